This is an optimization exercise on Yosys and OpenROAD, whose aim is small area, a short achievable clock period and few clock cycles per item, not a production implementation.
Where RTL was checked, it was by simulation tests only, not by an equivalence proof against the original.
Order is by start time. A run may have started before the one above it ended, and the first run may already hold edits.
The series may have gaps, and a smaller design here may also do less where the tests do not look.
Only the layout flow was run in runs 2 to 5 and 8; the RTL was not checked for function there.

## design.v

```verilog
`timescale 1ns/1ps
module aes_inv_key_sched (
  input  logic                clk_sys,
  input  logic                rst_n,
  input  logic [127:0]        key_last,
  input  logic                key_load,
  input  logic                key_step,
  output logic [127:0]        key_prev
);
  localparam int STATE_W = 128;
  localparam int WORD_W = 32;
  localparam int BYTE_W = 8;
  localparam logic sbox_fwd = 1'b0;
  localparam logic sbox_inv = 1'b1;
  localparam logic [7:0] RCON_LAST = 8'h36;
  localparam logic [63:0] ISO_MAP = 64'hA0DE_ACAE_C69E_5243;
  localparam logic [63:0] ISO_INV = 64'hE244_6276_3E9E_3075;
  function automatic logic [7:0] gf_xtime(logic [7:0] b);
    gf_xtime = {b[6:0], 1'b0} ^ (b[7] ? 8'h1b : 8'h00);
  endfunction
  function automatic logic [7:0] gf_div2(logic [7:0] b);
    logic [8:0] tmp;
    tmp = {1'b0, b} ^ (b[0] ? 9'h11b : 9'h000);
    gf_div2 = tmp[8:1];
  endfunction
  function automatic logic [7:0] rotl8(logic [7:0] x, int n);
    logic [15:0] d;
    d = {x, x} << n;
    rotl8 = d[15:8];
  endfunction
  function automatic logic [7:0] gf_bitmat(logic [7:0] x, logic [63:0] m);
    logic [7:0] y;
    for (int i = 0; i < 8; i++) begin
      y[i] = ^(x & m[8*i +: 8]);
    end
    gf_bitmat = y;
  endfunction
  function automatic logic [1:0] gf2_mul(logic [1:0] a, logic [1:0] b);
    logic [1:0] y;
    y[1] = (a[1] & b[1]) ^ (a[0] & b[1]) ^ (a[1] & b[0]);
    y[0] = (a[1] & b[1]) ^ (a[0] & b[0]);
    gf2_mul = y;
  endfunction
  function automatic logic [3:0] gf4_mul(logic [3:0] a, logic [3:0] b);
    logic [1:0] hh;
    logic [1:0] mm;
    logic [1:0] ll;
    logic [1:0] phi;
    hh = gf2_mul(a[3:2], b[3:2]);
    mm = gf2_mul(a[3:2] ^ a[1:0], b[3:2] ^ b[1:0]);
    ll = gf2_mul(a[1:0], b[1:0]);
    phi = {hh[1] ^ hh[0], hh[1]};
    gf4_mul = {mm ^ ll, phi ^ ll};
  endfunction
  function automatic logic [3:0] gf4_inv(logic [3:0] a);
    case (a)
      4'h0: gf4_inv = 4'h0;
      4'h1: gf4_inv = 4'h1;
      4'h2: gf4_inv = 4'h3;
      4'h3: gf4_inv = 4'h2;
      4'h4: gf4_inv = 4'hf;
      4'h5: gf4_inv = 4'hc;
      4'h6: gf4_inv = 4'h9;
      4'h7: gf4_inv = 4'hb;
      4'h8: gf4_inv = 4'ha;
      4'h9: gf4_inv = 4'h6;
      4'ha: gf4_inv = 4'h8;
      4'hb: gf4_inv = 4'h7;
      4'hc: gf4_inv = 4'h5;
      4'hd: gf4_inv = 4'he;
      4'he: gf4_inv = 4'hd;
      default: gf4_inv = 4'h4;
    endcase
  endfunction
  function automatic logic [7:0] gf8_inv(logic [7:0] x);
    logic [7:0]      iso;
    logic [3:0] sq;
    logic [3:0] lam;
    logic [3:0] sum;
    logic [3:0] d_inv;
    iso = gf_bitmat(x, ISO_MAP);
    sq = {iso[7], iso[7] ^ iso[6], iso[6] ^ iso[5], iso[7] ^ iso[5] ^ iso[4]};
    lam = {sq[2] ^ sq[0], ^sq, sq[3], sq[2]};
    sum = iso[7:4] ^ iso[3:0];
    d_inv = gf4_inv(lam ^ gf4_mul(sum, iso[3:0]));
    gf8_inv = gf_bitmat({gf4_mul(iso[7:4], d_inv), gf4_mul(sum, d_inv)}, ISO_INV);
  endfunction
  function automatic logic [7:0] affine_fwd(logic [7:0] x);
    affine_fwd = x ^ rotl8(x, 1) ^ rotl8(x, 2) ^ rotl8(x, 3) ^ rotl8(x, 4) ^ 8'h63;
  endfunction
  function automatic logic [7:0] affine_inv(logic [7:0] x);
    affine_inv = rotl8(x, 1) ^ rotl8(x, 3) ^ rotl8(x, 6) ^ 8'h05;
  endfunction
  function automatic logic [7:0] sbox(logic [7:0] x, logic dir);
    logic [7:0] inv;
    inv = gf8_inv((dir == sbox_inv) ? affine_inv(x) : x);
    sbox = (dir == sbox_fwd) ? affine_fwd(inv) : inv;
  endfunction
  function automatic logic [31:0] inv_mix_column(logic [31:0] col);
    logic [7:0] a  [4];
    logic [7:0] x2 [4];
    logic [7:0] x4 [4];
    logic [7:0] x8 [4];
    logic [7:0] m9 [4];
    logic [7:0] mb [4];
    logic [7:0] md [4];
    logic [7:0] me [4];
    for (int i = 0; i < 4; i++) begin
      a[i] = col[32-1-8*i -: 8];
      x2[i] = gf_xtime(a[i]);
      x4[i] = gf_xtime(x2[i]);
      x8[i] = gf_xtime(x4[i]);
      m9[i] = x8[i] ^ a[i];
      mb[i] = x8[i] ^ x2[i] ^ a[i];
      md[i] = x8[i] ^ x4[i] ^ a[i];
      me[i] = x8[i] ^ x4[i] ^ x2[i];
    end
    inv_mix_column = {me[0] ^ mb[1] ^ md[2] ^ m9[3],
            m9[0] ^ me[1] ^ mb[2] ^ md[3],
            md[0] ^ m9[1] ^ me[2] ^ mb[3],
            mb[0] ^ md[1] ^ m9[2] ^ me[3]};
  endfunction
  localparam int BYTES_PER_WORD = WORD_W / BYTE_W;
  logic [127:0] key_q;
  logic [7:0]  rcon_q;
  logic [31:0] w0;
  logic [31:0] w1;
  logic [31:0] w2;
  logic [31:0] w3;
  logic [31:0] p0;
  logic [31:0] p1;
  logic [31:0] p2;
  logic [31:0] p3;
  logic [31:0] rot_w;
  logic [31:0] sub_w;
  assign {w0, w1, w2, w3} = key_q;
  assign p3 = w3 ^ w2;
  assign p2 = w2 ^ w1;
  assign p1 = w1 ^ w0;
  assign rot_w = {p3[WORD_W-BYTE_W-1:0], p3[WORD_W-1 -: BYTE_W]};
  always_comb begin
    for (int b = 0; b < BYTES_PER_WORD; b++) begin
      sub_w[BYTE_W*b +: BYTE_W] = sbox(rot_w[BYTE_W*b +: BYTE_W], sbox_fwd);
    end
  end
  assign p0 = w0 ^ sub_w ^ {rcon_q, {(WORD_W-BYTE_W){1'b0}}};
  assign key_prev = key_load ? key_last : {p0, p1, p2, p3};
  always_ff @(posedge clk_sys or negedge rst_n) begin
    if (!rst_n) begin
      rcon_q <= RCON_LAST;
    end else if (key_load) begin
      rcon_q <= RCON_LAST;
    end else if (key_step) begin
      rcon_q <= gf_div2(rcon_q);
    end
  end
  always_ff @(posedge clk_sys) begin
    if (key_load || key_step) begin
      key_q <= key_prev;
    end
  end
endmodule
`timescale 1ns/1ps
module aes_inv_round (
  input  logic [127:0]        state,
  input  logic                first_round,
  output logic [127:0]        round_out
);
  localparam int STATE_W = 128;
  localparam int WORD_W = 32;
  localparam int BYTE_W = 8;
  localparam logic sbox_fwd = 1'b0;
  localparam logic sbox_inv = 1'b1;
  localparam logic [7:0] RCON_LAST = 8'h36;
  localparam logic [63:0] ISO_MAP = 64'hA0DE_ACAE_C69E_5243;
  localparam logic [63:0] ISO_INV = 64'hE244_6276_3E9E_3075;
  function automatic logic [7:0] gf_xtime(logic [7:0] b);
    gf_xtime = {b[6:0], 1'b0} ^ (b[7] ? 8'h1b : 8'h00);
  endfunction
  function automatic logic [7:0] gf_div2(logic [7:0] b);
    logic [8:0] tmp;
    tmp = {1'b0, b} ^ (b[0] ? 9'h11b : 9'h000);
    gf_div2 = tmp[8:1];
  endfunction
  function automatic logic [7:0] rotl8(logic [7:0] x, int n);
    logic [15:0] d;
    d = {x, x} << n;
    rotl8 = d[15:8];
  endfunction
  function automatic logic [7:0] gf_bitmat(logic [7:0] x, logic [63:0] m);
    logic [7:0] y;
    for (int i = 0; i < 8; i++) begin
      y[i] = ^(x & m[8*i +: 8]);
    end
    gf_bitmat = y;
  endfunction
  function automatic logic [1:0] gf2_mul(logic [1:0] a, logic [1:0] b);
    logic [1:0] y;
    y[1] = (a[1] & b[1]) ^ (a[0] & b[1]) ^ (a[1] & b[0]);
    y[0] = (a[1] & b[1]) ^ (a[0] & b[0]);
    gf2_mul = y;
  endfunction
  function automatic logic [3:0] gf4_mul(logic [3:0] a, logic [3:0] b);
    logic [1:0] hh;
    logic [1:0] mm;
    logic [1:0] ll;
    logic [1:0] phi;
    hh = gf2_mul(a[3:2], b[3:2]);
    mm = gf2_mul(a[3:2] ^ a[1:0], b[3:2] ^ b[1:0]);
    ll = gf2_mul(a[1:0], b[1:0]);
    phi = {hh[1] ^ hh[0], hh[1]};
    gf4_mul = {mm ^ ll, phi ^ ll};
  endfunction
  function automatic logic [3:0] gf4_inv(logic [3:0] a);
    case (a)
      4'h0: gf4_inv = 4'h0;
      4'h1: gf4_inv = 4'h1;
      4'h2: gf4_inv = 4'h3;
      4'h3: gf4_inv = 4'h2;
      4'h4: gf4_inv = 4'hf;
      4'h5: gf4_inv = 4'hc;
      4'h6: gf4_inv = 4'h9;
      4'h7: gf4_inv = 4'hb;
      4'h8: gf4_inv = 4'ha;
      4'h9: gf4_inv = 4'h6;
      4'ha: gf4_inv = 4'h8;
      4'hb: gf4_inv = 4'h7;
      4'hc: gf4_inv = 4'h5;
      4'hd: gf4_inv = 4'he;
      4'he: gf4_inv = 4'hd;
      default: gf4_inv = 4'h4;
    endcase
  endfunction
  function automatic logic [7:0] gf8_inv(logic [7:0] x);
    logic [7:0]      iso;
    logic [3:0] sq;
    logic [3:0] lam;
    logic [3:0] sum;
    logic [3:0] d_inv;
    iso = gf_bitmat(x, ISO_MAP);
    sq = {iso[7], iso[7] ^ iso[6], iso[6] ^ iso[5], iso[7] ^ iso[5] ^ iso[4]};
    lam = {sq[2] ^ sq[0], ^sq, sq[3], sq[2]};
    sum = iso[7:4] ^ iso[3:0];
    d_inv = gf4_inv(lam ^ gf4_mul(sum, iso[3:0]));
    gf8_inv = gf_bitmat({gf4_mul(iso[7:4], d_inv), gf4_mul(sum, d_inv)}, ISO_INV);
  endfunction
  function automatic logic [7:0] affine_fwd(logic [7:0] x);
    affine_fwd = x ^ rotl8(x, 1) ^ rotl8(x, 2) ^ rotl8(x, 3) ^ rotl8(x, 4) ^ 8'h63;
  endfunction
  function automatic logic [7:0] affine_inv(logic [7:0] x);
    affine_inv = rotl8(x, 1) ^ rotl8(x, 3) ^ rotl8(x, 6) ^ 8'h05;
  endfunction
  function automatic logic [7:0] sbox(logic [7:0] x, logic dir);
    logic [7:0] inv;
    inv = gf8_inv((dir == sbox_inv) ? affine_inv(x) : x);
    sbox = (dir == sbox_fwd) ? affine_fwd(inv) : inv;
  endfunction
  function automatic logic [31:0] inv_mix_column(logic [31:0] col);
    logic [7:0] a  [4];
    logic [7:0] x2 [4];
    logic [7:0] x4 [4];
    logic [7:0] x8 [4];
    logic [7:0] m9 [4];
    logic [7:0] mb [4];
    logic [7:0] md [4];
    logic [7:0] me [4];
    for (int i = 0; i < 4; i++) begin
      a[i] = col[32-1-8*i -: 8];
      x2[i] = gf_xtime(a[i]);
      x4[i] = gf_xtime(x2[i]);
      x8[i] = gf_xtime(x4[i]);
      m9[i] = x8[i] ^ a[i];
      mb[i] = x8[i] ^ x2[i] ^ a[i];
      md[i] = x8[i] ^ x4[i] ^ a[i];
      me[i] = x8[i] ^ x4[i] ^ x2[i];
    end
    inv_mix_column = {me[0] ^ mb[1] ^ md[2] ^ m9[3],
            m9[0] ^ me[1] ^ mb[2] ^ md[3],
            md[0] ^ m9[1] ^ me[2] ^ mb[3],
            mb[0] ^ md[1] ^ m9[2] ^ me[3]};
  endfunction
  localparam int NUM_COLS = STATE_W / WORD_W;
  localparam int NUM_ROWS = WORD_W / BYTE_W;
  logic [127:0] mixed;
  logic [127:0] shifted;
  always_comb begin
    for (int c = 0; c < NUM_COLS; c++) begin
      if (first_round) begin
        mixed[STATE_W-1-WORD_W*c -: WORD_W] = state[STATE_W-1-WORD_W*c -: WORD_W];
      end else begin
        mixed[STATE_W-1-WORD_W*c -: WORD_W] =
          inv_mix_column(state[STATE_W-1-WORD_W*c -: WORD_W]);
      end
    end
  end
  always_comb begin
    for (int c = 0; c < NUM_COLS; c++) begin
      for (int r = 0; r < NUM_ROWS; r++) begin
        shifted[STATE_W-1-BYTE_W*(NUM_ROWS*c+r) -: BYTE_W] =
          mixed[STATE_W-1-BYTE_W*(NUM_ROWS*((c-r+NUM_COLS)%NUM_COLS)+r) -: BYTE_W];
      end
    end
  end
  always_comb begin
    for (int i = 0; i < NUM_COLS*NUM_ROWS; i++) begin
      round_out[BYTE_W*i +: BYTE_W] = sbox(shifted[BYTE_W*i +: BYTE_W], sbox_inv);
    end
  end
endmodule
`timescale 1ns/1ps
module aes_inv_control (
  input  logic                clk_sys,
  input  logic                rst_n,
  input  logic                req,
  input  logic [127:0]        cipher_text,
  input  logic [127:0]        key_prev,
  input  logic [127:0]        round_out,
  output logic                ack,
  output logic [127:0]        plain_text,
  output logic [127:0]        state,
  output logic                first_round,
  output logic                key_load,
  output logic                key_step
);
  localparam int NUM_ROUNDS = 10;
  localparam logic [1:0] ctrl_idle = 2'd0;
  localparam logic [1:0] ctrl_run  = 2'd1;
  localparam logic [1:0] ctrl_done = 2'd2;
  logic [1:0]  ctrl_q;
  logic [1:0]  ctrl_d;
  logic [3:0]  round_q;
  logic [127:0]      data_q;
  logic        last_round;
  assign last_round = (round_q == 4'(NUM_ROUNDS - 1));
  always_comb begin
    ctrl_d = ctrl_q;
    case (ctrl_q)
      ctrl_idle: begin
        if (req) begin
          ctrl_d = ctrl_run;
        end
      end
      ctrl_run: begin
        if (last_round) begin
          ctrl_d = ctrl_done;
        end
      end
      ctrl_done: begin
        if (!req) begin
          ctrl_d = ctrl_idle;
        end
      end
      default: ctrl_d = ctrl_idle;
    endcase
  end
  always_ff @(posedge clk_sys or negedge rst_n) begin
    if (!rst_n) begin
      ctrl_q <= ctrl_idle;
    end else begin
      ctrl_q <= ctrl_d;
    end
  end
  always_ff @(posedge clk_sys or negedge rst_n) begin
    if (!rst_n) begin
      round_q <= '0;
    end else if (key_load) begin
      round_q <= '0;
    end else if (key_step) begin
      round_q <= round_q + 1'b1;
    end
  end
  always_ff @(posedge clk_sys) begin
    if (key_load) begin
      data_q <= cipher_text ^ key_prev;
    end else if (key_step) begin
      data_q <= round_out ^ key_prev;
    end
  end
  assign key_load = (ctrl_q == ctrl_idle) && req;
  assign key_step = (ctrl_q == ctrl_run);
  assign first_round = key_step && (round_q == '0);
  assign state = data_q;
  assign plain_text = data_q;
  assign ack = (ctrl_q == ctrl_done);
endmodule
`timescale 1ns/1ps
module aes_inv_top (
  input  logic                clk_sys,
  input  logic                rst_n,
  input  logic                req,
  input  logic [127:0]        cipher_text,
  input  logic [127:0]        key_last,
  output logic                ack,
  output logic [127:0]        plain_text
);
  logic   key_load;
  logic   key_step;
  logic   first_round;
  logic [127:0] key_prev;
  logic [127:0] state;
  logic [127:0] round_out;
  aes_inv_control u_control (
    .clk_sys     (clk_sys),
    .rst_n       (rst_n),
    .req         (req),
    .cipher_text (cipher_text),
    .key_prev    (key_prev),
    .round_out   (round_out),
    .ack         (ack),
    .plain_text  (plain_text),
    .state       (state),
    .first_round (first_round),
    .key_load    (key_load),
    .key_step    (key_step)
  );
  aes_inv_round u_round (
    .state       (state),
    .first_round (first_round),
    .round_out   (round_out)
  );
  aes_inv_key_sched u_key_sched (
    .clk_sys  (clk_sys),
    .rst_n    (rst_n),
    .key_last (key_last),
    .key_load (key_load),
    .key_step (key_step),
    .key_prev (key_prev)
  );
endmodule
```

## config.mk

```make
export PLATFORM = sky130hd
export DESIGN_NAME = aes_inv_top
export DESIGN_NICKNAME = aes_inv_top
export VERILOG_FILES = /design/flow/design.v
export SDC_FILE = /design/flow/constraint.sdc
export NUM_CORES = 4
export LEC_CHECK = 0
export CAP_MARGIN = 20
export CORE_MARGIN = 2
export CORE_UTILIZATION = 40
export SLEW_MARGIN = 20
```

## constraint.sdc

```tcl
create_clock -name core_clock -period 8.0 [get_ports {clk_sys}]
set_input_delay 1.6000 -clock core_clock [delete_from_list [all_inputs] [get_ports {clk_sys}]]
set_output_delay 1.6000 -clock core_clock [all_outputs]
set_load 0.01 [all_outputs]
```

## run.sh

```bash
#!/bin/bash
# synth_recipe.tcl (not shown) runs the flow's synth.tcl, then flattens the netlist and writes it again
# the make line also repeats each setting of config.mk as NAME=value (left out here)
make -C /OpenROAD-flow-scripts/flow DESIGN_CONFIG=/design/flow/config.mk WORK_HOME=/design/flow/orfs CLKGATE_MAP_FILE= SYNTH_SCRIPT=/design/flow/synth_recipe.tcl finish
```

==> results.cfg, run 1 <==
[status]
status = no timing/DRC/antenna violations

[route]
top_layer_used = met5
routed-wl-met3_um = 16400
drt_wl_total_um = 197600
vias = 45520
ant_nets = 0
dr.first_iter.drc_count = 3890
drc = 0
first_pass_iters = 5
via_per_inst = 5.402
wl_per_cell_um = 23.45
met1_length_um = 86380
wl_met2_um = 88200

[synthesis]
synth_cell_types = 111
postSynthAreaPerCell_sq_um = 9.228
synth_fp_nets = 6177
netlist_top_cells_count = 1369 x xnor2_1, 580 x xor2_1, 454 x nor2_1
yosys.cell_count.top_type = xnor2_1
synth-seq-area-share_pct = 15.07
netlist_area_sq_um = 53360
yosys.area.top_type_share_pct = 22.47
ys_top_cells_by_area = xnor2_1 22%, edfxtp_1 14%, xnor3_1 13%
yosys_warnings = 35
synth_edf_count = 256
synth-seq-cells = 270
ys_async_sr_fraction_pct = 5.185
synth_ff_type = edfxtp_1
synth_cells = 5783
synth_largest_area_cell = xnor2_1

[clock_tree]
cts_max_level = 2
clock-root-buffer = clkbuf_16
path_clk_slew_ns = 0.06
cts_sinks = 270
tritoncts = built
clk_path_buf_depth = 3
cts_inserted_buffers = 37
worstSkewPairLatency_ns = 0.60

[global_routing]
grt_pass1_wl_um = 284600
grt_pass1_vias = 43230
antenna_found_initial = 17
grt_max_degree = 163
grt_usage_pct = 27.81
grt_overflow = 0

[cells_and_area]
syn2layout_area_growth_pct = 23.50
fin_area_sq_um = 65910
fillers = 12400
final_nets = 7013
multi_input_area_sq_um = 44860
regArea_sq_um = 8043
drive_gt1_share_pct = 16.62

[worst_setup_path]
cp_slowest_cell = xnor3_2
reg2reg_from = u_control.data_q[53]$_DFFE_PP_
endpoint_kind = flop
critPathLaunchType = flop
cpPeakStageDelay_ns = 0.50
worst-path-max-fanout = 7
cp.required_ns = 8.35
crit_arrival_ns = 8.14
path_class = reg2reg
startpoint = u_control.data_q[53]$_DFFE_PP_

[hold_path]
worstHoldPathType = reg2reg
min_from = u_key_sched.rcon_q[5]$_DFFE_PN1P_

[floorplanning]
start_util_pct = 40.14
pin_count = 388
core_sq_um = 133000
die_height_um = 369.3
dieArea_sq_um = 136300
std_cell_rows = 134
die_w_um = 369.3

[sta]
slew_headroom_pct = 22.38
worst_pin_slew_ns = 1.157
achievable-frequency_mhz = 128.3
post-route-min-period_ns = 7.791
slew_violations = 0
hold_viol_final = 0
period_share_pct = 97.39
fin_skew_ns = 0.05431
finalSetupViolations = 0
fin_hold_ws_ns = 0.5039
rsz0062_at_grt = true

[placed_design]
gp_congestion = 0.9916
dp.final_hpwl_um = 161900
dpl-instance-area_sq_um = 62630
io_buffers = 387

[run]
max_cap_viol_count = 0
[per-stage QoR]
stage / util [%] / instances / TNS [ns] / setup slack, ns
5_1_grt: 49.56 / 8421 / -0.3701 / -0.07045
2_1_floorplan: - / 5783 / 0 / 0.01758
3_3_place_gp: 47.10 / 8246 / -0.8210 / -0.3029
6_report: 49.57 / 8427 / 0 / 0.2087
3_5_place_dp: 47.11 / 8247 / -1.560 / -0.2972
4_1_cts: 48.20 / 8334 / -0.03653 / -0.03653
[state kept, by name, summed over array words and instances, names as in the netlist]
name / cells
u_control.ctrl_q: 2
u_control.data_q: 128
u_control.round_q: 4
u_key_sched.key_q: 128
u_key_sched.rcon_q: 8
[worst max-delay path, delay by kind of cell, from the launching register on]
kind	cells	cell delay [ns]
xor+xnor	13	4.13
flops	1	0.47
buf+inv	1	0.08
fa+ha+maj	1	0.29
compound gates	4	0.98
mux	2	0.55
simple gates	6	1.04
[layer usage]
| layer | vias up | track usage (%) |
|---|---|---|
| met5 | - | 0 |
| met1 | 22190 | 38.24 |
| met2 | 1609 | 43.80 |
| met4 | 16 | 8.736 |
| li1 | 21460 | - |
| met3 | 244 | 5.425 |
[area by class of cell]
| cell class | count | share of cell area, % |
|---|---|---|
| Antenna cell | 11 | 0.04177 |
| Clock buffer | 49 | 1.521 |
| Clock inverter | 19 | 0.2259 |
| Inverter | 167 | 0.9511 |
| Multi-Input combinational cell | 5099 | 68.07 |
| Sequential cell | 270 | 12.20 |
| Tap cell | 1768 | 3.356 |
| Timing Repair Buffer | 1044 | 13.63 |
[cell families (layout without fill, tap and decap cells)]
family          count (synthesis)  in the layout  share of synthesized area, %
simple gates                 1338           1338                         11.41
flops                         270            270                         15.07
compound gates                963            963                         11.29
xor+xnor                     2379           2379                         49.72
other cells                     0             11                             0
buf+inv                       414           1279                         3.285
fa+ha+maj                     135            135                         3.165
mux                           284            284                         6.066
[placed cells by master, fill, tap and decap left out, types with 32 or more instances in the layout]
cell / count
nand2b_1: 65
o22ai_1: 53
a211oi_1: 38
nand3_1: 58
inv_1: 165
a21oi_1: 283
edfxtp_1: 256
nor2_1: 451
and2_1: 40
o21ai_0: 245
buf_4: 640
xnor2_1: 1282
xor2_1: 555
nor3_1: 59
nand2_1: 440
xnor3_1: 300
o21ai_1: 33
o211ai_1: 32
nor2b_1: 59
xor3_1: 57
clkdlybuf4s50_1: 387
mux2i_1: 183
xor2_2: 35
ha_1: 133
clkbuf_16: 38
xnor2_2: 117
mux2_2: 54
[repair_timing]
item / in CTS / in global routing
resized for setup: 25 / 179
hold buffers: 0 / 0
setup buffers: 19 / 82
pin swaps: 3 / 33
setup endpoints to repair: 22 / 112
[worst paths after layout]
check | slack, ns | depth (start not counted) | end
worst max register to register | 0.21 | 27 | u_control.data_q[108]$_DFFE_PP_
max in group asynchronous | 6.12 | 1 | u_key_sched.rcon_q[7]$_DFFE_PN0P_
worst min register to register | 0.50 | 2 | u_key_sched.rcon_q[4]$_DFFE_PN1P_
worst min-delay path | 0.50 | 2 | u_key_sched.rcon_q[4]$_DFFE_PN1P_
min in group asynchronous | 1.43 | 1 | u_control.ctrl_q[0]$_DFFE_PN0P_
worst max-delay path | 0.21 | 27 | u_control.data_q[108]$_DFFE_PP_
Testbench counts, summed over its fixed seeds: cycles 4,600, blocks 384.
Power of run 1 is left out: the tool's default activity adds up to more than one toggle a clock period on the data nets, which glitch-free logic cannot reach.
==> run 2: changes to the inputs <==
==> design.v (replaced) <==
`timescale 1ns/1ps
module aes_inv_key_sched (
  input  logic                clk_sys,
  input  logic [127:0]        key_last,
  input  logic                first,
  input  logic                step,
  input  logic [3:0]          round,
  output logic [127:0]        key_q
);
  localparam int WORD_W = 32;
  localparam int BYTE_W = 8;
  logic [7:0]  rcon;
  logic [127:0] key_cur;
  logic [31:0] w0;
  logic [31:0] w1;
  logic [31:0] w2;
  logic [31:0] w3;
  logic [31:0] p0;
  logic [31:0] p1;
  logic [31:0] p2;
  logic [31:0] p3;
  logic [31:0] rot_w;
  logic [31:0] sub_w;
  always_comb begin
    if (first) begin
      rcon = 8'h36;
    end else begin
      case (round)
        4'd1:    rcon = 8'h1b;
        4'd2:    rcon = 8'h80;
        4'd3:    rcon = 8'h40;
        4'd4:    rcon = 8'h20;
        4'd5:    rcon = 8'h10;
        4'd6:    rcon = 8'h08;
        4'd7:    rcon = 8'h04;
        4'd8:    rcon = 8'h02;
        4'd9:    rcon = 8'h01;
        default: rcon = 8'h00;
      endcase
    end
  end
  assign key_cur = first ? key_last : key_q;
  assign {w0, w1, w2, w3} = key_cur;
  assign p3 = w3 ^ w2;
  assign p2 = w2 ^ w1;
  assign p1 = w1 ^ w0;
  assign rot_w = {p3[WORD_W-BYTE_W-1:0], p3[WORD_W-1 -: BYTE_W]};
  for (genvar b = 0; b < 4; b++) begin : g_sub
    aes_sbox_fwd u_sbox (
      .a (rot_w[BYTE_W*b +: BYTE_W]),
      .y (sub_w[BYTE_W*b +: BYTE_W])
    );
  end
  assign p0 = w0 ^ sub_w ^ {rcon, {(WORD_W-BYTE_W){1'b0}}};
  always_ff @(posedge clk_sys) begin
    if (first || step) begin
      key_q <= {p0, p1, p2, p3};
    end
  end
endmodule
module aes_sbox_fwd (
  input  logic [7:0] a,
  output logic [7:0] y
);
  logic T1, T2, T3, T4, T5, T6, T7, T8, T9, T10, T11, T12, T13, T14, T15, T16, T17, T18, T19, T20, T21, T22, T23, T24, T25, T26, T27, U7;
  logic M1, M2, M3, M4, M5, M6, M7, M8, M9, M10, M11, M12, M13, M14, M15, M16, M17, M18, M19, M20, M21, M22, M23, M24, M25, M26, M27, M28, M29, M30, M31, M32, M33, M34, M35, M36, M37, M38, M39, M40, M41, M42, M43, M44, M45, M46, M47, M48, M49, M50, M51, M52, M53, M54, M55, M56, M57, M58, M59, M60, M61, M62, M63;
  assign T1 = a[7] ^ a[4];
  assign T2 = a[7] ^ a[2];
  assign T3 = a[7] ^ a[1];
  assign T4 = a[4] ^ a[2];
  assign T5 = a[3] ^ a[1];
  assign T6 = a[7] ^ a[4] ^ a[3] ^ a[1];
  assign T7 = a[6] ^ a[5];
  assign T8 = a[7] ^ a[4] ^ a[3] ^ a[1] ^ a[0];
  assign T9 = a[6] ^ a[5] ^ a[0];
  assign T10 = a[7] ^ a[6] ^ a[5] ^ a[4] ^ a[3] ^ a[1];
  assign T11 = a[6] ^ a[2];
  assign T12 = a[5] ^ a[2];
  assign T13 = a[7] ^ a[4] ^ a[2] ^ a[1];
  assign T14 = a[7] ^ a[6] ^ a[4] ^ a[3] ^ a[2] ^ a[1];
  assign T15 = a[6] ^ a[3] ^ a[2] ^ a[1];
  assign T16 = a[5] ^ a[3] ^ a[2] ^ a[1];
  assign T17 = a[6] ^ a[3] ^ a[2] ^ a[1] ^ a[0];
  assign T18 = a[4] ^ a[0];
  assign T19 = a[6] ^ a[5] ^ a[4] ^ a[0];
  assign T20 = a[7] ^ a[6] ^ a[5] ^ a[0];
  assign T21 = a[1] ^ a[0];
  assign T22 = a[6] ^ a[5] ^ a[1] ^ a[0];
  assign T23 = a[7] ^ a[6] ^ a[5] ^ a[2] ^ a[1] ^ a[0];
  assign T24 = a[6] ^ a[5] ^ a[4] ^ a[3] ^ a[2] ^ a[1];
  assign T25 = a[7] ^ a[5] ^ a[3] ^ a[2] ^ a[1];
  assign T26 = a[7] ^ a[5] ^ a[3] ^ a[2];
  assign T27 = a[7] ^ a[5] ^ a[4] ^ a[2];
  assign U7 = a[0];
  assign M1 = T13 & T6;
  assign M2 = T23 & T8;
  assign M3 = T14 ^ M1;
  assign M4 = T19 & U7;
  assign M5 = M4 ^ M1;
  assign M6 = T3 & T16;
  assign M7 = T22 & T9;
  assign M8 = T26 ^ M6;
  assign M9 = T20 & T17;
  assign M10 = M9 ^ M6;
  assign M11 = T1 & T15;
  assign M12 = T4 & T27;
  assign M13 = M12 ^ M11;
  assign M14 = T2 & T10;
  assign M15 = M14 ^ M11;
  assign M16 = M3 ^ M2;
  assign M17 = M5 ^ T24;
  assign M18 = M8 ^ M7;
  assign M19 = M10 ^ M15;
  assign M20 = M16 ^ M13;
  assign M21 = M17 ^ M15;
  assign M22 = M18 ^ M13;
  assign M23 = M19 ^ T25;
  assign M24 = M22 ^ M23;
  assign M25 = M22 & M20;
  assign M26 = M21 ^ M25;
  assign M27 = M20 ^ M21;
  assign M28 = M23 ^ M25;
  assign M29 = M28 & M27;
  assign M30 = M26 & M24;
  assign M31 = M20 & M23;
  assign M32 = M27 & M31;
  assign M33 = M27 ^ M25;
  assign M34 = M21 & M22;
  assign M35 = M24 & M34;
  assign M36 = M24 ^ M25;
  assign M37 = M21 ^ M29;
  assign M38 = M32 ^ M33;
  assign M39 = M23 ^ M30;
  assign M40 = M35 ^ M36;
  assign M41 = M38 ^ M40;
  assign M42 = M37 ^ M39;
  assign M43 = M37 ^ M38;
  assign M44 = M39 ^ M40;
  assign M45 = M42 ^ M41;
  assign M46 = M44 & T6;
  assign M47 = M40 & T8;
  assign M48 = M39 & U7;
  assign M49 = M43 & T16;
  assign M50 = M38 & T9;
  assign M51 = M37 & T17;
  assign M52 = M42 & T15;
  assign M53 = M45 & T27;
  assign M54 = M41 & T10;
  assign M55 = M44 & T13;
  assign M56 = M40 & T23;
  assign M57 = M39 & T19;
  assign M58 = M43 & T3;
  assign M59 = M38 & T22;
  assign M60 = M37 & T20;
  assign M61 = M42 & T1;
  assign M62 = M45 & T4;
  assign M63 = M41 & T2;
  assign y[0] = ~(M46 ^ M48 ^ M49 ^ M51 ^ M58 ^ M59 ^ M61 ^ M62);
  assign y[1] = ~(M50 ^ M51 ^ M53 ^ M54 ^ M58 ^ M59 ^ M61 ^ M62);
  assign y[2] = M46 ^ M48 ^ M49 ^ M50 ^ M53 ^ M54 ^ M56 ^ M57 ^ M58 ^ M60 ^ M61 ^ M62;
  assign y[3] = M47 ^ M48 ^ M50 ^ M51 ^ M55 ^ M56 ^ M61 ^ M62;
  assign y[4] = M46 ^ M47 ^ M49 ^ M50 ^ M55 ^ M56 ^ M61 ^ M62;
  assign y[5] = ~(M46 ^ M48 ^ M52 ^ M54 ^ M58 ^ M60 ^ M61 ^ M63);
  assign y[6] = ~(M46 ^ M47 ^ M52 ^ M53 ^ M55 ^ M56 ^ M61 ^ M62);
  assign y[7] = M49 ^ M50 ^ M52 ^ M53 ^ M55 ^ M56 ^ M61 ^ M62;
endmodule
`timescale 1ns/1ps
module aes_inv_round (
  input  logic [127:0]        data_q,
  input  logic [127:0]        key_q,
  input  logic [127:0]        cipher_text,
  input  logic [127:0]        key_last,
  input  logic                first,
  output logic [127:0]        round_out
);
  localparam int STATE_W = 128;
  localparam int WORD_W = 32;
  localparam int BYTE_W = 8;
  localparam int NUM_COLS = STATE_W / WORD_W;
  localparam int NUM_ROWS = WORD_W / BYTE_W;
  function automatic logic [7:0] gf_xtime(logic [7:0] b);
    gf_xtime = {b[6:0], 1'b0} ^ (b[7] ? 8'h1b : 8'h00);
  endfunction
  function automatic logic [31:0] inv_mix_column(logic [31:0] col);
    logic [7:0] a  [4];
    logic [7:0] x2 [4];
    logic [7:0] x4 [4];
    logic [7:0] x8 [4];
    logic [7:0] m9 [4];
    logic [7:0] mb [4];
    logic [7:0] md [4];
    logic [7:0] me [4];
    for (int i = 0; i < 4; i++) begin
      a[i] = col[32-1-8*i -: 8];
      x2[i] = gf_xtime(a[i]);
      x4[i] = gf_xtime(x2[i]);
      x8[i] = gf_xtime(x4[i]);
      m9[i] = x8[i] ^ a[i];
      mb[i] = x8[i] ^ x2[i] ^ a[i];
      md[i] = x8[i] ^ x4[i] ^ a[i];
      me[i] = x8[i] ^ x4[i] ^ x2[i];
    end
    inv_mix_column = {me[0] ^ mb[1] ^ md[2] ^ m9[3],
            m9[0] ^ me[1] ^ mb[2] ^ md[3],
            md[0] ^ m9[1] ^ me[2] ^ mb[3],
            mb[0] ^ md[1] ^ m9[2] ^ me[3]};
  endfunction
  logic [127:0] added;
  logic [127:0] mixed;
  logic [127:0] shifted;
  assign added = data_q ^ key_q;
  always_comb begin
    for (int c = 0; c < NUM_COLS; c++) begin
      mixed[STATE_W-1-WORD_W*c -: WORD_W] = inv_mix_column(added[STATE_W-1-WORD_W*c -: WORD_W]);
    end
  end
  always_comb begin
    for (int c = 0; c < NUM_COLS; c++) begin
      for (int r = 0; r < NUM_ROWS; r++) begin
        shifted[STATE_W-1-BYTE_W*(NUM_ROWS*c+r) -: BYTE_W] =
          first ? (cipher_text[STATE_W-1-BYTE_W*(NUM_ROWS*((c-r+NUM_COLS)%NUM_COLS)+r) -: BYTE_W] ^
                   key_last[STATE_W-1-BYTE_W*(NUM_ROWS*((c-r+NUM_COLS)%NUM_COLS)+r) -: BYTE_W])
                : mixed[STATE_W-1-BYTE_W*(NUM_ROWS*((c-r+NUM_COLS)%NUM_COLS)+r) -: BYTE_W];
      end
    end
  end
  for (genvar i = 0; i < NUM_COLS*NUM_ROWS; i++) begin : g_sub
    aes_sbox_inv u_sbox (
      .a (shifted[BYTE_W*i +: BYTE_W]),
      .y (round_out[BYTE_W*i +: BYTE_W])
    );
  end
endmodule
module aes_sbox_inv (
  input  logic [7:0] a,
  output logic [7:0] y
);
  logic T1, T2, T3, T4, T5, T6, T7, T8, T9, T10, T11, T12, T13, T14, T15, T16, T17, T18, T19, T20, T21, T22, T23, T24, T25, T26, T27, U7;
  logic M1, M2, M3, M4, M5, M6, M7, M8, M9, M10, M11, M12, M13, M14, M15, M16, M17, M18, M19, M20, M21, M22, M23, M24, M25, M26, M27, M28, M29, M30, M31, M32, M33, M34, M35, M36, M37, M38, M39, M40, M41, M42, M43, M44, M45, M46, M47, M48, M49, M50, M51, M52, M53, M54, M55, M56, M57, M58, M59, M60, M61, M62, M63;
  assign T1 = a[4] ^ a[3];
  assign T2 = ~(a[7] ^ a[6]);
  assign T3 = a[4] ^ a[3] ^ a[1] ^ a[0];
  assign T4 = ~(a[7] ^ a[6] ^ a[4] ^ a[3]);
  assign T5 = a[6] ^ a[5] ^ a[3] ^ a[2];
  assign T6 = a[6] ^ a[5] ^ a[4] ^ a[2];
  assign T7 = a[7] ^ a[5] ^ a[4] ^ a[3] ^ a[2] ^ a[0];
  assign T8 = ~(a[7] ^ a[6] ^ a[4]);
  assign T9 = ~(a[4] ^ a[3] ^ a[0]);
  assign T10 = a[7] ^ a[6] ^ a[3] ^ a[0];
  assign T11 = ~(a[7] ^ a[5] ^ a[4] ^ a[3] ^ a[1] ^ a[0]);
  assign T12 = ~(a[2] ^ a[1]);
  assign T13 = ~(a[7] ^ a[6] ^ a[1] ^ a[0]);
  assign T14 = ~(a[7] ^ a[6] ^ a[3] ^ a[2] ^ a[1] ^ a[0]);
  assign T15 = ~(a[7] ^ a[6] ^ a[4] ^ a[2] ^ a[1] ^ a[0]);
  assign T16 = ~(a[6] ^ a[5] ^ a[3] ^ a[1]);
  assign T17 = a[6] ^ a[5] ^ a[4] ^ a[1] ^ a[0];
  assign T18 = ~(a[7] ^ a[6] ^ a[5] ^ a[3] ^ a[2] ^ a[1]);
  assign T19 = ~(a[6] ^ a[4] ^ a[1] ^ a[0]);
  assign T20 = ~(a[6] ^ a[3] ^ a[1] ^ a[0]);
  assign T21 = ~(a[7] ^ a[6] ^ a[5] ^ a[3] ^ a[2] ^ a[0]);
  assign T22 = ~(a[6] ^ a[4]);
  assign T23 = a[7] ^ a[4];
  assign T24 = ~(a[3] ^ a[0]);
  assign T25 = ~(a[5] ^ a[4] ^ a[3]);
  assign T26 = ~(a[6] ^ a[5] ^ a[4] ^ a[0]);
  assign T27 = ~(a[4] ^ a[3] ^ a[2] ^ a[1]);
  assign U7 = ~(a[7] ^ a[5] ^ a[2]);
  assign M1 = T13 & T6;
  assign M2 = T23 & T8;
  assign M3 = T14 ^ M1;
  assign M4 = T19 & U7;
  assign M5 = M4 ^ M1;
  assign M6 = T3 & T16;
  assign M7 = T22 & T9;
  assign M8 = T26 ^ M6;
  assign M9 = T20 & T17;
  assign M10 = M9 ^ M6;
  assign M11 = T1 & T15;
  assign M12 = T4 & T27;
  assign M13 = M12 ^ M11;
  assign M14 = T2 & T10;
  assign M15 = M14 ^ M11;
  assign M16 = M3 ^ M2;
  assign M17 = M5 ^ T24;
  assign M18 = M8 ^ M7;
  assign M19 = M10 ^ M15;
  assign M20 = M16 ^ M13;
  assign M21 = M17 ^ M15;
  assign M22 = M18 ^ M13;
  assign M23 = M19 ^ T25;
  assign M24 = M22 ^ M23;
  assign M25 = M22 & M20;
  assign M26 = M21 ^ M25;
  assign M27 = M20 ^ M21;
  assign M28 = M23 ^ M25;
  assign M29 = M28 & M27;
  assign M30 = M26 & M24;
  assign M31 = M20 & M23;
  assign M32 = M27 & M31;
  assign M33 = M27 ^ M25;
  assign M34 = M21 & M22;
  assign M35 = M24 & M34;
  assign M36 = M24 ^ M25;
  assign M37 = M21 ^ M29;
  assign M38 = M32 ^ M33;
  assign M39 = M23 ^ M30;
  assign M40 = M35 ^ M36;
  assign M41 = M38 ^ M40;
  assign M42 = M37 ^ M39;
  assign M43 = M37 ^ M38;
  assign M44 = M39 ^ M40;
  assign M45 = M42 ^ M41;
  assign M46 = M44 & T6;
  assign M47 = M40 & T8;
  assign M48 = M39 & U7;
  assign M49 = M43 & T16;
  assign M50 = M38 & T9;
  assign M51 = M37 & T17;
  assign M52 = M42 & T15;
  assign M53 = M45 & T27;
  assign M54 = M41 & T10;
  assign M55 = M44 & T13;
  assign M56 = M40 & T23;
  assign M57 = M39 & T19;
  assign M58 = M43 & T3;
  assign M59 = M38 & T22;
  assign M60 = M37 & T20;
  assign M61 = M42 & T1;
  assign M62 = M45 & T4;
  assign M63 = M41 & T2;
  assign y[0] = M55 ^ M57 ^ M61 ^ M63;
  assign y[1] = M49 ^ M50 ^ M52 ^ M53 ^ M58 ^ M59 ^ M61 ^ M62;
  assign y[2] = M46 ^ M47 ^ M50 ^ M51 ^ M52 ^ M54 ^ M58 ^ M59 ^ M61 ^ M62;
  assign y[3] = M46 ^ M48 ^ M50 ^ M51 ^ M52 ^ M53 ^ M56 ^ M57 ^ M58 ^ M59 ^ M61 ^ M63;
  assign y[4] = M46 ^ M48 ^ M52 ^ M54 ^ M58 ^ M59 ^ M61 ^ M62;
  assign y[5] = M47 ^ M48 ^ M49 ^ M50 ^ M52 ^ M54 ^ M56 ^ M57 ^ M58 ^ M60 ^ M61 ^ M62;
  assign y[6] = M47 ^ M48 ^ M49 ^ M50 ^ M52 ^ M54 ^ M55 ^ M56 ^ M59 ^ M60 ^ M61 ^ M63;
  assign y[7] = M49 ^ M51 ^ M52 ^ M54 ^ M58 ^ M59 ^ M61 ^ M62;
endmodule
`timescale 1ns/1ps
module aes_inv_control (
  input  logic                clk_sys,
  input  logic                rst_n,
  input  logic                req,
  input  logic [127:0]        round_out,
  input  logic [127:0]        key_q,
  output logic                ack,
  output logic [127:0]        plain_text,
  output logic [127:0]        data_q,
  output logic                first,
  output logic                step,
  output logic [3:0]          round
);
  localparam logic [1:0] ctrl_idle = 2'd0;
  localparam logic [1:0] ctrl_run  = 2'd1;
  localparam logic [1:0] ctrl_done = 2'd2;
  logic [1:0]  ctrl_q;
  logic [1:0]  ctrl_d;
  logic [3:0]  round_q;
  logic        last_round;
  assign last_round = (round_q == 4'd9);
  always_comb begin
    ctrl_d = ctrl_q;
    case (ctrl_q)
      ctrl_idle: begin
        if (req) begin
          ctrl_d = ctrl_run;
        end
      end
      ctrl_run: begin
        if (last_round) begin
          ctrl_d = ctrl_done;
        end
      end
      ctrl_done: begin
        if (!req) begin
          ctrl_d = ctrl_idle;
        end
      end
      default: ctrl_d = ctrl_idle;
    endcase
  end
  always_ff @(posedge clk_sys or negedge rst_n) begin
    if (!rst_n) begin
      ctrl_q <= ctrl_idle;
    end else begin
      ctrl_q <= ctrl_d;
    end
  end
  assign first = (ctrl_q == ctrl_idle) && req;
  assign step  = (ctrl_q == ctrl_run);
  always_ff @(posedge clk_sys) begin
    if (first) begin
      round_q <= 4'd1;
    end else if (step) begin
      round_q <= round_q + 1'b1;
    end
  end
  always_ff @(posedge clk_sys) begin
    if (first || step) begin
      data_q <= round_out;
    end
  end
  assign round = round_q;
  assign plain_text = data_q ^ key_q;
  assign ack = (ctrl_q == ctrl_done);
endmodule
`timescale 1ns/1ps
module aes_inv_top (
  input  logic                clk_sys,
  input  logic                rst_n,
  input  logic                req,
  input  logic [127:0]        cipher_text,
  input  logic [127:0]        key_last,
  output logic                ack,
  output logic [127:0]        plain_text
);
  logic         first;
  logic         step;
  logic [3:0]   round;
  logic [127:0] key_q;
  logic [127:0] data_q;
  logic [127:0] round_out;
  aes_inv_control u_control (
    .clk_sys     (clk_sys),
    .rst_n       (rst_n),
    .req         (req),
    .round_out   (round_out),
    .key_q       (key_q),
    .ack         (ack),
    .plain_text  (plain_text),
    .data_q      (data_q),
    .first       (first),
    .step        (step),
    .round       (round)
  );
  aes_inv_round u_round (
    .data_q      (data_q),
    .key_q       (key_q),
    .cipher_text (cipher_text),
    .key_last    (key_last),
    .first       (first),
    .round_out   (round_out)
  );
  aes_inv_key_sched u_key_sched (
    .clk_sys  (clk_sys),
    .key_last (key_last),
    .first    (first),
    .step     (step),
    .round    (round),
    .key_q    (key_q)
  );
endmodule
--- a/config.mk
+++ b/config.mk
@@ -5,7 +5,9 @@
 export SDC_FILE = /design/flow/constraint.sdc
 export NUM_CORES = 4
 export LEC_CHECK = 0
+export ABC_CLOCK_PERIOD_IN_PS = 5000
 export CAP_MARGIN = 20
 export CORE_MARGIN = 2
 export CORE_UTILIZATION = 40
+export SETUP_SLACK_MARGIN = 2.0
 export SLEW_MARGIN = 20
==> run 2 against run 1 <==
  * Still clean
  * Die area rose by 18%
  * Setup slack improved by 1.6 ns
  * Register-to-register slack gained 1.6 ns
  * Global-route usage up 4.8 points
  * Utilization up 6.5 points
  * Via count increased by 43%
  * Routed wire length increased by 44%
  * Sequential share of layout area down 3.1 points
  * Cell count is 32% higher
  * Flip-flop and latch count did not move
  * Critical path type unchanged
  * Highest routed layer unchanged
==> results.cfg, run 2 <==
[worst_setup_path]
critPathLaunchType = flop
cp.required_ns = 8.37
worst-path-max-fanout = 5
path_class = reg2reg
crit_arrival_ns = 6.51
endpoint_kind = flop

[global_routing]
grt_max_degree = 159
grt_overflow = 0
antenna_found_initial = 13
grt_pass1_wl_um = 398700
grt_usage_pct = 32.61
grt_pass1_vias = 59310

[route]
wl_per_cell_um = 25.54
vias = 65120
via_per_inst = 5.855
drc = 0
dr.first_iter.drc_count = 6927
first_pass_iters = 9
drt_wl_total_um = 284000
ant_nets = 0

[sta]
finalSetupViolations = 0
slew_headroom_pct = 18.85
slew_violations = 0
hold_viol_final = 0
worst_pin_slew_ns = 1.183
period_share_pct = 76.84
achievable-frequency_mhz = 162.7
fin_skew_ns = 0.04576
tns_ns = 0
post-route-min-period_ns = 6.148
final.setup.worst_slack_ns = 1.852
rsz0062_at_grt = true

[clock_tree]
worstSkewPairLatency_ns = 0.62
cts_max_level = 2
cts_sinks = 270
tritoncts = built
hold_buffers = 0
cts_inserted_buffers = 38
clk_path_buf_depth = 3
path_clk_slew_ns = 0.06
clock-root-buffer = clkbuf_16

[synthesis]
synth_fp_nets = 8161
ys_top_cells_by_area = xnor2_1 25%, edfxtp_1 12%, xnor3_1 9.0%
synth_cell_types = 111
synth-seq-cells = 270
synth_cells = 7896
postSynthAreaPerCell_sq_um = 7.985
yosys_warnings = 35
synth-seq-area-share_pct = 12.65
synth_largest_area_cell = xnor2_1
yosys.area.top_type_share_pct = 24.91
synth_ff_type = edfxtp_1
ys_async_sr_fraction_pct = 0.7407
netlist_top_cells_count = 1793 x xnor2_1, 751 x nand2_1, 727 x nor2_1
netlist_area_sq_um = 63050
yosys.cell_count.top_type = xnor2_1
synth_edf_count = 256

[placed_design]
dpl-instance-area_sq_um = 72120
gp_congestion = 0.9952
pre_cts_ws_ns = 0.3495
io_buffers = 387
dp.final_hpwl_um = 216700

[cells_and_area]
final_cell_mix = 1372 x xnor2_1, 917 x buf_4, 725 x nand2_1
syn2layout_area_growth_pct = 39.15
drive_gt1_share_pct = 26.70
final_nets = 9298
final_common_cell = xnor2_1
fin_area_sq_um = 87730
reg.largest.list = u_control.data_q x128, u_key_sched.key_q x128, u_control.round_q x4

[floorplanning]
dieArea_sq_um = 160800
start_util_pct = 40.31
std_cell_rows = 145
die_height_um = 401.0
die_w_um = 401.0
pin_count = 388
core_sq_um = 156400

[run]
max_cap_viol_count = 0

[hold_path]
worstHoldPathType = reg2reg

[status]
status = no timing/DRC/antenna violations
## run 2: changes by cell type after synthesis, sizes merged, moves of 49 or more
cell / change
nor2: +275
xnor3: -60
ha: -129
o21ai: +251
nand2: +307
clkbuf: +117
nor3: +73
xnor2: +441
o221ai: +49
a21oi: +238
nand3: +69
## run 2: cells by family after synthesis
family / after synthesis / synth area share, %
compound gates: 1936 / 19.68
xor+xnor: 2731 / 44.92
fa+ha+maj: 21 / 0.3572
buf+inv: 579 / 3.636
flops: 270 / 12.65
mux: 255 / 4.150
simple gates: 2104 / 14.61
## run 2: final timing paths
| path | from | cells after the start | to | slack, ns |
|---|---|---|---|---|
| worst min register to register | u_control.round_q[3]$_SDFFE_PN0P_ | 2 | u_control.round_q[3]$_SDFFE_PN0P_ | 0.63 |
| max in group asynchronous | rst_n | 1 | u_control.ctrl_q[0]$_DFFE_PN0P_ | 6.68 |
| worst max register to register | u_key_sched.key_q[89]$_DFFE_PP_ | 20 | u_control.data_q[14]$_DFFE_PP_ | 1.85 |
| worst min-delay path | u_control.round_q[3]$_SDFFE_PN0P_ | 2 | u_control.round_q[3]$_SDFFE_PN0P_ | 0.63 |
| worst max-delay path | u_key_sched.key_q[89]$_DFFE_PP_ | 20 | u_control.data_q[14]$_DFFE_PP_ | 1.85 |
| min in group asynchronous | rst_n | 1 | u_control.ctrl_q[1]$_DFFE_PN0P_ | 1.18 |
## run 2: final cells by class
cell class                      instances  area, sq um
Multi-Input combinational cell       7057        62120
Timing Repair Buffer                 1455        13030
Clock inverter                         21        167.7
Sequential cell                       270         7978
Antenna cell                            5        12.51
Clock buffer                           45         1008
Fill cell                           13960        68660
Inverter                              211        834.6
Tap cell                             2058         2575
## run 2: critical path: stages (launching register included)
cell	delay, ns
edfxtp_1	0.53
xnor2_2	0.19
buf_6	0.15
xnor3_2	0.46
xnor3_2	0.46
xnor3_2	0.47
xor2_4	0.21
o21a_4	0.26
xnor2_4	0.15
a211o_1	0.33
a221oi_4	0.39
xnor3_2	0.49
buf_12	0.17
xnor2_4	0.24
xnor2_2	0.13
o221ai_4	0.26
mux2_4	0.34
a22oi_2	0.18
xor2_1	0.24
xnor2_1	0.12
xnor2_1	0.13
## run 2: what timing repair did
action,4_1_cts,5_1_grt
gates cloned,5,17
setup buffers,271,396
pin swaps,145,336
endpoints found under the hold margin,0,0
resized for setup,652,796
endpoints found under the setup margin,160,156
## run 2: metrics by stage
stage,util [%],std cells,hold WS [ns]
floorplan,-,7896,0.5700
global placement,46.11,10360,0.6149
detailed placement,46.11,10360,0.6051
CTS,51.02,10700,0.6235
global route,56.10,11120,0.6614
finish,56.10,11120,0.6330
## run 2: layer usage
layer  track usage (%)  part of all wire (%)  up-vias
met1             43.73                    41    31650
li1                  -                     -    29820
met2             51.05                    45     3041
met5                 0                 0.032        -
met4             15.62                   6.0       14
met3             5.238                   8.5      597
Power of run 2 is left out for the same reason.
==> run 3: changes to the inputs <==
--- a/config.mk
+++ b/config.mk
@@ -5,9 +5,7 @@
 export SDC_FILE = /design/flow/constraint.sdc
 export NUM_CORES = 4
 export LEC_CHECK = 0
-export ABC_CLOCK_PERIOD_IN_PS = 5000
 export CAP_MARGIN = 20
 export CORE_MARGIN = 2
 export CORE_UTILIZATION = 40
-export SETUP_SLACK_MARGIN = 2.0
 export SLEW_MARGIN = 20
==> run 3 against run 2 <==
  * Still clean on timing, DRC and antenna
  * Design area is 16% lower
  * Global-route usage is 1.4 points lower
  * Non-clock buffer count is 579 lower
  * Clock-buffer cell count stayed put
  * Register-to-register slack got worse by 1.4 ns
  * Worst hold slack improved by 0.027 ns
  * Critical endpoint is now u_control.data_q[103]$_DFFE_PP_
  * Largest cell class unchanged
==> results.cfg, run 3 <==
[status]
status = no timing/DRC/antenna violations

[route]
ant_nets = 0
drt_wl_total_um = 261900
vias = 61560
drc = 0
first_pass_iters = 9
via_per_inst = 5.841
wl_per_cell_um = 24.85
dr.first_iter.drc_count = 6753

[sta]
achievable-frequency_mhz = 132.6
rsz0062_at_grt = false
post-route-min-period_ns = 7.544
slew_headroom_pct = 22.92
worst_pin_slew_ns = 1.124
hold_viol_final = 0
period_share_pct = 94.30
tns_ns = 0
finalSetupViolations = 0
slew_violations = 0
fin_skew_ns = 0.05286

[cells_and_area]
drive_gt1_share_pct = 9.146
final_common_cell = xnor2_1
reg.largest.list = u_control.data_q x128, u_key_sched.key_q x128, u_control.round_q x4
fillers = 15430
final_nets = 8710
final_cell_mix = 1785 x xnor2_1, 750 x nand2_1, 726 x nor2_1
syn2layout_area_growth_pct = 16.38

[synthesis]
netlist_top_cells_count = 1793 x xnor2_1, 751 x nand2_1, 727 x nor2_1
yosys.area_share.simple_pct = 14.61
synth_xor_area_share_pct = 44.92
synth_edf_count = 256
synth_fp_nets = 8161
muxShareOfSynthArea_pct = 4.150
synth_comb_area_leader = XOR/XNOR gates
yosys_warnings = 35
synth_cell_types = 111
synth-seq-area-share_pct = 12.65
ys_top_cells_by_area = xnor2_1 25%, edfxtp_1 12%, xnor3_1 9.0%
ys_async_sr_fraction_pct = 0.7407
yosys.cell_count.top_type = xnor2_1
yosys.area.top_type_share_pct = 24.91
synthAdderAreaFrac_pct = 0.3572
postSynthAreaPerCell_sq_um = 7.985
synth_ff_type = edfxtp_1
synth_compound_area_share_pct = 19.68
synth_cells = 7896
synth_largest_area_cell = xnor2_1
synth-seq-cells = 270
netlist_area_sq_um = 63050

[clock_tree]
tritoncts = built
path_clk_slew_ns = 0.07
postCtsSetupBuffers = 0
cts_sinks = 270
clock-root-buffer = clkbuf_16
post_cts_resized = 0
clk_path_buf_depth = 3
hold_buffers = 0
cts_max_level = 2
cts_inserted_buffers = 39
worstSkewPairLatency_ns = 0.62

[global_routing]
grt_max_degree = 163
grt_pass1_wl_um = 383100
antenna_found_initial = 18
grt_overflow = 0
grt_usage_pct = 31.19
grt_pass1_vias = 57810

[floorplanning]
dieArea_sq_um = 160800
die_w_um = 401.0
start_util_pct = 40.31
std_cell_rows = 145
core_sq_um = 156400
die_height_um = 401.0
pin_count = 388

[worst_setup_path]
cp_slowest_cell = xnor2_4
cpPeakStageDelay_ns = 0.70
cp.required_ns = 8.36
worst-path-max-fanout = 8
path_buf_inv = 0
path_cells = xnor2_4 > xnor3_1 > xnor3_1 > xnor3_1 > xnor3_1 > a21oi_1 > xnor2_1 > mux2i_1 > xor2_1 > xnor2_1 > xor2_1 > nand2_1 > a2111oi_0 > a211oi_1 > o211ai_1 > xor2_1 > xnor2_1 > xnor2_1
endpoint_kind = flop
critPathLaunchType = flop
crit_arrival_ns = 7.90
path_class = reg2reg
path_delay_family = XOR/XNOR gates

[placed_design]
dp.final_hpwl_um = 214200
io_buffers = 387
gp_congestion = 0.9962

[hold_path]
worstHoldPathType = reg2reg

[run]
max_cap_viol_count = 0
-- run 3: final cells by class --
cell class                      count  area [sq um]  share of cell area (%)
Clock inverter                     25         374.1                  0.5099
Multi-Input combinational cell   7047         52900                   72.10
Clock buffer                       45          1030                   1.403
Inverter                          211         792.0                   1.079
Tap cell                         2058          2575                   3.509
Timing Repair Buffer              876          7707                   10.50
Sequential cell                   270          7978                   10.87
Antenna cell                        7         17.52                 0.02387
-- run 3: tightest hold or removal path: stages, from the launching register on --
cell,delay [ns]
dfxtp_1,0.36
o21ai_0,0.18
a21oi_1,0.07
-- run 3: cells by family after synthesis --
| group | Yosys count |
|---|---|
| adders and majority gates | 21 |
| DFF | 270 |
| AOI/OAI and AO/OA | 1936 |
| muxes | 255 |
| xor gates and xnor gates | 2731 |
| buffers and inverters | 579 |
| and+or+nand+nor | 2104 |
-- run 3: metrics by stage --
step / hold slack, ns / cells / utilization (%) / cell area, sq um / worst slack [ns]
final: 0.6598 / 10540 / 46.92 / 73370 / 0.4561
after global routing: 0.6999 / 10540 / 46.91 / 73370 / 0.08150
after CTS: 0.6573 / 10530 / 46.91 / 73350 / 0.6067
after detailed placement: 0.6433 / 10460 / 46.01 / 71950 / 0.5886
after global placement: 0.6121 / 10460 / 46.00 / 71940 / 0.3210
after floorplan: 0.5700 / 7896 / - / 63050 / 1.131
-- run 3: per-layer routing --
layer	up-vias	GRT usage, %	part of all wire (%)
met1	29670	42.12	42
met3	422	5.485	8.7
met2	2805	48.15	44
met5	-	0	0.026
met4	12	14.77	5.3
li1	28650	-	-
-- run 3: path summary, 6_finish.rpt --
path | start | to | slack, ns | cells after the start
worst min-delay path | u_control.round_q[0]$_SDFFE_PN1P_ | flop | 0.66 | 2
worst max register to register | u_key_sched.key_q[79]$_DFFE_PP_ | u_control.data_q[103]$_DFFE_PP_ | 0.46 | 18
worst min register to register | u_control.round_q[0]$_SDFFE_PN1P_ | flop | 0.66 | 2
worst max-delay path | u_key_sched.key_q[79]$_DFFE_PP_ | u_control.data_q[103]$_DFFE_PP_ | 0.46 | 18
max in group asynchronous | rst_n | u_control.ctrl_q[0]$_DFFE_PN0P_ | 6.72 | 1
min in group asynchronous | rst_n | u_control.ctrl_q[1]$_DFFE_PN0P_ | 1.15 | 1
Power of run 3 is left out for the same reason.
==> run 4: changes to the inputs <==
--- a/design.v
+++ b/design.v
@@ -3,13 +3,13 @@
   input  logic                clk_sys,
   input  logic [127:0]        key_last,
   input  logic                first,
-  input  logic                step,
   input  logic [3:0]          round,
-  output logic [127:0]        key_q
+  output logic [127:0]        key_prev
 );
   localparam int WORD_W = 32;
   localparam int BYTE_W = 8;
-  logic [7:0]  rcon;
+  logic [7:0]   rcon;
+  logic [127:0] key_q;
   logic [127:0] key_cur;
   logic [31:0] w0;
   logic [31:0] w1;
@@ -52,10 +52,9 @@
     );
   end
   assign p0 = w0 ^ sub_w ^ {rcon, {(WORD_W-BYTE_W){1'b0}}};
+  assign key_prev = {p0, p1, p2, p3};
   always_ff @(posedge clk_sys) begin
-    if (first || step) begin
-      key_q <= {p0, p1, p2, p3};
-    end
+    key_q <= key_prev;
   end
 endmodule
 module aes_sbox_fwd (
@@ -166,8 +165,7 @@
 endmodule
 `timescale 1ns/1ps
 module aes_inv_round (
-  input  logic [127:0]        data_q,
-  input  logic [127:0]        key_q,
+  input  logic [127:0]        state,
   input  logic [127:0]        cipher_text,
   input  logic [127:0]        key_last,
   input  logic                first,
@@ -182,36 +180,31 @@
     gf_xtime = {b[6:0], 1'b0} ^ (b[7] ? 8'h1b : 8'h00);
   endfunction
   function automatic logic [31:0] inv_mix_column(logic [31:0] col);
-    logic [7:0] a  [4];
-    logic [7:0] x2 [4];
-    logic [7:0] x4 [4];
-    logic [7:0] x8 [4];
-    logic [7:0] m9 [4];
-    logic [7:0] mb [4];
-    logic [7:0] md [4];
-    logic [7:0] me [4];
+    logic [7:0] a [4];
+    logic [7:0] b [4];
+    logic [7:0] u;
+    logic [7:0] v;
+    logic [7:0] t;
     for (int i = 0; i < 4; i++) begin
       a[i] = col[32-1-8*i -: 8];
-      x2[i] = gf_xtime(a[i]);
-      x4[i] = gf_xtime(x2[i]);
-      x8[i] = gf_xtime(x4[i]);
-      m9[i] = x8[i] ^ a[i];
-      mb[i] = x8[i] ^ x2[i] ^ a[i];
-      md[i] = x8[i] ^ x4[i] ^ a[i];
-      me[i] = x8[i] ^ x4[i] ^ x2[i];
     end
-    inv_mix_column = {me[0] ^ mb[1] ^ md[2] ^ m9[3],
-            m9[0] ^ me[1] ^ mb[2] ^ md[3],
-            md[0] ^ m9[1] ^ me[2] ^ mb[3],
-            mb[0] ^ md[1] ^ m9[2] ^ me[3]};
+    u = gf_xtime(gf_xtime(a[0] ^ a[2]));
+    v = gf_xtime(gf_xtime(a[1] ^ a[3]));
+    b[0] = a[0] ^ u;
+    b[1] = a[1] ^ v;
+    b[2] = a[2] ^ u;
+    b[3] = a[3] ^ v;
+    t = b[0] ^ b[1] ^ b[2] ^ b[3];
+    inv_mix_column = {b[0] ^ t ^ gf_xtime(b[0] ^ b[1]),
+                      b[1] ^ t ^ gf_xtime(b[1] ^ b[2]),
+                      b[2] ^ t ^ gf_xtime(b[2] ^ b[3]),
+                      b[3] ^ t ^ gf_xtime(b[3] ^ b[0])};
   endfunction
-  logic [127:0] added;
   logic [127:0] mixed;
   logic [127:0] shifted;
-  assign added = data_q ^ key_q;
   always_comb begin
     for (int c = 0; c < NUM_COLS; c++) begin
-      mixed[STATE_W-1-WORD_W*c -: WORD_W] = inv_mix_column(added[STATE_W-1-WORD_W*c -: WORD_W]);
+      mixed[STATE_W-1-WORD_W*c -: WORD_W] = inv_mix_column(state[STATE_W-1-WORD_W*c -: WORD_W]);
     end
   end
   always_comb begin
@@ -343,10 +336,10 @@
   input  logic                rst_n,
   input  logic                req,
   input  logic [127:0]        round_out,
-  input  logic [127:0]        key_q,
+  input  logic [127:0]        key_prev,
   output logic                ack,
   output logic [127:0]        plain_text,
-  output logic [127:0]        data_q,
+  output logic [127:0]        state,
   output logic                first,
   output logic                step,
   output logic [3:0]          round
@@ -357,6 +350,7 @@
   logic [1:0]  ctrl_q;
   logic [1:0]  ctrl_d;
   logic [3:0]  round_q;
+  logic [127:0] data_q;
   logic        last_round;
   assign last_round = (round_q == 4'd9);
   always_comb begin
@@ -392,17 +386,18 @@
   always_ff @(posedge clk_sys) begin
     if (first) begin
       round_q <= 4'd1;
-    end else if (step) begin
+    end else begin
       round_q <= round_q + 1'b1;
     end
   end
   always_ff @(posedge clk_sys) begin
     if (first || step) begin
-      data_q <= round_out;
+      data_q <= round_out ^ key_prev;
     end
   end
   assign round = round_q;
-  assign plain_text = data_q ^ key_q;
+  assign state = data_q;
+  assign plain_text = data_q;
   assign ack = (ctrl_q == ctrl_done);
 endmodule
 `timescale 1ns/1ps
@@ -418,25 +413,24 @@
   logic         first;
   logic         step;
   logic [3:0]   round;
-  logic [127:0] key_q;
-  logic [127:0] data_q;
+  logic [127:0] key_prev;
+  logic [127:0] state;
   logic [127:0] round_out;
   aes_inv_control u_control (
     .clk_sys     (clk_sys),
     .rst_n       (rst_n),
     .req         (req),
     .round_out   (round_out),
-    .key_q       (key_q),
+    .key_prev    (key_prev),
     .ack         (ack),
     .plain_text  (plain_text),
-    .data_q      (data_q),
+    .state       (state),
     .first       (first),
     .step        (step),
     .round       (round)
   );
   aes_inv_round u_round (
-    .data_q      (data_q),
-    .key_q       (key_q),
+    .state       (state),
     .cipher_text (cipher_text),
     .key_last    (key_last),
     .first       (first),
@@ -446,8 +440,7 @@
     .clk_sys  (clk_sys),
     .key_last (key_last),
     .first    (first),
-    .step     (step),
     .round    (round),
-    .key_q    (key_q)
+    .key_prev (key_prev)
   );
 endmodule
--- a/config.mk
+++ b/config.mk
@@ -5,6 +5,7 @@
 export SDC_FILE = /design/flow/constraint.sdc
 export NUM_CORES = 4
 export LEC_CHECK = 0
+export ABC_AREA = 1
 export CAP_MARGIN = 20
 export CORE_MARGIN = 2
 export CORE_UTILIZATION = 40
==> run 4 against run 3 <==
  * Still clean
  * Via count grew 30%
  * Routed wire length grew 7.4%
  * Sequential share of layout area shrank 1.7 points
  * Maximum frequency grew 6.5%
  * Clock skew shrank 0.016 ns
  * Highest routed layer unchanged
  * First-iteration DRC count grew 5.3%
  * Die area grew 3.5%
  * Global-route usage grew 1.2 points
  * Largest cell class unchanged
==> results.cfg, run 4 <==
[clock_tree]
cts_inserted_buffers = 42
tritoncts = built
cts_max_level = 2
cts_sinks = 270
worstSkewPairLatency_ns = 0.66
clock-root-buffer = clkbuf_16
post_cts_resized = 0
hold_buffers = 0
clk_path_buf_depth = 3
postCtsSetupBuffers = 0
path_clk_slew_ns = 0.06

[route]
drc = 0
via_per_inst = 5.257
ant_nets = 0
drt_wl_total_um = 281300
wl_per_cell_um = 18.50
first_pass_iters = 6
dr.first_iter.drc_count = 7114
vias = 79950

[global_routing]
grt_pass1_wl_um = 420300
grt_pass1_vias = 71470
grt_max_degree = 111
grt_usage_pct = 32.41
grt_overflow = 0
antenna_found_initial = 10

[synthesis]
synth_edf_count = 128
postSynthAreaPerCell_sq_um = 5.178
yosys.area.top_type_share_pct = 38.50
synth-seq-area-share_pct = 10.26
ys_top_cells_by_area = nand2_1 39%, nand3_1 14%, xor2_1 8.2%
yosys_warnings = 11
synth_largest_area_cell = nand2_1
synth_cells = 12610
netlist_area_sq_um = 65290
synth-seq-cells = 270
synth_ff_type = dfxtp_1
netlist_top_cells_count = 6697 x nand2_1, 1865 x nand3_1, 1247 x inv_1
ys_async_sr_fraction_pct = 0.7407
synth_cell_types = 66
yosys.cell_count.top_type = nand2_1
synth_fp_nets = 12870

[worst_setup_path]
path_class = in2reg
cp_slowest_cell = clkdlybuf4s50_1
endpoint_kind = flop
crit_arrival_ns = 7.47
worst-path-max-fanout = 46
critPathLaunchType = input port
worst_path_most_repeated_cell = nand2_1
cpPeakStageDelay_ns = 0.60
cp.required_ns = 8.39

[sta]
achievable-frequency_mhz = 141.2
slew_headroom_pct = 17.49
rsz0062_at_grt = false
fin_skew_ns = 0.03644
tns_ns = 0
period_share_pct = 88.55
fin_hold_ws_ns = 0.4930
hold_viol_final = 0
slew_violations = 0
finalSetupViolations = 0
post-route-min-period_ns = 7.084
worst_pin_slew_ns = 1.225

[cells_and_area]
final_nets = 13260
fillers = 17850
final_util_pct = 45.01
final_cell_mix = 6696 x nand2_1, 1865 x nand3_1, 1247 x inv_1
final_common_cell = nand2_1
drive_gt1_share_pct = 6.570
reg.largest.list = u_control.data_q x128, u_key_sched.key_q x128, u_control.round_q x4
syn2layout_area_growth_pct = 11.97

[placed_design]
io_buffers = 387
dp.final_hpwl_um = 239900
gp_congestion = 1.007

[run]
max_cap_viol_count = 0

[hold_path]
worstHoldPathType = reg2reg

[floorplanning]
dieArea_sq_um = 166500
std_cell_rows = 148
start_util_pct = 40.20
pin_count = 388
core_sq_um = 162400
die_w_um = 408.0
die_height_um = 408.0

[status]
status = no timing/DRC/antenna violations
[run 4: changes by cell type after synthesis, moves of 235 or more]
cell      previous run  this run
inv_1              193      1247
xnor3_1            251        16
a21oi_1            522        37
nand2_1            751      6697
nand3_1            128      1865
nor2_1             727       261
clkbuf_1           251        14
xnor2_1           1793       363
nand2_2              0       314
o21ai_0            472        55
[run 4: final timing paths]
path                                            startpoint                              end  slack, ns  cells past startpoint
setup / recovery                                       req    u_control.data_q[9]$_DFFE_PP_       0.92                     32
hold / removal             u_control.round_q[0]$_SDFF_PN1_                             flop       0.49                      1
setup reg to reg            u_control.data_q[78]$_DFFE_PP_    u_control.data_q[9]$_DFFE_PP_       1.43                     35
hold reg to reg            u_control.round_q[0]$_SDFF_PN1_                             flop       0.49                      1
max in group asynchronous                            rst_n  u_control.ctrl_q[0]$_DFFE_PN0P_       6.76                      1
min in group asynchronous                            rst_n  u_control.ctrl_q[1]$_DFFE_PN0P_       1.12                      1
[run 4: per-layer routing]
layer	GRT usage [%]	part of all wire, %
met2	52.85	44
met1	42.19	43
met4	16.97	6.1
met5	0	0.0096
met3	3.206	6.4
[run 4: worst max-delay path: cells and delay by family]
family | cells | cell delay, ns
AO/OA/AOI/OAI | 1 | 0.32
buffers and inverters | 4 | 1.63
AND/OR/NAND/NOR | 27 | 3.75
[run 4: through the flow]
| stage | worst slack [ns] | instance area, sq um | cells |
|---|---|---|---|
| after global routing | 0.5845 | 73090 | 15210 |
| final | 0.9163 | 73100 | 15210 |
| after floorplan | 0.8437 | 65290 | 12610 |
| after global placement | 0.5015 | 71630 | 15130 |
| after CTS | 1.133 | 73090 | 15200 |
| after detailed placement | 0.4734 | 71630 | 15130 |
[run 4: kinds of logic (layout without fill, tap and decap cells)]
group	after synthesis	count (layout)	share of synthesized area (%)
AO/OA/AOI/OAI	180	180	1.867
AND/OR/NAND/NOR	9608	9608	62.60
buffers and inverters	1439	1860	8.734
other	0	5	0
XOR/XNOR	1063	1063	15.75
adder cells (fa/ha/maj)	6	6	0.1150
multiplexers	41	41	0.6689
flip-flops	270	270	10.26
[run 4: layout make-up]
cell class,count,area [sq um],share of cell area [%]
multi-input cells,10900,52900,72.37
flip-flops and latches,270,6696,9.161
well taps,2175,2721,3.723
diodes,5,12.51,0.01712
repair buffers,423,4194,5.738
clock inverters,27,287.8,0.3937
inverters,1359,5112,6.994
clock buffers,51,1170,1.600
Power of run 4 is left out for the same reason.
==> run 5: changes to the inputs <==
==> flow/run.sh (new file) <==
#!/bin/bash
# Own layout flow: the standard layout (standard.sh, unchanged steps and
# settings), except that Yosys's ABC maps the logic with flow/abc.script
# instead of ORFS's abc_speed.script. Registers come from dfflibmap before
# ABC, so they are the standard synthesis's.
set -euo pipefail
W=$(pwd)
sed 's#log_cmd abc {\*}\$abc_args#log_cmd abc {*}[lreplace $abc_args 1 1 '"$W"'/flow/abc.script]#' \
  "$FLOW_HOME/scripts/synth.tcl" > "$W/flow_synth_orfs.tcl"
grep -q "flow/abc.script" "$W/flow_synth_orfs.tcl"
sed "s#\$::env(SCRIPTS_DIR)/synth.tcl#$W/flow_synth_orfs.tcl#" "$W/synth_recipe.tcl" > "$W/flow_synth.tcl"
grep -q "flow_synth_orfs.tcl" "$W/flow_synth.tcl"
bash standard.sh SYNTH_SCRIPT="$W/flow_synth.tcl" finish > "$W/standard.log" 2>&1
==> flow/abc.script (new file) <==
strash
dc2
dch -f
map -a
topo
stime -c
buffer -c
upsize -c
dnsize -c
==> standard.sh (new file) <==
#!/bin/bash
# synth_recipe.tcl (not shown) runs the flow's synth.tcl, then flattens the netlist and writes it again
# the make line also repeats each setting of config.mk as NAME=value (left out here)
make -C /OpenROAD-flow-scripts/flow DESIGN_CONFIG=/design/flow/config.mk WORK_HOME=/design/flow/orfs CLKGATE_MAP_FILE= SYNTH_SCRIPT=/design/flow/synth_recipe.tcl "${@:-finish}"
--- a/config.mk
+++ b/config.mk
@@ -5,7 +5,6 @@
 export SDC_FILE = /design/flow/constraint.sdc
 export NUM_CORES = 4
 export LEC_CHECK = 0
-export ABC_AREA = 1
 export CAP_MARGIN = 20
 export CORE_MARGIN = 2
 export CORE_UTILIZATION = 40
removed: run.sh
==> run 5 against run 4 <==
  * Routed wire length is 41% lower
  * Global-route usage is 3.7 points lower
  * Utilization is 2.5 points higher
  * First-iteration DRC count is 56% lower
  * Critical path type unchanged
==> results.cfg, run 5 <==
[global_routing]
grt_max_degree = 69
grt_util_met1_pct = 39.57
grt_busiest_layer = met2
grt_overflow = 0
use_met3_pct = 3.235
antenna_found_initial = 7
grt_pass1_vias = 38340
grt_pass1_wl_um = 242400
grt_usage_pct = 28.71
grtUsageMet2_pct = 47.17

[clock_tree]
worstSkewPairLatency_ns = 0.60
path_clk_slew_ns = 0.06
clk_path_buf_depth = 3
hold_buffers = 0
cts_inserted_buffers = 38
cts_sinks = 270
postCtsSetupBuffers = 0
cts_max_level = 2
tritoncts = built
clock-root-buffer = clkbuf_16

[sta]
hold_viol_final = 0
rsz0062_at_grt = false
tns_ns = 0
achievable-frequency_mhz = 134.4
period_share_pct = 93.04
fin_hold_ws_ns = 0.5145
post-route-min-period_ns = 7.443
finalSetupViolations = 0
worst_pin_slew_ns = 1.238
slew_headroom_pct = 16.61
fin_skew_ns = 0.03576
slew_violations = 0

[synthesis]
ys_async_sr_fraction_pct = 0.7407
yosys_warnings = 11
synth-seq-cells = 270
synth_compound_area_share_pct = 4.811
synth_fp_nets = 6410
synth-seq-area-share_pct = 15.15
synth_comb_area_leader = XOR/XNOR gates
synthAdderAreaFrac_pct = 0.1699
postSynthAreaPerCell_sq_um = 7.191
synth_ff_type = dfxtp_1
synth_xor_area_share_pct = 50.33
yosys.area.top_type_share_pct = 33.32
netlist_top_cells_count = 1681 x xor2_1, 1603 x nand2_1, 713 x xnor2_1
muxShareOfSynthArea_pct = 0.9967
synth_cells = 6145
netlist_area_sq_um = 44190
synth_largest_area_cell = xor2_1
synth_edf_count = 128
yosys.area_share.simple_pct = 22.75
yosys.cell_count.top_type = xor2_1
ys_top_cells_by_area = xor2_1 33%, xnor2_1 14%, nand2_1 14%
synth_cell_types = 63

[cells_and_area]
syn2layout_area_growth_pct = 17.48
reg.largest.list = u_control.data_q x128, u_key_sched.key_q x128, u_control.round_q x4
final_util_pct = 47.56
drive_gt1_share_pct = 8.437
final_common_cell = xor2_1
final_cells = 8152
final_cell_mix = 1681 x xor2_1, 1602 x nand2_1, 712 x xnor2_1
final_nets = 6908

[worst_setup_path]
cp_slowest_cell = clkdlybuf4s50_1
worst_path_most_repeated_cell = xor2_1
endpoint_kind = flop
worst-path-max-fanout = 30
path_class = in2reg
crit_arrival_ns = 7.78
critPathLaunchType = input port
cp.required_ns = 8.34
cpPeakStageDelay_ns = 0.49

[placed_design]
dp.final_hpwl_um = 144200
io_buffers = 387
gp_congestion = 1.018
dp_cells = 8079

[route]
drt_wl_total_um = 167400
first_pass_iters = 6
wl_per_cell_um = 20.53
drc = 0
via_per_inst = 4.901
vias = 39950
ant_nets = 0
dr.first_iter.drc_count = 3113

[hold_path]
worstHoldPathType = reg2reg

[run]
max_cap_viol_count = 0

[floorplanning]
start_util_pct = 40.48
die_w_um = 336.4
std_cell_rows = 121
pin_count = 388
core_sq_um = 109200
dieArea_sq_um = 113100
die_height_um = 336.4

[status]
status = no timing/DRC/antenna violations
[run 5: cell families after synthesis]
| kind of cell | count (synthesis) |
|---|---|
| compound gates | 362 |
| fa+ha+maj | 6 |
| simple gates | 2356 |
| xor+xnor | 2468 |
| mux | 44 |
| buf+inv | 639 |
| flops | 270 |
[run 5: stage by stage]
step | worst slack (ns) | instance area (sq um)
after floorplan | 1.019 | 44190
final | 0.5568 | 51910
after global placement | 0.1111 | 50630
after detailed placement | 0.03756 | 50630
after CTS | 0.6454 | 51900
after global routing | 0.04224 | 51910
[run 5: layout make-up]
| type | instances | area, sq um |
|---|---|---|
| fill | 11080 | 57240 |
| clock buffer | 54 | 1115 |
| sequential | 270 | 6696 |
| antenna | 3 | 7.507 |
| timing repair buffer | 513 | 4920 |
| clock inverter | 16 | 156.4 |
| inverter | 584 | 2225 |
| tap | 1476 | 1847 |
| multi-input combinational | 5236 | 34950 |
[run 5: critical path, delay by kind of cell]
family	cells	cell delay [ns]
compound gates	2	0.30
xor+xnor	12	2.51
buf+inv	10	1.46
simple gates	9	1.85
[run 5: timing repair]
item	in CTS	in global routing
gates resized for setup	0	1
endpoints found under the hold margin	0	0
setup endpoints to repair	0	1
[run 5: worst paths after layout]
path	start	endpoint	slack, ns	cells past startpoint
setup / recovery	req	u_control.data_q[105]$_DFFE_PP_	0.56	33
hold / removal	u_control.round_q[3]$_SDFF_PN0_	u_control.ctrl_q[1]$_DFFE_PN0P_	0.51	2
setup reg to reg	u_control.data_q[55]$_DFFE_PP_	u_control.data_q[18]$_DFFE_PP_	0.93	31
hold reg to reg	u_control.round_q[3]$_SDFF_PN0_	u_control.ctrl_q[1]$_DFFE_PN0P_	0.51	2
max in group asynchronous	rst_n	u_control.ctrl_q[0]$_DFFE_PN0P_	6.71	1
min in group asynchronous	rst_n	u_control.ctrl_q[1]$_DFFE_PN0P_	1.17	1
[run 5: per-layer routing]
metal | wire [um] | share of wire, %
met5 | 68 | 0.041
met4 | 4944 | 3.0
met3 | 10350 | 6.2
met2 | 75830 | 45
met1 | 76180 | 46
Power of run 5 is left out for the same reason.
==> run 6: changes to the inputs <==
--- a/design.v
+++ b/design.v
@@ -3,12 +3,13 @@
   input  logic                clk_sys,
   input  logic [127:0]        key_last,
   input  logic                first,
-  input  logic [3:0]          round,
-  output logic [127:0]        key_prev
+  output logic [127:0]        key_prev,
+  output logic                last_round
 );
   localparam int WORD_W = 32;
   localparam int BYTE_W = 8;
   logic [7:0]   rcon;
+  logic [7:0]   rcon_q;
   logic [127:0] key_q;
   logic [127:0] key_cur;
   logic [31:0] w0;
@@ -21,24 +22,17 @@
   logic [31:0] p3;
   logic [31:0] rot_w;
   logic [31:0] sub_w;
-  always_comb begin
-    if (first) begin
-      rcon = 8'h36;
-    end else begin
-      case (round)
-        4'd1:    rcon = 8'h1b;
-        4'd2:    rcon = 8'h80;
-        4'd3:    rcon = 8'h40;
-        4'd4:    rcon = 8'h20;
-        4'd5:    rcon = 8'h10;
-        4'd6:    rcon = 8'h08;
-        4'd7:    rcon = 8'h04;
-        4'd8:    rcon = 8'h02;
-        4'd9:    rcon = 8'h01;
-        default: rcon = 8'h00;
-      endcase
-    end
+  logic [31:0] w0_rc;
+  function automatic logic [7:0] gf_div2(logic [7:0] b);
+    logic [8:0] tmp;
+    tmp = {1'b0, b} ^ (b[0] ? 9'h11b : 9'h000);
+    gf_div2 = tmp[8:1];
+  endfunction
+  assign rcon = first ? 8'h36 : rcon_q;
+  always_ff @(posedge clk_sys) begin
+    rcon_q <= gf_div2(rcon);
   end
+  assign last_round = (rcon_q == 8'h01);
   assign key_cur = first ? key_last : key_q;
   assign {w0, w1, w2, w3} = key_cur;
   assign p3 = w3 ^ w2;
@@ -51,7 +45,8 @@
       .y (sub_w[BYTE_W*b +: BYTE_W])
     );
   end
-  assign p0 = w0 ^ sub_w ^ {rcon, {(WORD_W-BYTE_W){1'b0}}};
+  assign w0_rc = w0 ^ {rcon, {(WORD_W-BYTE_W){1'b0}}};
+  assign p0 = sub_w ^ w0_rc;
   assign key_prev = {p0, p1, p2, p3};
   always_ff @(posedge clk_sys) begin
     key_q <= key_prev;
@@ -184,7 +179,7 @@
     logic [7:0] b [4];
     logic [7:0] u;
     logic [7:0] v;
-    logic [7:0] t;
+    logic [7:0] d [4];
     for (int i = 0; i < 4; i++) begin
       a[i] = col[32-1-8*i -: 8];
     end
@@ -194,11 +189,13 @@
     b[1] = a[1] ^ v;
     b[2] = a[2] ^ u;
     b[3] = a[3] ^ v;
-    t = b[0] ^ b[1] ^ b[2] ^ b[3];
-    inv_mix_column = {b[0] ^ t ^ gf_xtime(b[0] ^ b[1]),
-                      b[1] ^ t ^ gf_xtime(b[1] ^ b[2]),
-                      b[2] ^ t ^ gf_xtime(b[2] ^ b[3]),
-                      b[3] ^ t ^ gf_xtime(b[3] ^ b[0])};
+    for (int i = 0; i < 4; i++) begin
+      d[i] = b[i] ^ b[(i+1)%4];
+    end
+    inv_mix_column = {b[1] ^ d[2] ^ gf_xtime(d[0]),
+                      b[2] ^ d[3] ^ gf_xtime(d[1]),
+                      b[3] ^ d[0] ^ gf_xtime(d[2]),
+                      b[0] ^ d[1] ^ gf_xtime(d[3])};
   endfunction
   logic [127:0] mixed;
   logic [127:0] shifted;
@@ -337,22 +334,19 @@
   input  logic                req,
   input  logic [127:0]        round_out,
   input  logic [127:0]        key_prev,
+  input  logic                last_round,
   output logic                ack,
   output logic [127:0]        plain_text,
   output logic [127:0]        state,
   output logic                first,
-  output logic                step,
-  output logic [3:0]          round
+  output logic                step
 );
   localparam logic [1:0] ctrl_idle = 2'd0;
   localparam logic [1:0] ctrl_run  = 2'd1;
   localparam logic [1:0] ctrl_done = 2'd2;
   logic [1:0]  ctrl_q;
   logic [1:0]  ctrl_d;
-  logic [3:0]  round_q;
   logic [127:0] data_q;
-  logic        last_round;
-  assign last_round = (round_q == 4'd9);
   always_comb begin
     ctrl_d = ctrl_q;
     case (ctrl_q)
@@ -381,21 +375,13 @@
       ctrl_q <= ctrl_d;
     end
   end
-  assign first = (ctrl_q == ctrl_idle) && req;
+  assign first = (ctrl_q == ctrl_idle);
   assign step  = (ctrl_q == ctrl_run);
   always_ff @(posedge clk_sys) begin
-    if (first) begin
-      round_q <= 4'd1;
-    end else begin
-      round_q <= round_q + 1'b1;
-    end
-  end
-  always_ff @(posedge clk_sys) begin
-    if (first || step) begin
+    if (ctrl_q != ctrl_done) begin
       data_q <= round_out ^ key_prev;
     end
   end
-  assign round = round_q;
   assign state = data_q;
   assign plain_text = data_q;
   assign ack = (ctrl_q == ctrl_done);
@@ -412,7 +398,7 @@
 );
   logic         first;
   logic         step;
-  logic [3:0]   round;
+  logic         last_round;
   logic [127:0] key_prev;
   logic [127:0] state;
   logic [127:0] round_out;
@@ -422,12 +408,12 @@
     .req         (req),
     .round_out   (round_out),
     .key_prev    (key_prev),
+    .last_round  (last_round),
     .ack         (ack),
     .plain_text  (plain_text),
     .state       (state),
     .first       (first),
-    .step        (step),
-    .round       (round)
+    .step        (step)
   );
   aes_inv_round u_round (
     .state       (state),
@@ -437,10 +423,10 @@
     .round_out   (round_out)
   );
   aes_inv_key_sched u_key_sched (
-    .clk_sys  (clk_sys),
-    .key_last (key_last),
-    .first    (first),
-    .round    (round),
-    .key_prev (key_prev)
+    .clk_sys    (clk_sys),
+    .key_last   (key_last),
+    .first      (first),
+    .key_prev   (key_prev),
+    .last_round (last_round)
   );
 endmodule
==> flow/run.sh (replaced) <==
#!/bin/bash
# Own layout flow: the standard layout (standard.sh, unchanged steps and
# settings), except that Yosys's ABC maps the logic with flow/abc.script
# instead of ORFS's abc_speed.script, and the port buffers that global
# placement inserts on every input and output are buf_1 cells. Registers
# come from dfflibmap before ABC, so they are the standard synthesis's.
set -euo pipefail
W=$(pwd)
sed 's#log_cmd abc {\*}\$abc_args#log_cmd abc {*}[lreplace $abc_args 1 1 '"$W"'/flow/abc.script]#' \
  "$FLOW_HOME/scripts/synth.tcl" > "$W/flow_synth_orfs.tcl"
grep -q "flow/abc.script" "$W/flow_synth_orfs.tcl"
sed "s#\$::env(SCRIPTS_DIR)/synth.tcl#$W/flow_synth_orfs.tcl#" "$W/synth_recipe.tcl" > "$W/flow_synth.tcl"
grep -q "flow_synth_orfs.tcl" "$W/flow_synth.tcl"
bash standard.sh SYNTH_SCRIPT="$W/flow_synth.tcl" \
  "BUFFER_PORTS_ARGS=-buffer_cell sky130_fd_sc_hd__buf_1" finish > "$W/standard.log" 2>&1
--- a/config.mk
+++ b/config.mk
@@ -7,5 +7,5 @@
 export LEC_CHECK = 0
 export CAP_MARGIN = 20
 export CORE_MARGIN = 2
-export CORE_UTILIZATION = 40
+export CORE_UTILIZATION = 60
 export SLEW_MARGIN = 20
==> run 6 against run 5 <==
  * Non-clock buffer count fell by 109
  * Setup slack improved by 0.47 ns
  * Clock-buffer cell count fell by 7
  * Maximum frequency rose by 6.8%
  * Cell count fell by 9.1%
  * Critical path depth fell by 5
  * Flip-flop and latch count fell by 4
  * First-iteration DRC count rose by 4.1%
  * Synthesized cell count fell by 1.8%
==> results.cfg, run 6 <==
[status]
status = no timing/DRC/antenna violations

[cells_and_area]
reg.largest.list = u_control.data_q x128, u_key_sched.key_q x128, u_key_sched.rcon_q x8
final_nets = 6683
drive_gt1_share_pct = 7.803
final_common_cell = xor2_1
syn2layout_area_growth_pct = 8.329
final_cell_mix = 1671 x xor2_1, 1473 x nand2_1, 662 x xnor2_1

[synthesis]
postSynthAreaPerCell_sq_um = 7.325
synth-seq-cells = 266
netlist_area_sq_um = 44200
synth_largest_area_cell = xor2_1
yosys.cell_count.top_type = xor2_1
yosys.area.top_type_share_pct = 33.11
synth_cell_types = 62
netlist_top_cells_count = 1671 x xor2_1, 1473 x nand2_1, 662 x xnor2_1
synth_edf_count = 128
synth_cells = 6034
synth_ff_type = dfxtp_1
ys_top_cells_by_area = xor2_1 33%, xnor2_1 13%, nand2_1 13%
yosys_warnings = 15
synth_fp_nets = 6297
synth-seq-area-share_pct = 14.97
ys_async_sr_fraction_pct = 0.7519

[floorplanning]
die_height_um = 275.4
core_sq_um = 72960
pin_count = 388
dieArea_sq_um = 75850
std_cell_rows = 99
die_w_um = 275.4
start_util_pct = 60.58

[route]
wl_per_cell_um = 20.16
drc = 0
ant_nets = 0
vias = 39290
dr.first_iter.drc_count = 3242
drt_wl_total_um = 149300
first_pass_iters = 6
via_per_inst = 5.303

[sta]
period_share_pct = 87.11
post-route-min-period_ns = 6.968
hold_viol_final = 0
achievable-frequency_mhz = 143.5
fin_skew_ns = 0.02439
finalSetupViolations = 0
tns_ns = 0
worst_pin_slew_ns = 1.219
slew_violations = 0
rsz0062_at_grt = false
slew_headroom_pct = 17.89

[global_routing]
grt_pass1_wl_um = 217200
antenna_found_initial = 4
grt_pass1_vias = 36940
grt_overflow = 0
grt_max_degree = 99
grt_usage_pct = 38.16

[clock_tree]
cts_sinks = 266
clock-root-buffer = clkbuf_16
hold_buffers = 0
cts_max_level = 2
clk_path_buf_depth = 3
post_cts_resized = 0
worstSkewPairLatency_ns = 0.57
postCtsSetupBuffers = 0
tritoncts = built
cts_inserted_buffers = 36
path_clk_slew_ns = 0.06

[worst_setup_path]
cp.required_ns = 8.30
cp_slowest_cell = o21ai_0
endpoint_kind = flop
cpPeakStageDelay_ns = 0.64
crit_arrival_ns = 7.27
critPathLaunchType = flop
worst_path_most_repeated_cell = nand2_1
worst-path-max-fanout = 4
path_class = reg2reg

[hold_path]
worstHoldPathType = reg2reg

[placed_design]
dp.final_hpwl_um = 127100
io_buffers = 387
gp_congestion = 1.013

[run]
max_cap_viol_count = 0
-- run 6: cell types whose count changed in the layout (fill, tap and decap cells not counted), moves of 54 or more --
cell and delta:
buf_4 -104, buf_1 +387, or2_2 -54, clkdlybuf4s50_1 -387, o21ai_1 +63, nand2_1 -129
-- run 6: layer usage --
| layer | part of all wire [%] | track usage, % | up-vias |
|---|---|---|---|
| met2 | 45 | 62.04 | 1427 |
| met5 | 0 | 0 | - |
| met1 | 42 | 49.91 | 18380 |
| li1 | - | - | 19190 |
| met4 | 5.5 | 18.71 | 0 |
| met3 | 7.2 | 4.906 | 293 |
-- run 6: logic make-up after synthesis --
family,synth area share (%)
buffers and inverters,5.917
adders and majority gates,0.1132
DFF,14.97
muxes,0.8493
xor gates and xnor gates,51.63
AOI/OAI and AO/OA,6.109
and+or+nand+nor,20.41
-- run 6: cell type report --
class | instances | area, sq um
Fill cell | 6820 | 25080
Clock buffer | 47 | 1028
Multi-Input combinational cell | 5113 | 34960
Sequential cell | 266 | 6616
Timing Repair Buffer | 404 | 1618
Antenna cell | 3 | 7.507
Inverter | 599 | 2258
Clock inverter | 17 | 183.9
Tap cell | 959 | 1200
-- run 6: worst paths after layout --
check                                             endpoint  depth (start not counted)  slack [ns]                             from
max                          u_control.data_q[2]$_DFFE_PN_                         28        1.03  u_control.data_q[111]$_DFFE_PN_
min                          u_key_sched.rcon_q[2]$_DFF_P_                          1        0.44    u_key_sched.rcon_q[0]$_DFF_P_
max reg2reg                  u_control.data_q[2]$_DFFE_PN_                         28        1.03  u_control.data_q[111]$_DFFE_PN_
min reg2reg                  u_key_sched.rcon_q[2]$_DFF_P_                          1        0.44    u_key_sched.rcon_q[0]$_DFF_P_
max in group asynchronous  u_control.ctrl_q[1]$_DFFE_PN0P_                          1        7.07                            rst_n
min in group asynchronous  u_control.ctrl_q[0]$_DFFE_PN0P_                          1        0.81                            rst_n
-- run 6: per-stage QoR --
step	instance area [sq um]	setup WS, ns	utilization (%)	hold slack, ns	std cells
6_report	47880	1.032	65.62	0.4404	7408
5_1_grt	47870	0.6951	65.62	0.4783	7407
4_1_cts	47870	1.331	65.61	0.4414	7405
3_5_place_dp	46660	0.9823	63.95	0.4347	7341
3_3_place_gp	46660	1.052	63.95	0.4240	7341
2_1_floorplan	44200	1.914	-	0.4102	6034
-- run 6: worst max-delay path, delay by kind of cell, from the launching register on --
family / cells / cell delay (ns)
XOR/XNOR: 9 / 2.86
AO/OA/AOI/OAI: 3 / 1.21
flip-flops: 1 / 0.58
AND/OR/NAND/NOR: 13 / 1.75
buffers and inverters: 3 / 0.29
Testbench counts for the RTL of run 6, summed over its fixed seeds: cycles 4,216, blocks 384.
Power of run 6 is left out for the same reason.
==> run 7: changes to the inputs <==
--- a/design.v
+++ b/design.v
@@ -56,35 +56,68 @@
   input  logic [7:0] a,
   output logic [7:0] y
 );
+  logic [30:0] tx;
+  logic [33:0] bx;
   logic T1, T2, T3, T4, T5, T6, T7, T8, T9, T10, T11, T12, T13, T14, T15, T16, T17, T18, T19, T20, T21, T22, T23, T24, T25, T26, T27, U7;
   logic M1, M2, M3, M4, M5, M6, M7, M8, M9, M10, M11, M12, M13, M14, M15, M16, M17, M18, M19, M20, M21, M22, M23, M24, M25, M26, M27, M28, M29, M30, M31, M32, M33, M34, M35, M36, M37, M38, M39, M40, M41, M42, M43, M44, M45, M46, M47, M48, M49, M50, M51, M52, M53, M54, M55, M56, M57, M58, M59, M60, M61, M62, M63;
-  assign T1 = a[7] ^ a[4];
-  assign T2 = a[7] ^ a[2];
-  assign T3 = a[7] ^ a[1];
-  assign T4 = a[4] ^ a[2];
-  assign T5 = a[3] ^ a[1];
-  assign T6 = a[7] ^ a[4] ^ a[3] ^ a[1];
-  assign T7 = a[6] ^ a[5];
-  assign T8 = a[7] ^ a[4] ^ a[3] ^ a[1] ^ a[0];
-  assign T9 = a[6] ^ a[5] ^ a[0];
-  assign T10 = a[7] ^ a[6] ^ a[5] ^ a[4] ^ a[3] ^ a[1];
-  assign T11 = a[6] ^ a[2];
-  assign T12 = a[5] ^ a[2];
-  assign T13 = a[7] ^ a[4] ^ a[2] ^ a[1];
-  assign T14 = a[7] ^ a[6] ^ a[4] ^ a[3] ^ a[2] ^ a[1];
-  assign T15 = a[6] ^ a[3] ^ a[2] ^ a[1];
-  assign T16 = a[5] ^ a[3] ^ a[2] ^ a[1];
-  assign T17 = a[6] ^ a[3] ^ a[2] ^ a[1] ^ a[0];
-  assign T18 = a[4] ^ a[0];
-  assign T19 = a[6] ^ a[5] ^ a[4] ^ a[0];
-  assign T20 = a[7] ^ a[6] ^ a[5] ^ a[0];
-  assign T21 = a[1] ^ a[0];
-  assign T22 = a[6] ^ a[5] ^ a[1] ^ a[0];
-  assign T23 = a[7] ^ a[6] ^ a[5] ^ a[2] ^ a[1] ^ a[0];
-  assign T24 = a[6] ^ a[5] ^ a[4] ^ a[3] ^ a[2] ^ a[1];
-  assign T25 = a[7] ^ a[5] ^ a[3] ^ a[2] ^ a[1];
-  assign T26 = a[7] ^ a[5] ^ a[3] ^ a[2];
-  assign T27 = a[7] ^ a[5] ^ a[4] ^ a[2];
+  assign tx[0] = a[1] ^ a[3];
+  assign tx[1] = a[5] ^ a[6];
+  assign tx[2] = a[4] ^ a[7];
+  assign tx[3] = a[2] ^ a[5];
+  assign tx[4] = a[2] ^ a[6];
+  assign tx[5] = a[0] ^ tx[1];
+  assign tx[6] = tx[0] ^ tx[4];
+  assign tx[7] = a[1] ^ a[2];
+  assign tx[8] = a[2] ^ a[4];
+  assign tx[9] = tx[0] ^ tx[3];
+  assign tx[10] = tx[0] ^ tx[2];
+  assign tx[11] = a[0] ^ a[1];
+  assign tx[12] = a[2] ^ a[7];
+  assign tx[13] = a[0] ^ a[4];
+  assign tx[14] = a[3] ^ a[7];
+  assign tx[15] = a[1] ^ a[7];
+  assign tx[16] = tx[3] ^ tx[14];
+  assign tx[17] = tx[2] ^ tx[7];
+  assign tx[18] = tx[0] ^ tx[1];
+  assign tx[19] = a[7] ^ tx[7];
+  assign tx[20] = tx[2] ^ tx[3];
+  assign tx[21] = tx[1] ^ tx[10];
+  assign tx[22] = a[0] ^ tx[10];
+  assign tx[23] = a[4] ^ tx[5];
+  assign tx[24] = a[0] ^ tx[6];
+  assign tx[25] = a[7] ^ tx[9];
+  assign tx[26] = tx[8] ^ tx[18];
+  assign tx[27] = a[1] ^ tx[5];
+  assign tx[28] = tx[2] ^ tx[6];
+  assign tx[29] = tx[5] ^ tx[19];
+  assign tx[30] = a[7] ^ tx[5];
+  assign T1 = tx[2];
+  assign T2 = tx[12];
+  assign T3 = tx[15];
+  assign T4 = tx[8];
+  assign T5 = tx[0];
+  assign T6 = tx[10];
+  assign T7 = tx[1];
+  assign T8 = tx[22];
+  assign T9 = tx[5];
+  assign T10 = tx[21];
+  assign T11 = tx[4];
+  assign T12 = tx[3];
+  assign T13 = tx[17];
+  assign T14 = tx[28];
+  assign T15 = tx[6];
+  assign T16 = tx[9];
+  assign T17 = tx[24];
+  assign T18 = tx[13];
+  assign T19 = tx[23];
+  assign T20 = tx[30];
+  assign T21 = tx[11];
+  assign T22 = tx[27];
+  assign T23 = tx[29];
+  assign T24 = tx[26];
+  assign T25 = tx[25];
+  assign T26 = tx[16];
+  assign T27 = tx[20];
   assign U7 = a[0];
   assign M1 = T13 & T6;
   assign M2 = T23 & T8;
@@ -149,14 +182,48 @@
   assign M61 = M42 & T1;
   assign M62 = M45 & T4;
   assign M63 = M41 & T2;
-  assign y[0] = ~(M46 ^ M48 ^ M49 ^ M51 ^ M58 ^ M59 ^ M61 ^ M62);
-  assign y[1] = ~(M50 ^ M51 ^ M53 ^ M54 ^ M58 ^ M59 ^ M61 ^ M62);
-  assign y[2] = M46 ^ M48 ^ M49 ^ M50 ^ M53 ^ M54 ^ M56 ^ M57 ^ M58 ^ M60 ^ M61 ^ M62;
-  assign y[3] = M47 ^ M48 ^ M50 ^ M51 ^ M55 ^ M56 ^ M61 ^ M62;
-  assign y[4] = M46 ^ M47 ^ M49 ^ M50 ^ M55 ^ M56 ^ M61 ^ M62;
-  assign y[5] = ~(M46 ^ M48 ^ M52 ^ M54 ^ M58 ^ M60 ^ M61 ^ M63);
-  assign y[6] = ~(M46 ^ M47 ^ M52 ^ M53 ^ M55 ^ M56 ^ M61 ^ M62);
-  assign y[7] = M49 ^ M50 ^ M52 ^ M53 ^ M55 ^ M56 ^ M61 ^ M62;
+  assign bx[0] = M61 ^ M62;
+  assign bx[1] = M50 ^ bx[0];
+  assign bx[2] = M55 ^ M56;
+  assign bx[3] = M48 ^ M58;
+  assign bx[4] = M46 ^ M49;
+  assign bx[5] = M47 ^ bx[2];
+  assign bx[6] = M53 ^ bx[1];
+  assign bx[7] = M54 ^ M60;
+  assign bx[8] = M51 ^ M59;
+  assign bx[9] = M46 ^ M52;
+  assign bx[10] = bx[3] ^ bx[7];
+  assign bx[11] = bx[1] ^ bx[5];
+  assign bx[12] = M56 ^ M57;
+  assign bx[13] = M49 ^ M52;
+  assign bx[14] = M48 ^ M51;
+  assign bx[15] = M61 ^ M63;
+  assign bx[16] = M54 ^ M58;
+  assign bx[17] = bx[4] ^ bx[12];
+  assign bx[18] = M53 ^ bx[0];
+  assign bx[19] = bx[3] ^ bx[8];
+  assign bx[20] = bx[2] ^ bx[13];
+  assign bx[21] = bx[0] ^ bx[4];
+  assign bx[22] = bx[8] ^ bx[16];
+  assign bx[23] = bx[9] ^ bx[15];
+  assign bx[24] = bx[9] ^ bx[18];
+  assign bx[25] = bx[10] ^ bx[23];
+  assign bx[26] = bx[10] ^ bx[17];
+  assign bx[27] = bx[19] ^ bx[21];
+  assign bx[28] = bx[6] ^ bx[26];
+  assign bx[29] = bx[6] ^ bx[20];
+  assign bx[30] = bx[4] ^ bx[11];
+  assign bx[31] = bx[5] ^ bx[24];
+  assign bx[32] = bx[6] ^ bx[22];
+  assign bx[33] = bx[11] ^ bx[14];
+  assign y[0] = ~bx[27];
+  assign y[1] = ~bx[32];
+  assign y[2] = bx[28];
+  assign y[3] = bx[33];
+  assign y[4] = bx[30];
+  assign y[5] = ~bx[25];
+  assign y[6] = ~bx[31];
+  assign y[7] = bx[29];
 endmodule
 `timescale 1ns/1ps
 module aes_inv_round (
@@ -171,38 +238,13 @@
   localparam int BYTE_W = 8;
   localparam int NUM_COLS = STATE_W / WORD_W;
   localparam int NUM_ROWS = WORD_W / BYTE_W;
-  function automatic logic [7:0] gf_xtime(logic [7:0] b);
-    gf_xtime = {b[6:0], 1'b0} ^ (b[7] ? 8'h1b : 8'h00);
-  endfunction
-  function automatic logic [31:0] inv_mix_column(logic [31:0] col);
-    logic [7:0] a [4];
-    logic [7:0] b [4];
-    logic [7:0] u;
-    logic [7:0] v;
-    logic [7:0] d [4];
-    for (int i = 0; i < 4; i++) begin
-      a[i] = col[32-1-8*i -: 8];
-    end
-    u = gf_xtime(gf_xtime(a[0] ^ a[2]));
-    v = gf_xtime(gf_xtime(a[1] ^ a[3]));
-    b[0] = a[0] ^ u;
-    b[1] = a[1] ^ v;
-    b[2] = a[2] ^ u;
-    b[3] = a[3] ^ v;
-    for (int i = 0; i < 4; i++) begin
-      d[i] = b[i] ^ b[(i+1)%4];
-    end
-    inv_mix_column = {b[1] ^ d[2] ^ gf_xtime(d[0]),
-                      b[2] ^ d[3] ^ gf_xtime(d[1]),
-                      b[3] ^ d[0] ^ gf_xtime(d[2]),
-                      b[0] ^ d[1] ^ gf_xtime(d[3])};
-  endfunction
   logic [127:0] mixed;
   logic [127:0] shifted;
-  always_comb begin
-    for (int c = 0; c < NUM_COLS; c++) begin
-      mixed[STATE_W-1-WORD_W*c -: WORD_W] = inv_mix_column(state[STATE_W-1-WORD_W*c -: WORD_W]);
-    end
+  for (genvar c = 0; c < NUM_COLS; c++) begin : g_mix
+    aes_inv_mix_col u_mix (
+      .a (state[STATE_W-1-WORD_W*c -: WORD_W]),
+      .y (mixed[STATE_W-1-WORD_W*c -: WORD_W])
+    );
   end
   always_comb begin
     for (int c = 0; c < NUM_COLS; c++) begin
@@ -225,36 +267,75 @@
   input  logic [7:0] a,
   output logic [7:0] y
 );
+  logic [36:0] tx;
+  logic [35:0] bx;
   logic T1, T2, T3, T4, T5, T6, T7, T8, T9, T10, T11, T12, T13, T14, T15, T16, T17, T18, T19, T20, T21, T22, T23, T24, T25, T26, T27, U7;
   logic M1, M2, M3, M4, M5, M6, M7, M8, M9, M10, M11, M12, M13, M14, M15, M16, M17, M18, M19, M20, M21, M22, M23, M24, M25, M26, M27, M28, M29, M30, M31, M32, M33, M34, M35, M36, M37, M38, M39, M40, M41, M42, M43, M44, M45, M46, M47, M48, M49, M50, M51, M52, M53, M54, M55, M56, M57, M58, M59, M60, M61, M62, M63;
-  assign T1 = a[4] ^ a[3];
-  assign T2 = ~(a[7] ^ a[6]);
-  assign T3 = a[4] ^ a[3] ^ a[1] ^ a[0];
-  assign T4 = ~(a[7] ^ a[6] ^ a[4] ^ a[3]);
-  assign T5 = a[6] ^ a[5] ^ a[3] ^ a[2];
-  assign T6 = a[6] ^ a[5] ^ a[4] ^ a[2];
-  assign T7 = a[7] ^ a[5] ^ a[4] ^ a[3] ^ a[2] ^ a[0];
-  assign T8 = ~(a[7] ^ a[6] ^ a[4]);
-  assign T9 = ~(a[4] ^ a[3] ^ a[0]);
-  assign T10 = a[7] ^ a[6] ^ a[3] ^ a[0];
-  assign T11 = ~(a[7] ^ a[5] ^ a[4] ^ a[3] ^ a[1] ^ a[0]);
-  assign T12 = ~(a[2] ^ a[1]);
-  assign T13 = ~(a[7] ^ a[6] ^ a[1] ^ a[0]);
-  assign T14 = ~(a[7] ^ a[6] ^ a[3] ^ a[2] ^ a[1] ^ a[0]);
-  assign T15 = ~(a[7] ^ a[6] ^ a[4] ^ a[2] ^ a[1] ^ a[0]);
-  assign T16 = ~(a[6] ^ a[5] ^ a[3] ^ a[1]);
-  assign T17 = a[6] ^ a[5] ^ a[4] ^ a[1] ^ a[0];
-  assign T18 = ~(a[7] ^ a[6] ^ a[5] ^ a[3] ^ a[2] ^ a[1]);
-  assign T19 = ~(a[6] ^ a[4] ^ a[1] ^ a[0]);
-  assign T20 = ~(a[6] ^ a[3] ^ a[1] ^ a[0]);
-  assign T21 = ~(a[7] ^ a[6] ^ a[5] ^ a[3] ^ a[2] ^ a[0]);
-  assign T22 = ~(a[6] ^ a[4]);
-  assign T23 = a[7] ^ a[4];
-  assign T24 = ~(a[3] ^ a[0]);
-  assign T25 = ~(a[5] ^ a[4] ^ a[3]);
-  assign T26 = ~(a[6] ^ a[5] ^ a[4] ^ a[0]);
-  assign T27 = ~(a[4] ^ a[3] ^ a[2] ^ a[1]);
-  assign U7 = ~(a[7] ^ a[5] ^ a[2]);
+  assign tx[0] = a[0] ^ a[6];
+  assign tx[1] = a[3] ^ a[4];
+  assign tx[2] = a[1] ^ a[7];
+  assign tx[3] = a[2] ^ a[5];
+  assign tx[4] = a[4] ^ a[6];
+  assign tx[5] = a[3] ^ a[6];
+  assign tx[6] = a[7] ^ tx[3];
+  assign tx[7] = a[3] ^ tx[0];
+  assign tx[8] = a[0] ^ tx[1];
+  assign tx[9] = a[4] ^ tx[0];
+  assign tx[10] = a[1] ^ a[2];
+  assign tx[11] = a[0] ^ a[3];
+  assign tx[12] = a[4] ^ a[7];
+  assign tx[13] = a[1] ^ a[5];
+  assign tx[14] = a[6] ^ a[7];
+  assign tx[15] = a[5] ^ tx[2];
+  assign tx[16] = tx[3] ^ tx[5];
+  assign tx[17] = tx[1] ^ tx[10];
+  assign tx[18] = tx[1] ^ tx[14];
+  assign tx[19] = tx[3] ^ tx[4];
+  assign tx[20] = a[2] ^ tx[2];
+  assign tx[21] = tx[0] ^ tx[2];
+  assign tx[22] = a[5] ^ tx[1];
+  assign tx[23] = a[7] ^ tx[4];
+  assign tx[24] = tx[5] ^ tx[13];
+  assign tx[25] = a[1] ^ tx[7];
+  assign tx[26] = a[1] ^ tx[9];
+  assign tx[27] = tx[7] ^ tx[20];
+  assign tx[28] = a[5] ^ tx[9];
+  assign tx[29] = tx[2] ^ tx[16];
+  assign tx[30] = tx[9] ^ tx[13];
+  assign tx[31] = a[7] ^ tx[7];
+  assign tx[32] = tx[8] ^ tx[15];
+  assign tx[33] = a[1] ^ tx[8];
+  assign tx[34] = tx[9] ^ tx[20];
+  assign tx[35] = tx[6] ^ tx[7];
+  assign tx[36] = tx[6] ^ tx[8];
+  assign T1 = tx[1];
+  assign T2 = ~tx[14];
+  assign T3 = tx[33];
+  assign T4 = ~tx[18];
+  assign T5 = tx[16];
+  assign T6 = tx[19];
+  assign T7 = tx[36];
+  assign T8 = ~tx[23];
+  assign T9 = ~tx[8];
+  assign T10 = tx[31];
+  assign T11 = ~tx[32];
+  assign T12 = ~tx[10];
+  assign T13 = ~tx[21];
+  assign T14 = ~tx[27];
+  assign T15 = ~tx[34];
+  assign T16 = ~tx[24];
+  assign T17 = tx[30];
+  assign T18 = ~tx[29];
+  assign T19 = ~tx[26];
+  assign T20 = ~tx[25];
+  assign T21 = ~tx[35];
+  assign T22 = ~tx[4];
+  assign T23 = tx[12];
+  assign T24 = ~tx[11];
+  assign T25 = ~tx[22];
+  assign T26 = ~tx[28];
+  assign T27 = ~tx[17];
+  assign U7 = ~tx[6];
   assign M1 = T13 & T6;
   assign M2 = T23 & T8;
   assign M3 = T14 ^ M1;
@@ -318,14 +399,260 @@
   assign M61 = M42 & T1;
   assign M62 = M45 & T4;
   assign M63 = M41 & T2;
-  assign y[0] = M55 ^ M57 ^ M61 ^ M63;
-  assign y[1] = M49 ^ M50 ^ M52 ^ M53 ^ M58 ^ M59 ^ M61 ^ M62;
-  assign y[2] = M46 ^ M47 ^ M50 ^ M51 ^ M52 ^ M54 ^ M58 ^ M59 ^ M61 ^ M62;
-  assign y[3] = M46 ^ M48 ^ M50 ^ M51 ^ M52 ^ M53 ^ M56 ^ M57 ^ M58 ^ M59 ^ M61 ^ M63;
-  assign y[4] = M46 ^ M48 ^ M52 ^ M54 ^ M58 ^ M59 ^ M61 ^ M62;
-  assign y[5] = M47 ^ M48 ^ M49 ^ M50 ^ M52 ^ M54 ^ M56 ^ M57 ^ M58 ^ M60 ^ M61 ^ M62;
-  assign y[6] = M47 ^ M48 ^ M49 ^ M50 ^ M52 ^ M54 ^ M55 ^ M56 ^ M59 ^ M60 ^ M61 ^ M63;
-  assign y[7] = M49 ^ M51 ^ M52 ^ M54 ^ M58 ^ M59 ^ M61 ^ M62;
+  assign bx[0] = M58 ^ M61;
+  assign bx[1] = M52 ^ M54;
+  assign bx[2] = M59 ^ M62;
+  assign bx[3] = M49 ^ M50;
+  assign bx[4] = M48 ^ M56;
+  assign bx[5] = bx[0] ^ bx[2];
+  assign bx[6] = M59 ^ M63;
+  assign bx[7] = M52 ^ M53;
+  assign bx[8] = M50 ^ M51;
+  assign bx[9] = M47 ^ M60;
+  assign bx[10] = M55 ^ M61;
+  assign bx[11] = M57 ^ bx[4];
+  assign bx[12] = bx[1] ^ bx[3];
+  assign bx[13] = M46 ^ bx[8];
+  assign bx[14] = bx[1] ^ bx[5];
+  assign bx[15] = M49 ^ M51;
+  assign bx[16] = M46 ^ M48;
+  assign bx[17] = M57 ^ M63;
+  assign bx[18] = bx[9] ^ bx[10];
+  assign bx[19] = M62 ^ bx[9];
+  assign bx[20] = bx[6] ^ bx[7];
+  assign bx[21] = bx[3] ^ bx[7];
+  assign bx[22] = bx[10] ^ bx[17];
+  assign bx[23] = bx[4] ^ bx[6];
+  assign bx[24] = bx[0] ^ bx[11];
+  assign bx[25] = bx[5] ^ bx[21];
+  assign bx[26] = bx[12] ^ bx[23];
+  assign bx[27] = M47 ^ bx[13];
+  assign bx[28] = bx[12] ^ bx[19];
+  assign bx[29] = bx[13] ^ bx[20];
+  assign bx[30] = bx[24] ^ bx[29];
+  assign bx[31] = bx[24] ^ bx[28];
+  assign bx[32] = bx[14] ^ bx[15];
+  assign bx[33] = bx[14] ^ bx[16];
+  assign bx[34] = bx[18] ^ bx[26];
+  assign bx[35] = bx[14] ^ bx[27];
+  assign y[0] = bx[22];
+  assign y[1] = bx[25];
+  assign y[2] = bx[35];
+  assign y[3] = bx[30];
+  assign y[4] = bx[33];
+  assign y[5] = bx[31];
+  assign y[6] = bx[34];
+  assign y[7] = bx[32];
+endmodule
+module aes_inv_mix_col (
+  input  logic [31:0] a,
+  output logic [31:0] y
+);
+  logic [171:0] x;
+  assign x[0] = a[29] ^ a[5];
+  assign x[1] = a[21] ^ a[13];
+  assign x[2] = a[30] ^ a[14];
+  assign x[3] = a[22] ^ a[6];
+  assign x[4] = x[0] ^ x[1];
+  assign x[5] = a[23] ^ a[7];
+  assign x[6] = a[31] ^ a[3];
+  assign x[7] = a[19] ^ a[15];
+  assign x[8] = a[26] ^ x[3];
+  assign x[9] = a[2] ^ x[2];
+  assign x[10] = a[20] ^ a[4];
+  assign x[11] = a[25] ^ a[9];
+  assign x[12] = a[16] ^ a[0];
+  assign x[13] = a[17] ^ a[1];
+  assign x[14] = a[24] ^ a[8];
+  assign x[15] = a[28] ^ a[12];
+  assign x[16] = a[18] ^ a[10];
+  assign x[17] = a[27] ^ a[11];
+  assign x[18] = a[7] ^ x[4];
+  assign x[19] = a[23] ^ x[4];
+  assign x[20] = x[5] ^ x[17];
+  assign x[21] = x[6] ^ x[7];
+  assign x[22] = x[8] ^ x[9];
+  assign x[23] = a[31] ^ a[15];
+  assign x[24] = a[29] ^ x[15];
+  assign x[25] = a[27] ^ x[11];
+  assign x[26] = x[6] ^ x[13];
+  assign x[27] = x[7] ^ x[13];
+  assign x[28] = a[22] ^ x[10];
+  assign x[29] = x[12] ^ x[14];
+  assign x[30] = a[11] ^ x[11];
+  assign x[31] = x[3] ^ x[14];
+  assign x[32] = a[5] ^ x[15];
+  assign x[33] = a[6] ^ x[10];
+  assign x[34] = x[2] ^ x[12];
+  assign x[35] = x[20] ^ x[21];
+  assign x[36] = x[18] ^ x[30];
+  assign x[37] = x[16] ^ x[22];
+  assign x[38] = a[30] ^ a[13];
+  assign x[39] = a[16] ^ a[15];
+  assign x[40] = a[21] ^ a[14];
+  assign x[41] = a[31] ^ a[8];
+  assign x[42] = a[10] ^ x[10];
+  assign x[43] = a[28] ^ x[1];
+  assign x[44] = a[12] ^ x[0];
+  assign x[45] = a[18] ^ x[15];
+  assign x[46] = x[2] ^ x[11];
+  assign x[47] = x[3] ^ x[13];
+  assign x[48] = a[25] ^ x[16];
+  assign x[49] = x[5] ^ x[24];
+  assign x[50] = x[23] ^ x[32];
+  assign x[51] = x[9] ^ x[45];
+  assign x[52] = x[8] ^ x[27];
+  assign x[53] = x[17] ^ x[29];
+  assign x[54] = a[0] ^ x[19];
+  assign x[55] = x[3] ^ x[35];
+  assign x[56] = x[19] ^ x[25];
+  assign x[57] = a[24] ^ a[15];
+  assign x[58] = a[31] ^ a[17];
+  assign x[59] = a[9] ^ a[10];
+  assign x[60] = a[20] ^ a[5];
+  assign x[61] = a[29] ^ a[4];
+  assign x[62] = a[20] ^ a[13];
+  assign x[63] = a[8] ^ a[1];
+  assign x[64] = a[9] ^ a[1];
+  assign x[65] = a[13] ^ a[14];
+  assign x[66] = a[25] ^ a[0];
+  assign x[67] = a[26] ^ a[18];
+  assign x[68] = a[21] ^ a[4];
+  assign x[69] = a[30] ^ a[23];
+  assign x[70] = a[24] ^ a[9];
+  assign x[71] = a[19] ^ a[10];
+  assign x[72] = a[31] ^ a[16];
+  assign x[73] = x[2] ^ x[7];
+  assign x[74] = x[5] ^ x[14];
+  assign x[75] = x[41] ^ x[66];
+  assign x[76] = x[6] ^ x[71];
+  assign x[77] = x[1] ^ x[2];
+  assign x[78] = a[7] ^ x[40];
+  assign x[79] = x[39] ^ x[63];
+  assign x[80] = a[24] ^ x[58];
+  assign x[81] = x[12] ^ x[23];
+  assign x[82] = x[0] ^ x[2];
+  assign x[83] = a[3] ^ x[67];
+  assign x[84] = a[18] ^ x[64];
+  assign x[85] = a[15] ^ x[38];
+  assign x[86] = a[17] ^ x[59];
+  assign x[87] = a[1] ^ x[23];
+  assign x[88] = x[39] ^ x[70];
+  assign x[89] = a[31] ^ x[65];
+  assign x[90] = a[17] ^ x[5];
+  assign x[91] = x[3] ^ x[16];
+  assign x[92] = a[21] ^ x[69];
+  assign x[93] = x[8] ^ x[48];
+  assign x[94] = x[28] ^ x[85];
+  assign x[95] = x[44] ^ x[68];
+  assign x[96] = x[21] ^ x[44];
+  assign x[97] = x[26] ^ x[91];
+  assign x[98] = a[28] ^ x[8];
+  assign x[99] = x[26] ^ x[42];
+  assign x[100] = a[12] ^ x[42];
+  assign x[101] = x[9] ^ x[29];
+  assign x[102] = x[9] ^ x[48];
+  assign x[103] = x[20] ^ x[60];
+  assign x[104] = x[28] ^ x[78];
+  assign x[105] = x[34] ^ x[41];
+  assign x[106] = x[47] ^ x[75];
+  assign x[107] = x[74] ^ x[84];
+  assign x[108] = x[46] ^ x[80];
+  assign x[109] = x[33] ^ x[77];
+  assign x[110] = x[34] ^ x[57];
+  assign x[111] = x[21] ^ x[43];
+  assign x[112] = a[15] ^ x[31];
+  assign x[113] = x[24] ^ x[40];
+  assign x[114] = x[33] ^ x[92];
+  assign x[115] = x[29] ^ x[73];
+  assign x[116] = x[47] ^ x[88];
+  assign x[117] = a[20] ^ x[26];
+  assign x[118] = x[46] ^ x[79];
+  assign x[119] = x[33] ^ x[89];
+  assign x[120] = x[31] ^ x[90];
+  assign x[121] = x[34] ^ x[87];
+  assign x[122] = x[32] ^ x[38];
+  assign x[123] = x[31] ^ x[72];
+  assign x[124] = a[4] ^ x[27];
+  assign x[125] = x[28] ^ x[82];
+  assign x[126] = x[81] ^ x[86];
+  assign x[127] = x[52] ^ x[53];
+  assign x[128] = x[93] ^ x[121];
+  assign x[129] = x[52] ^ x[100];
+  assign x[130] = x[83] ^ x[115];
+  assign x[131] = x[22] ^ x[126];
+  assign x[132] = x[51] ^ x[124];
+  assign x[133] = x[35] ^ x[125];
+  assign x[134] = x[49] ^ x[94];
+  assign x[135] = x[62] ^ x[96];
+  assign x[136] = x[19] ^ x[116];
+  assign x[137] = x[51] ^ x[117];
+  assign x[138] = x[61] ^ x[111];
+  assign x[139] = x[43] ^ x[103];
+  assign x[140] = x[19] ^ x[105];
+  assign x[141] = x[18] ^ x[118];
+  assign x[142] = x[20] ^ x[95];
+  assign x[143] = x[50] ^ x[114];
+  assign x[144] = x[53] ^ x[97];
+  assign x[145] = x[98] ^ x[99];
+  assign x[146] = x[22] ^ x[107];
+  assign x[147] = x[76] ^ x[101];
+  assign x[148] = x[102] ^ x[120];
+  assign x[149] = x[18] ^ x[106];
+  assign x[150] = x[49] ^ x[119];
+  assign x[151] = x[18] ^ x[123];
+  assign x[152] = a[2] ^ x[19];
+  assign x[153] = x[35] ^ x[109];
+  assign x[154] = x[18] ^ x[110];
+  assign x[155] = x[50] ^ x[104];
+  assign x[156] = x[37] ^ x[142];
+  assign x[157] = x[37] ^ x[139];
+  assign x[158] = x[36] ^ x[145];
+  assign x[159] = x[56] ^ x[147];
+  assign x[160] = x[56] ^ x[137];
+  assign x[161] = x[36] ^ x[130];
+  assign x[162] = x[37] ^ x[138];
+  assign x[163] = x[55] ^ x[122];
+  assign x[164] = x[18] ^ x[144];
+  assign x[165] = x[127] ^ x[152];
+  assign x[166] = x[37] ^ x[135];
+  assign x[167] = x[54] ^ x[108];
+  assign x[168] = x[55] ^ x[113];
+  assign x[169] = x[54] ^ x[112];
+  assign x[170] = x[36] ^ x[132];
+  assign x[171] = x[56] ^ x[129];
+  assign y[24] = x[140];
+  assign y[25] = x[136];
+  assign y[26] = x[148];
+  assign y[27] = x[161];
+  assign y[28] = x[171];
+  assign y[29] = x[157];
+  assign y[30] = x[168];
+  assign y[31] = x[134];
+  assign y[16] = x[169];
+  assign y[17] = x[141];
+  assign y[18] = x[131];
+  assign y[19] = x[164];
+  assign y[20] = x[170];
+  assign y[21] = x[166];
+  assign y[22] = x[153];
+  assign y[23] = x[155];
+  assign y[8] = x[154];
+  assign y[9] = x[149];
+  assign y[10] = x[146];
+  assign y[11] = x[159];
+  assign y[12] = x[158];
+  assign y[13] = x[156];
+  assign y[14] = x[163];
+  assign y[15] = x[150];
+  assign y[0] = x[151];
+  assign y[1] = x[167];
+  assign y[2] = x[128];
+  assign y[3] = x[165];
+  assign y[4] = x[160];
+  assign y[5] = x[162];
+  assign y[6] = x[133];
+  assign y[7] = x[143];
 endmodule
 `timescale 1ns/1ps
 module aes_inv_control (
==> run 7 against run 6 <==
  * Clock skew about the same
  * Via count fell by 6.9%
  * Synthesized area decreased by 4.6%
  * Clock-buffer cell count rose by 3
  * Critical path type unchanged
  * Die area fell by 4.6%
  * Global-route usage is 0.62 points lower
  * Utilization rose by 0.22 points
  * Flip-flop and latch count did not move
  * Still clean
  * Sequential share of layout area rose by 0.58 points
  * First-iteration DRC count fell by 6.5%
  * Critical endpoint is now u_control.data_q[76]$_DFFE_PN_
==> results.cfg, run 7 <==
[clock_tree]
post_cts_resized = 0
cts_inserted_buffers = 38
path_clk_slew_ns = 0.06
cts_max_level = 2
clk_path_buf_depth = 3
clock-root-buffer = clkbuf_16
cts_sinks = 266
worstSkewPairLatency_ns = 0.58
postCtsSetupBuffers = 0
hold_buffers = 0
tritoncts = built

[cells_and_area]
reg.largest.list = u_control.data_q x128, u_key_sched.key_q x128, u_key_sched.rcon_q x8
final_common_cell = xor2_1
final_cell_mix = 1502 x xor2_1, 1340 x nand2_1, 731 x xnor2_1
drive_gt1_share_pct = 8.565
fillers = 6436
final_cells = 7012
final_nets = 6308
syn2layout_area_growth_pct = 8.997

[worst_setup_path]
path_class = reg2reg
cp_slowest_cell = xor2_1
critPathLaunchType = flop
path_buf_inv = 8
endpoint_kind = flop
path_delay_family = XOR/XNOR gates
cp.required_ns = 8.29
crit_arrival_ns = 7.17
worst-path-max-fanout = 6
cpPeakStageDelay_ns = 0.62

[floorplanning]
core_sq_um = 69790
die_height_um = 269.1
dieArea_sq_um = 72390
std_cell_rows = 97
pin_count = 388
start_util_pct = 60.40
die_w_um = 269.1

[route]
ant_nets = 0
first_pass_iters = 6
drt_wl_total_um = 139300
via_per_inst = 5.215
drc = 0
dr.first_iter.drc_count = 3031
vias = 36570
wl_per_cell_um = 19.86

[synthesis]
synth-seq-cells = 266
synth-seq-area-share_pct = 15.70
synth_largest_area_cell = xor2_1
yosys.area.top_type_share_pct = 31.21
synth_ff_type = dfxtp_1
ys_async_sr_fraction_pct = 0.7519
yosys_warnings = 3
netlist_area_sq_um = 42150
ys_top_cells_by_area = xor2_1 31%, xnor2_1 15%, nand2_1 12%
yosys.cell_count.top_type = xor2_1
synth_edf_count = 128
synth_fp_nets = 5916
netlist_top_cells_count = 1502 x xor2_1, 1340 x nand2_1, 731 x xnor2_1
postSynthAreaPerCell_sq_um = 7.462
synth_cell_types = 64
synth_cells = 5649

[sta]
tns_ns = 0
achievable-frequency_mhz = 145.3
hold_viol_final = 0
post-route-min-period_ns = 6.884
rsz0062_at_grt = false
period_share_pct = 86.05
finalSetupViolations = 0
slew_violations = 0
slew_headroom_pct = 17.29
worst_pin_slew_ns = 1.228
fin_skew_ns = 0.02480

[status]
status = no timing/DRC/antenna violations

[global_routing]
grt_usage_pct = 37.54
grt_overflow = 0
grt_pass1_wl_um = 202900
antenna_found_initial = 12
grt_pass1_vias = 34000
grt_max_degree = 102

[run]
max_cap_viol_count = 0

[placed_design]
gp_congestion = 1.030
io_buffers = 387
dp_cells = 6941
dp.final_hpwl_um = 117900

[hold_path]
worstHoldPathType = reg2reg
[run 7: cell count changes after synthesis, sizes merged, moves of 12 or more]
cell   delta
nand3    -51
a21oi    -12
nand2   -132
xor2    -162
o21ai    -59
or2      -14
inv      -45
xnor2    +74
[run 7: stage by stage]
stage | utilization (%) | hold slack (ns) | setup WS [ns] | instance area (sq um)
after floorplan | - | 0.4102 | 1.906 | 42150
after global placement | 63.92 | 0.4361 | 1.010 | 44610
after detailed placement | 63.92 | 0.4313 | 0.8675 | 44610
after CTS | 65.83 | 0.4525 | 1.192 | 45940
after global routing | 65.84 | 0.4742 | 0.4136 | 45950
final | 65.84 | 0.4527 | 1.116 | 45950
[run 7: layout make-up]
| cell class | instances | area, sq um | share of cell area (%) |
|---|---|---|---|
| multi-input cells | 4765 | 33040 | 71.91 |
| clock buffers | 50 | 1080 | 2.350 |
| repair buffers | 414 | 1680 | 3.657 |
| clock inverters | 20 | 252.7 | 0.5501 |
| diodes | 1 | 2.502 | 0.005446 |
| flip-flops and latches | 266 | 6616 | 14.40 |
| well taps | 940 | 1176 | 2.560 |
| inverters | 556 | 2097 | 4.564 |
[run 7: logic make-up after synthesis]
| logic type | share of synthesized area [%] |
|---|---|
| buf+inv | 5.922 |
| mux | 0.9350 |
| flops | 15.70 |
| fa+ha+maj | 0.2375 |
| simple gates | 19.48 |
| compound gates | 5.405 |
| xor+xnor | 52.33 |
[run 7: layer usage]
metal,track usage (%),share of wire [%]
met3,5.534,7.1
met4,16.65,4.9
met5,0,0.041
met2,60.97,45
met1,49.43,43
[run 7: worst paths after layout]
check	startpoint	endpoint	slack (ns)	cells after the start
setup / recovery	u_control.data_q[7]$_DFFE_PN_	u_control.data_q[76]$_DFFE_PN_	1.12	35
hold / removal	u_key_sched.rcon_q[0]$_DFF_P_	u_key_sched.rcon_q[2]$_DFF_P_	0.45	1
setup reg to reg	u_control.data_q[7]$_DFFE_PN_	u_control.data_q[76]$_DFFE_PN_	1.12	35
hold reg to reg	u_key_sched.rcon_q[0]$_DFF_P_	u_key_sched.rcon_q[2]$_DFF_P_	0.45	1
max in group asynchronous	rst_n	u_control.ctrl_q[1]$_DFFE_PN0P_	7.08	1
min in group asynchronous	rst_n	u_control.ctrl_q[0]$_DFFE_PN0P_	0.79	1
Testbench counts for the RTL of run 7, summed over its fixed seeds: cycles 4,216, blocks 384.
Power of run 7 is left out for the same reason.
==> run 8: changes to the inputs <==
--- a/design.v
+++ b/design.v
@@ -56,68 +56,35 @@
   input  logic [7:0] a,
   output logic [7:0] y
 );
-  logic [30:0] tx;
-  logic [33:0] bx;
   logic T1, T2, T3, T4, T5, T6, T7, T8, T9, T10, T11, T12, T13, T14, T15, T16, T17, T18, T19, T20, T21, T22, T23, T24, T25, T26, T27, U7;
   logic M1, M2, M3, M4, M5, M6, M7, M8, M9, M10, M11, M12, M13, M14, M15, M16, M17, M18, M19, M20, M21, M22, M23, M24, M25, M26, M27, M28, M29, M30, M31, M32, M33, M34, M35, M36, M37, M38, M39, M40, M41, M42, M43, M44, M45, M46, M47, M48, M49, M50, M51, M52, M53, M54, M55, M56, M57, M58, M59, M60, M61, M62, M63;
-  assign tx[0] = a[1] ^ a[3];
-  assign tx[1] = a[5] ^ a[6];
-  assign tx[2] = a[4] ^ a[7];
-  assign tx[3] = a[2] ^ a[5];
-  assign tx[4] = a[2] ^ a[6];
-  assign tx[5] = a[0] ^ tx[1];
-  assign tx[6] = tx[0] ^ tx[4];
-  assign tx[7] = a[1] ^ a[2];
-  assign tx[8] = a[2] ^ a[4];
-  assign tx[9] = tx[0] ^ tx[3];
-  assign tx[10] = tx[0] ^ tx[2];
-  assign tx[11] = a[0] ^ a[1];
-  assign tx[12] = a[2] ^ a[7];
-  assign tx[13] = a[0] ^ a[4];
-  assign tx[14] = a[3] ^ a[7];
-  assign tx[15] = a[1] ^ a[7];
-  assign tx[16] = tx[3] ^ tx[14];
-  assign tx[17] = tx[2] ^ tx[7];
-  assign tx[18] = tx[0] ^ tx[1];
-  assign tx[19] = a[7] ^ tx[7];
-  assign tx[20] = tx[2] ^ tx[3];
-  assign tx[21] = tx[1] ^ tx[10];
-  assign tx[22] = a[0] ^ tx[10];
-  assign tx[23] = a[4] ^ tx[5];
-  assign tx[24] = a[0] ^ tx[6];
-  assign tx[25] = a[7] ^ tx[9];
-  assign tx[26] = tx[8] ^ tx[18];
-  assign tx[27] = a[1] ^ tx[5];
-  assign tx[28] = tx[2] ^ tx[6];
-  assign tx[29] = tx[5] ^ tx[19];
-  assign tx[30] = a[7] ^ tx[5];
-  assign T1 = tx[2];
-  assign T2 = tx[12];
-  assign T3 = tx[15];
-  assign T4 = tx[8];
-  assign T5 = tx[0];
-  assign T6 = tx[10];
-  assign T7 = tx[1];
-  assign T8 = tx[22];
-  assign T9 = tx[5];
-  assign T10 = tx[21];
-  assign T11 = tx[4];
-  assign T12 = tx[3];
-  assign T13 = tx[17];
-  assign T14 = tx[28];
-  assign T15 = tx[6];
-  assign T16 = tx[9];
-  assign T17 = tx[24];
-  assign T18 = tx[13];
-  assign T19 = tx[23];
-  assign T20 = tx[30];
-  assign T21 = tx[11];
-  assign T22 = tx[27];
-  assign T23 = tx[29];
-  assign T24 = tx[26];
-  assign T25 = tx[25];
-  assign T26 = tx[16];
-  assign T27 = tx[20];
+  assign T1 = a[7] ^ a[4];
+  assign T2 = a[7] ^ a[2];
+  assign T3 = a[7] ^ a[1];
+  assign T4 = a[4] ^ a[2];
+  assign T5 = a[3] ^ a[1];
+  assign T6 = a[7] ^ a[4] ^ a[3] ^ a[1];
+  assign T7 = a[6] ^ a[5];
+  assign T8 = a[7] ^ a[4] ^ a[3] ^ a[1] ^ a[0];
+  assign T9 = a[6] ^ a[5] ^ a[0];
+  assign T10 = a[7] ^ a[6] ^ a[5] ^ a[4] ^ a[3] ^ a[1];
+  assign T11 = a[6] ^ a[2];
+  assign T12 = a[5] ^ a[2];
+  assign T13 = a[7] ^ a[4] ^ a[2] ^ a[1];
+  assign T14 = a[7] ^ a[6] ^ a[4] ^ a[3] ^ a[2] ^ a[1];
+  assign T15 = a[6] ^ a[3] ^ a[2] ^ a[1];
+  assign T16 = a[5] ^ a[3] ^ a[2] ^ a[1];
+  assign T17 = a[6] ^ a[3] ^ a[2] ^ a[1] ^ a[0];
+  assign T18 = a[4] ^ a[0];
+  assign T19 = a[6] ^ a[5] ^ a[4] ^ a[0];
+  assign T20 = a[7] ^ a[6] ^ a[5] ^ a[0];
+  assign T21 = a[1] ^ a[0];
+  assign T22 = a[6] ^ a[5] ^ a[1] ^ a[0];
+  assign T23 = a[7] ^ a[6] ^ a[5] ^ a[2] ^ a[1] ^ a[0];
+  assign T24 = a[6] ^ a[5] ^ a[4] ^ a[3] ^ a[2] ^ a[1];
+  assign T25 = a[7] ^ a[5] ^ a[3] ^ a[2] ^ a[1];
+  assign T26 = a[7] ^ a[5] ^ a[3] ^ a[2];
+  assign T27 = a[7] ^ a[5] ^ a[4] ^ a[2];
   assign U7 = a[0];
   assign M1 = T13 & T6;
   assign M2 = T23 & T8;
@@ -182,48 +149,14 @@
   assign M61 = M42 & T1;
   assign M62 = M45 & T4;
   assign M63 = M41 & T2;
-  assign bx[0] = M61 ^ M62;
-  assign bx[1] = M50 ^ bx[0];
-  assign bx[2] = M55 ^ M56;
-  assign bx[3] = M48 ^ M58;
-  assign bx[4] = M46 ^ M49;
-  assign bx[5] = M47 ^ bx[2];
-  assign bx[6] = M53 ^ bx[1];
-  assign bx[7] = M54 ^ M60;
-  assign bx[8] = M51 ^ M59;
-  assign bx[9] = M46 ^ M52;
-  assign bx[10] = bx[3] ^ bx[7];
-  assign bx[11] = bx[1] ^ bx[5];
-  assign bx[12] = M56 ^ M57;
-  assign bx[13] = M49 ^ M52;
-  assign bx[14] = M48 ^ M51;
-  assign bx[15] = M61 ^ M63;
-  assign bx[16] = M54 ^ M58;
-  assign bx[17] = bx[4] ^ bx[12];
-  assign bx[18] = M53 ^ bx[0];
-  assign bx[19] = bx[3] ^ bx[8];
-  assign bx[20] = bx[2] ^ bx[13];
-  assign bx[21] = bx[0] ^ bx[4];
-  assign bx[22] = bx[8] ^ bx[16];
-  assign bx[23] = bx[9] ^ bx[15];
-  assign bx[24] = bx[9] ^ bx[18];
-  assign bx[25] = bx[10] ^ bx[23];
-  assign bx[26] = bx[10] ^ bx[17];
-  assign bx[27] = bx[19] ^ bx[21];
-  assign bx[28] = bx[6] ^ bx[26];
-  assign bx[29] = bx[6] ^ bx[20];
-  assign bx[30] = bx[4] ^ bx[11];
-  assign bx[31] = bx[5] ^ bx[24];
-  assign bx[32] = bx[6] ^ bx[22];
-  assign bx[33] = bx[11] ^ bx[14];
-  assign y[0] = ~bx[27];
-  assign y[1] = ~bx[32];
-  assign y[2] = bx[28];
-  assign y[3] = bx[33];
-  assign y[4] = bx[30];
-  assign y[5] = ~bx[25];
-  assign y[6] = ~bx[31];
-  assign y[7] = bx[29];
+  assign y[0] = ~(M46 ^ M48 ^ M49 ^ M51 ^ M58 ^ M59 ^ M61 ^ M62);
+  assign y[1] = ~(M50 ^ M51 ^ M53 ^ M54 ^ M58 ^ M59 ^ M61 ^ M62);
+  assign y[2] = M46 ^ M48 ^ M49 ^ M50 ^ M53 ^ M54 ^ M56 ^ M57 ^ M58 ^ M60 ^ M61 ^ M62;
+  assign y[3] = M47 ^ M48 ^ M50 ^ M51 ^ M55 ^ M56 ^ M61 ^ M62;
+  assign y[4] = M46 ^ M47 ^ M49 ^ M50 ^ M55 ^ M56 ^ M61 ^ M62;
+  assign y[5] = ~(M46 ^ M48 ^ M52 ^ M54 ^ M58 ^ M60 ^ M61 ^ M63);
+  assign y[6] = ~(M46 ^ M47 ^ M52 ^ M53 ^ M55 ^ M56 ^ M61 ^ M62);
+  assign y[7] = M49 ^ M50 ^ M52 ^ M53 ^ M55 ^ M56 ^ M61 ^ M62;
 endmodule
 `timescale 1ns/1ps
 module aes_inv_round (
@@ -267,75 +200,36 @@
   input  logic [7:0] a,
   output logic [7:0] y
 );
-  logic [36:0] tx;
-  logic [35:0] bx;
   logic T1, T2, T3, T4, T5, T6, T7, T8, T9, T10, T11, T12, T13, T14, T15, T16, T17, T18, T19, T20, T21, T22, T23, T24, T25, T26, T27, U7;
   logic M1, M2, M3, M4, M5, M6, M7, M8, M9, M10, M11, M12, M13, M14, M15, M16, M17, M18, M19, M20, M21, M22, M23, M24, M25, M26, M27, M28, M29, M30, M31, M32, M33, M34, M35, M36, M37, M38, M39, M40, M41, M42, M43, M44, M45, M46, M47, M48, M49, M50, M51, M52, M53, M54, M55, M56, M57, M58, M59, M60, M61, M62, M63;
-  assign tx[0] = a[0] ^ a[6];
-  assign tx[1] = a[3] ^ a[4];
-  assign tx[2] = a[1] ^ a[7];
-  assign tx[3] = a[2] ^ a[5];
-  assign tx[4] = a[4] ^ a[6];
-  assign tx[5] = a[3] ^ a[6];
-  assign tx[6] = a[7] ^ tx[3];
-  assign tx[7] = a[3] ^ tx[0];
-  assign tx[8] = a[0] ^ tx[1];
-  assign tx[9] = a[4] ^ tx[0];
-  assign tx[10] = a[1] ^ a[2];
-  assign tx[11] = a[0] ^ a[3];
-  assign tx[12] = a[4] ^ a[7];
-  assign tx[13] = a[1] ^ a[5];
-  assign tx[14] = a[6] ^ a[7];
-  assign tx[15] = a[5] ^ tx[2];
-  assign tx[16] = tx[3] ^ tx[5];
-  assign tx[17] = tx[1] ^ tx[10];
-  assign tx[18] = tx[1] ^ tx[14];
-  assign tx[19] = tx[3] ^ tx[4];
-  assign tx[20] = a[2] ^ tx[2];
-  assign tx[21] = tx[0] ^ tx[2];
-  assign tx[22] = a[5] ^ tx[1];
-  assign tx[23] = a[7] ^ tx[4];
-  assign tx[24] = tx[5] ^ tx[13];
-  assign tx[25] = a[1] ^ tx[7];
-  assign tx[26] = a[1] ^ tx[9];
-  assign tx[27] = tx[7] ^ tx[20];
-  assign tx[28] = a[5] ^ tx[9];
-  assign tx[29] = tx[2] ^ tx[16];
-  assign tx[30] = tx[9] ^ tx[13];
-  assign tx[31] = a[7] ^ tx[7];
-  assign tx[32] = tx[8] ^ tx[15];
-  assign tx[33] = a[1] ^ tx[8];
-  assign tx[34] = tx[9] ^ tx[20];
-  assign tx[35] = tx[6] ^ tx[7];
-  assign tx[36] = tx[6] ^ tx[8];
-  assign T1 = tx[1];
-  assign T2 = ~tx[14];
-  assign T3 = tx[33];
-  assign T4 = ~tx[18];
-  assign T5 = tx[16];
-  assign T6 = tx[19];
-  assign T7 = tx[36];
-  assign T8 = ~tx[23];
-  assign T9 = ~tx[8];
-  assign T10 = tx[31];
-  assign T11 = ~tx[32];
-  assign T12 = ~tx[10];
-  assign T13 = ~tx[21];
-  assign T14 = ~tx[27];
-  assign T15 = ~tx[34];
-  assign T16 = ~tx[24];
-  assign T17 = tx[30];
-  assign T18 = ~tx[29];
-  assign T19 = ~tx[26];
-  assign T20 = ~tx[25];
-  assign T21 = ~tx[35];
-  assign T22 = ~tx[4];
-  assign T23 = tx[12];
-  assign T24 = ~tx[11];
-  assign T25 = ~tx[22];
-  assign T26 = ~tx[28];
-  assign T27 = ~tx[17];
-  assign U7 = ~tx[6];
+  assign T1 = a[4] ^ a[3];
+  assign T2 = ~(a[7] ^ a[6]);
+  assign T3 = a[4] ^ a[3] ^ a[1] ^ a[0];
+  assign T4 = ~(a[7] ^ a[6] ^ a[4] ^ a[3]);
+  assign T5 = a[6] ^ a[5] ^ a[3] ^ a[2];
+  assign T6 = a[6] ^ a[5] ^ a[4] ^ a[2];
+  assign T7 = a[7] ^ a[5] ^ a[4] ^ a[3] ^ a[2] ^ a[0];
+  assign T8 = ~(a[7] ^ a[6] ^ a[4]);
+  assign T9 = ~(a[4] ^ a[3] ^ a[0]);
+  assign T10 = a[7] ^ a[6] ^ a[3] ^ a[0];
+  assign T11 = ~(a[7] ^ a[5] ^ a[4] ^ a[3] ^ a[1] ^ a[0]);
+  assign T12 = ~(a[2] ^ a[1]);
+  assign T13 = ~(a[7] ^ a[6] ^ a[1] ^ a[0]);
+  assign T14 = ~(a[7] ^ a[6] ^ a[3] ^ a[2] ^ a[1] ^ a[0]);
+  assign T15 = ~(a[7] ^ a[6] ^ a[4] ^ a[2] ^ a[1] ^ a[0]);
+  assign T16 = ~(a[6] ^ a[5] ^ a[3] ^ a[1]);
+  assign T17 = a[6] ^ a[5] ^ a[4] ^ a[1] ^ a[0];
+  assign T18 = ~(a[7] ^ a[6] ^ a[5] ^ a[3] ^ a[2] ^ a[1]);
+  assign T19 = ~(a[6] ^ a[4] ^ a[1] ^ a[0]);
+  assign T20 = ~(a[6] ^ a[3] ^ a[1] ^ a[0]);
+  assign T21 = ~(a[7] ^ a[6] ^ a[5] ^ a[3] ^ a[2] ^ a[0]);
+  assign T22 = ~(a[6] ^ a[4]);
+  assign T23 = a[7] ^ a[4];
+  assign T24 = ~(a[3] ^ a[0]);
+  assign T25 = ~(a[5] ^ a[4] ^ a[3]);
+  assign T26 = ~(a[6] ^ a[5] ^ a[4] ^ a[0]);
+  assign T27 = ~(a[4] ^ a[3] ^ a[2] ^ a[1]);
+  assign U7 = ~(a[7] ^ a[5] ^ a[2]);
   assign M1 = T13 & T6;
   assign M2 = T23 & T8;
   assign M3 = T14 ^ M1;
@@ -399,50 +293,14 @@
   assign M61 = M42 & T1;
   assign M62 = M45 & T4;
   assign M63 = M41 & T2;
-  assign bx[0] = M58 ^ M61;
-  assign bx[1] = M52 ^ M54;
-  assign bx[2] = M59 ^ M62;
-  assign bx[3] = M49 ^ M50;
-  assign bx[4] = M48 ^ M56;
-  assign bx[5] = bx[0] ^ bx[2];
-  assign bx[6] = M59 ^ M63;
-  assign bx[7] = M52 ^ M53;
-  assign bx[8] = M50 ^ M51;
-  assign bx[9] = M47 ^ M60;
-  assign bx[10] = M55 ^ M61;
-  assign bx[11] = M57 ^ bx[4];
-  assign bx[12] = bx[1] ^ bx[3];
-  assign bx[13] = M46 ^ bx[8];
-  assign bx[14] = bx[1] ^ bx[5];
-  assign bx[15] = M49 ^ M51;
-  assign bx[16] = M46 ^ M48;
-  assign bx[17] = M57 ^ M63;
-  assign bx[18] = bx[9] ^ bx[10];
-  assign bx[19] = M62 ^ bx[9];
-  assign bx[20] = bx[6] ^ bx[7];
-  assign bx[21] = bx[3] ^ bx[7];
-  assign bx[22] = bx[10] ^ bx[17];
-  assign bx[23] = bx[4] ^ bx[6];
-  assign bx[24] = bx[0] ^ bx[11];
-  assign bx[25] = bx[5] ^ bx[21];
-  assign bx[26] = bx[12] ^ bx[23];
-  assign bx[27] = M47 ^ bx[13];
-  assign bx[28] = bx[12] ^ bx[19];
-  assign bx[29] = bx[13] ^ bx[20];
-  assign bx[30] = bx[24] ^ bx[29];
-  assign bx[31] = bx[24] ^ bx[28];
-  assign bx[32] = bx[14] ^ bx[15];
-  assign bx[33] = bx[14] ^ bx[16];
-  assign bx[34] = bx[18] ^ bx[26];
-  assign bx[35] = bx[14] ^ bx[27];
-  assign y[0] = bx[22];
-  assign y[1] = bx[25];
-  assign y[2] = bx[35];
-  assign y[3] = bx[30];
-  assign y[4] = bx[33];
-  assign y[5] = bx[31];
-  assign y[6] = bx[34];
-  assign y[7] = bx[32];
+  assign y[0] = M55 ^ M57 ^ M61 ^ M63;
+  assign y[1] = M49 ^ M50 ^ M52 ^ M53 ^ M58 ^ M59 ^ M61 ^ M62;
+  assign y[2] = M46 ^ M47 ^ M50 ^ M51 ^ M52 ^ M54 ^ M58 ^ M59 ^ M61 ^ M62;
+  assign y[3] = M46 ^ M48 ^ M50 ^ M51 ^ M52 ^ M53 ^ M56 ^ M57 ^ M58 ^ M59 ^ M61 ^ M63;
+  assign y[4] = M46 ^ M48 ^ M52 ^ M54 ^ M58 ^ M59 ^ M61 ^ M62;
+  assign y[5] = M47 ^ M48 ^ M49 ^ M50 ^ M52 ^ M54 ^ M56 ^ M57 ^ M58 ^ M60 ^ M61 ^ M62;
+  assign y[6] = M47 ^ M48 ^ M49 ^ M50 ^ M52 ^ M54 ^ M55 ^ M56 ^ M59 ^ M60 ^ M61 ^ M63;
+  assign y[7] = M49 ^ M51 ^ M52 ^ M54 ^ M58 ^ M59 ^ M61 ^ M62;
 endmodule
 module aes_inv_mix_col (
   input  logic [31:0] a,
==> run 8 against run 7 <==
  * Die area increased by 2.8%
  * Via count rose by 7.0%
  * Synthesized cell count up 5.9%
  * Clock-buffer cell count stayed put
  * First-iteration DRC count is 13% higher
  * Clock skew up 0.0042 ns
  * Critical path depth is 1 higher
  * Utilization is 0.12 points lower
  * Routed wire length grew 5.6%
==> results.cfg, run 8 <==
[status]
status = no timing/DRC/antenna violations

[synthesis]
synth-seq-area-share_pct = 15.27
synth_edf_count = 128
netlist_area_sq_um = 43340
synth_ff_type = dfxtp_1
synth_cell_types = 65
postSynthAreaPerCell_sq_um = 7.242
synth_largest_area_cell = xor2_1
synth_cells = 5984
yosys.area.top_type_share_pct = 34.86
synth-seq-cells = 266
synth_fp_nets = 6247
ys_top_cells_by_area = xor2_1 35%, xnor2_1 15%, nand2_1 12%
yosys.cell_count.top_type = xor2_1
yosys_warnings = 3
ys_async_sr_fraction_pct = 0.7519
netlist_top_cells_count = 1725 x xor2_1, 1417 x nand2_1, 719 x xnor2_1

[cells_and_area]
final_nets = 6625
drive_gt1_share_pct = 5.542
final_cell_mix = 1725 x xor2_1, 1417 x nand2_1, 719 x xnor2_1
diodes = 0
final_common_cell = xor2_1
syn2layout_area_growth_pct = 8.408
final_cells = 7338
reg.largest.list = u_control.data_q x128, u_key_sched.key_q x128, u_key_sched.rcon_q x8

[sta]
finalSetupViolations = 0
slew_headroom_pct = 23.75
fin_skew_ns = 0.02895
rsz0062_at_grt = false
worst_pin_slew_ns = 1.132
slew_violations = 0
achievable-frequency_mhz = 144.7
hold_viol_final = 0
period_share_pct = 86.36
tns_ns = 0
post-route-min-period_ns = 6.909

[global_routing]
grt_usage_pct = 38.17
antenna_found_initial = 8
grt_max_degree = 112
grt_overflow = 0
grt_pass1_vias = 36010
grt_pass1_wl_um = 215600

[worst_setup_path]
endpoint_kind = flop
worst-path-max-fanout = 5
cp_slowest_cell = xor2_1
startpoint = u_control.data_q[13]$_DFFE_PN_
crit_arrival_ns = 7.16
worst_path_most_repeated_cell = nand2_1
critPathLaunchType = flop
reg2reg_from = u_control.data_q[13]$_DFFE_PN_
path_class = reg2reg
cpPeakStageDelay_ns = 0.63
cp.required_ns = 8.26

[floorplanning]
dieArea_sq_um = 74390
die_height_um = 272.8
core_sq_um = 71490
pin_count = 388
start_util_pct = 60.62
die_w_um = 272.8
std_cell_rows = 98

[route]
vias = 39140
drc = 0
via_per_inst = 5.333
first_pass_iters = 6
drt_wl_total_um = 147000
wl_per_cell_um = 20.04
dr.first_iter.drc_count = 3437
ant_nets = 0

[clock_tree]
tritoncts = built
hold_buffers = 0
postCtsSetupBuffers = 0
post_cts_resized = 0
worstSkewPairLatency_ns = 0.57
cts_sinks = 266
clk_path_buf_depth = 3
clock-root-buffer = clkbuf_16
cts_inserted_buffers = 36
path_clk_slew_ns = 0.06
cts_max_level = 2

[run]
max_cap_viol_count = 0

[placed_design]
io_buffers = 387
dp_cells = 7273
gp_congestion = 1.043
dp.final_hpwl_um = 124200

[hold_path]
min_from = u_key_sched.rcon_q[0]$_DFF_P_
worstHoldPathType = reg2reg
## run 8: cell types whose count changed in the layout (fill, tap and decap cells not counted), sizes merged, moves of 8 or more
cell	change
mux2i	+12
clkinv	-10
xnor2	-41
o21ai	+49
inv	+9
buf	-8
xor2	+170
nand2	+42
nor2	+28
nand3	+53
## run 8: logic make-up after synthesis
| kind of cell | synth area share (%) |
|---|---|
| xor+xnor | 51.82 |
| simple gates | 19.95 |
| buf+inv | 5.803 |
| compound gates | 5.870 |
| flops | 15.27 |
| mux | 1.166 |
| fa+ha+maj | 0.1155 |
## run 8: critical path, delay by kind of cell, from the launching register on
kind / cells / cell delay, ns
xor+xnor: 8 / 2.35
compound gates: 4 / 0.81
buf+inv: 7 / 0.59
flops: 1 / 0.56
simple gates: 17 / 2.26
## run 8: cell type report
| cell class | instances | area, sq um |
|---|---|---|
| clock inverter | 14 | 188.9 |
| clock buffer | 50 | 1047 |
| tap | 950 | 1189 |
| timing repair buffer | 406 | 1618 |
| inverter | 561 | 2116 |
| fill | 6548 | 24510 |
| sequential | 266 | 6616 |
| multi-input combinational | 5091 | 34210 |
## run 8: through the flow
stage,area (sq um),util (%),hold WS [ns],setup WS [ns]
6_report,46980,65.72,0.4716,1.091
5_1_grt,46980,65.72,0.4975,0.4522
4_1_cts,46980,65.71,0.4693,1.226
3_5_place_dp,45740,63.98,0.4583,0.6665
3_3_place_gp,45740,63.98,0.4419,0.7504
2_1_floorplan,43340,-,0.4316,1.812
## run 8: final timing paths
| check | end | slack (ns) | depth (start not counted) |
|---|---|---|---|
| min reg2reg | u_key_sched.rcon_q[2]$_DFF_P_ | 0.47 | 1 |
| min in group asynchronous | u_control.ctrl_q[0]$_DFFE_PN0P_ | 0.81 | 1 |
| max reg2reg | u_control.data_q[75]$_DFFE_PN_ | 1.09 | 36 |
| max in group asynchronous | u_control.ctrl_q[1]$_DFFE_PN0P_ | 7.07 | 1 |
| min | u_key_sched.rcon_q[2]$_DFF_P_ | 0.47 | 1 |
| max | u_control.data_q[75]$_DFFE_PN_ | 1.09 | 36 |
## run 8: metal layers
layer / global-route usage, % / vias up / routed length, um
met2: 61.55 / 1484 / 65460
met1: 50.77 / 18300 / 62740
met5: 0 / - / 37
met3: 5.096 / 274 / 11260
met4: 17.15 / 6 / 7537
li1: - / 19070 / -
Power of run 8 is left out for the same reason.
==> run 9: changes to the inputs <==
==> design.v: back to that of run 7 <==
==> flow/run.sh (replaced) <==
#!/bin/bash
# Own layout flow: the standard layout (standard.sh, unchanged steps and
# settings), except that Yosys's ABC maps the logic with flow/abc.script
# instead of ORFS's abc_speed.script, and the port buffers that global
# placement inserts on every input and output are buf_1 cells, and timing-
# driven global placement weights the 30% most critical nets instead of 10%.
# Registers
# come from dfflibmap before ABC, so they are the standard synthesis's.
set -euo pipefail
W=$(pwd)
sed 's#log_cmd abc {\*}\$abc_args#log_cmd abc {*}[lreplace $abc_args 1 1 '"$W"'/flow/abc.script]#' \
  "$FLOW_HOME/scripts/synth.tcl" > "$W/flow_synth_orfs.tcl"
grep -q "flow/abc.script" "$W/flow_synth_orfs.tcl"
sed "s#\$::env(SCRIPTS_DIR)/synth.tcl#$W/flow_synth_orfs.tcl#" "$W/synth_recipe.tcl" > "$W/flow_synth.tcl"
grep -q "flow_synth_orfs.tcl" "$W/flow_synth.tcl"
bash standard.sh SYNTH_SCRIPT="$W/flow_synth.tcl" \
  "BUFFER_PORTS_ARGS=-buffer_cell sky130_fd_sc_hd__buf_1" \
  "GLOBAL_PLACEMENT_ARGS=-timing_driven_nets_percentage 30" finish > "$W/standard.log" 2>&1
--- a/config.mk
+++ b/config.mk
@@ -7,5 +7,6 @@
 export LEC_CHECK = 0
 export CAP_MARGIN = 20
 export CORE_MARGIN = 2
-export CORE_UTILIZATION = 60
+export CORE_UTILIZATION = 65
+export CTS_BUF_LIST = sky130_fd_sc_hd__clkbuf_8
 export SLEW_MARGIN = 20
==> run 9 against run 8 <==
  * Critical path depth decreased by 3
  * Design area decreased by 2.9%
  * Routed wire length decreased by 4.4%
  * Synthesized area decreased by 2.7%
  * Highest routed layer unchanged
  * Flip-flop and latch count unchanged
  * Critical endpoint is now u_control.data_q[12]$_DFFE_PN_
  * Sequential share of layout area increased by 0.43 points
  * Still clean on timing, DRC and antenna
==> results.cfg, run 9 <==
[floorplanning]
std_cell_rows = 93
core_sq_um = 64230
start_util_pct = 65.63
die_height_um = 258.7
dieArea_sq_um = 66900
die_w_um = 258.7
pin_count = 388

[cells_and_area]
final_util_pct = 70.99
syn2layout_area_growth_pct = 8.174
reg.largest.list = u_control.data_q x128, u_key_sched.key_q x128, u_key_sched.rcon_q x8
drive_gt1_share_pct = 8.689
fin_area_sq_um = 45600
final_cell_mix = 1502 x xor2_1, 1340 x nand2_1, 731 x xnor2_1
final_common_cell = xor2_1
final_nets = 6312

[route]
via_per_inst = 5.381
ant_nets = 0
vias = 37370
wl_per_cell_um = 20.25
drc = 0
first_pass_iters = 6
dr.first_iter.drc_count = 3458
drt_wl_total_um = 140600

[synthesis]
synth_largest_area_cell = xor2_1
ys_async_sr_fraction_pct = 0.7519
postSynthAreaPerCell_sq_um = 7.462
netlist_area_sq_um = 42150
synth-seq-cells = 266
synth_edf_count = 128
yosys.area.top_type_share_pct = 31.21
yosys_warnings = 3
synth_ff_type = dfxtp_1
synth-seq-area-share_pct = 15.70
synth_cell_types = 64
ys_top_cells_by_area = xor2_1 31%, xnor2_1 15%, nand2_1 12%
netlist_top_cells_count = 1502 x xor2_1, 1340 x nand2_1, 731 x xnor2_1
synth_fp_nets = 5916
synth_cells = 5649
yosys.cell_count.top_type = xor2_1

[global_routing]
grtUsageMet2_pct = 64.48
grt_usage_pct = 40.78
grt_max_degree = 119
antenna_found_initial = 5
grt_busiest_layer = met2
grt_util_met1_pct = 53.92
grt_pass1_vias = 35370
grt_overflow = 0
grt_pass1_wl_um = 207300
use_met3_pct = 5.507

[worst_setup_path]
worst-path-max-fanout = 6
crit_arrival_ns = 7.17
path_buf_inv = 5
cp_slowest_cell = xnor2_1
endpoint_kind = flop
crit_cells = 33
path_delay_family = XOR/XNOR gates
reg2reg_depth = 33
critPathLaunchType = flop
cp.required_ns = 8.39
worst_path_most_repeated_cell = nand2_1
cpPeakStageDelay_ns = 0.75
path_class = reg2reg

[sta]
slew_violations = 0
period_share_pct = 84.70
post-route-min-period_ns = 6.776
worst_pin_slew_ns = 1.229
rsz0062_at_grt = false
slew_headroom_pct = 17.21
fin_skew_ns = 0.05067
hold_viol_final = 0
achievable-frequency_mhz = 147.6
finalSetupViolations = 0
tns_ns = 0

[clock_tree]
cts_inserted_buffers = 51
path_clk_slew_ns = 0.06
tritoncts = built
postCtsSetupBuffers = 0
hold_buffers = 0
cts_sinks = 266
cts_max_level = 2
post_cts_resized = 0
clk_path_buf_depth = 3
clock-root-buffer = clkbuf_8
worstSkewPairLatency_ns = 0.70

[run]
max_cap_viol_count = 0

[status]
status = no timing/DRC/antenna violations

[placed_design]
dp.final_hpwl_um = 118100
io_buffers = 387
dpl-instance-area_sq_um = 44470
gp_congestion = 1.057

[hold_path]
whs_path_depth = 1
worstHoldPathType = reg2reg
-- run 9: cell count changes after synthesis, sizes merged, moves of 6 or more --
cell	change
xor2	-170
inv	-10
a21boi	-7
mux2i	-12
nand3	-53
nor2	-28
xnor2	+41
nand2	-42
a22oi	-6
buf	-9
o21ai	-49
-- run 9: kinds of logic after synthesis --
group | after synthesis | share of synthesized area, %
XOR/XNOR | 2377 | 52.33
AND/OR/NAND/NOR | 1947 | 19.48
buffers and inverters | 618 | 5.922
AO/OA/AOI/OAI | 396 | 5.405
flip-flops | 266 | 15.70
multiplexers | 37 | 0.9350
adder cells (fa/ha/maj) | 8 | 0.2375
-- run 9: layout make-up --
type	instances	area [sq um]
Multi-Input combinational cell	4765	33040
Inverter	556	2097
Tap cell	855	1070
Sequential cell	266	6616
Antenna cell	2	5.005
Clock inverter	39	344.1
Clock buffer	57	784.5
Fill cell	5606	18630
Timing Repair Buffer	405	1642
-- run 9: worst register-to-register path: cells and delay by family (launching register included) --
family / cells / cell delay [ns]
xor gates and xnor gates: 12 / 3.41
and+or+nand+nor: 16 / 2.05
DFF: 1 / 0.63
buffers and inverters: 5 / 0.42
-- run 9: path summary, 6_finish.rpt --
kind,start,to,slack (ns)
max reg2reg,u_control.data_q[79]$_DFFE_PN_,u_control.data_q[12]$_DFFE_PN_,1.22
min in group asynchronous,rst_n,u_control.ctrl_q[0]$_DFFE_PN0P_,0.74
max,u_control.data_q[79]$_DFFE_PN_,u_control.data_q[12]$_DFFE_PN_,1.22
min,u_key_sched.rcon_q[0]$_DFF_P_,u_key_sched.rcon_q[2]$_DFF_P_,0.44
min reg2reg,u_key_sched.rcon_q[0]$_DFF_P_,u_key_sched.rcon_q[2]$_DFF_P_,0.44
max in group asynchronous,rst_n,u_control.ctrl_q[1]$_DFFE_PN0P_,7.06
-- run 9: routing by layer --
layer / wire length [um] / up-vias
met4: 8842 / 6
met2: 61970 / 1652
met5: 41 / -
li1: - / 17960
met1: 57640 / 17420
met3: 12110 / 326
-- run 9: metrics by stage --
stage | setup WS (ns) | hold slack (ns) | instances
after floorplan | 1.906 | 0.4102 | 5649
after global placement | 0.9018 | 0.4194 | 6846
after detailed placement | 0.6775 | 0.4351 | 6847
after CTS | 1.317 | 0.4442 | 6943
after global routing | 0.6471 | 0.4528 | 6945
final | 1.224 | 0.4422 | 6945
Testbench counts for the RTL of run 9, summed over its fixed seeds: cycles 4,216, blocks 384.
Power of run 9 is left out for the same reason.
==> run 10: changes to the inputs <==
--- a/design.v
+++ b/design.v
@@ -56,69 +56,41 @@
   input  logic [7:0] a,
   output logic [7:0] y
 );
-  logic [30:0] tx;
-  logic [33:0] bx;
-  logic T1, T2, T3, T4, T5, T6, T7, T8, T9, T10, T11, T12, T13, T14, T15, T16, T17, T18, T19, T20, T21, T22, T23, T24, T25, T26, T27, U7;
+  logic [7:0] x, s;
+  logic U0, U1, U2, U3, U4, U5, U6, U7;
+  logic T1, T2, T3, T4, T5, T6, T7, T8, T9, T10, T11, T12, T13, T14, T15, T16, T17, T18, T19, T20, T21, T22, T23, T24, T25, T26, T27;
   logic M1, M2, M3, M4, M5, M6, M7, M8, M9, M10, M11, M12, M13, M14, M15, M16, M17, M18, M19, M20, M21, M22, M23, M24, M25, M26, M27, M28, M29, M30, M31, M32, M33, M34, M35, M36, M37, M38, M39, M40, M41, M42, M43, M44, M45, M46, M47, M48, M49, M50, M51, M52, M53, M54, M55, M56, M57, M58, M59, M60, M61, M62, M63;
-  assign tx[0] = a[1] ^ a[3];
-  assign tx[1] = a[5] ^ a[6];
-  assign tx[2] = a[4] ^ a[7];
-  assign tx[3] = a[2] ^ a[5];
-  assign tx[4] = a[2] ^ a[6];
-  assign tx[5] = a[0] ^ tx[1];
-  assign tx[6] = tx[0] ^ tx[4];
-  assign tx[7] = a[1] ^ a[2];
-  assign tx[8] = a[2] ^ a[4];
-  assign tx[9] = tx[0] ^ tx[3];
-  assign tx[10] = tx[0] ^ tx[2];
-  assign tx[11] = a[0] ^ a[1];
-  assign tx[12] = a[2] ^ a[7];
-  assign tx[13] = a[0] ^ a[4];
-  assign tx[14] = a[3] ^ a[7];
-  assign tx[15] = a[1] ^ a[7];
-  assign tx[16] = tx[3] ^ tx[14];
-  assign tx[17] = tx[2] ^ tx[7];
-  assign tx[18] = tx[0] ^ tx[1];
-  assign tx[19] = a[7] ^ tx[7];
-  assign tx[20] = tx[2] ^ tx[3];
-  assign tx[21] = tx[1] ^ tx[10];
-  assign tx[22] = a[0] ^ tx[10];
-  assign tx[23] = a[4] ^ tx[5];
-  assign tx[24] = a[0] ^ tx[6];
-  assign tx[25] = a[7] ^ tx[9];
-  assign tx[26] = tx[8] ^ tx[18];
-  assign tx[27] = a[1] ^ tx[5];
-  assign tx[28] = tx[2] ^ tx[6];
-  assign tx[29] = tx[5] ^ tx[19];
-  assign tx[30] = a[7] ^ tx[5];
-  assign T1 = tx[2];
-  assign T2 = tx[12];
-  assign T3 = tx[15];
-  assign T4 = tx[8];
-  assign T5 = tx[0];
-  assign T6 = tx[10];
-  assign T7 = tx[1];
-  assign T8 = tx[22];
-  assign T9 = tx[5];
-  assign T10 = tx[21];
-  assign T11 = tx[4];
-  assign T12 = tx[3];
-  assign T13 = tx[17];
-  assign T14 = tx[28];
-  assign T15 = tx[6];
-  assign T16 = tx[9];
-  assign T17 = tx[24];
-  assign T18 = tx[13];
-  assign T19 = tx[23];
-  assign T20 = tx[30];
-  assign T21 = tx[11];
-  assign T22 = tx[27];
-  assign T23 = tx[29];
-  assign T24 = tx[26];
-  assign T25 = tx[25];
-  assign T26 = tx[16];
-  assign T27 = tx[20];
-  assign U7 = a[0];
+  logic L0, L1, L2, L3, L4, L5, L6, L7, L8, L9, L10, L11, L12, L13, L14, L15, L16, L17, L18, L19, L20, L21, L22, L23, L24, L25, L26, L27, L28, L29;
+  logic S0, S1, S2, S3, S4, S5, S6, S7;
+  assign x = a;
+  assign {U0, U1, U2, U3, U4, U5, U6, U7} = x;
+  assign T1 = U0 ^ U3;
+  assign T2 = U0 ^ U5;
+  assign T3 = U0 ^ U6;
+  assign T4 = U3 ^ U5;
+  assign T5 = U4 ^ U6;
+  assign T6 = T1 ^ T5;
+  assign T7 = U1 ^ U2;
+  assign T8 = U7 ^ T6;
+  assign T9 = U7 ^ T7;
+  assign T10 = T6 ^ T7;
+  assign T11 = U1 ^ U5;
+  assign T12 = U2 ^ U5;
+  assign T13 = T3 ^ T4;
+  assign T14 = T6 ^ T11;
+  assign T15 = T5 ^ T11;
+  assign T16 = T5 ^ T12;
+  assign T17 = T9 ^ T16;
+  assign T18 = U3 ^ U7;
+  assign T19 = T7 ^ T18;
+  assign T20 = T1 ^ T19;
+  assign T21 = U6 ^ U7;
+  assign T22 = T7 ^ T21;
+  assign T23 = T2 ^ T22;
+  assign T24 = T2 ^ T10;
+  assign T25 = T20 ^ T17;
+  assign T26 = T3 ^ T16;
+  assign T27 = T1 ^ T12;
   assign M1 = T13 & T6;
   assign M2 = T23 & T8;
   assign M3 = T14 ^ M1;
@@ -182,48 +154,46 @@
   assign M61 = M42 & T1;
   assign M62 = M45 & T4;
   assign M63 = M41 & T2;
-  assign bx[0] = M61 ^ M62;
-  assign bx[1] = M50 ^ bx[0];
-  assign bx[2] = M55 ^ M56;
-  assign bx[3] = M48 ^ M58;
-  assign bx[4] = M46 ^ M49;
-  assign bx[5] = M47 ^ bx[2];
-  assign bx[6] = M53 ^ bx[1];
-  assign bx[7] = M54 ^ M60;
-  assign bx[8] = M51 ^ M59;
-  assign bx[9] = M46 ^ M52;
-  assign bx[10] = bx[3] ^ bx[7];
-  assign bx[11] = bx[1] ^ bx[5];
-  assign bx[12] = M56 ^ M57;
-  assign bx[13] = M49 ^ M52;
-  assign bx[14] = M48 ^ M51;
-  assign bx[15] = M61 ^ M63;
-  assign bx[16] = M54 ^ M58;
-  assign bx[17] = bx[4] ^ bx[12];
-  assign bx[18] = M53 ^ bx[0];
-  assign bx[19] = bx[3] ^ bx[8];
-  assign bx[20] = bx[2] ^ bx[13];
-  assign bx[21] = bx[0] ^ bx[4];
-  assign bx[22] = bx[8] ^ bx[16];
-  assign bx[23] = bx[9] ^ bx[15];
-  assign bx[24] = bx[9] ^ bx[18];
-  assign bx[25] = bx[10] ^ bx[23];
-  assign bx[26] = bx[10] ^ bx[17];
-  assign bx[27] = bx[19] ^ bx[21];
-  assign bx[28] = bx[6] ^ bx[26];
-  assign bx[29] = bx[6] ^ bx[20];
-  assign bx[30] = bx[4] ^ bx[11];
-  assign bx[31] = bx[5] ^ bx[24];
-  assign bx[32] = bx[6] ^ bx[22];
-  assign bx[33] = bx[11] ^ bx[14];
-  assign y[0] = ~bx[27];
-  assign y[1] = ~bx[32];
-  assign y[2] = bx[28];
-  assign y[3] = bx[33];
-  assign y[4] = bx[30];
-  assign y[5] = ~bx[25];
-  assign y[6] = ~bx[31];
-  assign y[7] = bx[29];
+  assign L0 = M61 ^ M62;
+  assign L1 = M50 ^ M56;
+  assign L2 = M46 ^ M48;
+  assign L3 = M47 ^ M55;
+  assign L4 = M54 ^ M58;
+  assign L5 = M49 ^ M61;
+  assign L6 = M62 ^ L5;
+  assign L7 = M46 ^ L3;
+  assign L8 = M51 ^ M59;
+  assign L9 = M52 ^ M53;
+  assign L10 = M53 ^ L4;
+  assign L11 = M60 ^ L2;
+  assign L12 = M48 ^ M51;
+  assign L13 = M50 ^ L0;
+  assign L14 = M52 ^ M61;
+  assign L15 = M55 ^ L1;
+  assign L16 = M56 ^ L0;
+  assign L17 = M57 ^ L1;
+  assign L18 = M58 ^ L8;
+  assign L19 = M63 ^ L4;
+  assign L20 = L0 ^ L1;
+  assign L21 = L1 ^ L7;
+  assign L22 = L3 ^ L12;
+  assign L23 = L18 ^ L2;
+  assign L24 = L15 ^ L9;
+  assign L25 = L6 ^ L10;
+  assign L26 = L7 ^ L9;
+  assign L27 = L8 ^ L10;
+  assign L28 = L11 ^ L14;
+  assign L29 = L11 ^ L17;
+  assign S0 = L6 ^ L24;
+  assign S1 = ~(L16 ^ L26);
+  assign S2 = ~(L19 ^ L28);
+  assign S3 = L6 ^ L21;
+  assign S4 = L20 ^ L22;
+  assign S5 = L25 ^ L29;
+  assign S6 = ~(L13 ^ L27);
+  assign S7 = ~(L6 ^ L23);
+  assign s = {S0, S1, S2, S3, S4, S5, S6, S7};
+  assign y = s;
 endmodule
 `timescale 1ns/1ps
 module aes_inv_round (
@@ -267,75 +237,57 @@
   input  logic [7:0] a,
   output logic [7:0] y
 );
-  logic [36:0] tx;
-  logic [35:0] bx;
-  logic T1, T2, T3, T4, T5, T6, T7, T8, T9, T10, T11, T12, T13, T14, T15, T16, T17, T18, T19, T20, T21, T22, T23, T24, T25, T26, T27, U7;
+  logic [24:0] tx;
+  logic [34:0] bx;
+  logic T1, T2, T3, T4, T6, T8, T9, T10, T13, T14, T15, T16, T17, T19, T20, T22, T23, T24, T25, T26, T27, U7;
   logic M1, M2, M3, M4, M5, M6, M7, M8, M9, M10, M11, M12, M13, M14, M15, M16, M17, M18, M19, M20, M21, M22, M23, M24, M25, M26, M27, M28, M29, M30, M31, M32, M33, M34, M35, M36, M37, M38, M39, M40, M41, M42, M43, M44, M45, M46, M47, M48, M49, M50, M51, M52, M53, M54, M55, M56, M57, M58, M59, M60, M61, M62, M63;
-  assign tx[0] = a[0] ^ a[6];
+  assign tx[0] = a[0] ^ a[3];
   assign tx[1] = a[3] ^ a[4];
-  assign tx[2] = a[1] ^ a[7];
-  assign tx[3] = a[2] ^ a[5];
-  assign tx[4] = a[4] ^ a[6];
-  assign tx[5] = a[3] ^ a[6];
-  assign tx[6] = a[7] ^ tx[3];
-  assign tx[7] = a[3] ^ tx[0];
-  assign tx[8] = a[0] ^ tx[1];
-  assign tx[9] = a[4] ^ tx[0];
-  assign tx[10] = a[1] ^ a[2];
-  assign tx[11] = a[0] ^ a[3];
-  assign tx[12] = a[4] ^ a[7];
-  assign tx[13] = a[1] ^ a[5];
-  assign tx[14] = a[6] ^ a[7];
-  assign tx[15] = a[5] ^ tx[2];
-  assign tx[16] = tx[3] ^ tx[5];
-  assign tx[17] = tx[1] ^ tx[10];
-  assign tx[18] = tx[1] ^ tx[14];
-  assign tx[19] = tx[3] ^ tx[4];
-  assign tx[20] = a[2] ^ tx[2];
-  assign tx[21] = tx[0] ^ tx[2];
-  assign tx[22] = a[5] ^ tx[1];
-  assign tx[23] = a[7] ^ tx[4];
-  assign tx[24] = tx[5] ^ tx[13];
-  assign tx[25] = a[1] ^ tx[7];
-  assign tx[26] = a[1] ^ tx[9];
-  assign tx[27] = tx[7] ^ tx[20];
-  assign tx[28] = a[5] ^ tx[9];
-  assign tx[29] = tx[2] ^ tx[16];
-  assign tx[30] = tx[9] ^ tx[13];
-  assign tx[31] = a[7] ^ tx[7];
-  assign tx[32] = tx[8] ^ tx[15];
-  assign tx[33] = a[1] ^ tx[8];
-  assign tx[34] = tx[9] ^ tx[20];
-  assign tx[35] = tx[6] ^ tx[7];
-  assign tx[36] = tx[6] ^ tx[8];
+  assign tx[2] = a[4] ^ a[6];
+  assign tx[3] = a[4] ^ a[7];
+  assign tx[4] = a[6] ^ a[7];
+  assign tx[5] = a[0] ^ tx[1];
+  assign tx[6] = a[4] ^ tx[4];
+  assign tx[7] = a[5] ^ tx[1];
+  assign tx[8] = tx[0] ^ tx[4];
+  assign tx[9] = tx[1] ^ tx[4];
+  assign tx[10] = a[1] ^ tx[5];
+  assign tx[11] = tx[2] ^ tx[10];
+  assign tx[12] = a[1] ^ a[2];
+  assign tx[13] = tx[1] ^ tx[12];
+  assign tx[14] = tx[8] ^ tx[12];
+  assign tx[15] = tx[8] ^ tx[13];
+  assign tx[16] = a[2] ^ a[5];
+  assign tx[17] = a[7] ^ tx[16];
+  assign tx[18] = tx[2] ^ tx[16];
+  assign tx[19] = tx[13] ^ tx[18];
+  assign tx[20] = tx[5] ^ tx[19];
+  assign tx[21] = tx[10] ^ tx[19];
+  assign tx[22] = a[1] ^ a[3];
+  assign tx[23] = tx[8] ^ tx[22];
+  assign tx[24] = tx[3] ^ tx[23];
   assign T1 = tx[1];
-  assign T2 = ~tx[14];
-  assign T3 = tx[33];
-  assign T4 = ~tx[18];
-  assign T5 = tx[16];
-  assign T6 = tx[19];
-  assign T7 = tx[36];
-  assign T8 = ~tx[23];
-  assign T9 = ~tx[8];
-  assign T10 = tx[31];
-  assign T11 = ~tx[32];
-  assign T12 = ~tx[10];
-  assign T13 = ~tx[21];
-  assign T14 = ~tx[27];
-  assign T15 = ~tx[34];
-  assign T16 = ~tx[24];
-  assign T17 = tx[30];
-  assign T18 = ~tx[29];
-  assign T19 = ~tx[26];
-  assign T20 = ~tx[25];
-  assign T21 = ~tx[35];
-  assign T22 = ~tx[4];
-  assign T23 = tx[12];
-  assign T24 = ~tx[11];
-  assign T25 = ~tx[22];
-  assign T26 = ~tx[28];
-  assign T27 = ~tx[17];
-  assign U7 = ~tx[6];
+  assign T2 = ~tx[4];
+  assign T3 = tx[10];
+  assign T4 = ~tx[9];
+  assign T6 = tx[18];
+  assign T8 = ~tx[6];
+  assign T9 = ~tx[5];
+  assign T10 = tx[8];
+  assign T13 = ~tx[23];
+  assign T14 = ~tx[14];
+  assign T15 = ~tx[15];
+  assign T16 = ~tx[19];
+  assign T17 = tx[20];
+  assign T19 = ~tx[24];
+  assign T20 = ~tx[11];
+  assign T22 = ~tx[2];
+  assign T23 = tx[3];
+  assign T24 = ~tx[0];
+  assign T25 = ~tx[7];
+  assign T26 = ~tx[21];
+  assign T27 = ~tx[13];
+  assign U7 = ~tx[17];
   assign M1 = T13 & T6;
   assign M2 = T23 & T8;
   assign M3 = T14 ^ M1;
@@ -399,50 +351,49 @@
   assign M61 = M42 & T1;
   assign M62 = M45 & T4;
   assign M63 = M41 & T2;
-  assign bx[0] = M58 ^ M61;
-  assign bx[1] = M52 ^ M54;
-  assign bx[2] = M59 ^ M62;
-  assign bx[3] = M49 ^ M50;
-  assign bx[4] = M48 ^ M56;
-  assign bx[5] = bx[0] ^ bx[2];
-  assign bx[6] = M59 ^ M63;
-  assign bx[7] = M52 ^ M53;
-  assign bx[8] = M50 ^ M51;
-  assign bx[9] = M47 ^ M60;
-  assign bx[10] = M55 ^ M61;
-  assign bx[11] = M57 ^ bx[4];
-  assign bx[12] = bx[1] ^ bx[3];
-  assign bx[13] = M46 ^ bx[8];
-  assign bx[14] = bx[1] ^ bx[5];
-  assign bx[15] = M49 ^ M51;
-  assign bx[16] = M46 ^ M48;
-  assign bx[17] = M57 ^ M63;
-  assign bx[18] = bx[9] ^ bx[10];
-  assign bx[19] = M62 ^ bx[9];
-  assign bx[20] = bx[6] ^ bx[7];
-  assign bx[21] = bx[3] ^ bx[7];
-  assign bx[22] = bx[10] ^ bx[17];
-  assign bx[23] = bx[4] ^ bx[6];
-  assign bx[24] = bx[0] ^ bx[11];
-  assign bx[25] = bx[5] ^ bx[21];
-  assign bx[26] = bx[12] ^ bx[23];
-  assign bx[27] = M47 ^ bx[13];
-  assign bx[28] = bx[12] ^ bx[19];
-  assign bx[29] = bx[13] ^ bx[20];
-  assign bx[30] = bx[24] ^ bx[29];
-  assign bx[31] = bx[24] ^ bx[28];
-  assign bx[32] = bx[14] ^ bx[15];
-  assign bx[33] = bx[14] ^ bx[16];
-  assign bx[34] = bx[18] ^ bx[26];
-  assign bx[35] = bx[14] ^ bx[27];
-  assign y[0] = bx[22];
-  assign y[1] = bx[25];
-  assign y[2] = bx[35];
-  assign y[3] = bx[30];
+  assign bx[0] = M52 ^ M61;
+  assign bx[1] = M59 ^ bx[0];
+  assign bx[2] = M58 ^ bx[1];
+  assign bx[3] = M54 ^ M62;
+  assign bx[4] = M49 ^ M50;
+  assign bx[5] = bx[2] ^ bx[3];
+  assign bx[6] = M48 ^ M56;
+  assign bx[7] = M47 ^ bx[6];
+  assign bx[8] = M57 ^ M63;
+  assign bx[9] = M50 ^ M51;
+  assign bx[10] = bx[4] ^ bx[7];
+  assign bx[11] = M60 ^ bx[10];
+  assign bx[12] = M53 ^ bx[2];
+  assign bx[13] = M46 ^ bx[9];
+  assign bx[14] = M62 ^ bx[4];
+  assign bx[15] = bx[0] ^ bx[11];
+  assign bx[16] = M55 ^ M61;
+  assign bx[17] = bx[6] ^ bx[8];
+  assign bx[18] = M55 ^ bx[1];
+  assign bx[19] = bx[8] ^ bx[16];
+  assign bx[20] = bx[12] ^ bx[14];
+  assign bx[21] = M54 ^ bx[18];
+  assign bx[22] = M57 ^ M58;
+  assign bx[23] = bx[13] ^ bx[17];
+  assign bx[24] = bx[12] ^ bx[23];
+  assign bx[25] = M49 ^ M51;
+  assign bx[26] = bx[5] ^ bx[25];
+  assign bx[27] = bx[3] ^ bx[22];
+  assign bx[28] = M46 ^ M48;
+  assign bx[29] = M63 ^ bx[11];
+  assign bx[30] = bx[15] ^ bx[27];
+  assign bx[31] = M47 ^ bx[13];
+  assign bx[32] = bx[5] ^ bx[31];
+  assign bx[33] = bx[5] ^ bx[28];
+  assign bx[34] = bx[21] ^ bx[29];
+  assign y[0] = bx[19];
+  assign y[1] = bx[20];
+  assign y[2] = bx[32];
+  assign y[3] = bx[24];
   assign y[4] = bx[33];
-  assign y[5] = bx[31];
+  assign y[5] = bx[30];
   assign y[6] = bx[34];
-  assign y[7] = bx[32];
+  assign y[7] = bx[26];
 endmodule
 module aes_inv_mix_col (
   input  logic [31:0] a,
==> run 10 against run 9 <==
  * Still clean on timing, DRC and antenna
  * Critical path depth rose by 1
  * Synthesized cell count fell by 2.5%
  * Sequential share of layout area rose by 0.39 points
  * Clock-buffer cell count rose by 3
  * Register-to-register slack got worse by 0.42 ns
  * Synthesized area fell by 3.3%
  * Cell count fell by 1.9%
  * Via count fell by 0.40%
  * Design area fell by 2.6%
  * Utilization rose by 0.82 points
==> results.cfg, run 10 <==
[status]
status = no timing/DRC/antenna violations

[synthesis]
yosys.cell_count.top_type = xor2_1
synth-seq-cells = 266
synth_cell_types = 65
yosys_warnings = 3
yosys.area.top_type_share_pct = 28.93
synth-seq-area-share_pct = 16.24
ys_async_sr_fraction_pct = 0.7519
synth_edf_count = 128
synth_fp_nets = 5792
postSynthAreaPerCell_sq_um = 7.396
synth_ff_type = dfxtp_1
netlist_top_cells_count = 1346 x xor2_1, 1251 x nand2_1, 656 x xnor2_1
ys_top_cells_by_area = xor2_1 29%, xnor2_1 14%, nand2_1 12%
synth_cells = 5510
netlist_area_sq_um = 40750
synth_largest_area_cell = xor2_1

[worst_setup_path]
crit_arrival_ns = 7.58
path_class = reg2reg
r2r_setup_slack_ns = 0.81
path_buf_inv = 5
cpPeakStageDelay_ns = 0.59
cp.required_ns = 8.39
worst-path-max-fanout = 7
timing.rr.end = u_control.data_q[10]$_DFFE_PN_
endpoint_kind = flop
crit_cells = 34
reg2reg_depth = 34
reg2reg_from = u_control.data_q[95]$_DFFE_PN_
worst_path_most_repeated_cell = xor2_1
cp_slowest_cell = edfxtp_1
critPathLaunchType = flop
path_delay_family = XOR/XNOR gates

[floorplanning]
dieArea_sq_um = 64710
std_cell_rows = 91
die_height_um = 254.4
pin_count = 388
die_w_um = 254.4
start_util_pct = 65.91
core_sq_um = 61830

[cells_and_area]
final_cell_mix = 1346 x xor2_1, 1251 x nand2_1, 656 x xnor2_1
syn2layout_area_growth_pct = 8.953
final_common_cell = xor2_1
reg.largest.list = u_control.data_q x128, u_key_sched.key_q x128, u_key_sched.rcon_q x8
final_util_pct = 71.82
fin_area_sq_um = 44400
final_nets = 6211
drive_gt1_share_pct = 9.295

[route]
wl_per_cell_um = 20.56
drc = 0
ant_nets = 0
drt_wl_total_um = 140100
vias = 37220
via_per_inst = 5.464
dr.first_iter.drc_count = 3442
first_pass_iters = 6

[global_routing]
grt_usage_pct = 42.37
grt_max_degree = 73
grt_pass1_wl_um = 205600
grt_pass1_vias = 35100
grt_overflow = 0
antenna_found_initial = 6

[sta]
finalSetupViolations = 0
slew_headroom_pct = 16.81
hold_viol_final = 0
worst_pin_slew_ns = 1.213
slew_violations = 0
rsz0062_at_grt = false
post-route-min-period_ns = 7.192
fin_hold_ws_ns = 0.4687
tns_ns = 0
achievable-frequency_mhz = 139.0
period_share_pct = 89.90
fin_skew_ns = 0.01873

[hold_path]
min_from = u_key_sched.rcon_q[6]$_DFF_P_
whs_path_depth = 2
hold_end = u_key_sched.rcon_q[5]$_DFF_P_
worstHoldPathType = reg2reg

[clock_tree]
clk_path_buf_depth = 3
hold_buffers = 0
postCtsSetupBuffers = 0
cts_inserted_buffers = 52
cts_max_level = 2
tritoncts = built
clock-root-buffer = clkbuf_8
path_clk_slew_ns = 0.06
post_cts_resized = 0
worstSkewPairLatency_ns = 0.66
cts_sinks = 266

[placed_design]
dpl-instance-area_sq_um = 43230
dp.final_hpwl_um = 119100
gp_congestion = 1.036
io_buffers = 387

[run]
max_cap_viol_count = 0
[run 10: cell types whose count changed in the layout (fill, tap and decap cells not counted), moves of 15 or more]
cell     before   now
xor2_1     1502  1346
nand2_1    1340  1251
xnor2_1     731   656
o21ai_1      42    79
inv_1       484   514
nor2_1      247   276
nand3_1      89   115
or2_1        60    83
buf_4        13    31
a21oi_1     112   127
ha_1          8    23
[run 10: final cells by class]
cell class	instances	area (sq um)
antenna	4	10.01
clock buffer	60	825.8
clock inverter	36	327.8
fill	5272	17430
inverter	571	2156
multi-input combinational	4614	31610
sequential	266	6616
tap	837	1047
timing repair buffer	424	1805
[run 10: per-stage QoR]
stage	instances	setup WS, ns
4_1_cts	6808	0.9341
3_5_place_dp	6712	0.8722
6_report	6812	0.8080
2_1_floorplan	5510	1.811
3_3_place_gp	6712	1.023
5_1_grt	6810	0.3442
[run 10: worst reg2reg max path, delay by kind of cell, from the launching register on]
kind | cells | cell delay (ns)
compound gates | 1 | 0.08
xor+xnor | 12 | 3.49
fa+ha+maj | 1 | 0.34
buf+inv | 5 | 0.43
flops | 1 | 0.59
simple gates | 15 | 2.00
[run 10: logic make-up after synthesis]
kind of cell / synth area share (%)
XOR/XNOR: 48.75
AND/OR/NAND/NOR: 20.52
buffers and inverters: 6.202
AO/OA/AOI/OAI: 6.411
flip-flops: 16.24
multiplexers: 1.179
adder cells (fa/ha/maj): 0.7062
[run 10: layer usage]
layer | wire length [um] | global-route usage (%)
met1 | 56090 | 54.85
met2 | 60210 | 65.74
met3 | 13730 | 7.430
met4 | 10040 | 26.08
met5 | 0 | 0
[run 10: how the worst max path moves through the flow]
stage,from,to,slack [ns]
4_1_cts,u_control.data_q[15]$_DFFE_PN_,u_control.data_q[77]$_DFFE_PN_,0.93
5_1_grt,u_control.data_q[95]$_DFFE_PN_,u_control.data_q[10]$_DFFE_PN_,0.34
2_1_floorplan,key_last[29],u_control.data_q[102]$_DFFE_PN_,1.81
6_report,u_control.data_q[95]$_DFFE_PN_,u_control.data_q[10]$_DFFE_PN_,0.81
3_3_place_gp,key_last[37],u_control.data_q[106]$_DFFE_PN_,1.02
3_5_place_dp,key_last[53],u_control.data_q[122]$_DFFE_PN_,0.87
Testbench counts for the RTL of run 10, summed over its fixed seeds: cycles 4,216, blocks 384.
Power of run 10 is left out for the same reason.
==> run 11: changes to the inputs <==
==> design.v: back to that of run 7 <==
==> flow/abc.script (replaced) <==
strash
dc2
resub -K 8
dc2
dch -f
map -a
topo
stime -c
buffer -c
upsize -c
dnsize -c
==> run 11 against run 10 <==
  * Global-route usage down 0.59 points
  * Largest cell class unchanged
  * Register-to-register slack gained 0.49 ns
  * Clock-buffer cell count increased by 2
  * Clock skew rose by 0.047 ns
  * Die area grew 2.4%
  * Critical path type unchanged
  * Synthesized area increased by 2.5%
  * Flip-flop and latch count is the same
  * Sequential share of layout area is 0.22 points lower
  * Maximum frequency rose by 7.3%
==> results.cfg, run 11 <==
[synthesis]
synth_cell_types = 59
ys_async_sr_fraction_pct = 0.7519
synth_largest_area_cell = xor2_1
yosys_warnings = 3
synth-seq-cells = 266
synth-seq-area-share_pct = 15.85
netlist_area_sq_um = 41760
synth_ff_type = dfxtp_1
yosys.area.top_type_share_pct = 31.55
ys_top_cells_by_area = xor2_1 32%, xnor2_1 16%, nand2_1 13%
netlist_top_cells_count = 1504 x xor2_1, 1448 x nand2_1, 776 x xnor2_1
postSynthAreaPerCell_sq_um = 7.394
synth_edf_count = 128
yosys.cell_count.top_type = xor2_1
synth_fp_nets = 5914
synth_cells = 5647

[floorplanning]
dieArea_sq_um = 66280
die_w_um = 257.5
std_cell_rows = 92
pin_count = 388
die_height_um = 257.5
start_util_pct = 65.95
core_sq_um = 63310

[global_routing]
grt_max_degree = 98
grt_pass1_wl_um = 211200
grt_overflow = 0
grt_usage_pct = 41.78
antenna_found_initial = 3
grt_pass1_vias = 36040

[worst_setup_path]
path_class = reg2reg
critPathLaunchType = flop
crit_arrival_ns = 7.14
cpPeakStageDelay_ns = 0.58
path_delay_family = XOR/XNOR gates
worst-path-max-fanout = 8
cp_slowest_cell = edfxtp_1
path_buf_inv = 3
cp.required_ns = 8.44
endpoint_kind = flop

[sta]
period_share_pct = 83.78
tns_ns = 0
slew_violations = 0
slew_headroom_pct = 23.52
fin_skew_ns = 0.06593
hold_viol_final = 0
post-route-min-period_ns = 6.703
achievable-frequency_mhz = 149.2
finalSetupViolations = 0
worst_pin_slew_ns = 1.135
rsz0062_at_grt = false

[placed_design]
dp_cells = 6827
gp_congestion = 1.033
dp.final_hpwl_um = 120400
io_buffers = 387

[cells_and_area]
final_cell_mix = 1504 x xor2_1, 1448 x nand2_1, 776 x xnor2_1
final_common_cell = xor2_1
final_cells = 6927
syn2layout_area_growth_pct = 7.923
drive_gt1_share_pct = 7.041
reg.largest.list = u_control.data_q x128, u_key_sched.key_q x128, u_key_sched.rcon_q x8
final_nets = 6302

[route]
vias = 37300
dr.first_iter.drc_count = 3558
drt_wl_total_um = 142000
via_per_inst = 5.385
wl_per_cell_um = 20.51
first_pass_iters = 6
ant_nets = 0
drc = 0

[clock_tree]
cts_inserted_buffers = 52
tritoncts = built
postCtsSetupBuffers = 0
clk_path_buf_depth = 3
cts_sinks = 266
clock-root-buffer = clkbuf_8
hold_buffers = 0
path_clk_slew_ns = 0.06
worstSkewPairLatency_ns = 0.70
cts_max_level = 2
post_cts_resized = 0

[hold_path]
worstHoldPathType = reg2reg

[status]
status = no timing/DRC/antenna violations

[run]
max_cap_viol_count = 0
[run 11: cell count changes after synthesis, sizes merged, moves of 45 or more]
cell,before,now
o21ai,261,177
xnor2,706,825
xor2,1431,1573
a21oi,131,86
nand2,1360,1525
inv,569,519
[run 11: path summary, 6_finish.rpt]
check / start / endpoint / slack [ns] / cells after the start
min in group asynchronous: rst_n / u_control.ctrl_q[1]$_DFFE_PN0P_ / 0.71 / 1
hold reg to reg: u_key_sched.rcon_q[0]$_DFF_P_ / u_key_sched.rcon_q[2]$_DFF_P_ / 0.45 / 1
setup reg to reg: u_control.data_q[31]$_DFFE_PN_ / u_control.data_q[78]$_DFFE_PN_ / 1.30 / 28
max in group asynchronous: rst_n / u_control.ctrl_q[0]$_DFFE_PN0P_ / 7.15 / 1
hold / removal: u_key_sched.rcon_q[0]$_DFF_P_ / u_key_sched.rcon_q[2]$_DFF_P_ / 0.45 / 1
setup / recovery: u_control.data_q[31]$_DFFE_PN_ / u_control.data_q[78]$_DFFE_PN_ / 1.30 / 28
[run 11: cells by family (layout without fill, tap and decap cells)]
group | Yosys count | count (layout) | synth area share (%)
flip-flops | 266 | 266 | 15.85
other | 0 | 2 | 0
AND/OR/NAND/NOR | 2034 | 2034 | 20.16
buffers and inverters | 589 | 1021 | 5.807
AO/OA/AOI/OAI | 320 | 320 | 4.399
XOR/XNOR | 2398 | 2398 | 52.74
multiplexers | 32 | 32 | 0.8061
adder cells (fa/ha/maj) | 8 | 8 | 0.2397
[run 11: metrics by stage]
stage / instance area [sq um] / utilization, % / hold WS (ns) / setup WS, ns
after floorplan: 41760 / - / 0.4265 / 1.890
after global placement: 43950 / 69.42 / 0.4445 / 0.9741
after detailed placement: 43950 / 69.42 / 0.4468 / 0.8619
after CTS: 45060 / 71.17 / 0.4562 / 1.474
after global routing: 45060 / 71.17 / 0.4737 / 0.8620
final: 45060 / 71.18 / 0.4541 / 1.297
[run 11: per-layer routing]
metal	track usage (%)	vias up	wire, um
li1	-	17910	-
met1	52.67	17280	56280
met2	68.40	1715	64160
met3	7.299	399	13140
met4	21.48	2	8461
met5	0	-	9
[run 11: worst register-to-register path: cells and delay by family, from the launching register on]
| family | cells | cell delay (ns) |
|---|---|---|
| compound gates | 1 | 0.56 |
| xor+xnor | 11 | 2.80 |
| simple gates | 13 | 2.14 |
| flops | 1 | 0.58 |
| buf+inv | 3 | 0.36 |
[run 11: layout make-up]
type                       count  area [sq um]
clock buffer                  62         853.3
timing repair buffer         401          1595
multi-input combinational   4792         32710
antenna                        2         5.005
sequential                   266          6616
clock inverter                36         251.5
tap                          846          1059
fill                        5486         18250
inverter                     522          1969
Testbench counts for the RTL of run 11, summed over its fixed seeds: cycles 4,216, blocks 384.
Power of run 11 is left out for the same reason.
==> run 12: changes to the inputs <==
--- a/design.v
+++ b/design.v
@@ -2,7 +2,7 @@
 module aes_inv_key_sched (
   input  logic                clk_sys,
   input  logic [127:0]        key_last,
-  input  logic                first,
+  input  logic [1:0]          busy,
   output logic [127:0]        key_prev,
   output logic                last_round
 );
@@ -21,19 +21,19 @@
   logic [31:0] p2;
   logic [31:0] p3;
   logic [31:0] rot_w;
-  logic [31:0] sub_w;
   logic [31:0] w0_rc;
   function automatic logic [7:0] gf_div2(logic [7:0] b);
     logic [8:0] tmp;
     tmp = {1'b0, b} ^ (b[0] ? 9'h11b : 9'h000);
     gf_div2 = tmp[8:1];
   endfunction
-  assign rcon = first ? 8'h36 : rcon_q;
+  assign rcon = busy[0] ? rcon_q : 8'h36;
   always_ff @(posedge clk_sys) begin
     rcon_q <= gf_div2(rcon);
   end
   assign last_round = (rcon_q == 8'h01);
-  assign key_cur = first ? key_last : key_q;
+  assign key_cur = {busy[1] ? key_q[127:64] : key_last[127:64],
+                    busy[0] ? key_q[63:0]   : key_last[63:0]};
   assign {w0, w1, w2, w3} = key_cur;
   assign p3 = w3 ^ w2;
   assign p2 = w2 ^ w1;
@@ -42,11 +42,11 @@
   for (genvar b = 0; b < 4; b++) begin : g_sub
     aes_sbox_fwd u_sbox (
       .a (rot_w[BYTE_W*b +: BYTE_W]),
-      .y (sub_w[BYTE_W*b +: BYTE_W])
+      .k (w0_rc[BYTE_W*b +: BYTE_W]),
+      .y (p0[BYTE_W*b +: BYTE_W])
     );
   end
   assign w0_rc = w0 ^ {rcon, {(WORD_W-BYTE_W){1'b0}}};
-  assign p0 = sub_w ^ w0_rc;
   assign key_prev = {p0, p1, p2, p3};
   always_ff @(posedge clk_sys) begin
     key_q <= key_prev;
@@ -54,10 +54,11 @@
 endmodule
 module aes_sbox_fwd (
   input  logic [7:0] a,
+  input  logic [7:0] k,
   output logic [7:0] y
 );
   logic [30:0] tx;
-  logic [33:0] bx;
+  logic [43:0] bx;
   logic T1, T2, T3, T4, T5, T6, T7, T8, T9, T10, T11, T12, T13, T14, T15, T16, T17, T18, T19, T20, T21, T22, T23, T24, T25, T26, T27, U7;
   logic M1, M2, M3, M4, M5, M6, M7, M8, M9, M10, M11, M12, M13, M14, M15, M16, M17, M18, M19, M20, M21, M22, M23, M24, M25, M26, M27, M28, M29, M30, M31, M32, M33, M34, M35, M36, M37, M38, M39, M40, M41, M42, M43, M44, M45, M46, M47, M48, M49, M50, M51, M52, M53, M54, M55, M56, M57, M58, M59, M60, M61, M62, M63;
   assign tx[0] = a[1] ^ a[3];
@@ -183,54 +184,64 @@
   assign M62 = M45 & T4;
   assign M63 = M41 & T2;
   assign bx[0] = M61 ^ M62;
-  assign bx[1] = M50 ^ bx[0];
-  assign bx[2] = M55 ^ M56;
-  assign bx[3] = M48 ^ M58;
-  assign bx[4] = M46 ^ M49;
-  assign bx[5] = M47 ^ bx[2];
-  assign bx[6] = M53 ^ bx[1];
+  assign bx[1] = M50 ^ M56;
+  assign bx[2] = M46 ^ M49;
+  assign bx[3] = M47 ^ M55;
+  assign bx[4] = M48 ^ M58;
+  assign bx[5] = bx[0] ^ bx[3];
+  assign bx[6] = M46 ^ M52;
   assign bx[7] = M54 ^ M60;
   assign bx[8] = M51 ^ M59;
-  assign bx[9] = M46 ^ M52;
-  assign bx[10] = bx[3] ^ bx[7];
-  assign bx[11] = bx[1] ^ bx[5];
-  assign bx[12] = M56 ^ M57;
-  assign bx[13] = M49 ^ M52;
-  assign bx[14] = M48 ^ M51;
+  assign bx[9] = bx[4] ^ bx[7];
+  assign bx[10] = bx[1] ^ bx[2];
+  assign bx[11] = M53 ^ bx[0];
+  assign bx[12] = M56 ^ k[6];
+  assign bx[13] = M55 ^ k[7];
+  assign bx[14] = M54 ^ k[1];
   assign bx[15] = M61 ^ M63;
-  assign bx[16] = M54 ^ M58;
-  assign bx[17] = bx[4] ^ bx[12];
-  assign bx[18] = M53 ^ bx[0];
-  assign bx[19] = bx[3] ^ bx[8];
-  assign bx[20] = bx[2] ^ bx[13];
-  assign bx[21] = bx[0] ^ bx[4];
-  assign bx[22] = bx[8] ^ bx[16];
-  assign bx[23] = bx[9] ^ bx[15];
-  assign bx[24] = bx[9] ^ bx[18];
-  assign bx[25] = bx[10] ^ bx[23];
-  assign bx[26] = bx[10] ^ bx[17];
-  assign bx[27] = bx[19] ^ bx[21];
-  assign bx[28] = bx[6] ^ bx[26];
-  assign bx[29] = bx[6] ^ bx[20];
-  assign bx[30] = bx[4] ^ bx[11];
-  assign bx[31] = bx[5] ^ bx[24];
-  assign bx[32] = bx[6] ^ bx[22];
-  assign bx[33] = bx[11] ^ bx[14];
-  assign y[0] = ~bx[27];
-  assign y[1] = ~bx[32];
-  assign y[2] = bx[28];
-  assign y[3] = bx[33];
-  assign y[4] = bx[30];
-  assign y[5] = ~bx[25];
-  assign y[6] = ~bx[31];
-  assign y[7] = bx[29];
+  assign bx[16] = M49 ^ M52;
+  assign bx[17] = M48 ^ M51;
+  assign bx[18] = M57 ^ k[2];
+  assign bx[19] = M50 ^ M58;
+  assign bx[20] = bx[1] ^ bx[17];
+  assign bx[21] = bx[1] ^ bx[16];
+  assign bx[22] = bx[8] ^ bx[14];
+  assign bx[23] = bx[4] ^ bx[8];
+  assign bx[24] = k[0] ^ bx[2];
+  assign bx[25] = k[5] ^ bx[15];
+  assign bx[26] = bx[6] ^ bx[12];
+  assign bx[27] = bx[13] ^ bx[21];
+  assign bx[28] = k[4] ^ bx[10];
+  assign bx[29] = bx[9] ^ bx[18];
+  assign bx[30] = bx[5] ^ bx[20];
+  assign bx[31] = bx[11] ^ bx[19];
+  assign bx[32] = bx[10] ^ bx[11];
+  assign bx[33] = bx[5] ^ bx[26];
+  assign bx[34] = bx[9] ^ bx[25];
+  assign bx[35] = bx[0] ^ bx[23];
+  assign bx[36] = bx[5] ^ bx[28];
+  assign bx[37] = bx[29] ^ bx[32];
+  assign bx[38] = bx[24] ^ bx[35];
+  assign bx[39] = M53 ^ bx[33];
+  assign bx[40] = bx[6] ^ bx[34];
+  assign bx[41] = bx[22] ^ bx[31];
+  assign bx[42] = bx[11] ^ bx[27];
+  assign bx[43] = k[3] ^ bx[30];
+  assign y[0] = ~bx[38];
+  assign y[1] = ~bx[41];
+  assign y[2] = bx[37];
+  assign y[3] = bx[43];
+  assign y[4] = bx[36];
+  assign y[5] = ~bx[40];
+  assign y[6] = ~bx[39];
+  assign y[7] = bx[42];
 endmodule
 `timescale 1ns/1ps
 module aes_inv_round (
   input  logic [127:0]        state,
   input  logic [127:0]        cipher_text,
   input  logic [127:0]        key_last,
-  input  logic                first,
+  input  logic [1:0]          busy,
   output logic [127:0]        round_out
 );
   localparam int STATE_W = 128;
@@ -250,7 +261,7 @@
     for (int c = 0; c < NUM_COLS; c++) begin
       for (int r = 0; r < NUM_ROWS; r++) begin
         shifted[STATE_W-1-BYTE_W*(NUM_ROWS*c+r) -: BYTE_W] =
-          first ? (cipher_text[STATE_W-1-BYTE_W*(NUM_ROWS*((c-r+NUM_COLS)%NUM_COLS)+r) -: BYTE_W] ^
+          !busy[c/2] ? (cipher_text[STATE_W-1-BYTE_W*(NUM_ROWS*((c-r+NUM_COLS)%NUM_COLS)+r) -: BYTE_W] ^
                    key_last[STATE_W-1-BYTE_W*(NUM_ROWS*((c-r+NUM_COLS)%NUM_COLS)+r) -: BYTE_W])
                 : mixed[STATE_W-1-BYTE_W*(NUM_ROWS*((c-r+NUM_COLS)%NUM_COLS)+r) -: BYTE_W];
       end
@@ -665,8 +676,8 @@
   output logic                ack,
   output logic [127:0]        plain_text,
   output logic [127:0]        state,
-  output logic                first,
-  output logic                step
+  output logic [1:0]          busy_k,
+  output logic [1:0]          busy_d
 );
   localparam logic [1:0] ctrl_idle = 2'd0;
   localparam logic [1:0] ctrl_run  = 2'd1;
@@ -674,6 +685,11 @@
   logic [1:0]  ctrl_q;
   logic [1:0]  ctrl_d;
   logic [127:0] data_q;
+  logic        busy_k_q;
+  logic        busy_k_nr_q;
+  logic        idle_d_q;
+  logic        idle_d_nr_q;
+  logic        load_q;
   always_comb begin
     ctrl_d = ctrl_q;
     case (ctrl_q)
@@ -702,10 +718,25 @@
       ctrl_q <= ctrl_d;
     end
   end
-  assign first = (ctrl_q == ctrl_idle);
-  assign step  = (ctrl_q == ctrl_run);
+  always_ff @(posedge clk_sys or negedge rst_n) begin
+    if (!rst_n) begin
+      busy_k_q <= 1'b0;
+      idle_d_q <= 1'b1;
+      load_q   <= 1'b1;
+    end else begin
+      busy_k_q <= (ctrl_d != ctrl_idle);
+      idle_d_q <= (ctrl_d == ctrl_idle);
+      load_q   <= (ctrl_d != ctrl_done);
+    end
+  end
+  always_ff @(posedge clk_sys) begin
+    busy_k_nr_q <= (ctrl_d != ctrl_idle);
+    idle_d_nr_q <= (ctrl_d == ctrl_idle);
+  end
+  assign busy_k = {busy_k_q, busy_k_nr_q};
+  assign busy_d = {~idle_d_q, ~idle_d_nr_q};
   always_ff @(posedge clk_sys) begin
-    if (ctrl_q != ctrl_done) begin
+    if (load_q) begin
       data_q <= round_out ^ key_prev;
     end
   end
@@ -723,8 +754,8 @@
   output logic                ack,
   output logic [127:0]        plain_text
 );
-  logic         first;
-  logic         step;
+  logic [1:0]   busy_k;
+  logic [1:0]   busy_d;
   logic         last_round;
   logic [127:0] key_prev;
   logic [127:0] state;
@@ -739,20 +770,20 @@
     .ack         (ack),
     .plain_text  (plain_text),
     .state       (state),
-    .first       (first),
-    .step        (step)
+    .busy_k      (busy_k),
+    .busy_d      (busy_d)
   );
   aes_inv_round u_round (
     .state       (state),
     .cipher_text (cipher_text),
     .key_last    (key_last),
-    .first       (first),
+    .busy        (busy_d),
     .round_out   (round_out)
   );
   aes_inv_key_sched u_key_sched (
     .clk_sys    (clk_sys),
     .key_last   (key_last),
-    .first      (first),
+    .busy       (busy_k),
     .key_prev   (key_prev),
     .last_round (last_round)
   );
==> run 12 against run 11 <==
  * Synthesized cell count grew 0.94%
  * Maximum frequency grew 0.18%
  * Design area grew 1.1%
  * Flip-flop and latch count increased by 5
  * Utilization is 0.35 points lower
  * Sequential share of layout area rose by 0.13 points
  * Critical path depth is 1 higher
  * Setup slack gained 0.012 ns
  * Non-clock buffer count up 9
  * Cell count up 1.1%
==> results.cfg, run 12 <==
[status]
status = no timing/DRC/antenna violations

[worst_setup_path]
cp_slowest_cell = o21ai_0
crit_arrival_ns = 7.10
cpPeakStageDelay_ns = 0.76
cp.required_ns = 8.41
path_class = reg2reg
worst_path_most_repeated_cell = xor2_1
critPathLaunchType = flop
reg2reg_depth = 29
timing.rr.end = u_control.data_q[34]$_DFFE_PP_
worst-path-max-fanout = 8
r2r_setup_slack_ns = 1.31
endpoint_kind = flop
reg2reg_from = u_control.data_q[14]$_DFFE_PP_

[synthesis]
synth_cell_types = 65
synth_largest_area_cell = xor2_1
synth-seq-cells = 271
synth-seq-area-share_pct = 15.96
synth_cells = 5700
synth_edf_count = 128
ys_async_sr_fraction_pct = 1.845
ys_top_cells_by_area = xor2_1 31%, xnor2_1 15%, nand2_1 12%
yosys.cell_count.top_type = xor2_1
yosys_warnings = 3
yosys.area.top_type_share_pct = 30.94
synth_fp_nets = 5967
netlist_area_sq_um = 42200
netlist_top_cells_count = 1491 x xor2_1, 1348 x nand2_1, 731 x xnor2_1
synth_ff_type = dfxtp_1
postSynthAreaPerCell_sq_um = 7.404

[global_routing]
grt_pass1_vias = 36290
grt_overflow = 0
antenna_found_initial = 4
grt_pass1_wl_um = 211200
grt_max_degree = 72
grt_usage_pct = 41.66

[sta]
fin_skew_ns = 0.02976
fin_hold_ws_ns = 0.4677
worst_pin_slew_ns = 1.088
hold_viol_final = 0
post-route-min-period_ns = 6.691
period_share_pct = 83.63
tns_ns = 0
achievable-frequency_mhz = 149.5
slew_headroom_pct = 26.70
rsz0062_at_grt = false
finalSetupViolations = 0
slew_violations = 0

[placed_design]
io_buffers = 387
dp_cells = 6900
dpl-instance-area_sq_um = 44520
gp_congestion = 1.057
dp.final_hpwl_um = 121100

[route]
drc = 0
via_per_inst = 5.427
ant_nets = 0
drt_wl_total_um = 143700
vias = 38000
wl_per_cell_um = 20.53
first_pass_iters = 6
dr.first_iter.drc_count = 3097

[floorplanning]
std_cell_rows = 93
die_height_um = 258.8
dieArea_sq_um = 66980
core_sq_um = 64350
die_w_um = 258.8
start_util_pct = 65.59
pin_count = 388

[clock_tree]
cts_max_level = 2
worstSkewPairLatency_ns = 0.69
postCtsSetupBuffers = 0
clk_path_buf_depth = 3
clock-root-buffer = clkbuf_8
cts_inserted_buffers = 52
cts_sinks = 271
post_cts_resized = 0
path_clk_slew_ns = 0.06
hold_buffers = 0
tritoncts = built

[hold_path]
worstHoldPathType = reg2reg
whs_path_depth = 1
hold_end = u_key_sched.rcon_q[1]$_DFF_P_
min_from = u_key_sched.rcon_q[2]$_DFF_P_

[cells_and_area]
final_common_cell = xor2_1
syn2layout_area_growth_pct = 7.996
drive_gt1_share_pct = 8.351
reg.largest.list = u_control.data_q x128, u_key_sched.key_q x128, u_key_sched.rcon_q x8
fin_area_sq_um = 45580
fillers = 5603
final_cell_mix = 1491 x xor2_1, 1348 x nand2_1, 731 x xnor2_1
final_cells = 7001
final_nets = 6366

[run]
max_cap_viol_count = 0
==> run 12: metrics by stage <==
step	worst slack (ns)	util [%]
after global placement	0.8297	69.19
after floorplan	1.868	-
after CTS	1.446	70.82
after detailed placement	0.8101	69.19
after global routing	0.7705	70.82
final	1.309	70.83
==> run 12: worst max-delay path by stage <==
stage                     cells past startpoint                         endpoint                           start
after CTS                                    32  u_control.data_q[122]$_DFFE_PP_   u_control.busy_k_nr_q$_DFF_P_
after floorplan                              30  u_control.data_q[106]$_DFFE_PP_                    key_last[37]
final                                        29   u_control.data_q[34]$_DFFE_PP_  u_control.data_q[14]$_DFFE_PP_
after detailed placement                     30  u_control.data_q[122]$_DFFE_PP_                    key_last[55]
after global placement                       30  u_control.data_q[122]$_DFFE_PP_                    key_last[55]
after global routing                         33  u_control.data_q[122]$_DFFE_PP_   u_control.busy_k_nr_q$_DFF_P_
==> run 12: layer usage <==
| layer | global-route usage [%] | routed length, um |
|---|---|---|
| met5 | 0 | 0 |
| met4 | 26.04 | 10170 |
| met3 | 7.013 | 12650 |
| met2 | 67.20 | 64530 |
| met1 | 51.87 | 56380 |
==> run 12: cells by family (layout without fill, tap and decap cells) <==
family,count (synthesis),after routing,share of synthesized area [%]
xor+xnor,2340,2340,51.01
simple gates,1976,1976,19.92
buf+inv,636,1079,6.077
compound gates,429,429,5.740
flops,271,271,15.96
mux,40,40,1.061
fa+ha+maj,8,8,0.2372
other cells,0,3,0
==> run 12: layout make-up <==
cell class                      count  area [sq um]  area share [%]
Timing Repair Buffer              410          1650           3.621
Multi-Input combinational cell   4793         32910           72.19
Clock buffer                       54         743.2           1.631
Clock inverter                     44         304.0          0.6671
Tap cell                          855          1070           2.347
Antenna cell                        3         7.507         0.01647
Sequential cell                   271          6753           14.82
Inverter                          571          2146           4.708
==> run 12: worst max-delay path, delay by kind of cell (launching register included) <==
kind	cells	cell delay [ns]
XOR/XNOR	12	2.84
AND/OR/NAND/NOR	12	1.60
AO/OA/AOI/OAI	2	1.06
flip-flops	1	0.59
buffers and inverters	3	0.29
Testbench counts for the RTL of run 12, summed over its fixed seeds: cycles 4,216, blocks 384.
Power of run 12 is left out for the same reason.
==> run 13: changes to the inputs <==
--- a/config.mk
+++ b/config.mk
@@ -9,4 +9,5 @@
 export CORE_MARGIN = 2
 export CORE_UTILIZATION = 65
 export CTS_BUF_LIST = sky130_fd_sc_hd__clkbuf_8
+export SETUP_SLACK_MARGIN = 1.5
 export SLEW_MARGIN = 20
==> run 13 against run 12 <==
  * Still clean on timing, DRC and antenna
  * Design area increased by 3.3%
  * First-iteration DRC count increased by 10%
  * Clock-buffer cell count unchanged
  * Critical path depth increased by 2
  * Die area unchanged
  * Critical path type unchanged
  * Critical endpoint is now u_control.data_q[7]$_DFFE_PP_
==> results.cfg, run 13 <==
[status]
status = no timing/DRC/antenna violations

[cells_and_area]
drive_gt1_share_pct = 11.37
syn2layout_area_growth_pct = 11.55
final_cell_mix = 1442 x xor2_1, 1333 x nand2_1, 705 x xnor2_1
final_common_cell = xor2_1
reg.largest.list = u_control.data_q x128, u_key_sched.key_q x128, u_key_sched.rcon_q x8
fillers = 5330
final_nets = 6448

[synthesis]
synth_largest_area_cell = xor2_1
synth_xor_area_share_pct = 51.01
synth_ff_type = dfxtp_1
yosys.area.top_type_share_pct = 30.94
synth_cell_types = 65
synth-seq-cells = 271
yosys.area_share.simple_pct = 19.92
synth_cells = 5700
synth_fp_nets = 5967
ys_top_cells_by_area = xor2_1 31%, xnor2_1 15%, nand2_1 12%
netlist_area_sq_um = 42200
yosys.cell_count.top_type = xor2_1
postSynthAreaPerCell_sq_um = 7.404
synthAdderAreaFrac_pct = 0.2372
yosys_warnings = 3
synth_edf_count = 128
muxShareOfSynthArea_pct = 1.061
synth_compound_area_share_pct = 5.740
synth-seq-area-share_pct = 15.96
ys_async_sr_fraction_pct = 1.845
synth_comb_area_leader = XOR/XNOR gates
netlist_top_cells_count = 1491 x xor2_1, 1348 x nand2_1, 731 x xnor2_1

[worst_setup_path]
critPathLaunchType = flop
cpPeakStageDelay_ns = 0.41
path_class = reg2reg
worst-path-max-fanout = 6
cp_slowest_cell = edfxtp_1
crit_arrival_ns = 6.66
path_buf_inv = 3
path_delay_family = XOR/XNOR gates
endpoint_kind = flop
cp.required_ns = 8.40
worst_path_most_repeated_cell = nand2_1

[sta]
finalSetupViolations = 0
period_share_pct = 78.22
achievable-frequency_mhz = 159.8
tns_ns = 0
post-route-min-period_ns = 6.258
worst_pin_slew_ns = 1.203
slew_headroom_pct = 18.94
rsz0062_at_grt = true
hold_viol_final = 0
slew_violations = 0
fin_skew_ns = 0.03344

[placed_design]
dp.final_hpwl_um = 121100
io_buffers = 387
gp_congestion = 1.057

[run]
max_cap_viol_count = 0

[floorplanning]
die_w_um = 258.8
core_sq_um = 64350
die_height_um = 258.8
dieArea_sq_um = 66980
std_cell_rows = 93
start_util_pct = 65.59
pin_count = 388

[clock_tree]
path_clk_slew_ns = 0.07
tritoncts = built
hold_buffers = 0
cts_inserted_buffers = 52
cts_max_level = 2
clk_path_buf_depth = 3
clock-root-buffer = clkbuf_8
worstSkewPairLatency_ns = 0.69
cts_sinks = 271

[global_routing]
grt_usage_pct = 41.77
grt_pass1_vias = 36320
grt_pass1_wl_um = 211600
grt_max_degree = 72
grt_overflow = 0
antenna_found_initial = 5

[route]
drt_wl_total_um = 146700
vias = 38590
ant_nets = 0
first_pass_iters = 6
dr.first_iter.drc_count = 3409
wl_per_cell_um = 20.71
drc = 0
via_per_inst = 5.449

[hold_path]
worstHoldPathType = reg2reg
[run 13: cell counts after synthesis]
Identical to the previous run, type by type.
[run 13: cells by family after synthesis]
logic type / count (synthesis)
flops: 271
mux: 40
fa+ha+maj: 8
xor+xnor: 2340
buf+inv: 636
simple gates: 1976
compound gates: 429
[run 13: routing by layer]
metal	GRT usage, %	part of all wire [%]	vias up
met2	67.31	45	1829
li1	-	-	18310
met3	7.228	9.0	439
met5	0	0	-
met1	51.90	39	18010
met4	26.20	7.2	0
[run 13: worst reg2reg max path, delay by kind of cell, from the launching register on]
kind / cells / cell delay (ns)
and+or+nand+nor: 14 / 2.02
buffers and inverters: 3 / 0.35
xor gates and xnor gates: 12 / 3.01
AOI/OAI and AO/OA: 2 / 0.23
DFF: 1 / 0.41
[run 13: final timing paths]
check | startpoint | endpoint | slack, ns | cells after the start
worst max register to register | u_control.data_q[104]$_DFFE_PP_ | u_control.data_q[7]$_DFFE_PP_ | 1.74 | 31
max in group asynchronous | rst_n | u_control.idle_d_q$_DFF_PN1_ | 6.96 | 1
worst max-delay path | u_control.data_q[104]$_DFFE_PP_ | u_control.data_q[7]$_DFFE_PP_ | 1.74 | 31
worst min-delay path | u_key_sched.rcon_q[2]$_DFF_P_ | u_key_sched.rcon_q[1]$_DFF_P_ | 0.47 | 1
min in group asynchronous | rst_n | u_control.ctrl_q[1]$_DFF_PN0_ | 0.77 | 1
worst min register to register | u_key_sched.rcon_q[2]$_DFF_P_ | u_key_sched.rcon_q[1]$_DFF_P_ | 0.47 | 1
[run 13: repair_timing]
item / in CTS / in global routing
setup buffers: 1 / 81
setup endpoints to repair: 1 / 102
pin swaps: 0 / 19
resized for setup: 2 / 144
cloned: 0 / 0
hold endpoints to repair: 0 / 0
[run 13: final cells by class]
type                       count  area, sq um  area share, %
antenna                        3        7.507        0.01595
multi-input combinational   4793        33730          71.65
clock buffer                  54        743.2          1.579
clock inverter                44        304.0         0.6458
inverter                     571         2148          4.563
tap                          855         1070          2.272
sequential                   271         6753          14.34
timing repair buffer         492         2321          4.930
[run 13: metrics by stage]
step | utilization (%) | cells | area, sq um | worst slack, ns | hold slack (ns)
floorplan | - | 5700 | 42200 | 1.868 | 0.4240
global placement | 69.19 | 6900 | 44520 | 0.8297 | 0.4378
detailed placement | 69.19 | 6900 | 44520 | 0.8101 | 0.4543
CTS | 70.86 | 6999 | 45600 | 1.508 | 0.4687
global route | 73.16 | 7081 | 47080 | 1.359 | 0.5011
finish | 73.16 | 7083 | 47080 | 1.742 | 0.4711
Power of run 13 is left out for the same reason.
==> run 14: changes to the inputs <==
--- a/config.mk
+++ b/config.mk
@@ -9,5 +9,5 @@
 export CORE_MARGIN = 2
 export CORE_UTILIZATION = 65
 export CTS_BUF_LIST = sky130_fd_sc_hd__clkbuf_8
-export SETUP_SLACK_MARGIN = 1.5
+export SETUP_SLACK_MARGIN = 2.0
 export SLEW_MARGIN = 20
==> run 14 against run 13 <==
  * The layout now fails its checks (capacitance limit, slew limit)
  * Synthesized area did not move
  * Via count is 13% higher
  * First-iteration DRC count increased by 56%
  * Clock-buffer cell count rose by 3
  * Routed wire length up 20%
  * Worst hold slack worse by 0.014 ns
  * Cell count is 4.5% higher
  * Critical path depth is 2 lower
  * Critical path type unchanged
  * Highest routed layer is now met5
==> results.cfg, run 14 <==
[sta]
period_share_pct = 78.86
slew_headroom_pct = -19.09
achievable-frequency_mhz = 158.5
rsz0062_at_grt = true
finalSetupViolations = 0
slew_violations = 3
tns_ns = 0
post-route-min-period_ns = 6.309
worst_pin_slew_ns = 1.768
fin_skew_ns = 0.05647
hold_viol_final = 0
final.setup.worst_slack_ns = 1.691

[placed_design]
pre_cts_ws_ns = 1.024
io_buffers = 387
dpl-instance-area_sq_um = 44560
dp.final_hpwl_um = 123000
gp_congestion = 1.021

[worst_setup_path]
critPathLaunchType = flop
reg2reg_depth = 29
worst_path_most_repeated_cell = xor2_2
path_class = reg2reg
r2r_setup_slack_ns = 1.69
cpPeakStageDelay_ns = 0.61
cp_slowest_cell = edfxtp_1
timing.rr.end = u_control.data_q[111]$_DFFE_PP_
crit_arrival_ns = 6.83
endpoint_kind = flop
worst-path-max-fanout = 6
cp.required_ns = 8.52
reg2reg_from = u_control.data_q[43]$_DFFE_PP_

[global_routing]
grt_util_met1_pct = 53.21
use_met3_pct = 7.844
grt_usage_pct = 43.26
grtUsageMet2_pct = 69.78
grt_pass1_wl_um = 219100
grt_busiest_layer = met2
grt_pass1_vias = 37400
grt_max_degree = 106
antenna_found_initial = 8
grt_overflow = 0

[floorplanning]
pin_count = 388
dieArea_sq_um = 66980
die_height_um = 258.8
start_util_pct = 65.59
std_cell_rows = 93
core_sq_um = 64350
die_w_um = 258.8

[clock_tree]
cts_inserted_buffers = 53
clock-root-buffer = clkbuf_8
tritoncts = built
cts_max_level = 2
cts_sinks = 271
clk_path_buf_depth = 3
path_clk_slew_ns = 0.07
worstSkewPairLatency_ns = 0.70

[synthesis]
postSynthAreaPerCell_sq_um = 7.404
synth-seq-cells = 271
synth_edf_count = 128
synth_cell_types = 65
ys_async_sr_fraction_pct = 1.845
synth_largest_area_cell = xor2_1
synth-seq-area-share_pct = 15.96
yosys.area.top_type_share_pct = 30.94
synth_ff_type = dfxtp_1
synth_cells = 5700
ys_top_cells_by_area = xor2_1 31%, xnor2_1 15%, nand2_1 12%
netlist_area_sq_um = 42200
yosys.cell_count.top_type = xor2_1
netlist_top_cells_count = 1491 x xor2_1, 1348 x nand2_1, 731 x xnor2_1
yosys_warnings = 3
synth_fp_nets = 5967

[route]
ant_nets = 0
first_pass_iters = 8
via_per_inst = 5.892
vias = 43620
drc = 0
wl_per_cell_um = 23.74
drt_wl_total_um = 175800
dr.first_iter.drc_count = 5316

[status]
status = complete, but fails checks
violatedChecks = capacitance limit, slew limit

[cells_and_area]
reg.largest.list = u_control.data_q x128, u_key_sched.key_q x128, u_key_sched.rcon_q x8
regArea_sq_um = 6753
fin_area_sq_um = 54240
final_common_cell = xor2_1
drive_gt1_share_pct = 24.99
final_nets = 6770
final_cell_mix = 1275 x xor2_1, 1187 x nand2_1, 587 x xnor2_1
fillers = 3796
syn2layout_area_growth_pct = 28.51
multi_input_area_sq_um = 38190

[run]
max_cap_viol_count = 1

[hold_path]
hold_end = u_key_sched.rcon_q[6]$_DFF_P_
worstHoldPathType = reg2reg
whs_path_depth = 2
min_from = u_key_sched.rcon_q[7]$_DFF_P_
## run 14: cell types whose count changed in the layout (fill, tap and decap cells not counted), moves of 48 or more
cell     before   now
xnor2_1     705   587
xor2_1     1442  1275
xor2_4       15    63
nand2_2     104   186
nand2_1    1333  1187
xnor2_2      71   166
buf_4        98   411
xor2_2      102   221
nand2_4      29    90
## run 14: repair_timing
item,in CTS,in global routing
hold buffers,0,0
pin swaps,16,335
endpoints found under the setup margin,98,118
gates cloned,0,1
setup buffers,67,337
resized for setup,127,836
## run 14: worst max-delay path, delay by kind of cell (launching register included)
kind / cells / cell delay (ns)
xor gates and xnor gates: 14 / 3.20
buffers and inverters: 3 / 0.50
DFF: 1 / 0.61
and+or+nand+nor: 12 / 1.83
## run 14: cell type report
cell class	instances	share of cell area, %
Multi-Input combinational cell	4793	70.42
Sequential cell	271	12.45
Timing Repair Buffer	813	8.939
Inverter	571	3.970
Tap cell	855	1.972
Clock buffer	57	1.446
Clock inverter	41	0.7867
Antenna cell	3	0.01384
## run 14: per-stage QoR
stage          utilization (%)  hold WS [ns]  instances
2_1_floorplan                -        0.4240       5700
3_3_place_gp             69.24        0.4457       6897
6_report                 84.29        0.4571       7404
5_1_grt                  84.28        0.4623       7403
3_5_place_dp             69.24        0.4462       6898
4_1_cts                  73.03        0.4545       7063
## run 14: worst max path at each step
stage | slack (ns) | start | endpoint
3_3_place_gp | 1.06 | key_last[55] | u_control.data_q[122]$_DFFE_PP_
5_1_grt | 1.39 | u_control.data_q[46]$_DFFE_PP_ | u_control.data_q[67]$_DFFE_PP_
3_5_place_dp | 1.02 | key_last[55] | u_control.data_q[122]$_DFFE_PP_
2_1_floorplan | 2.01 | key_last[39] | u_control.data_q[106]$_DFFE_PP_
6_report | 1.69 | u_control.data_q[43]$_DFFE_PP_ | u_control.data_q[111]$_DFFE_PP_
4_1_cts | 1.95 | u_control.data_q[13]$_DFFE_PP_ | u_control.data_q[79]$_DFFE_PP_
## run 14: kinds of logic after synthesis
kind of cell | share of synthesized area (%)
buffers and inverters | 6.077
XOR/XNOR | 51.01
adder cells (fa/ha/maj) | 0.2372
AND/OR/NAND/NOR | 19.92
flip-flops | 15.96
multiplexers | 1.061
AO/OA/AOI/OAI | 5.740
## run 14: layer usage
metal,routed length [um],vias to the layer above
met3,20950,1125
met2,77280,3318
met1,59800,20330
met5,10,-
li1,-,18850
met4,17730,2
Power of run 14 is left out for the same reason.
==> run 15: changes to the inputs <==
--- a/config.mk
+++ b/config.mk
@@ -7,7 +7,7 @@
 export LEC_CHECK = 0
 export CAP_MARGIN = 20
 export CORE_MARGIN = 2
-export CORE_UTILIZATION = 65
+export CORE_UTILIZATION = 60
 export CTS_BUF_LIST = sky130_fd_sc_hd__clkbuf_8
-export SETUP_SLACK_MARGIN = 2.0
+export SETUP_SLACK_MARGIN = 2.5
 export SLEW_MARGIN = 20
==> run 15 against run 14 <==
  * The run now fails in global routing
  * Synthesized cell count unchanged
  * Synthesized area stayed put
==> results.cfg, run 15 <==
[synthesis]
synth_fp_nets = 5967
synth_ff_type = dfxtp_1
yosys_warnings = 3
ys_async_sr_fraction_pct = 1.845
ys_top_cells_by_area = xor2_1 31%, xnor2_1 15%, nand2_1 12%
synth_cell_types = 65
postSynthAreaPerCell_sq_um = 7.404
synth_edf_count = 128
synth-seq-cells = 271
netlist_area_sq_um = 42200
netlist_top_cells_count = 1491 x xor2_1, 1348 x nand2_1, 731 x xnor2_1
yosys.area.top_type_share_pct = 30.94
synth_largest_area_cell = xor2_1
yosys.cell_count.top_type = xor2_1
synth_cells = 5700
synth-seq-area-share_pct = 15.96

[status]
haltStage = global routing
toolErrorMsg = [ERROR GRT-0232] Routing congestion too high. Check the congestion heatmap in the GUI.
status = aborted with a tool error

[global_routing]
grt_usage_pct = 109.7
grt_overflow = 9406
grt_max_degree = 80

[clock_tree]
clk_path_buf_depth = 3
cts_max_level = 2
cts_sinks = 271
clock-root-buffer = clkbuf_8
cts_inserted_buffers = 51

[floorplanning]
pin_count = 388
start_util_pct = 60.48
die_height_um = 269.2
die_w_um = 269.2
std_cell_rows = 97

[placed_design]
dp.final_hpwl_um = 126400
pre_cts_ws_ns = 1.069
io_buffers = 387
gp_congestion = 1.022

[sta]
worstEndpointGrtRepair = u_control.data_q[41]$_DFFE_PP_/D
endpoint_type = register data pin
run 15: cell counts after synthesis:
No cell type changed its count.
run 15: worst min-delay path by stage:
| stage | startpoint | endpoint | slack [ns] |
|---|---|---|---|
| 3_5_place_dp | u_key_sched.rcon_q[7]$_DFF_P_ | u_key_sched.rcon_q[6]$_DFF_P_ | 0.44 |
| 2_1_floorplan | u_key_sched.rcon_q[7]$_DFF_P_ | u_key_sched.rcon_q[6]$_DFF_P_ | 0.42 |
| 4_1_cts | u_key_sched.rcon_q[7]$_DFF_P_ | u_key_sched.rcon_q[6]$_DFF_P_ | 0.45 |
| 3_3_place_gp | u_key_sched.rcon_q[7]$_DFF_P_ | u_key_sched.rcon_q[6]$_DFF_P_ | 0.45 |
run 15: repair_timing:
action,4_1_cts
hold buffers,0
pin swaps,424
setup buffers,506
gates resized for setup,888
endpoints found under the setup margin,142
run 15: logic make-up after synthesis:
kind of cell             synth area share, %
multiplexers                           1.061
adder cells (fa/ha/maj)               0.2372
buffers and inverters                  6.077
flip-flops                             15.96
AO/OA/AOI/OAI                          5.740
XOR/XNOR                               51.01
AND/OR/NAND/NOR                        19.92
run 15: stage by stage:
stage	util [%]	area, sq um	instances	hold slack [ns]
CTS	78.71	54930	7584	0.4513
detailed placement	64.53	45040	6982	0.4430
global placement	64.53	45040	6982	0.4452
floorplan	-	42640	5700	0.4240
run 15: layer usage:
metal	GRT overflow	track usage, %
met5	9	55.99
met4	1523	120.2
met3	75	81.34
met2	7693	151.8
met1	106	93.15
==> run 16: changes to the inputs <==
==> design.v: back to that of run 7 <==
--- a/config.mk
+++ b/config.mk
@@ -7,7 +7,7 @@
 export LEC_CHECK = 0
 export CAP_MARGIN = 20
 export CORE_MARGIN = 2
-export CORE_UTILIZATION = 60
+export CORE_UTILIZATION = 65
 export CTS_BUF_LIST = sky130_fd_sc_hd__clkbuf_8
-export SETUP_SLACK_MARGIN = 2.5
+export SETUP_SLACK_MARGIN = 1.5
 export SLEW_MARGIN = 20
==> run 16 against run 15 <==
  * Now clean on timing, DRC and antenna
  * Synthesized cell count shrank 0.93%
  * Synthesized area shrank 1.1%
==> results.cfg, run 16 <==
[status]
status = no timing/DRC/antenna violations

[floorplanning]
std_cell_rows = 92
dieArea_sq_um = 66280
pin_count = 388
die_w_um = 257.5
die_height_um = 257.5
core_sq_um = 63310
start_util_pct = 65.95

[route]
vias = 39110
drc = 0
dr.first_iter.drc_count = 4225
first_pass_iters = 6
drt_wl_total_um = 152100
ant_nets = 0
wl_per_cell_um = 21.49
via_per_inst = 5.524

[sta]
finalSetupViolations = 0
rsz0062_at_grt = true
slew_headroom_pct = 21.72
tns_ns = 0
post-route-min-period_ns = 6.478
worst_pin_slew_ns = 1.162
period_share_pct = 80.98
fin_skew_ns = 0.05850
hold_viol_final = 0
slew_violations = 0
achievable-frequency_mhz = 154.4

[cells_and_area]
reg.largest.list = u_control.data_q x128, u_key_sched.key_q x128, u_key_sched.rcon_q x8
final_nets = 6456
final_common_cell = nand2_1
syn2layout_area_growth_pct = 15.75
drive_gt1_share_pct = 13.44
final_cell_mix = 1409 x nand2_1, 1383 x xor2_1, 717 x xnor2_1

[synthesis]
yosys_warnings = 3
synth_ff_type = dfxtp_1
synth_largest_area_cell = xor2_1
synth-seq-area-share_pct = 15.85
ys_top_cells_by_area = xor2_1 32%, xnor2_1 16%, nand2_1 13%
synth-seq-cells = 266
ys_async_sr_fraction_pct = 0.7519
synth_edf_count = 128
synth_fp_nets = 5914
yosys.cell_count.top_type = xor2_1
synth_cells = 5647
yosys.area.top_type_share_pct = 31.55
netlist_area_sq_um = 41760
postSynthAreaPerCell_sq_um = 7.394
synth_cell_types = 59
netlist_top_cells_count = 1504 x xor2_1, 1448 x nand2_1, 776 x xnor2_1

[worst_setup_path]
r2r_setup_slack_ns = 1.52
worst_path_most_repeated_cell = nand2_1
crit_arrival_ns = 6.89
worst-path-max-fanout = 7
critPathLaunchType = flop
cpPeakStageDelay_ns = 0.52
cp_slowest_cell = edfxtp_1
cp.required_ns = 8.41
endpoint_kind = flop
path_class = reg2reg

[global_routing]
use_met3_pct = 7.486
grt_usage_pct = 41.78
grt_busiest_layer = met2
grt_max_degree = 98
grt_pass1_vias = 36080
grt_overflow = 0
grt_pass1_wl_um = 211100
grtUsageMet2_pct = 68.42
antenna_found_initial = 5
grt_util_met1_pct = 52.53

[clock_tree]
clk_path_buf_depth = 3
cts_inserted_buffers = 52
worstSkewPairLatency_ns = 0.70
clock-root-buffer = clkbuf_8
cts_sinks = 266
tritoncts = built
path_clk_slew_ns = 0.08
cts_max_level = 2

[run]
max_cap_viol_count = 0

[hold_path]
worstHoldPathType = reg2reg

[placed_design]
gp_congestion = 1.033
io_buffers = 387
dp.final_hpwl_um = 120400
run 16: path summary, 6_finish.rpt:
check | startpoint | endpoint | depth (start not counted)
setup / recovery | u_control.data_q[94]$_DFFE_PN_ | u_control.data_q[98]$_DFFE_PN_ | 34
hold / removal | u_key_sched.rcon_q[0]$_DFF_P_ | u_key_sched.rcon_q[2]$_DFF_P_ | 1
setup reg to reg | u_control.data_q[94]$_DFFE_PN_ | u_control.data_q[98]$_DFFE_PN_ | 34
hold reg to reg | u_key_sched.rcon_q[0]$_DFF_P_ | u_key_sched.rcon_q[2]$_DFF_P_ | 1
max in group asynchronous | rst_n | u_control.ctrl_q[0]$_DFFE_PN0P_ | 1
min in group asynchronous | rst_n | u_control.ctrl_q[1]$_DFFE_PN0P_ | 1
run 16: final cells by class:
type	count	area (sq um)
Clock buffer	62	853.3
Inverter	522	1972
Timing Repair Buffer	555	2873
Antenna cell	1	2.502
Tap cell	846	1059
Sequential cell	266	6616
Fill cell	4814	14980
Multi-Input combinational cell	4792	34700
Clock inverter	36	251.5
run 16: worst max-delay path, delay by kind of cell, from the launching register on:
family | cells | cell delay, ns
XOR/XNOR | 12 | 2.62
flip-flops | 1 | 0.52
AO/OA/AOI/OAI | 1 | 0.09
AND/OR/NAND/NOR | 17 | 2.60
buffers and inverters | 4 | 0.38
run 16: cell families after synthesis:
kind of cell	after synthesis	share of synthesized area (%)
buffers and inverters	589	5.807
multiplexers	32	0.8061
AO/OA/AOI/OAI	320	4.399
AND/OR/NAND/NOR	2034	20.16
XOR/XNOR	2398	52.74
adder cells (fa/ha/maj)	8	0.2397
flip-flops	266	15.85
run 16: per-stage QoR:
step	worst slack [ns]	util (%)	cells	instance area [sq um]	hold WS, ns
2_1_floorplan	1.890	-	5647	41760	0.4265
5_1_grt	1.292	76.34	7080	48330	0.4723
4_1_cts	1.497	71.19	6925	45070	0.4562
3_3_place_gp	0.9741	69.42	6827	43950	0.4445
3_5_place_dp	0.8619	69.42	6827	43950	0.4468
6_report	1.522	76.34	7080	48330	0.4525
run 16: repair_timing:
item,4_1_cts,5_1_grt
hold buffers,0,0
setup buffers,0,151
pin swaps,0,61
gates resized for setup,2,316
cloned,0,3
endpoints found under the setup margin,3,117
run 16: metal layers:
| layer | wire [um] | share of wire [%] | up-vias |
|---|---|---|---|
| met5 | 30 | 0.020 | - |
| met4 | 10080 | 6.6 | 6 |
| met3 | 15420 | 10 | 546 |
| met2 | 68820 | 45 | 2207 |
| met1 | 57770 | 38 | 18230 |
| li1 | - | - | 18120 |
Testbench counts for the RTL of run 16, summed over its fixed seeds: cycles 4,216, blocks 384.
Power of run 16 is left out for the same reason.
==> run 17: changes to the inputs <==
==> design.v: back to that of run 12 <==
--- a/config.mk
+++ b/config.mk
@@ -9,5 +9,5 @@
 export CORE_MARGIN = 2
 export CORE_UTILIZATION = 65
 export CTS_BUF_LIST = sky130_fd_sc_hd__clkbuf_8
-export SETUP_SLACK_MARGIN = 1.5
+export SETUP_SLACK_MARGIN = 1.75
 export SLEW_MARGIN = 20
==> run 17 against run 16 <==
  * Setup slack improved by 0.38 ns
  * Clock skew decreased by 0.029 ns
  * Routed wire length shrank 0.73%
  * Synthesized cell count increased by 0.94%
  * Maximum frequency grew 6.2%
  * Design area is 2.0% higher
  * Via count rose by 0.83%
  * Register-to-register slack improved by 0.38 ns
  * Synthesized area up 1.1%
  * Critical path type unchanged
==> results.cfg, run 17 <==
[status]
status = no timing/DRC/antenna violations

[hold_path]
min_from = u_key_sched.rcon_q[2]$_DFF_P_
worstHoldPathType = reg2reg
whs_path_depth = 1
hold_end = u_key_sched.rcon_q[1]$_DFF_P_

[worst_setup_path]
path_delay_family = XOR/XNOR gates
timing.rr.end = u_control.data_q[62]$_DFFE_PP_
cp.required_ns = 8.42
cpPeakStageDelay_ns = 0.59
crit_arrival_ns = 6.52
endpoint_kind = flop
path_class = reg2reg
path_buf_inv = 4
cp_slowest_cell = edfxtp_1
critPathLaunchType = flop
r2r_setup_slack_ns = 1.90
reg2reg_from = u_control.data_q[47]$_DFFE_PP_
reg2reg_depth = 30
worst-path-max-fanout = 7

[placed_design]
pre_cts_ws_ns = 0.8101
dp.final_hpwl_um = 121100
gp_congestion = 1.057
io_buffers = 387
dpl-instance-area_sq_um = 44520

[floorplanning]
die_w_um = 258.8
std_cell_rows = 93
dieArea_sq_um = 66980
die_height_um = 258.8
core_sq_um = 64350
start_util_pct = 65.59
pin_count = 388

[route]
vias = 39440
dr.first_iter.drc_count = 3659
wl_per_cell_um = 21.08
ant_nets = 0
drt_wl_total_um = 151000
via_per_inst = 5.504
first_pass_iters = 6
drc = 0

[synthesis]
netlist_top_cells_count = 1491 x xor2_1, 1348 x nand2_1, 731 x xnor2_1
ys_async_sr_fraction_pct = 1.845
synth_largest_area_cell = xor2_1
ys_top_cells_by_area = xor2_1 31%, xnor2_1 15%, nand2_1 12%
synth_edf_count = 128
yosys.cell_count.top_type = xor2_1
synth-seq-area-share_pct = 15.96
synth_fp_nets = 5967
synth_cells = 5700
yosys_warnings = 3
synth-seq-cells = 271
postSynthAreaPerCell_sq_um = 7.404
netlist_area_sq_um = 42200
yosys.area.top_type_share_pct = 30.94
synth_cell_types = 65
synth_ff_type = dfxtp_1

[sta]
finalSetupViolations = 0
worst_pin_slew_ns = 1.091
hold_viol_final = 0
slew_headroom_pct = 26.51
final.setup.worst_slack_ns = 1.900
rsz0062_at_grt = true
post-route-min-period_ns = 6.100
tns_ns = 0
achievable-frequency_mhz = 163.9
period_share_pct = 76.25
fin_skew_ns = 0.02957
slew_violations = 0
fin_hold_ws_ns = 0.4698

[global_routing]
grt_usage_pct = 41.93
antenna_found_initial = 3
grt_overflow = 0
grt_max_degree = 72
grt_pass1_vias = 36400
grt_pass1_wl_um = 212400

[clock_tree]
cts_max_level = 2
hold_buffers = 0
tritoncts = built
cts_sinks = 271
clock-root-buffer = clkbuf_8
worstSkewPairLatency_ns = 0.68
path_clk_slew_ns = 0.06
cts_inserted_buffers = 52
clk_path_buf_depth = 3

[cells_and_area]
syn2layout_area_growth_pct = 16.84
final_common_cell = xor2_1
final_nets = 6531
drive_gt1_share_pct = 15.65
fin_area_sq_um = 49310
final_cell_mix = 1370 x xor2_1, 1295 x nand2_1, 657 x xnor2_1
reg.largest.list = u_control.data_q x128, u_key_sched.key_q x128, u_key_sched.rcon_q x8

[run]
max_cap_viol_count = 0
==> run 17: cell count changes in the layout (fill, tap and decap cells not counted), sizes merged, moves of 13 or more <==
cell / change
a21oi: +47
buf: +20
inv: +52
mux2: +38
mux2i: -30
nand2: -59
nand3: +13
o21ai: +63
xnor2: -44
xor2: -14
==> run 17: worst max path at each step <==
stage	from	end	slack, ns	cells past startpoint
after global routing	u_control.data_q[87]$_DFFE_PP_	u_control.data_q[12]$_DFFE_PP_	1.51	40
after detailed placement	key_last[55]	u_control.data_q[122]$_DFFE_PP_	0.81	30
after global placement	key_last[55]	u_control.data_q[122]$_DFFE_PP_	0.83	30
after CTS	key_last[55]	u_control.data_q[122]$_DFFE_PP_	1.67	30
after floorplan	key_last[37]	u_control.data_q[106]$_DFFE_PP_	1.87	30
final	u_control.data_q[47]$_DFFE_PP_	u_control.data_q[62]$_DFFE_PP_	1.90	30
==> run 17: cell families (layout without fill, tap and decap cells) <==
family / after synthesis / count (layout) / synth area share, %
DFF: 271 / 271 / 15.96
and+or+nand+nor: 1976 / 1976 / 19.92
AOI/OAI and AO/OA: 429 / 429 / 5.740
buffers and inverters: 636 / 1244 / 6.077
xor gates and xnor gates: 2340 / 2340 / 51.01
muxes: 40 / 40 / 1.061
adders and majority gates: 8 / 8 / 0.2372
other: 0 / 2 / 0
==> run 17: area by class of cell <==
| cell class | instances | area [sq um] |
|---|---|---|
| Sequential cell | 271 | 6753 |
| Tap cell | 855 | 1070 |
| Clock buffer | 54 | 743.2 |
| Multi-Input combinational cell | 4793 | 35290 |
| Antenna cell | 2 | 5.005 |
| Fill cell | 4925 | 15040 |
| Timing Repair Buffer | 575 | 2997 |
| Clock inverter | 44 | 304.0 |
| Inverter | 571 | 2148 |
==> run 17: per-layer routing <==
metal | track usage (%) | wire (um) | vias to the layer above
met5 | 0 | 0 | -
met4 | 27.06 | 11510 | 0
met3 | 7.639 | 14690 | 501
met2 | 67.34 | 68180 | 2031
met1 | 51.76 | 56630 | 18470
li1 | - | - | 18430
==> run 17: repair_timing <==
item                                    4_1_cts  5_1_grt
gates resized for setup                      27      376
pin swaps                                     0       84
endpoints found under the hold margin         0        0
setup buffers                                19      146
endpoints found under the setup margin       48      115
==> run 17: metrics by stage <==
step                      util [%]  instances
after floorplan                  -       5700
final                        76.63       7165
after global placement       69.19       6900
after global routing         76.63       7164
after detailed placement     69.19       6900
after CTS                    71.28       7017
==> run 17: worst reg2reg max path: cells and delay by family (launching register included) <==
kind / cells / cell delay, ns
compound gates: 4 / 0.79
xor+xnor: 9 / 2.19
buf+inv: 4 / 0.32
flops: 1 / 0.59
simple gates: 13 / 1.96
Testbench counts for the RTL of run 17, summed over its fixed seeds: cycles 4,216, blocks 384.
Power of run 17 is left out for the same reason.
==> run 18: changes to the inputs <==
--- a/config.mk
+++ b/config.mk
@@ -7,7 +7,7 @@
 export LEC_CHECK = 0
 export CAP_MARGIN = 20
 export CORE_MARGIN = 2
-export CORE_UTILIZATION = 65
+export CORE_UTILIZATION = 60
 export CTS_BUF_LIST = sky130_fd_sc_hd__clkbuf_8
-export SETUP_SLACK_MARGIN = 1.75
+export SETUP_SLACK_MARGIN = 1.5
 export SLEW_MARGIN = 20
==> run 18 against run 17 <==
  * Still clean
  * Die area increased by 8.2%
  * Via count decreased by 2.9%
  * Clock-buffer cell count increased by 6
==> results.cfg, run 18 <==
[worst_setup_path]
startpoint = u_control.data_q[64]$_DFFE_PP_
critPathLaunchType = flop
worst_path_most_repeated_cell = nand2_1
endpoint_kind = flop
cp.required_ns = 8.41
cp_slowest_cell = edfxtp_1
reg2reg_from = u_control.data_q[64]$_DFFE_PP_
cpPeakStageDelay_ns = 0.55
worst-path-max-fanout = 5
crit_arrival_ns = 6.68
path_class = reg2reg

[placed_design]
gp_congestion = 1.046
io_buffers = 387
dp.final_hpwl_um = 123900
dp_cells = 6980

[clock_tree]
cts_sinks = 271
cts_inserted_buffers = 54
cts_max_level = 2
path_clk_slew_ns = 0.06
worstSkewPairLatency_ns = 0.68
tritoncts = built
hold_buffers = 0
clock-root-buffer = clkbuf_8
clk_path_buf_depth = 3

[global_routing]
grt_pass1_wl_um = 215800
antenna_found_initial = 4
grt_pass1_vias = 36100
grt_overflow = 0
grt_usage_pct = 38.92
grt_max_degree = 78

[sta]
period_share_pct = 78.40
finalSetupViolations = 0
fin_skew_ns = 0.03406
fin_hold_ws_ns = 0.4645
slew_headroom_pct = 18.50
rsz0062_at_grt = true
worst_pin_slew_ns = 1.221
achievable-frequency_mhz = 159.4
slew_violations = 0
post-route-min-period_ns = 6.272
tns_ns = 0
hold_viol_final = 0

[cells_and_area]
final_common_cell = xor2_1
reg.largest.list = u_control.data_q x128, u_key_sched.key_q x128, u_key_sched.rcon_q x8
regArea_sq_um = 6753
fillers = 6252
final_cells = 7184
final_nets = 6464
drive_gt1_share_pct = 11.97
syn2layout_area_growth_pct = 12.59
final_cell_mix = 1442 x xor2_1, 1327 x nand2_1, 701 x xnor2_1
multi_input_area_sq_um = 33840

[route]
first_pass_iters = 6
met1_length_um = 60260
dr.first_iter.drc_count = 3328
drc = 0
wl_met2_um = 68640
vias = 38290
ant_nets = 0
drt_wl_total_um = 148800
top_layer_used = met5
routed-wl-met3_um = 11970
via_per_inst = 5.330
wl_per_cell_um = 20.71

[synthesis]
yosys.cell_count.top_type = xor2_1
synth-seq-cells = 271
yosys_warnings = 3
synth_cell_types = 65
synth_largest_area_cell = xor2_1
synth_ff_type = dfxtp_1
yosys.area.top_type_share_pct = 30.94
synth_cells = 5700
ys_top_cells_by_area = xor2_1 31%, xnor2_1 15%, nand2_1 12%
netlist_area_sq_um = 42200
postSynthAreaPerCell_sq_um = 7.404
synth-seq-area-share_pct = 15.96
synth_fp_nets = 5967
netlist_top_cells_count = 1491 x xor2_1, 1348 x nand2_1, 731 x xnor2_1
ys_async_sr_fraction_pct = 1.845
synth_edf_count = 128

[floorplanning]
core_sq_um = 69790
pin_count = 388
die_w_um = 269.2
start_util_pct = 60.48
dieArea_sq_um = 72480
std_cell_rows = 97
die_height_um = 269.2

[status]
status = no timing/DRC/antenna violations

[hold_path]
worstHoldPathType = reg2reg
min_from = u_key_sched.rcon_q[7]$_DFF_P_

[run]
max_cap_viol_count = 0
run 18: repair_timing:
item / 4_1_cts / 5_1_grt
setup buffers: 2 / 99
pin swaps: 0 / 25
cloned: 0 / 0
setup endpoints to repair: 7 / 102
gates resized for setup: 3 / 163
run 18: cell families after synthesis:
| group | Yosys count | synth area share, % |
|---|---|---|
| simple gates | 1976 | 19.92 |
| buf+inv | 636 | 6.077 |
| flops | 271 | 15.96 |
| compound gates | 429 | 5.740 |
| fa+ha+maj | 8 | 0.2372 |
| mux | 40 | 1.061 |
| xor+xnor | 2340 | 51.01 |
run 18: cell type report:
class	count	area share (%)
diodes	1	0.005266
clock buffers	60	1.738
clock inverters	42	0.6978
inverters	571	4.521
multi-input cells	4793	71.21
flip-flops and latches	271	14.21
well taps	940	2.475
repair buffers	506	5.137
run 18: final timing paths:
kind	slack, ns	end	cells past startpoint
setup / recovery	1.73	u_control.data_q[13]$_DFFE_PP_	35
hold / removal	0.46	u_key_sched.rcon_q[6]$_DFF_P_	2
setup reg to reg	1.73	u_control.data_q[13]$_DFFE_PP_	35
hold reg to reg	0.46	u_key_sched.rcon_q[6]$_DFF_P_	2
max in group asynchronous	6.96	u_control.idle_d_q$_DFF_PN1_	1
min in group asynchronous	0.77	u_control.busy_k_q$_DFF_PN0_	1
run 18: worst max-delay path: cells and delay by family (launching register included):
family	cells	cell delay [ns]
buffers and inverters	5	0.38
XOR/XNOR	8	2.34
flip-flops	1	0.55
AO/OA/AOI/OAI	3	0.59
AND/OR/NAND/NOR	19	2.15
run 18: metrics by stage:
stage               setup slack, ns  area, sq um  util [%]
global placement             0.8044        44580     63.88
CTS                           1.538        45780     65.59
global route                  1.417        47520     68.09
floorplan                     1.868        42200         -
finish                        1.728        47520     68.09
detailed placement           0.7436        44580     63.88
run 18: routing by layer:
metal,vias to the layer above,global-route usage (%)
met4,4,17.38
met3,361,6.652
li1,18340,-
met1,18060,49.14
met5,-,0
met2,1527,64.97
Power of run 18 is left out for the same reason.
==> run 19: changes to the inputs <==
--- a/config.mk
+++ b/config.mk
@@ -7,7 +7,7 @@
 export LEC_CHECK = 0
 export CAP_MARGIN = 20
 export CORE_MARGIN = 2
-export CORE_UTILIZATION = 60
+export CORE_UTILIZATION = 70
 export CTS_BUF_LIST = sky130_fd_sc_hd__clkbuf_8
 export SETUP_SLACK_MARGIN = 1.5
 export SLEW_MARGIN = 20
==> run 19 against run 18 <==
  * Worst hold slack improved by 0.013 ns
  * Critical endpoint is now u_control.data_q[117]$_DFFE_PP_
  * Highest routed layer is now met4
  * Non-clock buffer count decreased by 32
  * Critical path type unchanged
  * Global-route usage up 5.6 points
  * Setup slack improved by 0.015 ns
  * Via count rose by 1.8%
==> results.cfg, run 19 <==
[status]
status = no timing/DRC/antenna violations

[route]
drt_wl_total_um = 146000
vias = 39000
first_pass_iters = 8
drc = 0
wl_per_cell_um = 20.89
dr.first_iter.drc_count = 3588
via_per_inst = 5.581
ant_nets = 0

[synthesis]
netlist_area_sq_um = 42200
postSynthAreaPerCell_sq_um = 7.404
synth_ff_type = dfxtp_1
ys_async_sr_fraction_pct = 1.845
synth-seq-cells = 271
yosys.cell_count.top_type = xor2_1
netlist_top_cells_count = 1491 x xor2_1, 1348 x nand2_1, 731 x xnor2_1
ys_top_cells_by_area = xor2_1 31%, xnor2_1 15%, nand2_1 12%
synth_cells = 5700
yosys_warnings = 3
synth_edf_count = 128
synth-seq-area-share_pct = 15.96
synth_cell_types = 65
yosys.area.top_type_share_pct = 30.94
synth_fp_nets = 5967
synth_largest_area_cell = xor2_1

[placed_design]
dp.final_hpwl_um = 119500
io_buffers = 387
gp_congestion = 1.047

[clock_tree]
path_clk_slew_ns = 0.06
hold_buffers = 0
cts_sinks = 271
worstSkewPairLatency_ns = 0.70
clk_path_buf_depth = 3
clock-root-buffer = clkbuf_8
cts_inserted_buffers = 51
cts_max_level = 2
tritoncts = built

[cells_and_area]
regArea_sq_um = 6753
reg.largest.list = u_control.data_q x128, u_key_sched.key_q x128, u_key_sched.rcon_q x8
final_common_cell = xor2_1
final_nets = 6429
fillers = 4488
final_cell_mix = 1442 x xor2_1, 1329 x nand2_1, 697 x xnor2_1
multi_input_area_sq_um = 33820
drive_gt1_share_pct = 11.30
syn2layout_area_growth_pct = 11.19

[worst_setup_path]
startpoint = u_control.data_q[21]$_DFFE_PP_
reg2reg_from = u_control.data_q[21]$_DFFE_PP_
crit_cells = 31
path_delay_family = simple AND/OR/NAND/NOR gates
cp.required_ns = 8.40
cp_slowest_cell = edfxtp_1
critPathLaunchType = flop
worst_path_most_repeated_cell = nand2_1
timing.rr.end = u_control.data_q[117]$_DFFE_PP_
r2r_setup_slack_ns = 1.74
worst-path-max-fanout = 7
path_buf_inv = 4
reg2reg_depth = 31
critPathCapture = u_control.data_q[117]$_DFFE_PP_
path_class = reg2reg
crit_arrival_ns = 6.66
endpoint_kind = flop
cpPeakStageDelay_ns = 0.53

[sta]
rsz0062_at_grt = true
finalSetupViolations = 0
worst_pin_slew_ns = 1.234
fin_skew_ns = 0.05107
hold_viol_final = 0
slew_headroom_pct = 16.89
post-route-min-period_ns = 6.257
tns_ns = 0
period_share_pct = 78.21
achievable-frequency_mhz = 159.8
slew_violations = 0

[floorplanning]
core_sq_um = 60020
die_w_um = 249.5
dieArea_sq_um = 62270
die_height_um = 249.5
start_util_pct = 70.32
std_cell_rows = 90
pin_count = 388

[hold_path]
worstHoldPathType = reg2reg

[global_routing]
grt_pass1_vias = 37070
antenna_found_initial = 1
grt_usage_pct = 44.55
grt_pass1_wl_um = 212400
grt_overflow = 0
grt_max_degree = 71

[run]
max_cap_viol_count = 0
-- run 19: cell type report --
cell class | count | share of cell area (%)
diodes | 2 | 0.01067
clock buffers | 61 | 1.789
clock inverters | 34 | 0.3919
inverters | 571 | 4.578
multi-input cells | 4793 | 72.08
flip-flops and latches | 271 | 14.39
well taps | 782 | 2.085
repair buffers | 474 | 4.674
-- run 19: worst register-to-register path, delay by kind of cell, from the launching register on --
family / cells / cell delay (ns)
AO/OA/AOI/OAI: 1 / 0.37
XOR/XNOR: 10 / 2.29
flip-flops: 1 / 0.53
AND/OR/NAND/NOR: 16 / 2.45
buffers and inverters: 4 / 0.34
-- run 19: routing by layer --
layer  GRT usage, %  share of wire, %  vias up
met1          53.84                37    18110
met5              0                 0        -
met2          71.55                44     2047
met3          9.178                10      562
met4          30.22               8.4        0
li1               -                 -    18280
-- run 19: through the flow --
stage / setup slack, ns / hold WS, ns / instances / utilization, % / cell area [sq um]
after floorplan: 1.868 / 0.4240 / 5700 / - / 42200
after global routing: 1.395 / 0.4829 / 6987 / 78.18 / 46920
after CTS: 1.512 / 0.4706 / 6919 / 75.68 / 45420
final: 1.743 / 0.4780 / 6988 / 78.18 / 46930
after detailed placement: 0.8181 / 0.4589 / 6824 / 73.97 / 44400
after global placement: 0.9070 / 0.4296 / 6824 / 73.97 / 44400
-- run 19: timing repair --
| item | 4_1_cts | 5_1_grt |
|---|---|---|
| pin swaps | 0 | 16 |
| cloned | 0 | 0 |
| setup buffers | 0 | 67 |
| endpoints found under the setup margin | 1 | 109 |
| resized for setup | 1 | 158 |
-- run 19: cells by family after synthesis --
family	count (synthesis)	synth area share, %
buf+inv	636	6.077
fa+ha+maj	8	0.2372
xor+xnor	2340	51.01
flops	271	15.96
compound gates	429	5.740
mux	40	1.061
simple gates	1976	19.92
-- run 19: worst min path at each step --
stage | depth (start not counted) | to | from | slack [ns]
after detailed placement | 2 | u_key_sched.rcon_q[6]$_DFF_P_ | u_key_sched.rcon_q[7]$_DFF_P_ | 0.46
after floorplan | 2 | u_key_sched.rcon_q[6]$_DFF_P_ | u_key_sched.rcon_q[7]$_DFF_P_ | 0.42
after global placement | 2 | u_key_sched.rcon_q[6]$_DFF_P_ | u_key_sched.rcon_q[7]$_DFF_P_ | 0.43
after CTS | 2 | u_key_sched.rcon_q[6]$_DFF_P_ | u_key_sched.rcon_q[7]$_DFF_P_ | 0.47
final | 2 | u_key_sched.rcon_q[6]$_DFF_P_ | u_key_sched.rcon_q[7]$_DFF_P_ | 0.48
after global routing | 2 | u_key_sched.rcon_q[6]$_DFF_P_ | u_key_sched.rcon_q[7]$_DFF_P_ | 0.48
Power of run 19 is left out for the same reason.
==> run 20: changes to the inputs <==
--- a/flow/run.sh
+++ b/flow/run.sh
@@ -15,4 +15,4 @@
 grep -q "flow_synth_orfs.tcl" "$W/flow_synth.tcl"
 bash standard.sh SYNTH_SCRIPT="$W/flow_synth.tcl" \
   "BUFFER_PORTS_ARGS=-buffer_cell sky130_fd_sc_hd__buf_1" \
-  "GLOBAL_PLACEMENT_ARGS=-timing_driven_nets_percentage 30" finish > "$W/standard.log" 2>&1
+  "GLOBAL_PLACEMENT_ARGS=-timing_driven_nets_percentage 50" finish > "$W/standard.log" 2>&1
--- a/config.mk
+++ b/config.mk
@@ -7,7 +7,7 @@
 export LEC_CHECK = 0
 export CAP_MARGIN = 20
 export CORE_MARGIN = 2
-export CORE_UTILIZATION = 70
+export CORE_UTILIZATION = 65
 export CTS_BUF_LIST = sky130_fd_sc_hd__clkbuf_8
 export SETUP_SLACK_MARGIN = 1.5
 export SLEW_MARGIN = 20
==> run 20 against run 19 <==
  * Still clean on timing, DRC and antenna
  * Flip-flop and latch count stayed put
  * Synthesized cell count stayed put
  * Setup slack better by 0.0063 ns
  * Die area is 7.6% higher
  * Maximum frequency is 0.10% higher
==> results.cfg, run 20 <==
[worst_setup_path]
path_buf_inv = 0
cp_slowest_cell = edfxtp_1
critPathLaunchType = flop
crit_arrival_ns = 6.64
path_delay_family = XOR/XNOR gates
worst-path-max-fanout = 5
timing.rr.end = u_control.data_q[19]$_DFFE_PP_
worst_path_most_repeated_cell = xor2_1
cp.required_ns = 8.39
path_class = reg2reg
reg2reg_depth = 25
reg2reg_from = u_control.data_q[32]$_DFFE_PP_
r2r_setup_slack_ns = 1.75
cpPeakStageDelay_ns = 0.51
endpoint_kind = flop

[cells_and_area]
drive_gt1_share_pct = 11.30
final_cells = 7069
reg.largest.list = u_control.data_q x128, u_key_sched.key_q x128, u_key_sched.rcon_q x8
final_cell_mix = 1445 x xor2_1, 1331 x nand2_1, 702 x xnor2_1
final_common_cell = xor2_1
final_nets = 6433
syn2layout_area_growth_pct = 11.44
fin_area_sq_um = 47030

[floorplanning]
std_cell_rows = 93
die_w_um = 258.8
die_height_um = 258.8
pin_count = 388
core_sq_um = 64350
dieArea_sq_um = 66980
start_util_pct = 65.59

[hold_path]
min_from = u_key_sched.rcon_q[5]$_DFF_P_
worstHoldPathType = reg2reg
hold_end = u_key_sched.rcon_q[4]$_DFF_P_
whs_path_depth = 1

[synthesis]
synth_largest_area_cell = xor2_1
netlist_top_cells_count = 1491 x xor2_1, 1348 x nand2_1, 731 x xnor2_1
ys_async_sr_fraction_pct = 1.845
synth_ff_type = dfxtp_1
yosys.area.top_type_share_pct = 30.94
postSynthAreaPerCell_sq_um = 7.404
synth_cell_types = 65
synth_fp_nets = 5967
synth_cells = 5700
netlist_area_sq_um = 42200
yosys.cell_count.top_type = xor2_1
ys_top_cells_by_area = xor2_1 31%, xnor2_1 15%, nand2_1 12%
yosys_warnings = 3
synth-seq-cells = 271
synth_edf_count = 128
synth-seq-area-share_pct = 15.96

[global_routing]
use_met3_pct = 8.079
antenna_found_initial = 6
grt_pass1_vias = 36300
grt_pass1_wl_um = 213600
grt_overflow = 0
grt_util_met1_pct = 51.76
grt_busiest_layer = met2
grt_max_degree = 74
grtUsageMet2_pct = 68.31
grt_usage_pct = 42.27

[sta]
achievable-frequency_mhz = 160.0
tns_ns = 0
slew_headroom_pct = 16.67
fin_skew_ns = 0.06805
fin_hold_ws_ns = 0.4691
rsz0062_at_grt = true
post-route-min-period_ns = 6.251
worst_pin_slew_ns = 1.237
hold_viol_final = 0
period_share_pct = 78.13
slew_violations = 0
finalSetupViolations = 0

[route]
first_pass_iters = 7
drc = 0
via_per_inst = 5.458
vias = 38580
drt_wl_total_um = 149100
wl_per_cell_um = 21.09
dr.first_iter.drc_count = 3948
ant_nets = 0

[placed_design]
gp_congestion = 1.025
dp.final_hpwl_um = 123200
io_buffers = 387
dp_cells = 6897
dpl-instance-area_sq_um = 44480

[clock_tree]
path_clk_slew_ns = 0.06
cts_max_level = 2
cts_inserted_buffers = 53
worstSkewPairLatency_ns = 0.70
tritoncts = built
clock-root-buffer = clkbuf_8
clk_path_buf_depth = 3
cts_sinks = 271

[status]
status = no timing/DRC/antenna violations

[run]
max_cap_viol_count = 0
[run 20: cell counts after synthesis]
Identical to the previous run, type by type.
[run 20: stage by stage]
step,util (%),worst slack [ns]
2_1_floorplan,-,1.868
3_3_place_gp,69.12,0.8941
3_5_place_dp,69.12,0.7878
4_1_cts,70.85,1.447
5_1_grt,73.09,1.377
6_report,73.09,1.749
[run 20: repair_timing]
item                                    4_1_cts  5_1_grt
endpoints found under the setup margin        4       97
setup buffers                                 0       69
cloned                                        0        0
pin swaps                                     0       11
hold buffers                                  0        0
resized for setup                             2      153
[run 20: routing by layer]
| layer | share of wire [%] | vias to the layer above |
|---|---|---|
| met3 | 9.0 | 477 |
| met1 | 39 | 17990 |
| met4 | 7.3 | 2 |
| met5 | 0.013 | - |
| met2 | 45 | 1852 |
| li1 | - | 18270 |
[run 20: final cells by class]
| class | count | area, sq um |
|---|---|---|
| clock buffers | 66 | 908.4 |
| well taps | 855 | 1070 |
| multi-input cells | 4793 | 33750 |
| diodes | 3 | 7.507 |
| inverters | 571 | 2148 |
| flip-flops and latches | 271 | 6753 |
| fillers | 5308 | 17310 |
| clock inverters | 34 | 200.2 |
| repair buffers | 476 | 2192 |
[run 20: kinds of logic (layout without fill, tap and decap cells)]
group / Yosys count / count (layout) / synth area share, %
AOI/OAI and AO/OA: 429 / 429 / 5.740
xor gates and xnor gates: 2340 / 2340 / 51.01
adders and majority gates: 8 / 8 / 0.2372
buffers and inverters: 636 / 1147 / 6.077
DFF: 271 / 271 / 15.96
muxes: 40 / 40 / 1.061
other: 0 / 3 / 0
and+or+nand+nor: 1976 / 1976 / 19.92
[run 20: worst max path at each step]
stage	endpoint	cells past startpoint	startpoint	slack, ns
4_1_cts	u_control.data_q[122]$_DFFE_PP_	33	key_last[55]	1.45
3_5_place_dp	u_control.data_q[122]$_DFFE_PP_	33	key_last[55]	0.79
5_1_grt	u_control.data_q[13]$_DFFE_PP_	38	u_control.data_q[71]$_DFFE_PP_	1.38
6_report	u_control.data_q[19]$_DFFE_PP_	25	u_control.data_q[32]$_DFFE_PP_	1.75
2_1_floorplan	u_control.data_q[106]$_DFFE_PP_	30	key_last[37]	1.87
3_3_place_gp	u_control.data_q[122]$_DFFE_PP_	30	key_last[55]	0.89
Power of run 20 is left out for the same reason.
==> run 21: changes to the inputs <==
--- a/flow/run.sh
+++ b/flow/run.sh
@@ -3,7 +3,7 @@
 # settings), except that Yosys's ABC maps the logic with flow/abc.script
 # instead of ORFS's abc_speed.script, and the port buffers that global
 # placement inserts on every input and output are buf_1 cells, and timing-
-# driven global placement weights the 30% most critical nets instead of 10%.
+# driven global placement weights the 50% most critical nets instead of 10%.
 # Registers
 # come from dfflibmap before ABC, so they are the standard synthesis's.
 set -euo pipefail
==> run 21 against run 20 <==
  * Via count did not move
  * Clock skew did not move
  * Critical path depth did not move
  * Register-to-register slack barely moved
  * Global-route usage did not move
  * Synthesized cell count did not move
  * Critical endpoint unchanged
==> results.cfg, run 21 <==
[status]
status = no timing/DRC/antenna violations

[floorplanning]
die_w_um = 258.8
die_height_um = 258.8
std_cell_rows = 93
pin_count = 388
dieArea_sq_um = 66980
start_util_pct = 65.59
core_sq_um = 64350

[placed_design]
io_buffers = 387
gp_congestion = 1.025
dp.final_hpwl_um = 123200

[sta]
period_share_pct = 78.13
finalSetupViolations = 0
slew_violations = 0
rsz0062_at_grt = true
worst_pin_slew_ns = 1.237
achievable-frequency_mhz = 160.0
slew_headroom_pct = 16.67
hold_viol_final = 0
fin_skew_ns = 0.06805
post-route-min-period_ns = 6.251
tns_ns = 0

[cells_and_area]
final_cell_mix = 1445 x xor2_1, 1331 x nand2_1, 702 x xnor2_1
drive_gt1_share_pct = 11.30
final_common_cell = xor2_1
final_nets = 6433
fillers = 5308
reg.largest.list = u_control.data_q x128, u_key_sched.key_q x128, u_key_sched.rcon_q x8
syn2layout_area_growth_pct = 11.44

[synthesis]
synth_cells = 5700
synth_ff_type = dfxtp_1
synth_cell_types = 65
yosys.cell_count.top_type = xor2_1
synth_edf_count = 128
yosys.area.top_type_share_pct = 30.94
synth_fp_nets = 5967
synth-seq-area-share_pct = 15.96
synth-seq-cells = 271
ys_top_cells_by_area = xor2_1 31%, xnor2_1 15%, nand2_1 12%
netlist_area_sq_um = 42200
synth_largest_area_cell = xor2_1
postSynthAreaPerCell_sq_um = 7.404
ys_async_sr_fraction_pct = 1.845
yosys_warnings = 3
netlist_top_cells_count = 1491 x xor2_1, 1348 x nand2_1, 731 x xnor2_1

[clock_tree]
cts_sinks = 271
clock-root-buffer = clkbuf_8
worstSkewPairLatency_ns = 0.70
clk_path_buf_depth = 3
cts_max_level = 2
cts_inserted_buffers = 53
tritoncts = built
path_clk_slew_ns = 0.06

[worst_setup_path]
cp.required_ns = 8.39
endpoint_kind = flop
path_class = reg2reg
critPathLaunchType = flop
cp_slowest_cell = edfxtp_1
cpPeakStageDelay_ns = 0.51
reg2reg_depth = 25
worst-path-max-fanout = 5
worst_path_most_repeated_cell = xor2_1
crit_arrival_ns = 6.64

[route]
drt_wl_total_um = 149100
ant_nets = 0
wl_per_cell_um = 21.09
vias = 38580
dr.first_iter.drc_count = 3948
via_per_inst = 5.458
drc = 0
first_pass_iters = 7

[global_routing]
grt_usage_pct = 42.27
grt_pass1_wl_um = 213600
grt_pass1_vias = 36300
grt_overflow = 0
antenna_found_initial = 6
grt_max_degree = 74

[hold_path]
whs_path_depth = 1
worstHoldPathType = reg2reg

[run]
max_cap_viol_count = 0
[run 21: cell counts in the layout (fill, tap and decap cells not counted)]
Identical to the previous run, type by type.
[run 21: path summary, 6_finish.rpt]
check                                               startpoint                        endpoint  slack, ns
max in group asynchronous                                rst_n      u_control.load_q$_DFF_PN1_       6.96
worst max-delay path            u_control.data_q[32]$_DFFE_PP_  u_control.data_q[19]$_DFFE_PP_       1.75
worst min-delay path             u_key_sched.rcon_q[5]$_DFF_P_   u_key_sched.rcon_q[4]$_DFF_P_       0.47
worst max register to register  u_control.data_q[32]$_DFFE_PP_  u_control.data_q[19]$_DFFE_PP_       1.75
worst min register to register   u_key_sched.rcon_q[5]$_DFF_P_   u_key_sched.rcon_q[4]$_DFF_P_       0.47
min in group asynchronous                                rst_n    u_control.busy_k_q$_DFF_PN0_       0.77
[run 21: layer usage]
layer / routed length (um) / track usage (%) / up-vias / part of all wire, %
li1: - / - / 18270 / -
met1: 57510 / 51.76 / 17990 / 39
met2: 67150 / 68.31 / 1852 / 45
met3: 13480 / 8.079 / 477 / 9.0
met4: 10930 / 26.86 / 2 / 7.3
met5: 19 / 0 / - / 0.013
[run 21: layout make-up]
class | instances | area [sq um] | area share, %
timing repair buffer | 476 | 2192 | 4.661
multi-input combinational | 4793 | 33750 | 71.77
antenna | 3 | 7.507 | 0.01596
sequential | 271 | 6753 | 14.36
inverter | 571 | 2148 | 4.568
clock inverter | 34 | 200.2 | 0.4256
clock buffer | 66 | 908.4 | 1.931
tap | 855 | 1070 | 2.274
[run 21: logic make-up after synthesis]
family / Yosys count / share of synthesized area [%]
compound gates: 429 / 5.740
fa+ha+maj: 8 / 0.2372
flops: 271 / 15.96
mux: 40 / 1.061
xor+xnor: 2340 / 51.01
buf+inv: 636 / 6.077
simple gates: 1976 / 19.92
[run 21: worst max-delay path: cells and delay by family (launching register included)]
| family | cells | cell delay, ns |
|---|---|---|
| xor gates and xnor gates | 14 | 3.52 |
| and+or+nand+nor | 10 | 1.67 |
| DFF | 1 | 0.51 |
| AOI/OAI and AO/OA | 1 | 0.22 |
[run 21: what timing repair did]
action                     4_1_cts  5_1_grt
setup buffers                    0       69
hold buffers                     0        0
setup endpoints to repair        4       97
pin swaps                        0       11
resized for setup                2      153
[run 21: through the flow]
step | util, % | hold slack, ns | std cells | setup WS (ns) | instance area (sq um)
4_1_cts | 70.85 | 0.4674 | 6997 | 1.447 | 45590
3_3_place_gp | 69.12 | 0.4474 | 6897 | 0.8941 | 44480
3_5_place_dp | 69.12 | 0.4575 | 6897 | 0.7878 | 44480
2_1_floorplan | - | 0.4240 | 5700 | 1.868 | 42200
6_report | 73.09 | 0.4691 | 7069 | 1.749 | 47030
5_1_grt | 73.09 | 0.4838 | 7068 | 1.377 | 47030
Power of run 21 is left out for the same reason.
==> run 22: changes to the inputs <==
--- a/config.mk
+++ b/config.mk
@@ -7,7 +7,7 @@
 export LEC_CHECK = 0
 export CAP_MARGIN = 20
 export CORE_MARGIN = 2
-export CORE_UTILIZATION = 65
+export CORE_UTILIZATION = 70
 export CTS_BUF_LIST = sky130_fd_sc_hd__clkbuf_8
 export SETUP_SLACK_MARGIN = 1.5
 export SLEW_MARGIN = 20
==> run 22 against run 21 <==
  * Clock-buffer cell count shrank 4
  * Clock skew decreased by 0.031 ns
  * Routed wire length up 1.0%
==> results.cfg, run 22 <==
[sta]
rsz0062_at_grt = true
post-route-min-period_ns = 6.297
period_share_pct = 78.71
slew_headroom_pct = 18.65
tns_ns = 0
achievable-frequency_mhz = 158.8
fin_skew_ns = 0.03716
worst_pin_slew_ns = 1.208
slew_violations = 0
finalSetupViolations = 0
hold_viol_final = 0

[global_routing]
antenna_found_initial = 2
grt_pass1_vias = 37380
grt_overflow = 0
grt_usage_pct = 45.56
grt_pass1_wl_um = 216300
grt_max_degree = 82

[synthesis]
synth_cell_types = 65
synth_edf_count = 128
yosys.area.top_type_share_pct = 30.94
postSynthAreaPerCell_sq_um = 7.404
synth_ff_type = dfxtp_1
synth_largest_area_cell = xor2_1
synth_fp_nets = 5967
ys_async_sr_fraction_pct = 1.845
synth_cells = 5700
synth-seq-cells = 271
netlist_top_cells_count = 1491 x xor2_1, 1348 x nand2_1, 731 x xnor2_1
synth-seq-area-share_pct = 15.96
yosys_warnings = 3
netlist_area_sq_um = 42200
ys_top_cells_by_area = xor2_1 31%, xnor2_1 15%, nand2_1 12%
yosys.cell_count.top_type = xor2_1

[cells_and_area]
final_nets = 6459
final_cell_mix = 1436 x xor2_1, 1332 x nand2_1, 687 x xnor2_1
fillers = 4448
syn2layout_area_growth_pct = 12.25
drive_gt1_share_pct = 12.11
final_common_cell = xor2_1
reg.largest.list = u_control.data_q x128, u_key_sched.key_q x128, u_key_sched.rcon_q x8

[route]
drt_wl_total_um = 150600
dr.first_iter.drc_count = 4105
ant_nets = 0
via_per_inst = 5.672
drc = 0
vias = 39810
wl_per_cell_um = 21.46
first_pass_iters = 12

[worst_setup_path]
reg2reg_depth = 31
crit_arrival_ns = 6.70
r2r_setup_slack_ns = 1.70
cp_slowest_cell = edfxtp_1
cpPeakStageDelay_ns = 0.57
endpoint_kind = flop
startpoint = u_control.data_q[47]$_DFFE_PP_
worst-path-max-fanout = 8
critPathCapture = u_control.data_q[63]$_DFFE_PP_
timing.rr.end = u_control.data_q[63]$_DFFE_PP_
reg2reg_from = u_control.data_q[47]$_DFFE_PP_
cp.required_ns = 8.40
critPathLaunchType = flop
path_class = reg2reg

[clock_tree]
cts_sinks = 271
tritoncts = built
cts_max_level = 2
clock-root-buffer = clkbuf_8
clk_path_buf_depth = 3
worstSkewPairLatency_ns = 0.67
hold_buffers = 0
path_clk_slew_ns = 0.06
cts_inserted_buffers = 51

[placed_design]
gp_congestion = 1.075
io_buffers = 387
dp.final_hpwl_um = 121300

[floorplanning]
pin_count = 388
std_cell_rows = 90
die_height_um = 249.5
dieArea_sq_um = 62270
die_w_um = 249.5
start_util_pct = 70.32
core_sq_um = 60020

[run]
max_cap_viol_count = 0

[hold_path]
min_from = u_key_sched.rcon_q[7]$_DFF_P_
worstHoldPathType = reg2reg

[status]
status = no timing/DRC/antenna violations
==> run 22: cell types whose count changed in the layout (fill, tap and decap cells not counted), sizes merged <==
cell      change
inv           -9
clkinv        +2
buf          +27
clkinvlp      +3
clkbuf        -3
bufinv        +3
==> run 22: worst min path at each step <==
stage,depth (start not counted),slack (ns),endpoint
floorplan,2,0.42,u_key_sched.rcon_q[6]$_DFF_P_
global placement,2,0.43,u_key_sched.rcon_q[6]$_DFF_P_
detailed placement,2,0.44,u_key_sched.rcon_q[6]$_DFF_P_
CTS,2,0.44,u_key_sched.rcon_q[6]$_DFF_P_
global route,2,0.48,u_key_sched.rcon_q[6]$_DFF_P_
finish,2,0.45,u_key_sched.rcon_q[6]$_DFF_P_
==> run 22: layout make-up <==
class	count	area (sq um)	area share (%)
diodes	3	7.507	0.01585
well taps	782	978.4	2.065
clock buffers	62	853.3	1.801
multi-input cells	4793	33950	71.65
repair buffers	504	2397	5.060
clock inverters	33	289.0	0.6101
flip-flops and latches	271	6753	14.25
inverters	571	2151	4.540
==> run 22: repair_timing <==
item	in CTS	in global routing
endpoints found under the setup margin	4	104
setup buffers	1	97
pin swaps	0	30
gates resized for setup	2	176
==> run 22: per-stage QoR <==
| stage | worst slack (ns) | hold WS [ns] | util, % | instance area, sq um | instances |
|---|---|---|---|---|---|
| after detailed placement | 0.7931 | 0.4404 | 73.95 | 44390 | 6823 |
| after global routing | 1.353 | 0.4769 | 78.92 | 47370 | 7017 |
| final | 1.703 | 0.4510 | 78.93 | 47370 | 7019 |
| after floorplan | 1.868 | 0.4240 | - | 42200 | 5700 |
| after CTS | 1.509 | 0.4443 | 75.90 | 45550 | 6919 |
| after global placement | 0.9722 | 0.4316 | 73.95 | 44380 | 6822 |
==> run 22: logic make-up (layout without fill, tap and decap cells) <==
logic type | after synthesis | after routing | synth area share, %
flip-flops | 271 | 271 | 15.96
buffers and inverters | 636 | 1170 | 6.077
XOR/XNOR | 2340 | 2340 | 51.01
AO/OA/AOI/OAI | 429 | 429 | 5.740
adder cells (fa/ha/maj) | 8 | 8 | 0.2372
other | 0 | 3 | 0
AND/OR/NAND/NOR | 1976 | 1976 | 19.92
multiplexers | 40 | 40 | 1.061
==> run 22: layer usage <==
layer  vias up  GRT usage [%]  share of wire (%)
li1      18320              -                  -
met5         -              0              0.011
met3       687          9.720                 11
met1     18390          54.81                 36
met2      2413          72.65                 44
met4         2          32.08                9.0
==> run 22: worst max-delay path: cells and delay by family, from the launching register on <==
family                    cells  cell delay, ns
xor gates and xnor gates     10            2.32
and+or+nand+nor              13            1.93
AOI/OAI and AO/OA             4            0.83
DFF                           1            0.57
buffers and inverters         4            0.36
Power of run 22 is left out for the same reason.

==> what the ideal ports hide <==
The flow's constraints put no driver on any port. The routed layouts listed below were extracted and timed again, unchanged, in two steps.
Step 1 (the two cells are an assumption about what drives the block):
set clk [get_ports {clk_sys}]
set_driving_cell -lib_cell sky130_fd_sc_hd__clkbuf_16 $clk
set_driving_cell -lib_cell sky130_fd_sc_hd__buf_2 [delete_from_list [all_inputs] $clk]
Step 2 adds t to the input delays and takes it off the output delays; t is the mean of the earliest and latest rising clock arrival at the registers after step 1. Input paths then give back, and output paths get back, about the clock's delay inside the block.
a / b / c = ideal ports / drivers / drivers and shift; a / b = the first two.
run	t (ns)	setup WS [ns]	latest minus earliest clock arrival (ns)
run 1	0.645	0.209 / 0.209 / 0.209	0.055 / 0.055
run 2	0.678	1.852 / 1.852 / 1.387	0.045 / 0.046
run 3	0.672	0.456 / 0.456 / 0.424	0.054 / 0.053
run 4	0.718	0.916 / 0.964 / 0.246	0.036 / 0.036
run 5	0.658	0.557 / 0.595 / -0.063	0.036 / 0.036
run 6	0.626	1.032 / 1.032 / 0.810	0.025 / 0.026
run 7	0.636	1.116 / 1.116 / 0.756	0.026 / 0.026
run 8	0.622	1.091 / 1.091 / 0.575	0.030 / 0.030
run 9	0.739	1.224 / 1.224 / 0.527	0.052 / 0.052
run 10	0.707	0.808 / 0.808 / 0.620	0.019 / 0.020
run 11	0.741	1.297 / 1.297 / 0.659	0.066 / 0.066
run 12	0.735	1.309 / 1.309 / 0.628	0.030 / 0.030
run 13	0.731	1.742 / 1.742 / 1.093	0.034 / 0.034
run 14	0.734	1.691 / 1.691 / 1.384	0.058 / 0.057
run 16	0.744	1.522 / 1.522 / 1.119	0.059 / 0.059
run 17	0.731	1.900 / 1.900 / 1.227	0.029 / 0.030
run 18	0.732	1.728 / 1.728 / 1.078	0.034 / 0.035
run 19	0.740	1.743 / 1.743 / 1.145	0.055 / 0.054
run 20	0.736	1.749 / 1.749 / 1.078	0.068 / 0.069
run 21	0.736	1.749 / 1.749 / 1.078	0.068 / 0.069
run 22	0.710	1.703 / 1.703 / 1.047	0.039 / 0.039
With both steps, setup timing fails in run 5, where it was met with ideal ports. The setup slack of run 9, which loses most, moves by 0.000 ns with the drivers and by -0.697 ns with both steps.
